Source: an optimization exercise on an open RTL-to-GDS flow (aim: small area, a short achievable clock period and few clock cycles). Production flows keep margins and buffers that such runs may drop. Where RTL was checked, it was by simulation tests only, not by an equivalence proof against the original. Order is by start time. A run may have started before the one above it ended, and the first run may already hold edits. Not every run is shown, and edits may drop behaviour that the tests do not exercise. No functional check of the RTL was part of runs 9, 12, 13, 15, 16 and 18. Power figures rest on the tool's default switching activity, not on a simulated workload.

--- design/flow/run.sh ---
#!/bin/bash
# synth_recipe.tcl (not shown) runs the flow's synth.tcl, then flattens the netlist and writes it again
# the make line also repeats each setting of config.mk as NAME=value (left out here)
make -C /OpenROAD-flow-scripts/flow DESIGN_CONFIG=/design/flow/config.mk WORK_HOME=/design/flow/orfs CLKGATE_MAP_FILE= SYNTH_SCRIPT=/design/flow/synth_recipe.tcl finish
--- design/flow/constraint.sdc ---
create_clock -name core_clock -period 14.0 [get_ports {clock}]
set_input_delay 2.8000 -clock core_clock [delete_from_list [all_inputs] [get_ports {clock}]]
set_output_delay 2.8000 -clock core_clock [all_outputs]
set_load 0.01 [all_outputs]
--- design/flow/design.v ---
`default_nettype none
package poker_money_pkg;
	typedef logic [14:0] chip_t;	 
	typedef logic seat_t;	 
	localparam chip_t SMALL_BLIND = 15'd100;
	localparam chip_t BIG_BLIND = 15'd200;
endpackage
`default_nettype wire
`default_nettype none
package poker_flow_pkg;
	typedef enum logic [2:0] {
		ACT_CHECK = 3'd0,
		ACT_CALL = 3'd1,
		ACT_RAISE_2BB = 3'd2,
		ACT_RAISE_4BB = 3'd3,
		ACT_RAISE_6BB = 3'd4,
		ACT_ALL_IN = 3'd5,
		ACT_FOLD = 3'd6
	} action_t;
	typedef enum logic [2:0] {
		ST_PREFLOP = 3'd0,
		ST_FLOP = 3'd1,
		ST_TURN = 3'd2,
		ST_RIVER = 3'd3,
		ST_SHOWDOWN = 3'd4
	} street_t;
	typedef enum logic [1:0] {
		WIN_TIE = 2'd0,
		WIN_SEAT0 = 2'd1,
		WIN_SEAT1 = 2'd2
	} winner_t;
	typedef enum logic [3:0] {
		CS_IDLE,
		CS_RESET,
		CS_NEW_HAND,
		CS_BLINDS,
		CS_WAIT_ACTION,
		CS_APPLY,
		CS_STREET_END,
		CS_SHOWDOWN,
		CS_AWARD,
		CS_HAND_DONE,
		CS_MATCH_OVER
	} ctrl_state_t;
endpackage
`default_nettype wire
`timescale 1ns/1ps
`default_nettype none
module chip_bank
#(
	parameter poker_money_pkg::chip_t START_CHIPS = 15'd2000
)
(
	input logic clock,
	input logic resetn,
	input logic reset_chips,	 
	input logic post_blinds,
	input poker_money_pkg::seat_t big_blind_seat,
	input logic add_bet,
	input poker_money_pkg::seat_t bet_seat,
	input poker_money_pkg::chip_t bet_amount,
	input logic collect,	 
	input logic award,
	input poker_flow_pkg::winner_t award_result,
	output poker_money_pkg::chip_t stack0,
	output poker_money_pkg::chip_t stack1,
	output poker_money_pkg::chip_t bet0,
	output poker_money_pkg::chip_t bet1,
	output poker_money_pkg::chip_t pot
);
	poker_money_pkg::chip_t big_stack, small_stack;	 
	poker_money_pkg::chip_t big_post, small_post;	 
	poker_money_pkg::chip_t blind0, blind1;	 
	poker_money_pkg::chip_t total;	 
	poker_money_pkg::chip_t half;	 
	assign big_stack = big_blind_seat ? stack1 : stack0;
	assign small_stack = big_blind_seat ? stack0 : stack1;
	assign big_post = (big_stack < poker_money_pkg::BIG_BLIND) ? big_stack : poker_money_pkg::BIG_BLIND;
	assign small_post = (small_stack < poker_money_pkg::SMALL_BLIND) ? small_stack : poker_money_pkg::SMALL_BLIND;
	assign blind0 = big_blind_seat ? small_post : big_post;
	assign blind1 = big_blind_seat ? big_post : small_post;
	assign total = pot + bet0 + bet1;
	assign half = total >> 1;	 
	always_ff @(posedge clock)
	begin
		if (!resetn)	 
		begin
			stack0 <= '0;
			stack1 <= '0;
			bet0 <= '0;
			bet1 <= '0;
			pot <= '0;
		end
		else if (reset_chips)
		begin
			stack0 <= START_CHIPS;
			stack1 <= START_CHIPS;
			bet0 <= '0;
			bet1 <= '0;
			pot <= '0;
		end
		else if (post_blinds)	 
		begin
			stack0 <= stack0 - blind0;
			stack1 <= stack1 - blind1;
			bet0 <= bet0 + blind0;
			bet1 <= bet1 + blind1;
		end
		else if (add_bet)	 
		begin
			if (bet_seat)
			begin
				stack1 <= stack1 - bet_amount;
				bet1 <= bet1 + bet_amount;
			end
			else
			begin
				stack0 <= stack0 - bet_amount;
				bet0 <= bet0 + bet_amount;
			end
		end
		else if (collect)
		begin
			pot <= total;
			bet0 <= '0;
			bet1 <= '0;
		end
		else if (award)	 
		begin
			pot <= '0;
			bet0 <= '0;
			bet1 <= '0;
			case (award_result)
				poker_flow_pkg::WIN_SEAT0: stack0 <= stack0 + total;
				poker_flow_pkg::WIN_SEAT1: stack1 <= stack1 + total;
				default:	 
				begin
					stack0 <= stack0 + (total - half);
					stack1 <= stack1 + half;
				end
			endcase
		end
	end
endmodule
`default_nettype wire
`timescale 1ns/1ps
`default_nettype none
module bet_sizer
(
	input poker_flow_pkg::action_t action,
	input poker_money_pkg::seat_t to_act,
	input poker_money_pkg::chip_t stack0,
	input poker_money_pkg::chip_t stack1,
	input poker_money_pkg::chip_t bet0,
	input poker_money_pkg::chip_t bet1,
	output poker_money_pkg::chip_t bet_amount,	 
	output logic raised	 
);
	poker_money_pkg::chip_t own_stack, own_bet, opp_stack, opp_bet;
	poker_money_pkg::chip_t own_total, opp_total, cap;	 
	poker_money_pkg::chip_t call_amount;
	poker_money_pkg::chip_t target;	 
	logic raise_ok;
	assign own_stack = to_act ? stack1 : stack0;
	assign own_bet = to_act ? bet1 : bet0;
	assign opp_stack = to_act ? stack0 : stack1;
	assign opp_bet = to_act ? bet0 : bet1;
	assign own_total = own_bet + own_stack;
	assign opp_total = opp_bet + opp_stack;
	assign cap = (own_total < opp_total) ? own_total : opp_total;
	assign call_amount = (opp_bet <= own_bet) ? '0 :
		((opp_bet - own_bet) < own_stack) ? (opp_bet - own_bet) : own_stack;
	always_comb
	begin
		case (action)
			poker_flow_pkg::ACT_RAISE_2BB: target = poker_money_pkg::chip_t'(2 * poker_money_pkg::BIG_BLIND);
			poker_flow_pkg::ACT_RAISE_4BB: target = poker_money_pkg::chip_t'(4 * poker_money_pkg::BIG_BLIND);
			poker_flow_pkg::ACT_RAISE_6BB: target = poker_money_pkg::chip_t'(6 * poker_money_pkg::BIG_BLIND);
			default: target = '0;
		endcase
	end
	assign raise_ok = (target > own_bet) && (target > opp_bet) &&
		(own_total >= target) && (opp_total >= target);
	always_comb
	begin
		bet_amount = call_amount;	 
		raised = 1'b0;
		case (action)
			poker_flow_pkg::ACT_RAISE_2BB, poker_flow_pkg::ACT_RAISE_4BB, poker_flow_pkg::ACT_RAISE_6BB:
				if (raise_ok)	 
				begin
					bet_amount = target - own_bet;
					raised = 1'b1;
				end
			poker_flow_pkg::ACT_ALL_IN:
			begin
				bet_amount = (cap > own_bet) ? (cap - own_bet) : '0;
				raised = (cap > opp_bet);
			end
			poker_flow_pkg::ACT_FOLD: bet_amount = '0;
			default: ;
		endcase
	end
endmodule
`default_nettype wire
`timescale 1ns/1ps
`default_nettype none
module turn_tracker
(
	input logic clock,
	input logic resetn,
	input logic new_hand,	 
	input logic new_street,
	input logic acted,
	input logic raised,
	output poker_money_pkg::seat_t big_blind_seat,
	output poker_flow_pkg::street_t street,
	output poker_money_pkg::seat_t to_act,
	output logic round_done	 
);
	logic [1:0] to_play;	 
	poker_money_pkg::seat_t other;
	assign other = ~to_act;
	assign round_done = ~to_play[other];
	always_ff @(posedge clock)
	begin
		if (!resetn)
		begin
			to_play <= 2'b00;
			street <= poker_flow_pkg::ST_PREFLOP;
			big_blind_seat <= 1'b0;	 
			to_act <= 1'b0;
		end
		else if (new_hand)
		begin
			big_blind_seat <= new_street ? 1'b0 : ~big_blind_seat;
			to_act <= big_blind_seat;	 
			to_play <= 2'b11;
			street <= poker_flow_pkg::ST_PREFLOP;
		end
		else if (new_street)	 
		begin
			to_act <= big_blind_seat;
			to_play <= 2'b11;
			if (street != poker_flow_pkg::ST_SHOWDOWN)
				street <= poker_flow_pkg::street_t'(street + 3'd1);
		end
		else if (acted)
		begin
			to_play[to_act] <= 1'b0;
			if (raised)
				to_play[other] <= 1'b1;
			if (raised || to_play[other])	 
				to_act <= other;
		end
	end
endmodule
`default_nettype wire
`timescale 1ns/1ps
`default_nettype none
module betting_control
(
	input logic clock,
	input logic resetn,
	input logic start,
	input logic action_valid,
	input poker_flow_pkg::action_t action,
	input logic showdown_valid,
	input poker_flow_pkg::winner_t showdown_winner,
	input logic raised,
	input logic round_done,
	input poker_flow_pkg::street_t street,
	input poker_money_pkg::seat_t to_act,
	input poker_money_pkg::chip_t stack0,
	input poker_money_pkg::chip_t stack1,
	output logic action_ready,
	output logic showdown_ready,
	output logic reset_chips,
	output logic post_blinds,
	output logic add_bet,
	output logic collect,
	output logic award,
	output poker_flow_pkg::winner_t award_result,
	output logic new_hand,
	output logic new_street,
	output logic acted,
	output logic hand_over,
	output logic match_over,
	output poker_money_pkg::seat_t match_winner
);
	poker_flow_pkg::ctrl_state_t state, next_state;
	poker_flow_pkg::winner_t result_q;	 
	logic empty_stack;
	logic take_action;	 
	logic take_result;	 
	logic is_fold;
	assign empty_stack = (stack0 == '0) || (stack1 == '0);
	assign take_action = action_ready && action_valid;
	assign take_result = showdown_ready && showdown_valid;
	assign is_fold = (action == poker_flow_pkg::ACT_FOLD);
	always_comb
	begin
		next_state = state;
		case (state)
			poker_flow_pkg::CS_IDLE, poker_flow_pkg::CS_MATCH_OVER:
				if (start)
					next_state = poker_flow_pkg::CS_RESET;
			poker_flow_pkg::CS_RESET: next_state = poker_flow_pkg::CS_NEW_HAND;
			poker_flow_pkg::CS_NEW_HAND: next_state = empty_stack ? poker_flow_pkg::CS_MATCH_OVER : poker_flow_pkg::CS_BLINDS;
			poker_flow_pkg::CS_BLINDS: next_state = poker_flow_pkg::CS_WAIT_ACTION;
			poker_flow_pkg::CS_WAIT_ACTION:
				if (take_action)
				begin
					if (is_fold)
						next_state = poker_flow_pkg::CS_AWARD;
					else if (round_done && !raised)	 
						next_state = poker_flow_pkg::CS_STREET_END;
					else
						next_state = poker_flow_pkg::CS_APPLY;
				end
			poker_flow_pkg::CS_APPLY: next_state = poker_flow_pkg::CS_WAIT_ACTION;	 
			poker_flow_pkg::CS_STREET_END: next_state = (street == poker_flow_pkg::ST_RIVER) ? poker_flow_pkg::CS_SHOWDOWN : poker_flow_pkg::CS_WAIT_ACTION;
			poker_flow_pkg::CS_SHOWDOWN:
				if (take_result)
					next_state = poker_flow_pkg::CS_AWARD;
			poker_flow_pkg::CS_AWARD: next_state = poker_flow_pkg::CS_HAND_DONE;
			poker_flow_pkg::CS_HAND_DONE: next_state = poker_flow_pkg::CS_NEW_HAND;
			default: next_state = poker_flow_pkg::CS_IDLE;
		endcase
	end
	always_ff @(posedge clock)
	begin
		if (!resetn)
		begin
			state <= poker_flow_pkg::CS_IDLE;
			result_q <= poker_flow_pkg::WIN_TIE;
			match_winner <= 1'b0;
		end
		else
		begin
			state <= next_state;
			if (take_action && is_fold)	 
				result_q <= to_act ? poker_flow_pkg::WIN_SEAT0 : poker_flow_pkg::WIN_SEAT1;
			else if (take_result)
				result_q <= showdown_winner;
			if (state == poker_flow_pkg::CS_NEW_HAND && empty_stack)
				match_winner <= poker_money_pkg::seat_t'(stack0 == '0);	 
		end
	end
	assign action_ready = (state == poker_flow_pkg::CS_WAIT_ACTION);
	assign showdown_ready = (state == poker_flow_pkg::CS_SHOWDOWN);
	assign reset_chips = (state == poker_flow_pkg::CS_RESET);
	assign post_blinds = (state == poker_flow_pkg::CS_BLINDS);
	assign add_bet = take_action && !is_fold;
	assign collect = (state == poker_flow_pkg::CS_STREET_END);
	assign award = (state == poker_flow_pkg::CS_AWARD);
	assign award_result = result_q;
	assign new_hand = (state == poker_flow_pkg::CS_RESET) || (state == poker_flow_pkg::CS_NEW_HAND && !empty_stack);
	assign new_street = (state == poker_flow_pkg::CS_RESET) || (state == poker_flow_pkg::CS_STREET_END);
	assign acted = take_action && !is_fold;
	assign hand_over = (state == poker_flow_pkg::CS_HAND_DONE);
	assign match_over = (state == poker_flow_pkg::CS_MATCH_OVER);
endmodule
`default_nettype wire
`timescale 1ns/1ps
`default_nettype none
module poker_table
#(
	parameter poker_money_pkg::chip_t START_CHIPS = 15'd2000
)
(
	input logic clock,
	input logic resetn,
	input logic start,
	input logic action_valid,
	input poker_flow_pkg::action_t action,
	input logic showdown_valid,
	input poker_flow_pkg::winner_t showdown_winner,
	output logic action_ready,
	output logic showdown_ready,
	output poker_money_pkg::seat_t to_act,
	output poker_flow_pkg::street_t street,
	output poker_money_pkg::chip_t stack0,
	output poker_money_pkg::chip_t stack1,
	output poker_money_pkg::chip_t bet0,
	output poker_money_pkg::chip_t bet1,
	output poker_money_pkg::chip_t pot,
	output logic hand_over,
	output logic match_over,
	output poker_money_pkg::seat_t match_winner
);
	logic reset_chips, post_blinds, add_bet, collect, award;	 
	logic new_hand, new_street, acted;	 
	logic raised, round_done;
	poker_flow_pkg::winner_t award_result;
	poker_money_pkg::chip_t bet_amount;
	poker_money_pkg::seat_t big_blind_seat;
	betting_control u_control (
		.clock(clock), .resetn(resetn), .start(start),
		.action_valid(action_valid), .action(action),
		.showdown_valid(showdown_valid), .showdown_winner(showdown_winner),
		.raised(raised), .round_done(round_done), .street(street), .to_act(to_act),
		.stack0(stack0), .stack1(stack1),
		.action_ready(action_ready), .showdown_ready(showdown_ready),
		.reset_chips(reset_chips), .post_blinds(post_blinds), .add_bet(add_bet),
		.collect(collect), .award(award), .award_result(award_result),
		.new_hand(new_hand), .new_street(new_street), .acted(acted),
		.hand_over(hand_over), .match_over(match_over), .match_winner(match_winner)
	);
	chip_bank #(.START_CHIPS(START_CHIPS)) u_bank (
		.clock(clock), .resetn(resetn), .reset_chips(reset_chips),
		.post_blinds(post_blinds), .big_blind_seat(big_blind_seat),
		.add_bet(add_bet), .bet_seat(to_act), .bet_amount(bet_amount),	 
		.collect(collect), .award(award), .award_result(award_result),
		.stack0(stack0), .stack1(stack1), .bet0(bet0), .bet1(bet1), .pot(pot)
	);
	bet_sizer u_sizer (
		.action(action), .to_act(to_act),
		.stack0(stack0), .stack1(stack1), .bet0(bet0), .bet1(bet1),
		.bet_amount(bet_amount), .raised(raised)
	);
	turn_tracker u_turn (
		.clock(clock), .resetn(resetn),
		.new_hand(new_hand), .new_street(new_street), .acted(acted), .raised(raised),
		.big_blind_seat(big_blind_seat), .street(street), .to_act(to_act),
		.round_done(round_done)
	);
endmodule
`default_nettype wire
--- design/flow/config.mk ---
export PLATFORM = sky130hd
export DESIGN_NAME = poker_table
export DESIGN_NICKNAME = poker_table
export VERILOG_FILES = /design/flow/design.v
export SDC_FILE = /design/flow/constraint.sdc
export NUM_CORES = 4
export LEC_CHECK = 0
export CAP_MARGIN = 20
export CORE_MARGIN = 2
export CORE_UTILIZATION = 40
export SLEW_MARGIN = 20
==> results of run 1 <==
## layer usage
metal / routed length, µm / track usage [%] / vias up / share of wire (%)
li1: - / - / 8829 / -
met1: 29700 / 38.1 / 8911 / 43
met2: 32100 / 49.6 / 701 / 46
met3: 3960 / 2.65 / 161 / 5.7
met4: 3310 / 13.4 / 0 / 4.8
met5: 0 / 0 / - / 0
## cell usage after synthesis, drive strengths merged (8+ instances only)
library cell,instances,area share [%]
a2111oi,8,0.47
a211oi,44,1.9
a21boi,21,0.89
a21o,53,2.3
a21oi,207,5.9
a22oi,40,1.8
a31oi,25,1.0
and2,18,0.64
and3,16,0.57
buf,14,0.47
clkbuf,69,1.5
dfxtp,89,10
fa,40,4.5
ha,257,18
inv,217,4.6
mux2,27,1.7
mux2i,41,2.3
nand2,167,3.6
nand2b,40,1.4
nand3,45,1.3
nand4,14,0.50
nor2,228,4.8
nor2b,25,0.89
nor3,82,2.4
nor4,16,0.57
o211a,10,0.57
o211ai,14,0.60
o21a,37,1.6
o21ai,146,4.3
o21bai,15,0.64
o221ai,17,0.84
o22ai,15,0.53
o31ai,13,0.55
o41ai,12,0.64
or2,8,0.28
or3,20,0.71
xnor2,119,5.9
xor2,56,2.9
## through the flow
stage / setup slack, ns / instance area [µm²] / util, % / instances / hold WS, ns
2_1_floorplan: 3.74 / 17700 / - / 2413 / 0.473
3_3_place_gp: 2.28 / 19300 / 44.6 / 3043 / 0.457
3_5_place_dp: 1.96 / 19300 / 44.6 / 3043 / 0.463
4_1_cts: 1.91 / 19600 / 45.3 / 3058 / 0.472
5_1_grt: 0.860 / 19600 / 45.3 / 3058 / 0.493
6_report: 1.74 / 19600 / 45.3 / 3058 / 0.470
## flip-flops by register name, summed over array words and instances, names as in the netlist
signal and cells:
u_turn.street 3, u_bank.stack1 15, u_bank.bet0 15, u_turn.big_blind_seat 1, u_bank.pot 15, u_control.match_winner 1, u_bank.stack0 15, u_turn.to_play 2
u_control.result_q 2, u_turn.to_act 1, u_control.state 4, u_bank.bet1 15
## layout by cell type (no fill, tap or decap), types with 11 or more instances in the layout
master           netlist  final
a21o_1                53     53
nor2b_1               25     25
nor3_1                80     77
xor2_1                54     54
or3_1                 20     20
fa_1                  40     40
mux2i_1               40     40
buf_4                  2     35
o21ai_0              135    135
inv_1                213    213
a21boi_0              20     20
xnor2_1              119    119
nor4_1                16     16
nand2_1              167    167
o21bai_1              15     15
o22ai_1               15     15
a22oi_1               38     38
a31oi_1               23     23
a211oi_1              43     42
mux2_2                27     27
nand3_1               45     45
nand2b_1              40     39
dfxtp_1               89     88
ha_1                 257    257
conb_1                 2     18
and2_1                18     18
a21oi_1              206    203
o41ai_1               11     11
o31ai_1               13     13
nor2_1               228    227
nand4_1               14     14
and3_1                16     16
o21a_1                37     37
clkdlybuf4s50_1        0     93
o221ai_1              17     17
o211ai_1              14     14
## cells by family after synthesis
logic type               count (synthesis)  synth area share, %
AO/OA/AOI/OAI                          760                 28.8
AND/OR/NAND/NOR                        704                 18.8
multiplexers                            68                 4.07
buffers and inverters                  300                 6.55
XOR/XNOR                               175                 8.77
flip-flops                              89                 10.1
other                                    2               0.0425
adder cells (fa/ha/maj)                299                 22.9
## cell type report
| type | instances | area (µm²) |
|---|---|---|
| Sequential cell | 89 | 1790 |
| Tap cell | 585 | 732 |
| Multi-Input combinational cell | 2024 | 14800 |
| Inverter | 217 | 815 |
| Timing Repair Buffer | 128 | 1190 |
| Clock inverter | 4 | 70.1 |
| Clock buffer | 11 | 233 |
| Fill cell | 4415 | 23700 |
## worst paths after layout
path	start	end	slack, ns	depth (start not counted)
min	u_control.match_winner	u_control.match_winner	0.47	2
min reg2reg	u_control.match_winner	u_control.match_winner	0.47	2
max	u_turn.to_act	u_bank.stack1[14]	1.74	43
max reg2reg	u_turn.to_act	u_bank.stack1[14]	1.74	43
## worst reg2reg max path: cells and delay by family (launching register included)
kind / cells / cell delay [ns]
xor+xnor: 1 / 0.23
fa+ha+maj: 5 / 1.63
flops: 1 / 0.84
compound gates: 21 / 5.32
simple gates: 10 / 2.66
mux: 2 / 0.59
buf+inv: 4 / 0.92
==> impl_metrics.json, run 1 <==
{
  "run_status": "finished clean",
  "crit_family": "compound AO/OA/AOI/OAI gates",
  "cts.hold.buffers_added": 0,
  "grt-ovfl-total": 0,
  "finalCritPeriodShare_pct": 87.6,
  "crit_top_cell": "o21ai_0",
  "port_buffers": 93,
  "crit_arrival_ns": 12.57,
  "grt_pass1_vias": 17853,
  "die_h_um": 214,
  "cp_data_required_time_ns": 14.31,
  "critPathSlowestCell": "dfxtp_4",
  "synth_seq_cells": 89,
  "antenna_found_initial": 0,
  "setup_viol": 0,
  "nets": 2776,
  "synth_edf_count": 0,
  "crit_path_max_incr_delay_ns": 0.84,
  "ios": 94,
  "drc": 0,
  "rsz0062_at_grt": "false",
  "fmax_ghz": 0.0815,
  "areaGrowthSynthToFinish_pct": 11.3,
  "min_period_ns": 12.26,
  "drt_wl_total_um": 69000,
  "finalMaxSlewViolations": 0,
  "yosys_warnings": 4,
  "cts_buffers": 9,
  "yosysUniqueCellTypes": 91,
  "detail-route-antenna-nets": 0,
  "place_congestion": 1.02,
  "post_cts_buffers": 0,
  "setup_tns_ns": 0,
  "synth_area_mm2": 0.0177,
  "rows": 76,
  "vias_per_cell": 6.08,
  "hold_viol": 0,
  "clock_skew_ns": 0.0131,
  "crit_path_end_kind": "register",
  "min_path_type": "register to register",
  "dr.pass1.iters": 5,
  "die_w_um": 214,
  "coreArea_mm2": 0.0434,
  "async_flop_share_pct": 0,
  "cts_tree": "built",
  "grt_max_degree": 65,
  "grtUsageTotal_pct": 29.4,
  "place_hpwl_um": 56200,
  "critPathLaunchType": "register",
  "antenna_cells": 0,
  "vias": 18602,
  "critPathBufInv": 4,
  "die_area_mm2": 0.0458,
  "slew_headroom_pct": 29.0,
  "ys.flop_type": "dfxtp_1",
  "ys_seq_area_share_pct": 10.1,
  "cts_resized": 0,
  "critPathKind": "register to register",
  "cts.clk_slew.worst_paths_ns": 0.07,
  "grt_pass1_wl_um": 105000,
  "cts-htree-levels": 3,
  "cts_buffer_depth": 2,
  "start_util_pct": 40.7,
  "wl_per_cell_um": 22.6,
  "synthCells": 2397,
  "clkLatencyLatePin_ns": 0.38,
  "cts-root-buf": "clkbuf_16",
  "drtIter0Drc": 1809,
  "avgSynthCellArea_um2": 7.36,
  "cts.sinks": 89,
  "crit_fanout": 64,
  "worst_slew_pin_slew_ns": 1.06,
  "max-cap-violations": 0,
  "drive_gt1_share_pct": 5.10
}
Testbench counts, summed over its fixed seeds: cycles 22,956.
Power of run 1 is left out: the tool's default activity adds up to more than one toggle a clock period on the data nets, which glitch-free logic cannot reach.
==> inputs of run 2 (changes only) <==
==> design/flow/design.v (replaced) <==
`default_nettype none
package poker_money_pkg;
	typedef logic [14:0] chip_t;	 
	typedef logic seat_t;	 
	localparam chip_t SMALL_BLIND = 15'd100;
	localparam chip_t BIG_BLIND = 15'd200;
endpackage
`default_nettype wire
`default_nettype none
package poker_flow_pkg;
	typedef enum logic [2:0] {
		ACT_CHECK = 3'd0,
		ACT_CALL = 3'd1,
		ACT_RAISE_2BB = 3'd2,
		ACT_RAISE_4BB = 3'd3,
		ACT_RAISE_6BB = 3'd4,
		ACT_ALL_IN = 3'd5,
		ACT_FOLD = 3'd6
	} action_t;
	typedef enum logic [2:0] {
		ST_PREFLOP = 3'd0,
		ST_FLOP = 3'd1,
		ST_TURN = 3'd2,
		ST_RIVER = 3'd3,
		ST_SHOWDOWN = 3'd4
	} street_t;
	typedef enum logic [1:0] {
		WIN_TIE = 2'd0,
		WIN_SEAT0 = 2'd1,
		WIN_SEAT1 = 2'd2
	} winner_t;
	typedef enum logic [3:0] {
		CS_IDLE,
		CS_RESET,
		CS_NEW_HAND,
		CS_BLINDS,
		CS_WAIT_ACTION,
		CS_APPLY,
		CS_STREET_END,
		CS_SHOWDOWN,
		CS_AWARD,
		CS_HAND_DONE,
		CS_MATCH_OVER
	} ctrl_state_t;
endpackage
`default_nettype wire
`timescale 1ns/1ps
`default_nettype none
module poker_table
#(
	parameter poker_money_pkg::chip_t START_CHIPS = 15'd2000
)
(
	input logic clock,
	input logic resetn,
	input logic start,
	input logic action_valid,
	input poker_flow_pkg::action_t action,
	input logic showdown_valid,
	input poker_flow_pkg::winner_t showdown_winner,
	output logic action_ready,
	output logic showdown_ready,
	output poker_money_pkg::seat_t to_act,
	output poker_flow_pkg::street_t street,
	output poker_money_pkg::chip_t stack0,
	output poker_money_pkg::chip_t stack1,
	output poker_money_pkg::chip_t bet0,
	output poker_money_pkg::chip_t bet1,
	output poker_money_pkg::chip_t pot,
	output logic hand_over,
	output logic match_over,
	output poker_money_pkg::seat_t match_winner
);
	localparam int W = 12;
	typedef logic [W-1:0] amt_t;
	localparam amt_t ALL = amt_t'(2 * START_CHIPS);
	localparam amt_t SB = amt_t'(poker_money_pkg::SMALL_BLIND);
	localparam amt_t BB = amt_t'(poker_money_pkg::BIG_BLIND);
	localparam amt_t R1 = amt_t'(2 * poker_money_pkg::BIG_BLIND);
	localparam amt_t R2 = amt_t'(4 * poker_money_pkg::BIG_BLIND);
	localparam amt_t R3 = amt_t'(6 * poker_money_pkg::BIG_BLIND);
	amt_t s0, s1, b0, b1, p;
	logic ta;	 
	logic bb;	 
	logic first;	 
	logic [2:0] st;
	logic ph_act, ph_show, ph_hov, ph_mov;	 
	assign stack0 = poker_money_pkg::chip_t'(s0);
	assign stack1 = poker_money_pkg::chip_t'(s1);
	assign bet0 = poker_money_pkg::chip_t'(b0);
	assign bet1 = poker_money_pkg::chip_t'(b1);
	assign pot = poker_money_pkg::chip_t'(p);
	assign to_act = ta;
	assign street = poker_flow_pkg::street_t'(st);
	assign action_ready = ph_act;
	assign showdown_ready = ph_show;
	assign hand_over = ph_hov;
	assign match_over = ph_mov;
	assign match_winner = s1[W-1];	 
	amt_t os, ob, ps, pb, otot, ptot;
	assign os = ta ? s1 : s0;
	assign ob = ta ? b1 : b0;
	assign ps = ta ? s0 : s1;
	assign pb = ta ? b0 : b1;
	assign otot = os + ob;
	assign ptot = ps + pb;
	logic ok1, ok2, ok3;
	amt_t rs1, rs2, rs3;
	assign ok1 = (ob < R1) && (pb < R1) && (otot >= R1) && (ptot >= R1);
	assign ok2 = (ob < R2) && (pb < R2) && (otot >= R2) && (ptot >= R2);
	assign ok3 = (ob < R3) && (pb < R3) && (otot >= R3) && (ptot >= R3);
	assign rs1 = otot - R1;
	assign rs2 = otot - R2;
	assign rs3 = otot - R3;
	logic need, covers;
	amt_t cbet, cstk;
	assign need = pb > ob;
	assign covers = pb <= otot;
	assign cbet = !need ? ob : covers ? pb : otot;
	assign cstk = !need ? os : covers ? amt_t'(otot - pb) : '0;
	logic araise, agt;
	amt_t abet, astk;
	assign araise = (otot > pb) && (ps != '0);
	assign agt = otot > ptot;
	assign abet = agt ? ptot : otot;
	assign astk = agt ? amt_t'(otot - ptot) : '0;
	amt_t pclose;
	assign pclose = !need ? amt_t'(p + ob + pb) : covers ? amt_t'(p + {pb[W-2:0], 1'b0}) : amt_t'(ALL - ps);
	amt_t fwin;
	assign fwin = ALL - os;
	amt_t half, w0, w1, sp0, sp1;
	assign half = p >> 1;
	assign w0 = ALL - s1;
	assign w1 = ALL - s0;
	assign sp0 = s0 + half + amt_t'(p[0]);
	assign sp1 = s1 + half;
	logic empty;
	amt_t nbs0, nbs1, nbb0, nbb1;	 
	amt_t post0, post1;
	assign empty = (s0 == '0) || (s1 == '0);
	assign post0 = bb ? ((s0 < BB) ? s0 : BB) : ((s0 < SB) ? s0 : SB);
	assign post1 = bb ? ((s1 < SB) ? s1 : SB) : ((s1 < BB) ? s1 : BB);
	assign nbs0 = s0 - post0;
	assign nbs1 = s1 - post1;
	assign nbb0 = post0;
	assign nbb1 = post1;
	logic idle_like, go_start, take_a, take_s;
	logic a_fold, a_r1, a_r2, a_r3, a_all, a_raise, a_call, a_pass, a_close;
	assign idle_like = !(ph_act || ph_show || ph_hov);
	assign go_start = idle_like && start;
	assign take_a = ph_act && action_valid;
	assign take_s = ph_show && showdown_valid;
	assign a_fold = (action == poker_flow_pkg::ACT_FOLD);
	assign a_r1 = (action == poker_flow_pkg::ACT_RAISE_2BB) && ok1;
	assign a_r2 = (action == poker_flow_pkg::ACT_RAISE_4BB) && ok2;
	assign a_r3 = (action == poker_flow_pkg::ACT_RAISE_6BB) && ok3;
	assign a_all = (action == poker_flow_pkg::ACT_ALL_IN) && araise;
	assign a_raise = a_r1 || a_r2 || a_r3 || a_all;
	assign a_call = !a_fold && !a_raise;
	assign a_pass = a_call && first;
	assign a_close = a_call && !first;
	amt_t nos, nob;
	always_comb
	begin
		nos = cstk;
		nob = cbet;
		if (a_r1) begin nos = rs1; nob = R1; end
		if (a_r2) begin nos = rs2; nob = R2; end
		if (a_r3) begin nos = rs3; nob = R3; end
		if (a_all) begin nos = astk; nob = abet; end
	end
	always_ff @(posedge clock)
	begin
		if (!resetn)
		begin
			ph_act <= 1'b0;
			ph_show <= 1'b0;
			ph_hov <= 1'b0;
			ph_mov <= 1'b0;
		end
		else if (go_start)
		begin
			ph_act <= 1'b1;
			ph_mov <= 1'b0;
		end
		else if (take_a)
		begin
			if (a_fold)
			begin
				ph_act <= 1'b0;
				ph_hov <= 1'b1;
			end
			else if (a_close && st == 3'd3)
			begin
				ph_act <= 1'b0;
				ph_show <= 1'b1;
			end
		end
		else if (take_s)
		begin
			ph_show <= 1'b0;
			ph_hov <= 1'b1;
		end
		else if (ph_hov)
		begin
			ph_hov <= 1'b0;
			if (empty)
				ph_mov <= 1'b1;
			else
				ph_act <= 1'b1;
		end
	end
	always_ff @(posedge clock)
	begin
		if (go_start)	 
		begin
			s0 <= ALL / 2 - SB;
			s1 <= ALL / 2 - BB;
			b0 <= SB;
			b1 <= BB;
			p <= '0;
			ta <= 1'b0;
			bb <= 1'b1;
			first <= 1'b1;
			st <= 3'd0;
		end
		else if (take_a)
		begin
			if (a_fold)
			begin
				if (ta)
					s0 <= fwin;
				else
					s1 <= fwin;
				b0 <= '0;
				b1 <= '0;
				p <= '0;
			end
			else
			begin
				if (ta)
				begin
					s1 <= nos;
					b1 <= a_close ? '0 : nob;
					if (a_close)
						b0 <= '0;
				end
				else
				begin
					s0 <= nos;
					b0 <= a_close ? '0 : nob;
					if (a_close)
						b1 <= '0;
				end
				if (a_close)
				begin
					p <= pclose;
					ta <= bb;
					first <= 1'b1;
					st <= st + 3'd1;
				end
				else
				begin
					ta <= !ta;
					first <= 1'b0;
				end
			end
		end
		else if (take_s)
		begin
			case (showdown_winner)
				poker_flow_pkg::WIN_SEAT0: s0 <= w0;
				poker_flow_pkg::WIN_SEAT1: s1 <= w1;
				default:
				begin
					s0 <= sp0;
					s1 <= sp1;
				end
			endcase
			p <= '0;
		end
		else if (ph_hov && !empty)
		begin
			s0 <= nbs0;
			s1 <= nbs1;
			b0 <= nbb0;
			b1 <= nbb1;
			ta <= bb;	 
			bb <= !bb;
			first <= 1'b1;
			st <= 3'd0;
		end
	end
endmodule
`default_nettype wire
==> run 2 against run 1 <==
Critical path depth is 23 lower. Register-to-register slack better by 5.2 ns. Clock-buffer cell count stayed put. Synthesized cell count is 28% lower. Non-clock buffer count is 17 lower. Die area is 28% lower. Global-route usage is 3.5 points higher. Synthesized area is 28% lower. Via count is 25% lower. Critical path type unchanged.
==> impl_metrics.json, run 2 <==
{
  "die_h_um": 182,
  "critPathLaunchType": "register",
  "crit_fanout": 66,
  "critPathLaunch": "ta",
  "synth_edf_count": 0,
  "clock_skew_ns": 0.00716,
  "run_status": "finished clean",
  "hold_viol": 0,
  "rrSetupSlack_ns": 6.89,
  "ys.flop_type": "dfxtp_1",
  "cts_buffers": 9,
  "dr.pass1.iters": 6,
  "start_util_pct": 40.4,
  "vias_per_cell": 6.49,
  "setup_viol": 0,
  "max-cap-violations": 0,
  "die_w_um": 182,
  "coreArea_mm2": 0.0314,
  "detail-route-antenna-nets": 0,
  "wl_per_cell_um": 25.6,
  "endpoint": "s0[11]",
  "crit_arrival_ns": 7.32,
  "yosysUniqueCellTypes": 99,
  "grt.busiest_layer": "met2",
  "clkLatencyLatePin_ns": 0.34,
  "min-delay-start": "st[1]",
  "cts-htree-levels": 3,
  "rows": 65,
  "hold_path_depth": 2,
  "avgSynthCellArea_um2": 7.38,
  "rsz0062_at_grt": "false",
  "cts_tree": "built",
  "grt_max_degree": 67,
  "synthCells": 1717,
  "reg2reg_to": "s0[11]",
  "ys_seq_area_share_pct": 11.1,
  "min_period_ns": 7.11,
  "place_hpwl_um": 43600,
  "place_congestion": 0.986,
  "critPathKind": "register to register",
  "setup_tns_ns": 0,
  "drt_wl_total_um": 55400,
  "yosysTopAreaCell": "ha_1",
  "drive_gt1_share_pct": 6.77,
  "yosys_warnings": 1,
  "cp_data_required_time_ns": 14.20,
  "drc": 0,
  "cts_resized": 0,
  "finalMaxSlewViolations": 0,
  "cts.clk_slew.worst_paths_ns": 0.06,
  "synthTopCellsByArea": "ha_1 (12%), dfxtp_1 (11%), xnor2_1 (5.7%)",
  "areaGrowthSynthToFinish_pct": 11.4,
  "grt_pass1_vias": 13046,
  "nets": 1910,
  "vias": 14020,
  "grtUsageTotal_pct": 32.9,
  "cts.hold.buffers_added": 0,
  "synthTopCellsByCount": "a21oi_1 (139), nand2_1 (139), nor2_1 (134), ha_1 (124), o21ai_0 (115)",
  "synth_area_mm2": 0.0127,
  "synth_top_area_share_pct": 12.2,
  "rr_worst_depth": 20,
  "cts_buffer_depth": 2,
  "whs_ns": 0.468,
  "antenna_found_initial": 0,
  "post_cts_buffers": 0,
  "ios": 94,
  "antenna_cells": 0,
  "met2_usage_pct": 53.7,
  "use_met1_pct": 43.4,
  "drtIter0Drc": 1457,
  "worst_slew_pin_slew_ns": 1.10,
  "async_flop_share_pct": 0,
  "layout_common_cells": "a21oi_1 (139), nand2_1 (139), nor2_1 (134)",
  "synth_seq_cells": 70,
  "grt_pass1_wl_um": 83100,
  "die_area_mm2": 0.0331,
  "met3_usage_pct": 3.69,
  "r2r_start": "ta",
  "crit_path_end_kind": "register",
  "fmax_ghz": 0.141,
  "cts.sinks": 70,
  "port_buffers": 78,
  "grt-ovfl-total": 0,
  "slew_headroom_pct": 26.3,
  "finalCritPeriodShare_pct": 50.8,
  "min_path_type": "register to register",
  "cts-root-buf": "clkbuf_16"
}
run 2: cell families (layout without fill, tap and decap cells):
logic type,after synthesis,in the layout,share of synthesized area [%]
DFF,70,70,11.1
AOI/OAI and AO/OA,576,576,31.2
xor gates and xnor gates,129,129,9.20
and+or+nand+nor,534,534,20.4
buffers and inverters,188,211,6.49
adders and majority gates,151,151,16.1
other,2,21,0.0592
muxes,67,67,5.48
run 2: cell type report:
class | count | area (µm²)
clock buffer | 11 | 243
clock inverter | 5 | 82.6
fill | 3238 | 17300
inverter | 84 | 315
multi-input combinational | 1478 | 10500
sequential | 70 | 1400
tap | 402 | 503
timing repair buffer | 111 | 1030
run 2: through the flow:
step / cells / setup slack (ns) / instance area (µm²) / utilization (%)
after floorplan: 1736 / 7.69 / 12700 / -
after global placement: 2145 / 6.82 / 13800 / 43.9
after detailed placement: 2145 / 6.70 / 13800 / 43.9
after CTS: 2161 / 7.04 / 14100 / 45.0
after global routing: 2161 / 6.57 / 14100 / 45.0
final: 2161 / 6.89 / 14100 / 45.0
run 2: how the worst min path moves through the flow:
stage	to	slack [ns]
after floorplan	st[1]	0.49
after global placement	st[1]	0.46
after detailed placement	st[1]	0.46
after CTS	st[1]	0.47
after global routing	st[1]	0.52
final	st[1]	0.47
run 2: worst max-delay path, cell delays in order, from the launching register on:
cell and delay (ns):
dfxtp_2 0.31, buf_4 0.71, mux2i_1 0.39, inv_1 0.16, ha_1 0.26, fa_1 0.41
a21o_1 0.22, a21oi_1 0.19, xor2_1 0.54, inv_1 0.35, ha_1 0.48, nor2_1 0.15
a21oi_1 0.10, maj3_1 0.41, a2111oi_0 0.70, o22ai_1 0.24, maj3_1 0.41, xnor2_1 0.19
o221ai_1 0.12, a22oi_1 0.43, a31oi_1 0.14
run 2: layer usage:
| layer | vias up | share of wire [%] |
|---|---|---|
| met4 | 0 | 4.9 |
| met5 | - | 0 |
| met1 | 6733 | 42 |
| met2 | 737 | 46 |
| met3 | 155 | 7.6 |
| li1 | 6395 | - |
Testbench counts for the RTL of run 2, summed over its fixed seeds: cycles 10,701.
Power of run 2 is left out for the same reason.
==> inputs of run 3 (changes only) <==
--- a/design/flow/design.v
+++ b/design/flow/design.v
@@ -79,12 +79,27 @@
 	localparam amt_t R1 = amt_t'(2 * poker_money_pkg::BIG_BLIND);
 	localparam amt_t R2 = amt_t'(4 * poker_money_pkg::BIG_BLIND);
 	localparam amt_t R3 = amt_t'(6 * poker_money_pkg::BIG_BLIND);
-	amt_t s0, s1, b0, b1, p;
+	function automatic logic [W:0] radd(input amt_t a, input amt_t b, input logic cin);
+		logic c;
+		logic [W:0] r;
+		c = cin;
+		for (int i = 0; i < W; i++)
+		begin
+			r[i] = a[i] ^ b[i] ^ c;
+			c = (a[i] & b[i]) | (c & (a[i] ^ b[i]));
+		end
+		r[W] = c;
+		radd = r;
+	endfunction
+	amt_t t0, t1, b0, b1, p;
 	logic ta;	 
 	logic bb;	 
 	logic first;	 
 	logic [2:0] st;
 	logic ph_act, ph_show, ph_hov, ph_mov;	 
+	amt_t s0, s1;	 
+	assign s0 = t0 - b0;
+	assign s1 = t1 - b1;
 	assign stack0 = poker_money_pkg::chip_t'(s0);
 	assign stack1 = poker_money_pkg::chip_t'(s1);
 	assign bet0 = poker_money_pkg::chip_t'(b0);
@@ -96,56 +111,50 @@
 	assign showdown_ready = ph_show;
 	assign hand_over = ph_hov;
 	assign match_over = ph_mov;
-	assign match_winner = s1[W-1];	 
-	amt_t os, ob, ps, pb, otot, ptot;
-	assign os = ta ? s1 : s0;
-	assign ob = ta ? b1 : b0;
-	assign ps = ta ? s0 : s1;
+	assign match_winner = t1[W-1];	 
+	logic b0_gt, b1_gt;	 
+	logic t0_gt;	 
+	amt_t cap;	 
+	assign b0_gt = b0 > b1;
+	assign b1_gt = b1 > b0;
+	assign t0_gt = t0 > t1;
+	assign cap = t0_gt ? t1 : t0;
+	amt_t otot, pb;
+	assign otot = ta ? t1 : t0;
 	assign pb = ta ? b0 : b1;
-	assign otot = os + ob;
-	assign ptot = ps + pb;
+	logic need, over, covers, ps_nz, agt;
+	logic [W:0] dc;
+	assign need = ta ? b0_gt : b1_gt;	 
+	assign over = ta ? b1_gt : b0_gt;	 
+	assign dc = {1'b0, otot} - {1'b0, pb};	 
+	assign covers = !dc[W];
+	assign ps_nz = ta ? (t0 != b0) : (t1 != b1);
+	assign agt = ta ? !t0_gt && (t0 != t1) : t0_gt;
 	logic ok1, ok2, ok3;
-	amt_t rs1, rs2, rs3;
-	assign ok1 = (ob < R1) && (pb < R1) && (otot >= R1) && (ptot >= R1);
-	assign ok2 = (ob < R2) && (pb < R2) && (otot >= R2) && (ptot >= R2);
-	assign ok3 = (ob < R3) && (pb < R3) && (otot >= R3) && (ptot >= R3);
-	assign rs1 = otot - R1;
-	assign rs2 = otot - R2;
-	assign rs3 = otot - R3;
-	logic need, covers;
-	amt_t cbet, cstk;
-	assign need = pb > ob;
-	assign covers = pb <= otot;
-	assign cbet = !need ? ob : covers ? pb : otot;
-	assign cstk = !need ? os : covers ? amt_t'(otot - pb) : '0;
-	logic araise, agt;
-	amt_t abet, astk;
-	assign araise = (otot > pb) && (ps != '0);
-	assign agt = otot > ptot;
-	assign abet = agt ? ptot : otot;
-	assign astk = agt ? amt_t'(otot - ptot) : '0;
-	amt_t pclose;
-	assign pclose = !need ? amt_t'(p + ob + pb) : covers ? amt_t'(p + {pb[W-2:0], 1'b0}) : amt_t'(ALL - ps);
-	amt_t fwin;
-	assign fwin = ALL - os;
-	amt_t half, w0, w1, sp0, sp1;
+	assign ok1 = (pb < R1) && (t0 >= R1) && (t1 >= R1);
+	assign ok2 = (pb < R2) && (t0 >= R2) && (t1 >= R2);
+	assign ok3 = (pb < R3) && (t0 >= R3) && (t1 >= R3);
+	logic araise;
+	assign araise = covers && (dc[W-1:0] != '0) && ps_nz;
+	amt_t w0, w1;	 
+	assign w0 = amt_t'(radd(ALL, ~s1, 1'b1));
+	assign w1 = amt_t'(radd(ALL, ~s0, 1'b1));
+	amt_t pclose, p2;
+	assign p2 = amt_t'(radd(p, {pb[W-2:0], 1'b0}, 1'b0));
+	assign pclose = over ? (ta ? w0 : w1) : covers ? p2 : (ta ? w1 : w0);
+	amt_t ctot;
+	assign ctot = !need ? (ta ? s1 : s0) : covers ? dc[W-1:0] : '0;
+	amt_t half, sp0, sp1;
 	assign half = p >> 1;
-	assign w0 = ALL - s1;
-	assign w1 = ALL - s0;
-	assign sp0 = s0 + half + amt_t'(p[0]);
-	assign sp1 = s1 + half;
+	assign sp0 = amt_t'(radd(t0, half, p[0]));
+	assign sp1 = amt_t'(radd(t1, half, 1'b0));
 	logic empty;
-	amt_t nbs0, nbs1, nbb0, nbb1;	 
 	amt_t post0, post1;
-	assign empty = (s0 == '0) || (s1 == '0);
-	assign post0 = bb ? ((s0 < BB) ? s0 : BB) : ((s0 < SB) ? s0 : SB);
-	assign post1 = bb ? ((s1 < SB) ? s1 : SB) : ((s1 < BB) ? s1 : BB);
-	assign nbs0 = s0 - post0;
-	assign nbs1 = s1 - post1;
-	assign nbb0 = post0;
-	assign nbb1 = post1;
+	assign empty = (t0 == '0) || (t1 == '0);
+	assign post0 = bb ? ((t0 < BB) ? t0 : BB) : ((t0 < SB) ? t0 : SB);
+	assign post1 = bb ? ((t1 < SB) ? t1 : SB) : ((t1 < BB) ? t1 : BB);
 	logic idle_like, go_start, take_a, take_s;
-	logic a_fold, a_r1, a_r2, a_r3, a_all, a_raise, a_call, a_pass, a_close;
+	logic a_fold, a_r1, a_r2, a_r3, a_all, a_raise, a_call, a_close;
 	assign idle_like = !(ph_act || ph_show || ph_hov);
 	assign go_start = idle_like && start;
 	assign take_a = ph_act && action_valid;
@@ -157,17 +166,15 @@
 	assign a_all = (action == poker_flow_pkg::ACT_ALL_IN) && araise;
 	assign a_raise = a_r1 || a_r2 || a_r3 || a_all;
 	assign a_call = !a_fold && !a_raise;
-	assign a_pass = a_call && first;
 	assign a_close = a_call && !first;
-	amt_t nos, nob;
+	amt_t nob;
 	always_comb
 	begin
-		nos = cstk;
-		nob = cbet;
-		if (a_r1) begin nos = rs1; nob = R1; end
-		if (a_r2) begin nos = rs2; nob = R2; end
-		if (a_r3) begin nos = rs3; nob = R3; end
-		if (a_all) begin nos = astk; nob = abet; end
+		nob = !need ? (ta ? b1 : b0) : covers ? pb : otot;	 
+		if (a_r1) nob = R1;
+		if (a_r2) nob = R2;
+		if (a_r3) nob = R3;
+		if (a_all) nob = cap;
 	end
 	always_ff @(posedge clock)
 	begin
@@ -214,8 +221,8 @@
 	begin
 		if (go_start)	 
 		begin
-			s0 <= ALL / 2 - SB;
-			s1 <= ALL / 2 - BB;
+			t0 <= ALL / 2;
+			t1 <= ALL / 2;
 			b0 <= SB;
 			b1 <= BB;
 			p <= '0;
@@ -226,65 +233,68 @@
 		end
 		else if (take_a)
 		begin
-			if (a_fold)
+			if (a_fold)	 
 			begin
 				if (ta)
-					s0 <= fwin;
+				begin
+					t0 <= w0;
+					t1 <= s1;
+				end
 				else
-					s1 <= fwin;
+				begin
+					t0 <= s0;
+					t1 <= w1;
+				end
 				b0 <= '0;
 				b1 <= '0;
 				p <= '0;
 			end
-			else
+			else if (a_close)	 
 			begin
 				if (ta)
 				begin
-					s1 <= nos;
-					b1 <= a_close ? '0 : nob;
-					if (a_close)
-						b0 <= '0;
+					t1 <= ctot;
+					t0 <= s0;
 				end
 				else
 				begin
-					s0 <= nos;
-					b0 <= a_close ? '0 : nob;
-					if (a_close)
-						b1 <= '0;
-				end
-				if (a_close)
-				begin
-					p <= pclose;
-					ta <= bb;
-					first <= 1'b1;
-					st <= st + 3'd1;
+					t0 <= ctot;
+					t1 <= s1;
 				end
+				b0 <= '0;
+				b1 <= '0;
+				p <= pclose;
+				ta <= bb;
+				first <= 1'b1;
+				st <= st + 3'd1;
+			end
+			else
+			begin
+				if (ta)
+					b1 <= nob;
 				else
-				begin
-					ta <= !ta;
-					first <= 1'b0;
-				end
+					b0 <= nob;
+				ta <= !ta;
+				first <= 1'b0;
 			end
 		end
 		else if (take_s)
 		begin
 			case (showdown_winner)
-				poker_flow_pkg::WIN_SEAT0: s0 <= w0;
-				poker_flow_pkg::WIN_SEAT1: s1 <= w1;
+				poker_flow_pkg::WIN_SEAT0: t0 <= w0;
+				poker_flow_pkg::WIN_SEAT1: t1 <= w1;
 				default:
 				begin
-					s0 <= sp0;
-					s1 <= sp1;
+					t0 <= sp0;
+					t1 <= sp1;
 				end
 			endcase
 			p <= '0;
 		end
 		else if (ph_hov && !empty)
 		begin
-			s0 <= nbs0;
-			s1 <= nbs1;
-			b0 <= nbb0;
-			b1 <= nbb1;
+			b0 <= post0;
+			b1 <= post1;
 			ta <= bb;	 
 			bb <= !bb;
 			first <= 1'b1;
==> run 3 against run 2 <==
Via count fell by 27%. Flip-flop and latch count did not move. Setup slack improved by 0.65 ns. Critical path depth fell by 9. Register-to-register slack improved by 1.5 ns. Non-clock buffer count fell by 16. Highest routed layer unchanged. First-iteration DRC count fell by 8.1%. Final area fell by 26%. Still clean on timing, DRC and antenna. Critical path type is now register to output pin.
==> impl_metrics.json, run 3 <==
{
  "worst_slew_pin_slew_ns": 1.02,
  "rr_worst_depth": 18,
  "port_buffers": 78,
  "met3_usage_pct": 6.69,
  "vias": 10185,
  "grt_pass1_vias": 9445,
  "max-cap-violations": 0,
  "met2_usage_pct": 49.8,
  "hold_path_depth": 2,
  "drt_wl_total_um": 40000,
  "cts-root-buf": "clkbuf_16",
  "synthTopCellsByCount": "o21ai_0 (90), inv_1 (85), nand2_1 (84), ha_1 (82), nor2_1 (79)",
  "detail-route-antenna-nets": 0,
  "cts_buffer_depth": 2,
  "hold_end": "st[1]",
  "ys.flop_type": "dfxtp_1",
  "slew_headroom_pct": 32.1,
  "final_common_cell": "o21ai_0",
  "run_status": "finished clean",
  "place_hpwl_um": 30100,
  "cts.hold.buffers_added": 0,
  "place_congestion": 1.02,
  "setup_tns_ns": 0,
  "synth_seq_cells": 70,
  "coreArea_mm2": 0.0226,
  "use_met1_pct": 42.9,
  "synth_area_mm2": 0.00917,
  "min-delay-start": "st[1]",
  "start_util_pct": 40.6,
  "grt_pass1_wl_um": 59400,
  "antenna_found_initial": 0,
  "grt-ovfl-total": 0,
  "synth_top_area_share_pct": 15.3,
  "clkLatencyLatePin_ns": 0.36,
  "yosysMostFrequentCell": "o21ai_0",
  "reg2reg_to": "p[11]",
  "finalCritPeriodShare_pct": 46.2,
  "areaGrowthSynthToFinish_pct": 13.2,
  "setup_viol": 0,
  "grt.busiest_layer": "met2",
  "critPathKind": "register to output pin",
  "ys_seq_area_share_pct": 15.3,
  "yosysUniqueCellTypes": 94,
  "ios": 94,
  "nFillCells": 2306,
  "finalMaxSlewViolations": 0,
  "hold_viol": 0,
  "cts_buffers": 9,
  "post_cts_buffers": 0,
  "grtUsageTotal_pct": 32.7,
  "clock_skew_ns": 0.0102,
  "min_period_ns": 6.46,
  "layout_common_cells": "o21ai_0 (90), inv_1 (85), nand2_1 (84)",
  "synth_edf_count": 0,
  "drc": 0,
  "rsz0062_at_grt": "false",
  "crit_arrival_ns": 3.66,
  "yosys_warnings": 1,
  "r2r_start": "ta",
  "crit_fanout": 6,
  "crit_path_end_kind": "output pin",
  "grt_max_degree": 55,
  "cts-htree-levels": 3,
  "cts_tree": "built",
  "cts.clk_slew.worst_paths_ns": 0.07,
  "drtIter0Drc": 1339,
  "rrSetupSlack_ns": 8.39,
  "dr.pass1.iters": 6,
  "die_area_mm2": 0.0242,
  "critPathLaunchType": "register",
  "cts_resized": 0,
  "synthTopCellsByArea": "dfxtp_1 (15%), ha_1 (11%), fa_1 (7.2%)",
  "rows": 55,
  "async_flop_share_pct": 0,
  "vias_per_cell": 6.73,
  "fmax_ghz": 0.155,
  "die_w_um": 155,
  "ff_latch_area_mm2": 0.00141,
  "cts.sinks": 70,
  "multi_input_area_mm2": 0.00711,
  "cp_data_required_time_ns": 11.20,
  "nets": 1348,
  "wl_per_cell_um": 26.4,
  "antenna_cells": 0,
  "avgSynthCellArea_um2": 7.73,
  "die_h_um": 155,
  "min_path_type": "register to register",
  "drive_gt1_share_pct": 6.84,
  "yosysTopAreaCell": "dfxtp_1",
  "synthCells": 1187
}
[run 3: worst max path at each step]
stage / startpoint / to / slack [ns] / depth (start not counted)
finish: t0[0] / stack0[10] / 7.54 / 11
global route: t0[0] / stack0[10] / 7.33 / 11
CTS: t0[0] / stack0[10] / 7.59 / 11
detailed placement: action[2] / b1[7] / 7.85 / 10
global placement: action[1] / b0[7] / 7.99 / 10
floorplan: ta / p[11] / 7.61 / 25
[run 3: layer usage]
| layer | share of wire, % | wire length [µm] | vias up |
|---|---|---|---|
| li1 | - | - | 4538 |
| met1 | 41 | 16300 | 4834 |
| met2 | 43 | 17100 | 649 |
| met3 | 9.7 | 3870 | 164 |
| met4 | 6.7 | 2690 | 0 |
| met5 | 0 | 0 | - |
[run 3: critical path, stage by stage (launching register included)]
cell,delay [ns]
dfxtp_1,0.43
inv_1,0.12
ha_1,0.24
fa_1,0.41
nor2b_1,0.12
o21ai_0,0.10
a21oi_1,0.24
o41ai_1,0.17
o21bai_1,0.15
a21oi_1,0.09
xnor2_1,0.56
clkdlybuf4s50_1,0.67
[run 3: cells by family after synthesis]
group,count (synthesis),synth area share [%]
AO/OA/AOI/OAI,427,32.4
XOR/XNOR,32,3.14
adder cells (fa/ha/maj),115,18.4
buffers and inverters,170,8.01
flip-flops,70,15.3
multiplexers,43,4.83
other,1,0.0409
AND/OR/NAND/NOR,329,17.9
[run 3: layout make-up]
type | count | area share, %
Clock buffer | 10 | 2.30
Clock inverter | 6 | 0.434
Inverter | 86 | 3.11
Multi-Input combinational cell | 961 | 68.4
Sequential cell | 70 | 13.5
Tap cell | 285 | 3.43
Timing Repair Buffer | 95 | 8.75
[run 3: per-stage QoR]
step | area (µm²) | hold WS, ns | cells | util (%) | worst slack (ns)
after CTS | 10400 | 0.495 | 1513 | 46.0 | 7.59
after floorplan | 9230 | 0.483 | 1201 | - | 7.61
after detailed placement | 10100 | 0.486 | 1497 | 44.7 | 7.85
final | 10400 | 0.494 | 1513 | 46.0 | 7.54
after global placement | 10100 | 0.475 | 1497 | 44.7 | 7.99
after global routing | 10400 | 0.521 | 1513 | 46.0 | 7.33
Testbench counts for the RTL of run 3, summed over its fixed seeds: cycles 10,701.
Power of run 3 is not shown: the default activity estimate is doubtful for this run.
==> inputs of run 4 (changes only) <==
--- a/design/flow/config.mk
+++ b/design/flow/config.mk
@@ -5,6 +5,7 @@
 export SDC_FILE = /design/flow/constraint.sdc
 export NUM_CORES = 4
 export LEC_CHECK = 0
+export ABC_AREA = 1
 export CAP_MARGIN = 20
 export CORE_MARGIN = 2
 export CORE_UTILIZATION = 40
==> run 4 against run 3 <==
Still clean. Die area grew 10%. Register-to-register slack lost 0.31 ns. Via count grew 17%. Setup slack gained 0.16 ns. Global-route usage grew 0.72 points. Fmax grew 2.5%. Flip-flop and latch count is the same.
==> impl_metrics.json, run 4 <==
{
  "setup_viol": 0,
  "synthTopCellsByArea": "nand2_1 (21%), dfxtp_1 (14%), ha_1 (10%)",
  "clkLatencyLatePin_ns": 0.36,
  "ys_seq_area_share_pct": 13.8,
  "synth_seq_cells": 70,
  "port_buffers": 78,
  "synth_area_mm2": 0.0101,
  "dr.pass1.iters": 6,
  "synth_edf_count": 0,
  "place_ws_ns": 7.66,
  "start_util_pct": 40.5,
  "cp_data_required_time_ns": 11.20,
  "die_h_um": 163,
  "cts.sinks": 70,
  "critPathLaunchType": "register",
  "nFillCells": 2746,
  "yosys_warnings": 1,
  "cts-htree-levels": 3,
  "antenna_cells": 0,
  "cts-root-buf": "clkbuf_16",
  "cts_buffers": 9,
  "place_hpwl_um": 34800,
  "die_w_um": 163,
  "drt_wl_total_um": 44600,
  "crit_path_end_kind": "output pin",
  "cts.hold.buffers_added": 0,
  "hold_viol": 0,
  "yosysTopAreaCell": "nand2_1",
  "antenna_found_initial": 0,
  "vias": 11952,
  "grt_max_degree": 77,
  "grt_pass1_wl_um": 66300,
  "yosysMostFrequentCell": "nand2_1",
  "finalMaxSlewViolations": 0,
  "cts_resized": 0,
  "post_cts_buffers": 0,
  "detail-route-antenna-nets": 0,
  "crit_arrival_ns": 3.50,
  "max-cap-violations": 0,
  "ys.flop_type": "dfxtp_1",
  "grt-ovfl-total": 0,
  "setup_tns_ns": 0,
  "worst_slew_pin_slew_ns": 1.12,
  "slew_headroom_pct": 25.0,
  "areaGrowthSynthToFinish_pct": 12.6,
  "yosysUniqueCellTypes": 45,
  "drtIter0Drc": 1373,
  "final_common_cell": "nand2_1",
  "worst_slack_ns": 7.70,
  "async_flop_share_pct": 0,
  "fin_cells": 2123,
  "grtUsageTotal_pct": 33.4,
  "nets": 1913,
  "utilization_pct": 45.6,
  "rows": 58,
  "vias_per_cell": 5.63,
  "avgSynthCellArea_um2": 5.80,
  "cts_buffer_depth": 2,
  "layout_common_cells": "nand2_1 (567), inv_1 (230), nor2_1 (174)",
  "run_status": "finished clean",
  "grt_pass1_vias": 10938,
  "die_area_mm2": 0.0266,
  "cts_tree": "built",
  "wl_per_cell_um": 21.0,
  "finalCritPeriodShare_pct": 45.0,
  "rsz0062_at_grt": "false",
  "drive_gt1_share_pct": 4.13,
  "dp_cells": 2107,
  "clock_skew_ns": 0.0116,
  "coreArea_mm2": 0.0250,
  "drc": 0,
  "fmax_ghz": 0.159,
  "cts.clk_slew.worst_paths_ns": 0.07,
  "synthCells": 1747,
  "critPathKind": "register to output pin",
  "place_congestion": 1.05,
  "synthTopCellsByCount": "nand2_1 (567), inv_1 (231), nor2_1 (175), nand3_1 (147), o21ai_0 (100)",
  "ios": 94,
  "synth_top_area_share_pct": 21.0,
  "crit_fanout": 5,
  "min_period_ns": 6.30,
  "min_path_type": "register to register"
}
run 4: layout make-up:
class / instances / area [µm²] / area share (%)
clock buffer: 10 / 250 / 2.19
clock inverter: 6 / 75.1 / 0.658
inverter: 236 / 886 / 7.76
multi-input combinational: 1379 / 7500 / 65.7
sequential: 70 / 1410 / 12.3
tap: 330 / 413 / 3.62
timing repair buffer: 92 / 886 / 7.76
run 4: logic make-up (layout without fill, tap and decap cells):
family | count (synthesis) | in the layout | synth area share [%]
XOR/XNOR | 15 | 15 | 1.30
flip-flops | 70 | 70 | 13.8
AND/OR/NAND/NOR | 970 | 970 | 40.4
AO/OA/AOI/OAI | 264 | 264 | 15.0
buffers and inverters | 312 | 344 | 12.8
adder cells (fa/ha/maj) | 115 | 115 | 16.6
other | 1 | 15 | 0.0370
run 4: final timing paths:
| kind | from | cells past startpoint | to | slack, ns |
|---|---|---|---|---|
| worst min register to register | st[2] | 2 | st[2] | 0.46 |
| worst max-delay path | t1[1] | 8 | stack1[6] | 7.70 |
| worst min-delay path | st[2] | 2 | st[2] | 0.46 |
| worst max register to register | ta | 19 | p[11] | 8.08 |
run 4: routing by layer:
layer	part of all wire [%]	vias to the layer above	GRT usage [%]
li1	-	5688	-
met1	43	5529	45.4
met2	43	629	51.5
met3	9.6	106	6.55
met4	4.3	0	14.3
met5	0	-	0
run 4: per-stage QoR:
step	hold slack, ns	cell area (µm²)
floorplan	0.439	10200
global placement	0.451	11100
detailed placement	0.452	11100
CTS	0.462	11400
global route	0.483	11400
finish	0.461	11400
run 4: critical path, stage by stage (launching register included):
cell	delay [ns]
dfxtp_1	0.65
inv_1	0.30
fa_1	0.60
o21ai_0	0.39
a21oi_1	0.14
or2_2	0.29
nand2_1	0.19
inv_1	0.09
clkdlybuf4s50_1	0.50
Power of run 4 is not shown: default switching activity piles up to over one toggle a cycle in this logic, so the estimate is an artifact.
==> inputs of run 5 (changes only) <==
==> design/flow/flow/run.sh (new file) <==
#!/bin/bash
set -euo pipefail
MARGIN=$(cat flow/margin.txt 2>/dev/null || echo 9)
bash standard.sh synth > synth.log 2>&1
bash standard.sh SETUP_SLACK_MARGIN=$MARGIN finish > layout.log 2>&1
==> design/flow/flow/margin.txt (new file) <==
9.5
==> design/flow/standard.sh (new file) <==
#!/bin/bash
# synth_recipe.tcl (not shown) runs the flow's synth.tcl, then flattens the netlist and writes it again
# the make line also repeats each setting of config.mk as NAME=value (left out here)
make -C /OpenROAD-flow-scripts/flow DESIGN_CONFIG=/design/flow/config.mk WORK_HOME=/design/flow/orfs CLKGATE_MAP_FILE= SYNTH_SCRIPT=/design/flow/synth_recipe.tcl "${@:-finish}"
--- a/design/flow/config.mk
+++ b/design/flow/config.mk
@@ -5,7 +5,6 @@
 export SDC_FILE = /design/flow/constraint.sdc
 export NUM_CORES = 4
 export LEC_CHECK = 0
-export ABC_AREA = 1
 export CAP_MARGIN = 20
 export CORE_MARGIN = 2
 export CORE_UTILIZATION = 40
removed: design/flow/run.sh
==> run 5 against run 4 <==
Still clean on timing, DRC and antenna. Synthesized cell count is 32% lower. Fmax is 18% higher. Final area is 17% higher. Global-route usage is 3.6 points higher. Synthesized area is 9.5% lower. Critical path depth is 3 higher. Cell count is 19% lower. Clock-buffer cell count is 1 higher. Flip-flop and latch count stayed put. Sequential share of layout area is 1.0 points lower. Routed wire length is 5.5% higher. First-iteration DRC count is 23% higher. Critical endpoint is now stack1[10]. Largest cell class unchanged.
==> impl_metrics.json, run 5 <==
{
  "cts-htree-levels": 3,
  "hold_viol": 0,
  "muxShareOfSynthArea_pct": 4.83,
  "run_status": "finished clean",
  "min-delay-start": "st[1]",
  "ys.flop_type": "dfxtp_1",
  "nFillCells": 1980,
  "avgSynthCellArea_um2": 7.73,
  "yosysMostFrequentCell": "o21ai_0",
  "worst_slack_ns": 8.66,
  "fmax_ghz": 0.187,
  "drtIter0Drc": 1683,
  "cts_buffers": 9,
  "place_ws_ns": 7.96,
  "crit_fanout": 2,
  "wl_per_cell_um": 27.5,
  "synthCells": 1187,
  "clock_skew_ns": 0.0129,
  "yosysTopAreaCell": "dfxtp_1",
  "critPathLaunch": "t1[0]",
  "crit_path_end_kind": "output pin",
  "async_flop_share_pct": 0,
  "grt-ovfl-total": 0,
  "antenna_cells": 0,
  "critPathLaunchType": "register",
  "cts.sinks": 70,
  "worst_slew_pin_slew_ns": 0.956,
  "ios": 94,
  "synth_fa_ha_area_share_pct": 18.4,
  "nets": 1546,
  "synth-simple-area-share_pct": 17.9,
  "finalCritPeriodShare_pct": 38.2,
  "setup_tns_ns": 0,
  "vias": 11486,
  "die_area_mm2": 0.0242,
  "coreArea_mm2": 0.0226,
  "rows": 55,
  "port_buffers": 78,
  "max-cap-violations": 0,
  "min_path_type": "register to register",
  "crit_arrival_ns": 2.54,
  "antenna_found_initial": 0,
  "drt_wl_total_um": 47000,
  "synth_seq_cells": 70,
  "clkLatencyLatePin_ns": 0.36,
  "areaGrowthSynthToFinish_pct": 46.1,
  "vias_per_cell": 6.71,
  "synth_compound_area_share_pct": 32.4,
  "r2r_start": "b0[1]",
  "cts.clk_slew.worst_paths_ns": 0.06,
  "cts_tree": "built",
  "die_h_um": 155,
  "synth_comb_area_leader": "compound AO/OA/AOI/OAI gates",
  "place_hpwl_um": 29900,
  "finalMaxSlewViolations": 0,
  "layout_common_cells": "buf_4 (149), nand2_1 (77), o21ai_0 (75)",
  "cts_buffer_depth": 2,
  "synth_top_area_share_pct": 15.3,
  "final_common_cell": "buf_4",
  "rsz0062_at_grt": "true",
  "synthTopCellsByCount": "o21ai_0 (90), inv_1 (85), nand2_1 (84), ha_1 (82), nor2_1 (79)",
  "multi_input_area_mm2": 0.00823,
  "drive_gt1_share_pct": 35.5,
  "slew_headroom_pct": 35.8,
  "grt_max_degree": 43,
  "cp_data_required_time_ns": 11.20,
  "start_util_pct": 40.6,
  "synthTopCellsByArea": "dfxtp_1 (15%), ha_1 (11%), fa_1 (7.2%)",
  "synth_area_mm2": 0.00917,
  "grt_pass1_vias": 10741,
  "min_period_ns": 5.34,
  "place_congestion": 1.02,
  "synth_xor_xnor_area_share_pct": 3.14,
  "setup_viol": 0,
  "ff_latch_area_mm2": 0.00151,
  "yosysUniqueCellTypes": 94,
  "cts-root-buf": "clkbuf_16",
  "yosys_warnings": 1,
  "drc": 0,
  "dr.pass1.iters": 9,
  "die_w_um": 155,
  "detail-route-antenna-nets": 0,
  "synth_edf_count": 0,
  "ys_seq_area_share_pct": 15.3,
  "critPathKind": "register to output pin",
  "grtUsageTotal_pct": 37.0,
  "grt_pass1_wl_um": 67000
}
run 5: cell types whose count changed after synthesis, moves of 24 or more:
cell / previous run / this run
o22ai_1: 0 / 29
nor3_1: 12 / 36
nand2_1: 567 / 84
mux2i_1: 0 / 33
inv_1: 231 / 85
nor2_1: 175 / 79
nand3_1: 147 / 29
run 5: metrics by stage:
stage               cell area [µm²]  cells  utilization (%)  hold WS [ns]
global placement              10500   1500             46.3         0.478
global route                  13400   1711             59.4         0.522
floorplan                      9630   1201                -         0.483
finish                        13400   1711             59.4         0.496
CTS                           12700   1667             56.3         0.500
detailed placement            10500   1500             46.3         0.489
run 5: per-layer routing:
| layer | vias to the layer above | part of all wire, % | global-route usage (%) |
|---|---|---|---|
| li1 | 4930 | - | - |
| met2 | 932 | 41 | 54.6 |
| met1 | 5372 | 38 | 47.3 |
| met3 | 252 | 12 | 9.81 |
| met5 | - | 0 | 0 |
| met4 | 0 | 8.6 | 24.8 |
run 5: cell type report:
cell class              instances  share of cell area (%)
repair buffers                288                    19.9
well taps                     285                    2.66
flip-flops and latches         70                    11.3
inverters                      86                    2.53
clock buffers                  11                    1.81
clock inverters                 5                   0.430
multi-input cells             966                    61.4
run 5: worst paths after layout:
kind / cells after the start / to / slack [ns]
max: 11 / stack1[10] / 8.66
min: 2 / st[1] / 0.50
max reg2reg: 34 / t0[11] / 8.71
min reg2reg: 2 / st[1] / 0.50
run 5: logic make-up after synthesis:
family | after synthesis
AO/OA/AOI/OAI | 427
adder cells (fa/ha/maj) | 115
XOR/XNOR | 32
flip-flops | 70
buffers and inverters | 170
other | 1
multiplexers | 43
AND/OR/NAND/NOR | 329
run 5: worst max-delay path, cell delays in order, from the launching register on:
cell and delay [ns]:
dfxtp_4 0.38, inv_4 0.04, ha_4 0.16, fa_2 0.40
nor2b_2 0.15, o21ai_2 0.09, a21boi_2 0.21, o41ai_2 0.11
o21ai_1 0.18, a21oi_2 0.09, xnor2_2 0.20, buf_2 0.16
run 5: what timing repair did:
item | in CTS | in global routing
endpoints found under the setup margin | 91 | 83
setup buffers | 146 | 39
cloned | 5 | 5
hold buffers | 0 | 0
pin swaps | 69 | 55
gates resized for setup | 281 | 98
Power of run 5 is not shown: the default activity estimate is doubtful for this run.
==> inputs of run 6 (changes only) <==
==> design/flow/run.sh (new file) <==
#!/bin/bash
# synth_recipe.tcl (not shown) runs the flow's synth.tcl, then flattens the netlist and writes it again
# the make line also repeats each setting of config.mk as NAME=value (left out here)
make -C /OpenROAD-flow-scripts/flow DESIGN_CONFIG=/design/flow/config.mk WORK_HOME=/design/flow/orfs CLKGATE_MAP_FILE= SYNTH_SCRIPT=/design/flow/synth_recipe.tcl finish
--- a/design/flow/config.mk
+++ b/design/flow/config.mk
@@ -7,5 +7,6 @@
 export LEC_CHECK = 0
 export CAP_MARGIN = 20
 export CORE_MARGIN = 2
-export CORE_UTILIZATION = 40
+export CORE_UTILIZATION = 65
+export PLACE_DENSITY = 0.75
 export SLEW_MARGIN = 20
removed: design/flow/flow/run.sh
removed: design/flow/flow/margin.txt
removed: design/flow/standard.sh
==> run 6 against run 5 <==
Non-clock buffer count decreased by 197. Critical path depth shrank 1. Core utilization increased by 15 points. Global-route usage grew 14 points. Clock-buffer cell count grew 1. Critical endpoint unchanged. Clock skew shrank 0.0022 ns. Final area down 23%. Flip-flop and latch count unchanged. Fmax fell by 18%. Still clean on timing, DRC and antenna. Routed wire length fell by 19%.
==> impl_metrics.json, run 6 <==
{
  "setup_tns_ns": 0,
  "layout_common_cells": "o21ai_0 (90), inv_1 (85), nand2_1 (84)",
  "crit_path_max_incr_delay_ns": 0.61,
  "crit_arrival_ns": 3.74,
  "avgSynthCellArea_um2": 7.73,
  "synth_edf_count": 0,
  "die_w_um": 123,
  "antenna_found_initial": 0,
  "detail-route-antenna-nets": 0,
  "cts.clk_slew.worst_paths_ns": 0.06,
  "synthTopCellsByArea": "dfxtp_1 (15%), ha_1 (11%), fa_1 (7.2%)",
  "synthTopCellsByCount": "o21ai_0 (90), inv_1 (85), nand2_1 (84), ha_1 (82), nor2_1 (79)",
  "clock_skew_ns": 0.0106,
  "finalMaxSlewViolations": 0,
  "crit_fanout": 7,
  "clkLatencyLatePin_ns": 0.36,
  "areaGrowthSynthToFinish_pct": 11.8,
  "min_path_type": "register to register",
  "nets": 1344,
  "vias": 10872,
  "grtUsageTotal_pct": 51.1,
  "yosysUniqueCellTypes": 94,
  "ys.flop_type": "dfxtp_1",
  "yosysMostFrequentCell": "o21ai_0",
  "start_util_pct": 66.3,
  "coreArea_mm2": 0.0138,
  "synth_top_area_share_pct": 15.3,
  "finalCritPeriodShare_pct": 46.7,
  "drt_wl_total_um": 38200,
  "setup_viol": 0,
  "max-cap-violations": 0,
  "critPathLaunchType": "register",
  "async_flop_share_pct": 0,
  "worst_slew_pin_slew_ns": 1.16,
  "min_period_ns": 6.54,
  "cp_data_required_time_ns": 11.20,
  "antenna_cells": 0,
  "synthCells": 1187,
  "drive_gt1_share_pct": 6.45,
  "hold_viol": 0,
  "grt_max_degree": 55,
  "run_status": "finished clean",
  "drc": 0,
  "grt_pass1_vias": 10014,
  "cts.sinks": 70,
  "cts-root-buf": "clkbuf_16",
  "cts_resized": 0,
  "drtIter0Drc": 2092,
  "fmax_ghz": 0.153,
  "ys_seq_area_share_pct": 15.3,
  "wl_per_cell_um": 27.2,
  "place_congestion": 1.05,
  "critPathSlowestCell": "dfxtp_1",
  "crit_top_cell": "o21ai_0",
  "yosys_warnings": 1,
  "vias_per_cell": 7.74,
  "post_cts_buffers": 0,
  "cts_tree": "built",
  "cts.hold.buffers_added": 0,
  "slew_headroom_pct": 21.8,
  "cts_buffers": 9,
  "cts_buffer_depth": 2,
  "grt-ovfl-total": 0,
  "critPathKind": "register to output pin",
  "path_cells": "inv_1 > ha_1 > nor2b_1 > o21ai_0 > a21boi_0 > o41ai_1 > o21ai_0 > a21oi_1 > xnor2_1 > clkdlybuf4s50_1",
  "synth_area_mm2": 0.00917,
  "final_common_cell": "o21ai_0",
  "port_buffers": 78,
  "yosysTopAreaCell": "dfxtp_1",
  "ios": 94,
  "cts-htree-levels": 3,
  "synth_seq_cells": 70,
  "crit_path_end_kind": "output pin",
  "rsz0062_at_grt": "false",
  "die_area_mm2": 0.0151,
  "dr.pass1.iters": 10,
  "rows": 43,
  "die_h_um": 123,
  "grt_pass1_wl_um": 57500,
  "place_hpwl_um": 28100
}
run 6: cell types whose count changed in the layout (fill, tap and decap cells not counted), moves of 15 or more:
cell             delta
buf_6              -57
dfxtp_4            -23
o21ai_0            +15
ha_1               +19
dfxtp_1            +37
clkdlybuf4s50_1    +28
fa_1               +30
ha_4               -16
fa_2               -30
buf_4             -136
buf_2              -17
inv_2              -16
inv_1              +21
run 6: logic make-up (layout without fill, tap and decap cells):
group	Yosys count	after routing	share of synthesized area, %
compound gates	427	427	32.4
simple gates	329	329	17.9
buf+inv	170	193	8.01
fa+ha+maj	115	115	18.4
flops	70	70	15.3
mux	43	43	4.83
xor+xnor	32	32	3.14
other cells	1	15	0.0409
run 6: area by class of cell:
cell class / count / area [µm²]
Multi-Input combinational cell: 961 / 7110
Fill cell: 1115 / 3570
Sequential cell: 70 / 1410
Timing Repair Buffer: 91 / 878
Inverter: 86 / 323
Clock buffer: 12 / 246
Tap cell: 180 / 225
Clock inverter: 4 / 70.1
run 6: critical path, delay by kind of cell (launching register included):
kind | cells | cell delay [ns]
adders and majority gates | 1 | 0.37
and+or+nand+nor | 1 | 0.15
xor gates and xnor gates | 1 | 0.23
buffers and inverters | 2 | 0.71
AOI/OAI and AO/OA | 5 | 1.30
DFF | 1 | 0.61
run 6: per-layer routing:
| metal | up-vias | GRT usage [%] | wire, µm |
|---|---|---|---|
| li1 | 4519 | - | - |
| met1 | 4942 | 66.0 | 13700 |
| met2 | 1131 | 71.8 | 15300 |
| met3 | 280 | 16.2 | 6030 |
| met4 | 0 | 35.6 | 3220 |
| met5 | - | 0 | 0 |
run 6: per-stage QoR:
step                      hold WS [ns]  setup slack (ns)  instances  utilization, %  instance area, µm²
final                            0.483              7.46       1404            74.2               10300
after CTS                        0.492              7.67       1404            74.1               10300
after floorplan                  0.483              7.61       1201               -                9230
after detailed placement         0.479              7.93       1388            71.8                9930
after global placement           0.466              7.75       1388            71.8                9930
after global routing             0.534              7.31       1404            74.2               10300
run 6: worst paths after layout:
kind         start          to  slack (ns)  cells past startpoint
max          b1[2]  stack1[10]        7.46                     10
min          st[1]       st[1]        0.48                      2
max reg2reg     ta       st[2]        8.00                     11
min reg2reg  st[1]       st[1]        0.48                      2
Power of run 6 is not shown: the default activity estimate is doubtful for this run.
==> inputs of run 7 (changes only) <==
==> design/flow/flow/run.sh (new file) <==
#!/bin/bash
set -euo pipefail
args() { [ -f "flow/$1" ] && grep -v '^#' "flow/$1" | xargs || true; }
bash standard.sh synth > synth.log 2>&1
bash standard.sh $(args stage_fp.txt) floorplan > floorplan.log 2>&1
bash standard.sh $(args stage_place.txt) place > place.log 2>&1
bash standard.sh $(args stage_cts.txt) cts > cts.log 2>&1
bash standard.sh $(args stage_route.txt) finish > route.log 2>&1
==> design/flow/flow/stage_fp.txt (new file) <==
SETUP_SLACK_MARGIN=9.5
==> design/flow/standard.sh (new file) <==
#!/bin/bash
# synth_recipe.tcl (not shown) runs the flow's synth.tcl, then flattens the netlist and writes it again
# the make line also repeats each setting of config.mk as NAME=value (left out here)
make -C /OpenROAD-flow-scripts/flow DESIGN_CONFIG=/design/flow/config.mk WORK_HOME=/design/flow/orfs CLKGATE_MAP_FILE= SYNTH_SCRIPT=/design/flow/synth_recipe.tcl "${@:-finish}"
--- a/design/flow/config.mk
+++ b/design/flow/config.mk
@@ -7,6 +7,5 @@
 export LEC_CHECK = 0
 export CAP_MARGIN = 20
 export CORE_MARGIN = 2
-export CORE_UTILIZATION = 65
-export PLACE_DENSITY = 0.75
+export CORE_UTILIZATION = 40
 export SLEW_MARGIN = 20
removed: design/flow/run.sh
==> run 7 against run 6 <==
Highest routed layer unchanged. Sequential share of layout area decreased by 0.28 points. Fmax is 7.1% higher. Final area grew 4.9%. Global-route usage down 19 points. Register-to-register slack improved by 0.19 ns. Critical path depth down 2. Cell count grew 8.0%.
==> impl_metrics.json, run 7 <==
{
  "run_status": "finished clean",
  "cts_resized": 0,
  "drive_gt1_share_pct": 13.3,
  "finalMaxSlewViolations": 0,
  "critPathBufInv": 1,
  "synth_top_area_share_pct": 15.3,
  "finalCritPeriodShare_pct": 43.6,
  "areaGrowthSynthToFinish_pct": 17.3,
  "ys_seq_area_share_pct": 15.3,
  "setup_viol": 0,
  "min_path_type": "register to register",
  "crit_path_end_kind": "output pin",
  "synthCells": 1187,
  "drc": 0,
  "cts-root-buf": "clkbuf_16",
  "cts.sinks": 70,
  "yosysTopAreaCell": "dfxtp_1",
  "crit_path_max_incr_delay_ns": 0.71,
  "crit_fanout": 13,
  "rrSetupSlack_ns": 8.19,
  "avgSynthCellArea_um2": 7.73,
  "dr.pass1.iters": 6,
  "nets": 1351,
  "antenna_found_initial": 0,
  "synthTopCellsByCount": "o21ai_0 (90), inv_1 (85), nand2_1 (84), ha_1 (82), nor2_1 (79)",
  "die_w_um": 155,
  "min_period_ns": 6.11,
  "grt_pass1_wl_um": 58900,
  "cts_tree": "built",
  "final_common_cell": "o21ai_0",
  "place_hpwl_um": 29900,
  "async_flop_share_pct": 0,
  "cts.hold.buffers_added": 0,
  "cts_buffers": 9,
  "yosysUniqueCellTypes": 94,
  "post_cts_buffers": 0,
  "crit_arrival_ns": 3.31,
  "layout_common_cells": "o21ai_0 (85), nand2_1 (82), nor2_1 (78), clkdlybuf4s50_1 (78), inv_1 (77)",
  "yosys_warnings": 1,
  "place_congestion": 1.02,
  "ys.flop_type": "dfxtp_1",
  "crit_family": "compound AO/OA/AOI/OAI gates",
  "vias": 10035,
  "die_h_um": 155,
  "met3_length_um": 3660,
  "vias_per_cell": 6.62,
  "clock_skew_ns": 0.0124,
  "port_buffers": 78,
  "cts_buffer_depth": 2,
  "drt_wl_total_um": 39500,
  "rows": 55,
  "cts.clk_slew.worst_paths_ns": 0.06,
  "critPathKind": "register to output pin",
  "grtUsageTotal_pct": 32.3,
  "synth_seq_cells": 70,
  "grt_max_degree": 57,
  "clkLatencyLatePin_ns": 0.35,
  "critPathLaunchType": "register",
  "synth_edf_count": 0,
  "ios": 94,
  "rsz0062_at_grt": "false",
  "cp_data_required_time_ns": 11.20,
  "top_layer_used": "met4",
  "wl_per_cell_um": 26.1,
  "grt-ovfl-total": 0,
  "wl_met2_um": 16700,
  "detail-route-antenna-nets": 0,
  "worst_slew_pin_slew_ns": 1.11,
  "setup_tns_ns": 0,
  "synthTopCellsByArea": "dfxtp_1 (15%), ha_1 (11%), fa_1 (7.2%)",
  "drtIter0Drc": 981,
  "slew_headroom_pct": 25.9,
  "grt_pass1_vias": 9346,
  "hold_viol": 0,
  "antenna_cells": 0,
  "coreArea_mm2": 0.0226,
  "cts-htree-levels": 3,
  "critPathSlowestCell": "dfxtp_1",
  "die_area_mm2": 0.0242,
  "nFillCells": 2232,
  "yosysMostFrequentCell": "o21ai_0",
  "start_util_pct": 40.6,
  "path_cells": "ha_2 > o21ai_0 > a21oi_1 > o41ai_2 > o21bai_1 > a21oi_2 > xnor2_2 > clkdlybuf4s50_1",
  "synth_area_mm2": 0.00917,
  "wl_met1_um": 16400,
  "fmax_ghz": 0.164,
  "max-cap-violations": 0
}
## run 7: cell count changes in the layout (fill, tap and decap cells not counted), moves of 11 or more
cell and change:
fa_2 +22, fa_1 -22, dfxtp_2 +13, dfxtp_1 -19, ha_1 -11
## run 7: kinds of logic after synthesis
kind of cell / count (synthesis) / synth area share (%)
other cells: 1 / 0.0409
flops: 70 / 15.3
buf+inv: 170 / 8.01
compound gates: 427 / 32.4
mux: 43 / 4.83
fa+ha+maj: 115 / 18.4
simple gates: 329 / 17.9
xor+xnor: 32 / 3.14
## run 7: layout make-up
class | instances | area (µm²) | area share (%)
repair buffers | 98 | 931 | 8.65
flip-flops and latches | 70 | 1440 | 13.4
multi-input cells | 961 | 7400 | 68.8
well taps | 285 | 357 | 3.31
clock inverters | 5 | 57.6 | 0.535
clock buffers | 11 | 243 | 2.26
inverters | 86 | 328 | 3.05
## run 7: final timing paths
kind / depth (start not counted) / from / endpoint
max reg2reg: 14 / ta / st[2]
max: 8 / t0[5] / stack0[10]
min reg2reg: 2 / st[1] / st[1]
min: 2 / st[1] / st[1]
## run 7: metrics by stage
step	util [%]	cells	worst slack [ns]	instance area, µm²	hold slack [ns]
6_report	47.7	1516	7.89	10800	0.494
5_1_grt	47.7	1516	7.75	10800	0.522
2_1_floorplan	-	1201	8.85	9630	0.483
4_1_cts	47.7	1516	7.92	10800	0.500
3_3_place_gp	46.3	1500	8.08	10500	0.478
3_5_place_dp	46.3	1500	7.96	10500	0.489
## run 7: worst reg2reg max path: cells and delay by family (launching register included)
kind                     cells  cell delay, ns
flip-flops                   1            0.70
adder cells (fa/ha/maj)      2            0.63
AND/OR/NAND/NOR              3            0.78
multiplexers                 1            0.43
AO/OA/AOI/OAI                6            2.49
buffers and inverters        2            0.70
## run 7: routing by layer
layer  GRT usage, %  vias to the layer above
met5              0                        -
met4           20.1                        0
met1           43.2                     4749
met3           6.18                      132
met2           47.9                      624
li1               -                     4530
Power of run 7 is not shown: the default activity estimate is doubtful for this run.
==> inputs of run 8 (changes only) <==
==> design/flow/flow/run.sh (replaced) <==
#!/bin/bash
# Standard synthesis and layout, run stage by stage so each stage can get its
# own ORFS settings: flow/stage_<name>.txt holds make variable assignments,
# one per line (for example a setup margin for the timing repair, or the
# buffer cell for the port buffers). Each stage logs to <name>.log here.
set -euo pipefail
run() {
	local name=$1 target=$2
	local -a extra=()
	if [[ -f flow/stage_$name.txt ]]; then
		while IFS= read -r line; do
			[[ -z $line || $line == \#* ]] || extra+=("$line")
		done < flow/stage_$name.txt
	fi
	bash standard.sh "${extra[@]}" "$target" > "$name.log" 2>&1
}
bash standard.sh synth > synth.log 2>&1
run fp floorplan
run place place
run cts cts
run route finish
==> design/flow/flow/stage_cts.txt (new file) <==
SETUP_SLACK_MARGIN=9.5
SETUP_MOVE_SEQUENCE=unbuffer,sizeup,swap
==> design/flow/flow/stage_place.txt (new file) <==
BUFFER_PORTS_ARGS=-buffer_cell sky130_fd_sc_hd__buf_2
==> design/flow/flow/stage_route.txt (new file) <==
SETUP_SLACK_MARGIN=9.5
SETUP_MOVE_SEQUENCE=unbuffer,sizeup,swap
==> run 8 against run 7 <==
Still clean on timing, DRC and antenna. Flip-flop and latch count unchanged. Setup slack better by 0.63 ns. Core utilization up 1.0 points. Global-route usage up 0.77 points. First-iteration DRC count up 29%. Routed wire length up 2.4%. Non-clock buffer count down 1. Die area unchanged. Critical path type unchanged. Highest routed layer unchanged.
==> impl_metrics.json, run 8 <==
{
  "grt_max_degree": 59,
  "cp_num_cells": 11,
  "max-cap-violations": 0,
  "rows": 55,
  "grt-ovfl-total": 0,
  "cts_buffer_depth": 2,
  "detail-route-antenna-nets": 0,
  "cts_buffers": 9,
  "synthTopCellsByCount": "o21ai_0 (90), inv_1 (85), nand2_1 (84), ha_1 (82), nor2_1 (79)",
  "ys.flop_type": "dfxtp_1",
  "final_common_cell": "o21ai_0",
  "cts.hold.buffers_added": 0,
  "areaGrowthSynthToFinish_pct": 19.8,
  "finalMaxSlewViolations": 0,
  "drt_wl_total_um": 40400,
  "cts-root-buf": "clkbuf_16",
  "grt_pass1_wl_um": 60300,
  "coreArea_mm2": 0.0226,
  "critPathLaunchType": "register",
  "ios": 94,
  "synthTopCellsByArea": "dfxtp_1 (15%), ha_1 (11%), fa_1 (7.2%)",
  "yosysUniqueCellTypes": 94,
  "synth_top_area_share_pct": 15.3,
  "grtUsageTotal_pct": 33.1,
  "rr_worst_depth": 20,
  "endpoint": "stack0[10]",
  "setup_viol": 0,
  "cts_tree": "built",
  "rrSetupSlack_ns": 8.79,
  "drive_gt1_share_pct": 26.2,
  "drc": 0,
  "die_h_um": 155,
  "critPathSlowestCell": "dfxtp_4",
  "nets": 1350,
  "synth_edf_count": 0,
  "crit_family": "compound AO/OA/AOI/OAI gates",
  "r2r_start": "ta",
  "clkLatencyLatePin_ns": 0.36,
  "vias": 10163,
  "min_path_type": "register to register",
  "crit_path_max_incr_delay_ns": 0.41,
  "reg2reg_to": "p[11]",
  "crit_fanout": 6,
  "critPathKind": "register to output pin",
  "fmax_ghz": 0.182,
  "min_period_ns": 5.48,
  "crit_path_end_kind": "output pin",
  "cts-htree-levels": 3,
  "place_congestion": 0.995,
  "avgSynthCellArea_um2": 7.73,
  "cts.clk_slew.worst_paths_ns": 0.06,
  "ys_seq_area_share_pct": 15.3,
  "critPathLaunch": "t0[0]",
  "cp_data_required_time_ns": 11.20,
  "die_w_um": 155,
  "critPathBufInv": 2,
  "layout_common_cells": "o21ai_0 (81), nand2_1 (78), buf_2 (72)",
  "synth_area_mm2": 0.00917,
  "dr.pass1.iters": 6,
  "grt_pass1_vias": 9590,
  "synth_seq_cells": 70,
  "yosysMostFrequentCell": "o21ai_0",
  "antenna_cells": 0,
  "antenna_found_initial": 0,
  "hold_viol": 0,
  "synthCells": 1187,
  "clock_skew_ns": 0.00605,
  "vias_per_cell": 6.71,
  "yosys_warnings": 1,
  "nFillCells": 2249,
  "port_buffers": 78,
  "slew_headroom_pct": 22.8,
  "drtIter0Drc": 1269,
  "yosysTopAreaCell": "dfxtp_1",
  "rsz0062_at_grt": "true",
  "wl_per_cell_um": 26.7,
  "crit_arrival_ns": 2.68,
  "path_cells": "inv_6 > ha_4 > fa_2 > nor2b_2 > o21ai_2 > a21oi_4 > o41ai_4 > o21bai_1 > a21oi_2 > xnor2_2 > buf_2",
  "worst_slew_pin_slew_ns": 1.15,
  "die_area_mm2": 0.0242,
  "start_util_pct": 40.6,
  "run_status": "finished clean",
  "cts.sinks": 70,
  "place_hpwl_um": 30200,
  "finalCritPeriodShare_pct": 39.2,
  "async_flop_share_pct": 0,
  "setup_tns_ns": 0
}
[run 8: cell types whose count changed in the layout (fill, tap and decap cells not counted), moves of 7 or more]
cell / change
dfxtp_4: +9
nor2_1: -7
dfxtp_1: -13
xnor2_1: -7
buf_2: +72
clkdlybuf4s50_1: -78
[run 8: cell families after synthesis]
logic type / Yosys count / synth area share, %
AO/OA/AOI/OAI: 427 / 32.4
AND/OR/NAND/NOR: 329 / 17.9
buffers and inverters: 170 / 8.01
adder cells (fa/ha/maj): 115 / 18.4
flip-flops: 70 / 15.3
multiplexers: 43 / 4.83
XOR/XNOR: 32 / 3.14
other: 1 / 0.0409
[run 8: final cells by class]
class	instances	area (µm²)	share of cell area (%)
inverters	86	340	3.10
clock buffers	12	246	2.24
well taps	285	357	3.24
repair buffers	97	587	5.34
flip-flops and latches	70	1480	13.5
clock inverters	4	21.3	0.194
multi-input cells	961	7960	72.4
[run 8: worst min path at each step]
stage                from  endpoint  cells past startpoint
floorplan           first     first                      2
global placement    st[1]     st[1]                      2
detailed placement  st[1]     st[1]                      2
CTS                 st[1]     st[1]                      2
global route        st[1]     st[1]                      2
finish              st[1]     st[1]                      2
[run 8: routing by layer]
layer	vias to the layer above	wire length [µm]	track usage (%)
met5	-	0	0
met4	0	2930	20.5
met3	141	3670	5.29
met2	676	17200	49.4
met1	4813	16600	44.7
li1	4533	-	-
[run 8: timing repair]
item / CTS / global route
setup buffers: 0 / 0
endpoints found under the setup margin: 89 / 89
gates cloned: 0 / 0
gates resized for setup: 111 / 35
pin swaps: 39 / 18
[run 8: worst register-to-register path, cell delays in order (launching register included)]
cell       delay (ns)
dfxtp_4          0.68
buf_16           0.34
nand2_4          0.14
o21ai_2          0.07
ha_2             0.20
inv_2            0.04
fa_2             0.33
fa_2             0.36
fa_2             0.36
fa_2             0.35
fa_2             0.34
fa_2             0.34
fa_2             0.34
inv_2            0.06
fa_1             0.15
inv_1            0.05
fa_1             0.37
xnor2_1          0.14
xnor2_1          0.14
o2111ai_1        0.19
o22ai_1          0.09
[run 8: stage by stage]
step / std cells / instance area, µm² / utilization [%] / setup slack [ns] / hold WS [ns]
after floorplan: 1201 / 9630 / - / 8.85 / 0.483
after global placement: 1499 / 10100 / 44.6 / 8.11 / 0.474
after detailed placement: 1499 / 10100 / 44.6 / 8.11 / 0.474
after CTS: 1515 / 10800 / 47.8 / 8.50 / 0.479
after global routing: 1515 / 11000 / 48.7 / 8.45 / 0.510
final: 1515 / 11000 / 48.7 / 8.52 / 0.482
Power of run 8 is not shown: the default activity estimate is doubtful for this run.
==> inputs of run 9 (changes only) <==
--- a/design/flow/design.v
+++ b/design/flow/design.v
@@ -97,6 +97,7 @@
 	logic first;	 
 	logic [2:0] st;
 	logic ph_act, ph_show, ph_hov, ph_mov;	 
+	logic gt0, gt1;	 
 	amt_t s0, s1;	 
 	assign s0 = t0 - b0;
 	assign s1 = t1 - b1;
@@ -112,11 +113,8 @@
 	assign hand_over = ph_hov;
 	assign match_over = ph_mov;
 	assign match_winner = t1[W-1];	 
-	logic b0_gt, b1_gt;	 
 	logic t0_gt;	 
 	amt_t cap;	 
-	assign b0_gt = b0 > b1;
-	assign b1_gt = b1 > b0;
 	assign t0_gt = t0 > t1;
 	assign cap = t0_gt ? t1 : t0;
 	amt_t otot, pb;
@@ -124,8 +122,8 @@
 	assign pb = ta ? b0 : b1;
 	logic need, over, covers, ps_nz, agt;
 	logic [W:0] dc;
-	assign need = ta ? b0_gt : b1_gt;	 
-	assign over = ta ? b1_gt : b0_gt;	 
+	assign need = ta ? gt0 : gt1;	 
+	assign over = ta ? gt1 : gt0;	 
 	assign dc = {1'b0, otot} - {1'b0, pb};	 
 	assign covers = !dc[W];
 	assign ps_nz = ta ? (t0 != b0) : (t1 != b1);
@@ -153,6 +151,14 @@
 	assign empty = (t0 == '0) || (t1 == '0);
 	assign post0 = bb ? ((t0 < BB) ? t0 : BB) : ((t0 < SB) ? t0 : SB);
 	assign post1 = bb ? ((t1 < SB) ? t1 : SB) : ((t1 < BB) ? t1 : BB);
+	logic tsb_full, tbb_gt_sb, tbb_lt_sb, bbg, sbg, hgt0, hgt1;
+	assign tsb_full = bb ? !(t1 < SB) : !(t0 < SB);
+	assign tbb_gt_sb = bb ? t0_gt : !t0_gt && (t0 != t1);	 
+	assign tbb_lt_sb = bb ? !t0_gt && (t0 != t1) : t0_gt;
+	assign bbg = tsb_full ? (bb ? (t0 > SB) : (t1 > SB)) : tbb_gt_sb;
+	assign sbg = tsb_full ? (bb ? (t0 < SB) : (t1 < SB)) : tbb_lt_sb;
+	assign hgt0 = bb ? bbg : sbg;
+	assign hgt1 = bb ? sbg : bbg;
 	logic idle_like, go_start, take_a, take_s;
 	logic a_fold, a_r1, a_r2, a_r3, a_all, a_raise, a_call, a_close;
 	assign idle_like = !(ph_act || ph_show || ph_hov);
@@ -225,6 +231,8 @@
 			t1 <= ALL / 2;
 			b0 <= SB;
 			b1 <= BB;
+			gt0 <= 1'b0;
+			gt1 <= 1'b1;
 			p <= '0;
 			ta <= 1'b0;
 			bb <= 1'b1;
@@ -263,6 +271,8 @@
 				end
 				b0 <= '0;
 				b1 <= '0;
+				gt0 <= 1'b0;
+				gt1 <= 1'b0;
 				p <= pclose;
 				ta <= bb;
 				first <= 1'b1;
@@ -274,6 +284,16 @@
 					b1 <= nob;
 				else
 					b0 <= nob;
+				if (a_raise)	 
+				begin
+					gt0 <= !ta;
+					gt1 <= ta;
+				end
+				else if (need && covers)	 
+				begin
+					gt0 <= 1'b0;
+					gt1 <= 1'b0;
+				end
 				ta <= !ta;
 				first <= 1'b0;
 			end
@@ -295,6 +315,8 @@
 		begin
 			b0 <= post0;
 			b1 <= post1;
+			gt0 <= hgt0;
+			gt1 <= hgt1;
 			ta <= bb;	 
 			bb <= !bb;
 			first <= 1'b1;
removed: design/flow/flow/stage_cts.txt
removed: design/flow/flow/stage_route.txt
==> run 9 against run 8 <==
Clock-buffer cell count fell by 1. Sequential share of layout area increased by 0.66 points. Routed wire length fell by 3.5%. Final area decreased by 4.1%. Critical path depth increased by 1. Fmax is 5.7% lower. Critical path type unchanged.
==> impl_metrics.json, run 9 <==
{
  "antenna_cells": 0,
  "dr.pass1.iters": 8,
  "die_w_um": 155,
  "cts-root-buf": "clkbuf_16",
  "ios": 94,
  "crit_path_end_kind": "output pin",
  "fmax_ghz": 0.172,
  "worst_slew_pin_slew_ns": 1.04,
  "grt-ovfl-total": 0,
  "detail-route-antenna-nets": 0,
  "yosysTopAreaCell": "dfxtp_1",
  "slew_headroom_pct": 31.0,
  "synthCells": 1238,
  "coreArea_mm2": 0.0226,
  "cp_num_cells": 12,
  "crit_fanout": 7,
  "cts_buffers": 9,
  "crit_path_max_incr_delay_ns": 0.43,
  "critPathBufInv": 2,
  "cts_resized": 0,
  "rr_worst_depth": 15,
  "finalMaxSlewViolations": 0,
  "synth_seq_cells": 72,
  "areaGrowthSynthToFinish_pct": 15.0,
  "cts.sinks": 72,
  "start_util_pct": 40.6,
  "run_status": "finished clean",
  "cts-htree-levels": 3,
  "grtUsageTotal_pct": 32.0,
  "min_path_type": "register to register",
  "vias": 10092,
  "rsz0062_at_grt": "false",
  "rows": 55,
  "synth_area_mm2": 0.00916,
  "die_h_um": 155,
  "async_flop_share_pct": 0,
  "place_hpwl_um": 29100,
  "critPathKind": "register to output pin",
  "ys_seq_area_share_pct": 15.7,
  "min_period_ns": 5.82,
  "setup_tns_ns": 0,
  "setup_viol": 0,
  "cts_buffer_depth": 2,
  "cts_tree": "built",
  "wl_per_cell_um": 24.9,
  "use_met1_pct": 43.0,
  "place_ws_ns": 8.35,
  "met3_usage_pct": 7.49,
  "grt_pass1_wl_um": 58300,
  "drtIter0Drc": 1232,
  "crit_top_cell": "nand2_1",
  "avgSynthCellArea_um2": 7.40,
  "place_congestion": 1.03,
  "synthTopCellsByCount": "nand2_1 (119), nor2_1 (101), a21oi_1 (98), inv_1 (92), o21ai_0 (92)",
  "worst_slack_ns": 8.18,
  "cts.hold.buffers_added": 0,
  "crit_arrival_ns": 3.02,
  "layout_common_cells": "nand2_1 (119), nor2_1 (96), a21oi_1 (92)",
  "drc": 0,
  "port_buffers": 78,
  "grt.busiest_layer": "met2",
  "hold_viol": 0,
  "drive_gt1_share_pct": 20.3,
  "yosysUniqueCellTypes": 83,
  "synth_top_area_share_pct": 15.7,
  "drt_wl_total_um": 39000,
  "yosys_warnings": 1,
  "yosysMostFrequentCell": "nand2_1",
  "max-cap-violations": 0,
  "grt_pass1_vias": 9420,
  "whs_ns": 0.478,
  "hold_path_depth": 2,
  "antenna_found_initial": 0,
  "path_cells": "inv_1 > ha_2 > fa_2 > nor2b_1 > o21ai_0 > nand2_1 > a21o_1 > nand2_1 > a21oi_2 > a31oi_2 > xnor2_2 > buf_2",
  "die_area_mm2": 0.0241,
  "critPathSlowestCell": "dfxtp_4",
  "cp_data_required_time_ns": 11.20,
  "synth_edf_count": 0,
  "met2_usage_pct": 49.5,
  "cts.clk_slew.worst_paths_ns": 0.07,
  "grt_max_degree": 58,
  "critPathLaunchType": "register",
  "ys.flop_type": "dfxtp_1",
  "crit_family": "compound AO/OA/AOI/OAI gates",
  "vias_per_cell": 6.44,
  "clock_skew_ns": 0.00877,
  "nets": 1391,
  "final_common_cell": "nand2_1",
  "synthTopCellsByArea": "dfxtp_1 (16%), ha_1 (9.6%), fa_1 (7.2%)",
  "post_cts_buffers": 0,
  "finalCritPeriodShare_pct": 41.5,
  "clkLatencyLatePin_ns": 0.36
}
[run 9: cell types whose count changed after synthesis, moves of 12 or more]
cell / previous run / this run
nor2_1: 79 / 101
ha_1: 82 / 70
a21oi_1: 70 / 98
nand2_1: 84 / 119
o22ai_1: 29 / 16
[run 9: kinds of logic after synthesis]
group                      Yosys count  synth area share (%)
AOI/OAI and AO/OA                  405                  29.2
and+or+nand+nor                    391                  20.7
buffers and inverters              183                  8.71
adders and majority gates          103                  16.8
DFF                                 72                  15.7
muxes                               54                  6.09
xor gates and xnor gates            29                  2.77
other                                1                0.0409
[run 9: final cells by class]
cell class | count | area (µm²)
clock buffer | 11 | 243
clock inverter | 5 | 126
fill | 2292 | 12000
inverter | 92 | 358
multi-input combinational | 997 | 7370
sequential | 72 | 1490
tap | 285 | 357
timing repair buffer | 106 | 601
[run 9: per-stage QoR]
| stage | instance area [µm²] | std cells | utilization, % |
|---|---|---|---|
| 2_1_floorplan | 9750 | 1252 | - |
| 3_3_place_gp | 10200 | 1552 | 45.1 |
| 3_5_place_dp | 10200 | 1552 | 45.1 |
| 4_1_cts | 10500 | 1568 | 46.7 |
| 5_1_grt | 10500 | 1568 | 46.7 |
| 6_report | 10500 | 1568 | 46.7 |
[run 9: path summary, 6_finish.rpt]
check	end	slack [ns]	startpoint
worst max-delay path	stack0[10]	8.18	t0[0]
worst min register to register	st[1]	0.48	st[1]
worst max register to register	b0[7]	8.34	ta
worst min-delay path	st[1]	0.48	st[1]
[run 9: routing by layer]
metal	routed length (µm)	part of all wire [%]
met1	16200	41
met2	17300	44
met3	4110	11
met4	1420	3.6
met5	0	0
[run 9: tightest hold or removal path, stage by stage (launching register included)]
cell	delay [ns]
dfxtp_1	0.32
nand2_1	0.05
o21ai_0	0.06
Power of run 9 is not shown: the default activity estimate is doubtful for this run.
==> inputs of run 10 (changes only) <==
--- a/design/flow/design.v
+++ b/design/flow/design.v
@@ -97,7 +97,6 @@
 	logic first;	 
 	logic [2:0] st;
 	logic ph_act, ph_show, ph_hov, ph_mov;	 
-	logic gt0, gt1;	 
 	amt_t s0, s1;	 
 	assign s0 = t0 - b0;
 	assign s1 = t1 - b1;
@@ -113,8 +112,11 @@
 	assign hand_over = ph_hov;
 	assign match_over = ph_mov;
 	assign match_winner = t1[W-1];	 
+	logic b0_gt, b1_gt;	 
 	logic t0_gt;	 
 	amt_t cap;	 
+	assign b0_gt = b0 > b1;
+	assign b1_gt = b1 > b0;
 	assign t0_gt = t0 > t1;
 	assign cap = t0_gt ? t1 : t0;
 	amt_t otot, pb;
@@ -122,8 +124,8 @@
 	assign pb = ta ? b0 : b1;
 	logic need, over, covers, ps_nz, agt;
 	logic [W:0] dc;
-	assign need = ta ? gt0 : gt1;	 
-	assign over = ta ? gt1 : gt0;	 
+	assign need = ta ? b0_gt : b1_gt;	 
+	assign over = ta ? b1_gt : b0_gt;	 
 	assign dc = {1'b0, otot} - {1'b0, pb};	 
 	assign covers = !dc[W];
 	assign ps_nz = ta ? (t0 != b0) : (t1 != b1);
@@ -151,14 +153,6 @@
 	assign empty = (t0 == '0) || (t1 == '0);
 	assign post0 = bb ? ((t0 < BB) ? t0 : BB) : ((t0 < SB) ? t0 : SB);
 	assign post1 = bb ? ((t1 < SB) ? t1 : SB) : ((t1 < BB) ? t1 : BB);
-	logic tsb_full, tbb_gt_sb, tbb_lt_sb, bbg, sbg, hgt0, hgt1;
-	assign tsb_full = bb ? !(t1 < SB) : !(t0 < SB);
-	assign tbb_gt_sb = bb ? t0_gt : !t0_gt && (t0 != t1);	 
-	assign tbb_lt_sb = bb ? !t0_gt && (t0 != t1) : t0_gt;
-	assign bbg = tsb_full ? (bb ? (t0 > SB) : (t1 > SB)) : tbb_gt_sb;
-	assign sbg = tsb_full ? (bb ? (t0 < SB) : (t1 < SB)) : tbb_lt_sb;
-	assign hgt0 = bb ? bbg : sbg;
-	assign hgt1 = bb ? sbg : bbg;
 	logic idle_like, go_start, take_a, take_s;
 	logic a_fold, a_r1, a_r2, a_r3, a_all, a_raise, a_call, a_close;
 	assign idle_like = !(ph_act || ph_show || ph_hov);
@@ -231,8 +225,6 @@
 			t1 <= ALL / 2;
 			b0 <= SB;
 			b1 <= BB;
-			gt0 <= 1'b0;
-			gt1 <= 1'b1;
 			p <= '0;
 			ta <= 1'b0;
 			bb <= 1'b1;
@@ -271,8 +263,6 @@
 				end
 				b0 <= '0;
 				b1 <= '0;
-				gt0 <= 1'b0;
-				gt1 <= 1'b0;
 				p <= pclose;
 				ta <= bb;
 				first <= 1'b1;
@@ -284,16 +274,6 @@
 					b1 <= nob;
 				else
 					b0 <= nob;
-				if (a_raise)	 
-				begin
-					gt0 <= !ta;
-					gt1 <= ta;
-				end
-				else if (need && covers)	 
-				begin
-					gt0 <= 1'b0;
-					gt1 <= 1'b0;
-				end
 				ta <= !ta;
 				first <= 1'b0;
 			end
@@ -315,8 +295,6 @@
 		begin
 			b0 <= post0;
 			b1 <= post1;
-			gt0 <= hgt0;
-			gt1 <= hgt1;
 			ta <= bb;	 
 			bb <= !bb;
 			first <= 1'b1;
==> run 10 against run 9 <==
Die area hardly changed. Critical endpoint unchanged. Sequential share of layout area is 0.17 points lower. Still clean on timing, DRC and antenna. Synthesized area hardly changed. Synthesized cell count is 4.1% lower. Via count is 0.58% lower.
==> impl_metrics.json, run 10 <==
{
  "critPathKind": "register to output pin",
  "cts.clk_slew.worst_paths_ns": 0.06,
  "ys.flop_type": "dfxtp_1",
  "cts_tree": "built",
  "cts_buffers": 9,
  "drt_wl_total_um": 39700,
  "critPathLaunchType": "register",
  "drtIter0Drc": 1301,
  "cts.hold.buffers_added": 0,
  "cts.sinks": 70,
  "grt_pass1_vias": 9489,
  "yosysTopAreaCell": "dfxtp_1",
  "drive_gt1_share_pct": 19.6,
  "yosysUniqueCellTypes": 94,
  "slew_headroom_pct": 26.9,
  "yosysMostFrequentCell": "o21ai_0",
  "cts-root-buf": "clkbuf_16",
  "placed_cell_area_mm2": 0.0101,
  "synthTopCellsByCount": "o21ai_0 (90), inv_1 (85), nand2_1 (84), ha_1 (82), nor2_1 (79)",
  "die_w_um": 155,
  "layout_common_cells": "o21ai_0 (85), nand2_1 (82), buf_2 (78)",
  "synth_area_mm2": 0.00917,
  "nFillCells": 2317,
  "rows": 55,
  "dr.pass1.iters": 7,
  "cp_data_required_time_ns": 11.20,
  "crit_fanout": 6,
  "synth_top_area_share_pct": 15.3,
  "finalMaxSlewViolations": 0,
  "worst_slew_pin_slew_ns": 1.10,
  "cts_resized": 0,
  "nets": 1350,
  "avgSynthCellArea_um2": 7.73,
  "run_status": "finished clean",
  "setup_tns_ns": 0,
  "wl_per_cell_um": 26.2,
  "synth_seq_cells": 70,
  "min_path_type": "register to register",
  "finalCritPeriodShare_pct": 40.9,
  "die_area_mm2": 0.0242,
  "rsz0062_at_grt": "false",
  "hold_viol": 0,
  "synth_edf_count": 0,
  "place_congestion": 0.995,
  "start_util_pct": 40.6,
  "grt_pass1_wl_um": 59600,
  "ios": 94,
  "ys_seq_area_share_pct": 15.3,
  "setup_viol": 0,
  "met3_usage_pct": 5.82,
  "vias_per_cell": 6.62,
  "grt.busiest_layer": "met2",
  "min_period_ns": 5.73,
  "final_common_cell": "o21ai_0",
  "grt_max_degree": 59,
  "crit_arrival_ns": 2.93,
  "fmax_ghz": 0.175,
  "drc": 0,
  "async_flop_share_pct": 0,
  "port_buffers": 78,
  "antenna_cells": 0,
  "synthCells": 1187,
  "cts-htree-levels": 3,
  "max-cap-violations": 0,
  "cts_buffer_depth": 2,
  "met2_usage_pct": 48.4,
  "vias": 10033,
  "areaGrowthSynthToFinish_pct": 12.6,
  "stdcell_area_mm2": 0.0103,
  "die_h_um": 155,
  "yosys_warnings": 1,
  "antenna_found_initial": 0,
  "whs_ns": 0.482,
  "use_met1_pct": 44.1,
  "clkLatencyLatePin_ns": 0.35,
  "detail-route-antenna-nets": 0,
  "grtUsageTotal_pct": 32.8,
  "post_cts_buffers": 0,
  "crit_path_end_kind": "output pin",
  "coreArea_mm2": 0.0226,
  "grt-ovfl-total": 0,
  "place_hpwl_um": 30200,
  "clock_skew_ns": 0.00713,
  "synthTopCellsByArea": "dfxtp_1 (15%), ha_1 (11%), fa_1 (7.2%)"
}
## run 10: final cells by class
type / instances / area, µm² / area share (%)
Clock buffer: 12 / 246 / 2.39
Clock inverter: 4 / 21.3 / 0.206
Inverter: 86 / 328 / 3.17
Multi-Input combinational cell: 961 / 7400 / 71.6
Sequential cell: 70 / 1440 / 14.0
Tap cell: 285 / 357 / 3.45
Timing Repair Buffer: 97 / 533 / 5.16
## run 10: through the flow
| step | utilization [%] | setup WS [ns] | std cells |
|---|---|---|---|
| after floorplan | - | 8.85 | 1201 |
| after global placement | 44.6 | 8.11 | 1499 |
| after detailed placement | 44.6 | 8.11 | 1499 |
| after CTS | 45.8 | 8.29 | 1515 |
| after global routing | 45.8 | 8.13 | 1515 |
| final | 45.8 | 8.27 | 1515 |
## run 10: worst paths after layout
kind,start,endpoint,slack (ns),depth (start not counted)
min,st[1],st[1],0.48,2
min reg2reg,st[1],st[1],0.48,2
max,t0[0],stack0[10],8.27,11
max reg2reg,ta,st[2],8.45,12
## run 10: metal layers
layer,up-vias,wire [µm]
li1,4539,-
met1,4735,16400
met2,632,16900
met3,127,3650
met4,0,2820
met5,-,0
## run 10: critical path: stages, from the launching register on
cell and delay [ns]:
dfxtp_4 0.37, inv_2 0.11, ha_2 0.23, fa_2 0.23, nor2b_1 0.05, o21ai_1 0.18, a21oi_1 0.14, o41ai_2 0.48
o21bai_1 0.16, a21oi_2 0.19, xnor2_2 0.21, buf_2 0.21
## run 10: logic make-up (layout without fill, tap and decap cells)
family / Yosys count / count (layout) / synth area share (%)
AO/OA/AOI/OAI: 427 / 427 / 32.4
XOR/XNOR: 32 / 32 / 3.14
adder cells (fa/ha/maj): 115 / 115 / 18.4
buffers and inverters: 170 / 199 / 8.01
flip-flops: 70 / 70 / 15.3
multiplexers: 43 / 43 / 4.83
other: 1 / 15 / 0.0409
AND/OR/NAND/NOR: 329 / 329 / 17.9
Testbench counts for the RTL of run 10, summed over its fixed seeds: cycles 10,701.
Power of run 10 is not shown: the default activity estimate is doubtful for this run.
==> inputs of run 11 (changes only) <==
==> design/flow/flow/stage_route.txt (new file) <==
SETUP_SLACK_MARGIN=9.5
SETUP_MOVE_SEQUENCE=unbuffer,sizeup,swap
==> run 11 against run 10 <==
Synthesized cell count unchanged. Largest cell class unchanged. Synthesized area stayed put. Critical endpoint unchanged. Still clean. Register-to-register slack improved by 0.35 ns. Sequential share of layout area decreased by 0.48 points. First-iteration DRC count fell by 16%. Setup slack better by 0.19 ns. Highest routed layer unchanged.
==> impl_metrics.json, run 11 <==
{
  "clkLatencyLatePin_ns": 0.35,
  "grt-ovfl-total": 0,
  "cp_data_required_time_ns": 11.20,
  "critPathKind": "register to output pin",
  "final_common_cell": "o21ai_0",
  "grt_pass1_vias": 9489,
  "coreArea_mm2": 0.0226,
  "min_period_ns": 5.54,
  "place_hpwl_um": 30200,
  "cts.sinks": 70,
  "rrSetupSlack_ns": 8.80,
  "nets": 1350,
  "start_util_pct": 40.6,
  "grt_max_degree": 59,
  "crit_path_end_kind": "output pin",
  "areaGrowthSynthToFinish_pct": 18.9,
  "cts_tree": "built",
  "cts.hold.buffers_added": 0,
  "slew_headroom_pct": 22.9,
  "crit_top_cell": "a21oi_2",
  "max-cap-violations": 0,
  "die_h_um": 155,
  "min_path_type": "register to register",
  "vias_per_cell": 6.68,
  "reg2reg_to": "p[11]",
  "run_status": "finished clean",
  "cts-root-buf": "clkbuf_16",
  "layout_common_cells": "o21ai_0 (79), nand2_1 (78), buf_2 (75)",
  "yosysUniqueCellTypes": 94,
  "rr_worst_depth": 20,
  "vias": 10116,
  "synth_area_mm2": 0.00917,
  "fin_cells": 1515,
  "drive_gt1_share_pct": 25.2,
  "rsz0062_at_grt": "true",
  "grtUsageTotal_pct": 32.8,
  "synthCells": 1187,
  "drtIter0Drc": 1089,
  "fmax_ghz": 0.181,
  "synth_top_area_share_pct": 15.3,
  "crit_path_max_incr_delay_ns": 0.40,
  "r2r_start": "ta",
  "worst_slew_pin_slew_ns": 1.15,
  "synth_seq_cells": 70,
  "detail-route-antenna-nets": 0,
  "antenna_found_initial": 0,
  "rows": 55,
  "min-delay-start": "st[1]",
  "avgSynthCellArea_um2": 7.73,
  "critPathSlowestCell": "dfxtp_4",
  "clock_skew_ns": 0.00549,
  "drt_wl_total_um": 40100,
  "synthTopCellsByCount": "o21ai_0 (90), inv_1 (85), nand2_1 (84), ha_1 (82), nor2_1 (79)",
  "crit_family": "compound AO/OA/AOI/OAI gates",
  "crit_arrival_ns": 2.74,
  "finalMaxSlewViolations": 0,
  "grt_pass1_wl_um": 59600,
  "yosysTopAreaCell": "dfxtp_1",
  "finalCritPeriodShare_pct": 39.6,
  "critPathLaunchType": "register",
  "antenna_cells": 0,
  "die_w_um": 155,
  "cts_buffers": 9,
  "path_cells": "inv_4 > ha_4 > fa_2 > nor2b_2 > o21ai_2 > a21oi_2 > o41ai_4 > o21bai_1 > a21oi_2 > xnor2_2 > buf_2",
  "ys_seq_area_share_pct": 15.3,
  "crit_fanout": 6,
  "synth_edf_count": 0,
  "cts-htree-levels": 3,
  "place_congestion": 0.995,
  "yosysMostFrequentCell": "o21ai_0",
  "critPathBufInv": 2,
  "setup_tns_ns": 0,
  "dp_cells": 1499,
  "synthTopCellsByArea": "dfxtp_1 (15%), ha_1 (11%), fa_1 (7.2%)",
  "hold_path_depth": 2,
  "cts_buffer_depth": 2,
  "ys.flop_type": "dfxtp_1",
  "die_area_mm2": 0.0242,
  "wl_per_cell_um": 26.5,
  "ios": 94,
  "setup_viol": 0,
  "port_buffers": 78,
  "dr.pass1.iters": 6,
  "hold_end": "st[1]",
  "yosys_warnings": 1,
  "hold_viol": 0,
  "async_flop_share_pct": 0,
  "drc": 0,
  "cts.clk_slew.worst_paths_ns": 0.06
}
run 11: cell counts after synthesis:
Identical to the previous run, type by type.
run 11: final cells by class:
type,count,area [µm²]
repair buffers,97,572
inverters,86,333
clock inverters,4,21.3
clock buffers,12,246
well taps,285,357
multi-input cells,961,7900
flip-flops and latches,70,1470
fillers,2249,11700
run 11: through the flow:
stage / utilization (%) / instance area (µm²) / worst slack, ns / hold slack [ns]
6_report: 48.3 / 10900 / 8.46 / 0.481
2_1_floorplan: - / 9630 / 8.85 / 0.483
5_1_grt: 48.3 / 10900 / 8.39 / 0.510
4_1_cts: 45.8 / 10300 / 8.29 / 0.479
3_3_place_gp: 44.6 / 10100 / 8.11 / 0.474
3_5_place_dp: 44.6 / 10100 / 8.11 / 0.474
run 11: cell families after synthesis:
logic type / after synthesis / share of synthesized area, %
AOI/OAI and AO/OA: 427 / 32.4
xor gates and xnor gates: 32 / 3.14
adders and majority gates: 115 / 18.4
buffers and inverters: 170 / 8.01
DFF: 70 / 15.3
muxes: 43 / 4.83
other: 1 / 0.0409
and+or+nand+nor: 329 / 17.9
run 11: how the worst max path moves through the flow:
stage,startpoint,end,slack (ns),depth (start not counted)
2_1_floorplan,ta,p[11],8.85,24
3_3_place_gp,action[1],b1[7],8.11,10
3_5_place_dp,action[1],b1[7],8.11,10
4_1_cts,t0[0],stack0[10],8.29,11
5_1_grt,t0[0],stack0[10],8.39,11
6_report,t0[0],stack0[10],8.46,11
run 11: tightest hold or removal path, cell delays in order (launching register included):
cell and delay (ns):
dfxtp_1 0.32, nand2_1 0.05, o21ai_0 0.06
run 11: repair_timing:
| action | in CTS | in global routing |
|---|---|---|
| setup buffers | 0 | 0 |
| endpoints found under the hold margin | 0 | 0 |
| endpoints found under the setup margin | 0 | 89 |
| resized for setup | 0 | 125 |
run 11: routing by layer:
| metal | part of all wire [%] | track usage [%] | up-vias |
|---|---|---|---|
| met5 | 0 | 0 | - |
| met4 | 7.3 | 20.8 | 0 |
| met3 | 9.9 | 5.82 | 148 |
| met2 | 43 | 48.4 | 633 |
| met1 | 40 | 44.1 | 4800 |
| li1 | - | - | 4535 |
Power of run 11 is not shown: the default activity estimate is doubtful for this run.
==> inputs of run 12 (changes only) <==
--- a/design/flow/design.v
+++ b/design/flow/design.v
@@ -153,28 +153,66 @@
 	assign empty = (t0 == '0) || (t1 == '0);
 	assign post0 = bb ? ((t0 < BB) ? t0 : BB) : ((t0 < SB) ? t0 : SB);
 	assign post1 = bb ? ((t1 < SB) ? t1 : SB) : ((t1 < BB) ? t1 : BB);
-	logic idle_like, go_start, take_a, take_s;
-	logic a_fold, a_r1, a_r2, a_r3, a_all, a_raise, a_call, a_close;
+	logic idle_like, go_start, take_a, take_s, hov_deal;
 	assign idle_like = !(ph_act || ph_show || ph_hov);
 	assign go_start = idle_like && start;
 	assign take_a = ph_act && action_valid;
 	assign take_s = ph_show && showdown_valid;
-	assign a_fold = (action == poker_flow_pkg::ACT_FOLD);
-	assign a_r1 = (action == poker_flow_pkg::ACT_RAISE_2BB) && ok1;
-	assign a_r2 = (action == poker_flow_pkg::ACT_RAISE_4BB) && ok2;
-	assign a_r3 = (action == poker_flow_pkg::ACT_RAISE_6BB) && ok3;
-	assign a_all = (action == poker_flow_pkg::ACT_ALL_IN) && araise;
+	assign hov_deal = ph_hov && !empty;
+	logic c_fold, c_r1, c_r2, c_r3, c_all;	 
+	assign c_fold = (action == poker_flow_pkg::ACT_FOLD);
+	assign c_r1 = (action == poker_flow_pkg::ACT_RAISE_2BB);
+	assign c_r2 = (action == poker_flow_pkg::ACT_RAISE_4BB);
+	assign c_r3 = (action == poker_flow_pkg::ACT_RAISE_6BB);
+	assign c_all = (action == poker_flow_pkg::ACT_ALL_IN);
+	logic a_r1, a_r2, a_r3, a_all, a_raise, a_call, a_close, a_fold;
+	assign a_r1 = take_a && c_r1 && ok1;
+	assign a_r2 = take_a && c_r2 && ok2;
+	assign a_r3 = take_a && c_r3 && ok3;
+	assign a_all = take_a && c_all && araise;
 	assign a_raise = a_r1 || a_r2 || a_r3 || a_all;
-	assign a_call = !a_fold && !a_raise;
+	assign a_fold = take_a && c_fold;
+	assign a_call = take_a && !c_fold && !(c_r1 && ok1) && !(c_r2 && ok2) && !(c_r3 && ok3) && !(c_all && araise);
 	assign a_close = a_call && !first;
-	amt_t nob;
-	always_comb
+	logic win0, win1, split;
+	assign win0 = take_s && (showdown_winner == poker_flow_pkg::WIN_SEAT0);
+	assign win1 = take_s && (showdown_winner == poker_flow_pkg::WIN_SEAT1);
+	assign split = take_s && !(showdown_winner == poker_flow_pkg::WIN_SEAT0) && !(showdown_winner == poker_flow_pkg::WIN_SEAT1);
+	function automatic amt_t pick(input logic sel, input amt_t v);
+		pick = {W{sel}} & v;
+	endfunction
+	amt_t cbet;
+	assign cbet = !need ? (ta ? b1 : b0) : covers ? pb : otot;
+	logic own0, own1;
+	assign own0 = !ta;
+	assign own1 = ta;
+	amt_t nb0, nb1, nt0, nt1, np;
+	assign nb0 = pick(go_start, SB) | pick(hov_deal, post0) |
+		pick(own0 && a_r1, R1) | pick(own0 && a_r2, R2) | pick(own0 && a_r3, R3) |
+		pick(own0 && a_all, cap) | pick(own0 && a_call && first, cbet) |
+		pick(!(go_start || hov_deal || a_fold || a_close || (own0 && take_a)), b0);
+	assign nb1 = pick(go_start, BB) | pick(hov_deal, post1) |
+		pick(own1 && a_r1, R1) | pick(own1 && a_r2, R2) | pick(own1 && a_r3, R3) |
+		pick(own1 && a_all, cap) | pick(own1 && a_call && first, cbet) |
+		pick(!(go_start || hov_deal || a_fold || a_close || (own1 && take_a)), b1);
+	assign nt0 = pick(go_start, ALL / 2) |
+		pick((a_fold && own0) || (a_close && own1), s0) |
+		pick((a_fold && own1) || win0, w0) |
+		pick(a_close && own0, ctot) | pick(split, sp0) |
+		pick(!(go_start || a_fold || a_close || win0 || split), t0);
+	assign nt1 = pick(go_start, ALL / 2) |
+		pick((a_fold && own1) || (a_close && own0), s1) |
+		pick((a_fold && own0) || win1, w1) |
+		pick(a_close && own1, ctot) | pick(split, sp1) |
+		pick(!(go_start || a_fold || a_close || win1 || split), t1);
+	assign np = pick(a_close, pclose) | pick(!(go_start || a_fold || a_close || take_s), p);
+	always_ff @(posedge clock)
 	begin
-		nob = !need ? (ta ? b1 : b0) : covers ? pb : otot;	 
-		if (a_r1) nob = R1;
-		if (a_r2) nob = R2;
-		if (a_r3) nob = R3;
-		if (a_all) nob = cap;
+		b0 <= nb0;
+		b1 <= nb1;
+		t0 <= nt0;
+		t1 <= nt1;
+		p <= np;
 	end
 	always_ff @(posedge clock)
 	begin
@@ -221,80 +259,24 @@
 	begin
 		if (go_start)	 
 		begin
-			t0 <= ALL / 2;
-			t1 <= ALL / 2;
-			b0 <= SB;
-			b1 <= BB;
-			p <= '0;
 			ta <= 1'b0;
 			bb <= 1'b1;
 			first <= 1'b1;
 			st <= 3'd0;
 		end
-		else if (take_a)
-		begin
-			if (a_fold)	 
-			begin
-				if (ta)
-				begin
-					t0 <= w0;
-					t1 <= s1;
-				end
-				else
-				begin
-					t0 <= s0;
-					t1 <= w1;
-				end
-				b0 <= '0;
-				b1 <= '0;
-				p <= '0;
-			end
-			else if (a_close)	 
-			begin
-				if (ta)
-				begin
-					t1 <= ctot;
-					t0 <= s0;
-				end
-				else
-				begin
-					t0 <= ctot;
-					t1 <= s1;
-				end
-				b0 <= '0;
-				b1 <= '0;
-				p <= pclose;
-				ta <= bb;
-				first <= 1'b1;
-				st <= st + 3'd1;
-			end
-			else
-			begin
-				if (ta)
-					b1 <= nob;
-				else
-					b0 <= nob;
-				ta <= !ta;
-				first <= 1'b0;
-			end
-		end
-		else if (take_s)
-		begin
-			case (showdown_winner)
-				poker_flow_pkg::WIN_SEAT0: t0 <= w0;
-				poker_flow_pkg::WIN_SEAT1: t1 <= w1;
-				default:
-				begin
-					t0 <= sp0;
-					t1 <= sp1;
-				end
-			endcase
-			p <= '0;
-		end
-		else if (ph_hov && !empty)
-		begin
-			b0 <= post0;
-			b1 <= post1;
+		else if (a_close)	 
+		begin
+			ta <= bb;
+			first <= 1'b1;
+			st <= st + 3'd1;
+		end
+		else if (take_a && !a_fold)
+		begin
+			ta <= !ta;
+			first <= 1'b0;
+		end
+		else if (hov_deal)
+		begin
 			ta <= bb;	 
 			bb <= !bb;
 			first <= 1'b1;
removed: design/flow/flow/stage_route.txt
==> run 12 against run 11 <==
First-iteration DRC count increased by 16%. Via count is 1.3% lower. Critical path depth is 12 higher. Setup slack got worse by 0.55 ns. Routed wire length is 2.0% higher. Synthesized cell count decreased by 4.1%. Clock skew up 0.0035 ns. Worst hold slack worse by 0.0018 ns. Critical endpoint is now p[11]. Largest cell class unchanged. Highest routed layer unchanged.
==> impl_metrics.json, run 12 <==
{
  "run_status": "finished clean",
  "place_hpwl_um": 32300,
  "hold_path_depth": 1,
  "port_buffers": 78,
  "final_common_cell": "inv_1",
  "drt_wl_total_um": 40900,
  "synth_area_mm2": 0.00898,
  "rrSetupSlack_ns": 7.91,
  "die_w_um": 154,
  "cp_data_required_time_ns": 14.25,
  "synthTopCellsByCount": "inv_1 (105), ha_1 (82), nor2_1 (76), a21oi_1 (72), nand2_1 (72)",
  "nets": 1303,
  "crit_arrival_ns": 6.33,
  "fmax_ghz": 0.164,
  "power_mw": 2.34,
  "use_met1_pct": 45.9,
  "vias": 9981,
  "yosysUniqueCellTypes": 93,
  "grt-ovfl-total": 0,
  "rsz0062_at_grt": "false",
  "coreArea_mm2": 0.0220,
  "clkLatencyLatePin_ns": 0.36,
  "met2_usage_pct": 50.5,
  "cts_tree": "built",
  "post_cts_buffers": 0,
  "vias_per_cell": 6.82,
  "grt_pass1_vias": 9363,
  "antenna_found_initial": 0,
  "p_leak_nw": 4.07,
  "setup_viol": 0,
  "areaGrowthSynthToFinish_pct": 13.2,
  "async_flop_share_pct": 0,
  "hold_viol": 0,
  "drc": 0,
  "rows": 54,
  "cts.hold.buffers_added": 0,
  "wl_per_cell_um": 28.0,
  "crit_path_max_incr_delay_ns": 0.52,
  "setup_tns_ns": 0,
  "avgSynthCellArea_um2": 7.90,
  "start_util_pct": 40.9,
  "drtIter0Drc": 1265,
  "rr_worst_depth": 23,
  "grtUsageTotal_pct": 34.0,
  "ys.flop_type": "dfxtp_1",
  "synth_seq_cells": 70,
  "slew_headroom_pct": 26.5,
  "fin_cells": 1463,
  "nFillCells": 2234,
  "cts.clk_slew.worst_paths_ns": 0.06,
  "crit_family": "adder cells",
  "utilization_pct": 46.3,
  "cp_num_cells": 23,
  "crit_top_cell": "fa_2",
  "cts_buffer_depth": 2,
  "critPathBufInv": 5,
  "clock_skew_ns": 0.00901,
  "stdcell_area_mm2": 0.0102,
  "detail-route-antenna-nets": 0,
  "ys_seq_area_share_pct": 15.6,
  "antenna_cells": 0,
  "min_path_type": "register to register",
  "cts-root-buf": "clkbuf_16",
  "yosysMostFrequentCell": "inv_1",
  "worst_slack_ns": 7.91,
  "max-cap-violations": 0,
  "ios": 94,
  "crit_fanout": 46,
  "grt_pass1_wl_um": 60200,
  "synthTopCellsByArea": "dfxtp_1 (16%), ha_1 (11%), fa_1 (7.4%)",
  "grt.busiest_layer": "met2",
  "critPathLaunchType": "register",
  "dr.pass1.iters": 6,
  "crit_path_end_kind": "register",
  "cts_resized": 0,
  "dp_cells": 1447,
  "critPathSlowestCell": "dfxtp_4",
  "synth_top_area_share_pct": 15.6,
  "place_congestion": 1.03,
  "placed_cell_area_mm2": 0.00990,
  "min_period_ns": 6.09,
  "cts.sinks": 70,
  "drive_gt1_share_pct": 20.7,
  "grt_max_degree": 47,
  "cts_buffers": 9,
  "powerDensity_mw_per_mm2": 231,
  "layout_common_cells": "inv_1 (90), buf_2 (78), nor2_1 (76)",
  "path_cells": "buf_4 > inv_4 > nand2_1 > nand2_1 > ha_1 > inv_1 > fa_2 > fa_2 > fa_2 > fa_2 > fa_2 > fa_2 > fa_2 > inv_2 > fa_1 > inv_1 > fa_1 > xnor2_1 > xnor2_1 > nor3_1 > a211oi_1 > a21o_1 > a32o_1",
  "critPathKind": "register to register",
  "synthCells": 1138,
  "yosys_warnings": 1,
  "vdd_drop_max_mv": 0.115,
  "worst_slew_pin_slew_ns": 1.07,
  "whs_ns": 0.480,
  "finalMaxSlewViolations": 0,
  "cts-htree-levels": 3,
  "die_h_um": 154,
  "yosysTopAreaCell": "dfxtp_1",
  "die_area_mm2": 0.0237,
  "place_ws_ns": 8.05,
  "synth_edf_count": 0,
  "finalCritPeriodShare_pct": 43.5,
  "met3_usage_pct": 7.33
}
-- run 12: metal layers --
metal  share of wire [%]  wire, µm
met4                 6.6      2690
met2                  42     17000
met1                  41     16800
met5                   0         0
met3                  11      4410
-- run 12: path summary, 6_finish.rpt --
path,endpoint,start
max,p[11],ta
min,p[2],p[2]
max reg2reg,p[11],ta
min reg2reg,p[2],p[2]
-- run 12: report_power, final --
part / internal, mW / switching [mW] / total (mW)
clock: 0.120 / 0.105 / 0.225
combinational: 0.610 / 1.17 / 1.78
sequential: 0.232 / 0.111 / 0.343
total: 0.962 / 1.38 / 2.34
-- run 12: kinds of logic after synthesis --
group	synth area share, %
simple gates	19.5
buf+inv	8.86
compound gates	30.5
mux	3.24
flops	15.6
xor+xnor	3.47
fa+ha+maj	18.8
other cells	0.0417
-- run 12: area by class of cell --
type / instances / area, µm² / area share, %
Clock buffer: 10 / 229 / 2.25
Clock inverter: 6 / 38.8 / 0.381
Inverter: 106 / 408 / 4.01
Multi-Input combinational cell: 904 / 7230 / 71.1
Sequential cell: 70 / 1450 / 14.3
Tap cell: 280 / 350 / 3.45
Timing Repair Buffer: 87 / 458 / 4.50
-- run 12: worst register-to-register path: cells and delay by family (launching register included) --
kind,cells,cell delay [ns]
adders and majority gates,10,3.12
buffers and inverters,5,0.87
and+or+nand+nor,3,0.55
DFF,1,0.52
AOI/OAI and AO/OA,3,0.50
xor gates and xnor gates,2,0.43
==> inputs of run 13 (changes only) <==
--- a/design/flow/design.v
+++ b/design/flow/design.v
@@ -97,6 +97,7 @@
 	logic first;	 
 	logic [2:0] st;
 	logic ph_act, ph_show, ph_hov, ph_mov;	 
+	logic gt0, gt1;	 
 	amt_t s0, s1;	 
 	assign s0 = t0 - b0;
 	assign s1 = t1 - b1;
@@ -112,11 +113,8 @@
 	assign hand_over = ph_hov;
 	assign match_over = ph_mov;
 	assign match_winner = t1[W-1];	 
-	logic b0_gt, b1_gt;	 
 	logic t0_gt;	 
 	amt_t cap;	 
-	assign b0_gt = b0 > b1;
-	assign b1_gt = b1 > b0;
 	assign t0_gt = t0 > t1;
 	assign cap = t0_gt ? t1 : t0;
 	amt_t otot, pb;
@@ -124,8 +122,8 @@
 	assign pb = ta ? b0 : b1;
 	logic need, over, covers, ps_nz, agt;
 	logic [W:0] dc;
-	assign need = ta ? b0_gt : b1_gt;	 
-	assign over = ta ? b1_gt : b0_gt;	 
+	assign need = ta ? gt0 : gt1;	 
+	assign over = ta ? gt1 : gt0;	 
 	assign dc = {1'b0, otot} - {1'b0, pb};	 
 	assign covers = !dc[W];
 	assign ps_nz = ta ? (t0 != b0) : (t1 != b1);
@@ -153,6 +151,14 @@
 	assign empty = (t0 == '0) || (t1 == '0);
 	assign post0 = bb ? ((t0 < BB) ? t0 : BB) : ((t0 < SB) ? t0 : SB);
 	assign post1 = bb ? ((t1 < SB) ? t1 : SB) : ((t1 < BB) ? t1 : BB);
+	logic tsb_full, tbb_gt_sb, tbb_lt_sb, bbg, sbg, hgt0, hgt1;
+	assign tsb_full = bb ? !(t1 < SB) : !(t0 < SB);
+	assign tbb_gt_sb = bb ? t0_gt : !t0_gt && (t0 != t1);	 
+	assign tbb_lt_sb = bb ? !t0_gt && (t0 != t1) : t0_gt;
+	assign bbg = tsb_full ? (bb ? (t0 > SB) : (t1 > SB)) : tbb_gt_sb;
+	assign sbg = tsb_full ? (bb ? (t0 < SB) : (t1 < SB)) : tbb_lt_sb;
+	assign hgt0 = bb ? bbg : sbg;
+	assign hgt1 = bb ? sbg : bbg;
 	logic idle_like, go_start, take_a, take_s, hov_deal;
 	assign idle_like = !(ph_act || ph_show || ph_hov);
 	assign go_start = idle_like && start;
@@ -216,6 +222,34 @@
 	end
 	always_ff @(posedge clock)
 	begin
+		if (go_start)
+		begin
+			gt0 <= 1'b0;
+			gt1 <= 1'b1;
+		end
+		else if (a_fold || a_close)
+		begin
+			gt0 <= 1'b0;
+			gt1 <= 1'b0;
+		end
+		else if (a_raise)	 
+		begin
+			gt0 <= !ta;
+			gt1 <= ta;
+		end
+		else if (a_call && need && covers)	 
+		begin
+			gt0 <= 1'b0;
+			gt1 <= 1'b0;
+		end
+		else if (hov_deal)
+		begin
+			gt0 <= hgt0;
+			gt1 <= hgt1;
+		end
+	end
+	always_ff @(posedge clock)
+	begin
 		if (!resetn)
 		begin
 			ph_act <= 1'b0;
==> run 13 against run 12 <==
Clock power grew 11%. Critical endpoint is now b0[0]. First-iteration DRC count grew 30%. Via count grew 4.9%. Non-clock buffer count grew 4. Synthesized area grew 0.58%. Fmax grew 1.6%. Cell count grew 4.2%. Flip-flop and latch count grew 2.
==> impl_metrics.json, run 13 <==
{
  "place_hpwl_um": 34400,
  "yosysUniqueCellTypes": 82,
  "die_area_mm2": 0.0238,
  "antenna_cells": 0,
  "finalCritPeriodShare_pct": 42.8,
  "drive_gt1_share_pct": 18.2,
  "ys_seq_area_share_pct": 15.9,
  "reg2reg_to": "b0[0]",
  "crit_fanout": 82,
  "hold_end": "st[2]",
  "avgSynthCellArea_um2": 7.46,
  "port_buffers": 78,
  "powerDensity_mw_per_mm2": 256,
  "min-delay-start": "st[2]",
  "hold_viol": 0,
  "ios": 94,
  "cts-root-buf": "clkbuf_16",
  "critPathKind": "register to register",
  "dp_cells": 1509,
  "vias_per_cell": 6.87,
  "dr.pass1.iters": 9,
  "critPathSlowestCell": "dfxtp_4",
  "rrSetupSlack_ns": 8.01,
  "cts-htree-levels": 3,
  "power_mw": 2.61,
  "crit_path_end_kind": "register",
  "utilization_pct": 46.4,
  "hold_path_depth": 2,
  "max-cap-violations": 0,
  "yosys_warnings": 1,
  "grt_max_degree": 83,
  "synth_edf_count": 0,
  "synthCells": 1211,
  "synth_seq_cells": 72,
  "drtIter0Drc": 1648,
  "slew_headroom_pct": 24.2,
  "critPathLaunchType": "register",
  "start_util_pct": 41.0,
  "cp_data_required_time_ns": 14.24,
  "p_leak_nw": 4.09,
  "path_cells": "buf_4 > o21ai_0 > ha_1 > o21ai_1 > o21bai_1 > a2111oi_0 > o31ai_1 > or4_4 > o31ai_4 > nand2_4 > and3_1 > a221o_1",
  "synth_area_mm2": 0.00904,
  "rr_worst_depth": 12,
  "crit_path_max_incr_delay_ns": 0.98,
  "cts_buffer_depth": 2,
  "post_cts_buffers": 0,
  "die_h_um": 154,
  "setup_tns_ns": 0,
  "drc": 0,
  "cts_tree": "built",
  "nFillCells": 2285,
  "rows": 54,
  "setup_viol": 0,
  "vdd_drop_max_mv": 0.0921,
  "synth_top_area_share_pct": 15.9,
  "antenna_found_initial": 0,
  "areaGrowthSynthToFinish_pct": 13.2,
  "min_period_ns": 5.99,
  "coreArea_mm2": 0.0220,
  "drt_wl_total_um": 44400,
  "grtUsageTotal_pct": 36.8,
  "die_w_um": 154,
  "clkLatencyLatePin_ns": 0.36,
  "cts_buffers": 9,
  "finalMaxSlewViolations": 0,
  "ys.flop_type": "dfxtp_1",
  "yosysMostFrequentCell": "nand2_1",
  "async_flop_share_pct": 0,
  "crit_arrival_ns": 6.23,
  "synthTopCellsByArea": "dfxtp_1 (16%), ha_1 (9.7%), fa_1 (7.3%)",
  "place_congestion": 1.03,
  "grt_pass1_vias": 9645,
  "detail-route-antenna-nets": 0,
  "wl_per_cell_um": 29.1,
  "rsz0062_at_grt": "false",
  "cts.clk_slew.worst_paths_ns": 0.07,
  "r2r_start": "ta",
  "vias": 10471,
  "yosysTopAreaCell": "dfxtp_1",
  "worst_slew_pin_slew_ns": 1.14,
  "fmax_ghz": 0.167,
  "final_common_cell": "nand2_1",
  "layout_common_cells": "nand2_1 (109), nor2_1 (94), inv_1 (93)",
  "min_path_type": "register to register",
  "cts_resized": 0,
  "cts.hold.buffers_added": 0,
  "grt-ovfl-total": 0,
  "cts.sinks": 72,
  "nets": 1353,
  "run_status": "finished clean",
  "fin_cells": 1525,
  "clock_skew_ns": 0.00924,
  "synthTopCellsByCount": "nand2_1 (111), inv_1 (105), nor2_1 (95), o21ai_0 (83), dfxtp_1 (72)",
  "grt_pass1_wl_um": 64700
}
[run 13: cell types whose count changed after synthesis, moves of 7 or more]
| cell | change |
|---|---|
| o21ai_0 | +38 |
| nor2_1 | +19 |
| o22ai_1 | +10 |
| clkbuf_1 | +22 |
| a31oi_1 | +9 |
| o211ai_1 | +20 |
| nand3_1 | -17 |
| nor3_1 | -10 |
| ha_1 | -12 |
| nand2_1 | +39 |
| a221oi_1 | -11 |
| o2bb2ai_1 | -7 |
| a221o_1 | -15 |
[run 13: cell families (layout without fill, tap and decap cells)]
kind of cell	after synthesis	after routing	share of synthesized area (%)
multiplexers	21	21	2.35
other	1	15	0.0415
AND/OR/NAND/NOR	357	357	18.9
AO/OA/AOI/OAI	437	437	34.1
buffers and inverters	193	213	9.03
XOR/XNOR	27	27	2.62
adder cells (fa/ha/maj)	103	103	17.0
flip-flops	72	72	15.9
[run 13: report_power, final]
group / total, mW / internal (mW) / switching, mW
Clock: 0.249 / 0.137 / 0.111
Combinational: 1.99 / 0.683 / 1.31
Sequential: 0.373 / 0.249 / 0.125
[run 13: area by class of cell]
type	count	area, µm²	area share, %
clock buffer	11	264	2.58
clock inverter	5	35.0	0.343
inverter	106	403	3.94
multi-input combinational	960	7190	70.3
sequential	72	1490	14.6
tap	280	350	3.43
timing repair buffer	91	495	4.84
[run 13: per-layer routing]
layer	vias to the layer above	wire (µm)	global-route usage, %	share of wire (%)
met1	4975	18500	49.8	42
met3	168	5230	10.6	12
met4	0	3000	19.1	6.8
li1	4579	-	-	-
met2	749	17700	53.0	40
met5	-	0	0	0
[run 13: critical path, delay by kind of cell, from the launching register on]
family | cells | cell delay (ns)
AO/OA/AOI/OAI | 7 | 2.47
AND/OR/NAND/NOR | 3 | 1.29
flip-flops | 1 | 0.98
buffers and inverters | 1 | 0.62
adder cells (fa/ha/maj) | 1 | 0.42
[run 13: how the worst max path moves through the flow]
stage               startpoint    end  slack, ns  depth (start not counted)
global placement            ta  t1[9]       8.14                         12
finish                      ta  b0[0]       8.01                         12
floorplan                   ta  p[11]       8.73                         25
detailed placement          ta  b0[1]       8.19                         12
global route                ta  b0[4]       7.71                         12
CTS                         ta  b0[4]       8.17                         12
[run 13: per-stage QoR]
| step | worst slack [ns] | instance area, µm² | hold slack, ns |
|---|---|---|---|
| 6_report | 8.01 | 10200 | 0.499 |
| 5_1_grt | 7.71 | 10200 | 0.516 |
| 4_1_cts | 8.17 | 10200 | 0.490 |
| 3_5_place_dp | 8.19 | 9930 | 0.479 |
| 3_3_place_gp | 8.14 | 9910 | 0.475 |
| 2_1_floorplan | 8.73 | 9580 | 0.470 |
==> inputs of run 14 (changes only) <==
==> design/flow/design.v: back to that of run 3 <==
==> design/flow/flow/stage_place.txt (replaced) <==
BUFFER_PORTS_ARGS=-buffer_cell sky130_fd_sc_hd__buf_1
==> run 14 against run 13 <==
Core utilization is 1.1 points lower. Final area hardly changed. Clock-buffer cell count is 1 higher. Still clean. Worst hold slack worse by 0.018 ns. Sequential share of layout area is 0.45 points lower. Global-route usage is 4.3 points lower.
==> impl_metrics.json, run 14 <==
{
  "run_status": "finished clean",
  "critPathBufInv": 2,
  "yosysUniqueCellTypes": 94,
  "avgSynthCellArea_um2": 7.73,
  "clock_skew_ns": 0.0125,
  "ys_seq_area_share_pct": 15.3,
  "hold_viol": 0,
  "finalMaxSlewViolations": 0,
  "synth_xor_xnor_area_share_pct": 3.14,
  "crit_family": "flip-flops",
  "cts_buffer_depth": 2,
  "fmax_ghz": 0.171,
  "cts.clk_slew.worst_paths_ns": 0.06,
  "drt_wl_total_um": 39400,
  "synth_area_mm2": 0.00917,
  "crit_path_end_kind": "output pin",
  "synth_top_area_share_pct": 15.3,
  "clkLatencyLatePin_ns": 0.36,
  "worst_slew_pin_slew_ns": 0.945,
  "drive_gt1_share_pct": 13.1,
  "die_w_um": 155,
  "yosysTopAreaCell": "dfxtp_1",
  "finalCritPeriodShare_pct": 41.7,
  "areaGrowthSynthToFinish_pct": 11.5,
  "post_cts_buffers": 0,
  "synth_edf_count": 0,
  "cts_resized": 0,
  "port_buffers": 78,
  "synth_compound_area_share_pct": 32.4,
  "die_area_mm2": 0.0242,
  "layout_common_cells": "o21ai_0 (85), nand2_1 (82), nor2_1 (78), buf_1 (78), inv_1 (77)",
  "cts_tree": "built",
  "grt-ovfl-total": 0,
  "rsz0062_at_grt": "false",
  "die_h_um": 155,
  "async_flop_share_pct": 0,
  "synth_comb_area_leader": "compound AO/OA/AOI/OAI gates",
  "max-cap-violations": 0,
  "yosysMostFrequentCell": "o21ai_0",
  "slew_headroom_pct": 36.8,
  "synthTopCellsByArea": "dfxtp_1 (15%), ha_1 (11%), fa_1 (7.2%)",
  "synth_seq_cells": 70,
  "cts-root-buf": "clkbuf_16",
  "drtIter0Drc": 1234,
  "detail-route-antenna-nets": 0,
  "ios": 94,
  "dr.pass1.iters": 8,
  "synthCells": 1187,
  "drc": 0,
  "crit_fanout": 13,
  "place_congestion": 1.14,
  "start_util_pct": 40.6,
  "nets": 1349,
  "setup_tns_ns": 0,
  "cts.hold.buffers_added": 0,
  "antenna_found_initial": 1,
  "critPathKind": "register to output pin",
  "coreArea_mm2": 0.0226,
  "cts.sinks": 70,
  "vias_per_cell": 6.72,
  "vias": 10187,
  "min_period_ns": 5.84,
  "crit_path_max_incr_delay_ns": 0.75,
  "wl_per_cell_um": 26.0,
  "critPathLaunchType": "register",
  "cts-htree-levels": 3,
  "path_cells": "ha_2 > nor3_1 > nor2_1 > o2111ai_2 > a31oi_1 > xor2_1 > inv_1 > buf_1",
  "ys.flop_type": "dfxtp_1",
  "cp_data_required_time_ns": 11.20,
  "crit_arrival_ns": 3.04,
  "grt_max_degree": 57,
  "place_hpwl_um": 29800,
  "critPathSlowestCell": "dfxtp_1",
  "setup_viol": 0,
  "cts_buffers": 9,
  "synthTopCellsByCount": "o21ai_0 (90), inv_1 (85), nand2_1 (84), ha_1 (82), nor2_1 (79)",
  "grtUsageTotal_pct": 32.5,
  "muxShareOfSynthArea_pct": 4.83,
  "final_common_cell": "o21ai_0",
  "rows": 55,
  "grt_pass1_vias": 9497,
  "grt_pass1_wl_um": 59500,
  "yosys_warnings": 1,
  "synth_fa_ha_area_share_pct": 18.4,
  "synth-simple-area-share_pct": 17.9,
  "min_path_type": "register to register"
}
run 14: per-layer routing:
layer	up-vias	share of wire, %	global-route usage [%]
met5	-	0.18	2.28
met4	2	7.1	19.4
met3	156	9.7	5.93
met2	643	43	49.8
met1	4851	40	42.5
li1	4535	-	-
run 14: kinds of logic after synthesis:
logic type	after synthesis
AO/OA/AOI/OAI	427
AND/OR/NAND/NOR	329
buffers and inverters	170
adder cells (fa/ha/maj)	115
flip-flops	70
multiplexers	43
XOR/XNOR	32
other	1
run 14: final timing paths:
kind	from	endpoint	depth (start not counted)	slack, ns
setup / recovery	t0[5]	stack0[11]	8	8.16
hold / removal	st[1]	st[1]	2	0.48
setup reg to reg	ta	p[11]	20	8.44
hold reg to reg	st[1]	st[1]	2	0.48
run 14: worst min-delay path, cell delays in order (launching register included):
cell and delay (ns):
dfxtp_1 0.32, nand2_1 0.05, o21ai_0 0.06
run 14: area by class of cell:
type | count | area, µm²
multi-input cells | 961 | 7400
inverters | 86 | 328
diodes | 1 | 2.50
fillers | 2345 | 12300
clock buffers | 12 | 246
well taps | 285 | 357
repair buffers | 96 | 428
flip-flops and latches | 70 | 1440
clock inverters | 4 | 22.5
run 14: through the flow:
stage | instance area, µm² | utilization (%) | setup slack (ns) | instances | hold slack [ns]
final | 10200 | 45.3 | 8.16 | 1515 | 0.481
after global routing | 10200 | 45.3 | 8.06 | 1514 | 0.532
after CTS | 10200 | 45.3 | 8.28 | 1513 | 0.483
after detailed placement | 9950 | 44.1 | 8.26 | 1497 | 0.474
after global placement | 9950 | 44.1 | 8.33 | 1497 | 0.471
after floorplan | 9630 | - | 8.85 | 1201 | 0.483
Testbench counts for the RTL of run 14, summed over its fixed seeds: cycles 10,701.
Power of run 14 is not shown: the default activity estimate is doubtful for this run.
==> inputs of run 15 (changes only) <==
--- a/design/flow/design.v
+++ b/design/flow/design.v
@@ -140,7 +140,7 @@
 	assign w0 = amt_t'(radd(ALL, ~s1, 1'b1));
 	assign w1 = amt_t'(radd(ALL, ~s0, 1'b1));
 	amt_t pclose, p2;
-	assign p2 = amt_t'(radd(p, {pb[W-2:0], 1'b0}, 1'b0));
+	assign p2 = p + {pb[W-2:0], 1'b0};
 	assign pclose = over ? (ta ? w0 : w1) : covers ? p2 : (ta ? w1 : w0);
 	amt_t ctot;
 	assign ctot = !need ? (ta ? s1 : s0) : covers ? dc[W-1:0] : '0;
@@ -153,28 +153,66 @@
 	assign empty = (t0 == '0) || (t1 == '0);
 	assign post0 = bb ? ((t0 < BB) ? t0 : BB) : ((t0 < SB) ? t0 : SB);
 	assign post1 = bb ? ((t1 < SB) ? t1 : SB) : ((t1 < BB) ? t1 : BB);
-	logic idle_like, go_start, take_a, take_s;
-	logic a_fold, a_r1, a_r2, a_r3, a_all, a_raise, a_call, a_close;
+	logic idle_like, go_start, take_a, take_s, hov_deal;
 	assign idle_like = !(ph_act || ph_show || ph_hov);
 	assign go_start = idle_like && start;
 	assign take_a = ph_act && action_valid;
 	assign take_s = ph_show && showdown_valid;
-	assign a_fold = (action == poker_flow_pkg::ACT_FOLD);
-	assign a_r1 = (action == poker_flow_pkg::ACT_RAISE_2BB) && ok1;
-	assign a_r2 = (action == poker_flow_pkg::ACT_RAISE_4BB) && ok2;
-	assign a_r3 = (action == poker_flow_pkg::ACT_RAISE_6BB) && ok3;
-	assign a_all = (action == poker_flow_pkg::ACT_ALL_IN) && araise;
+	assign hov_deal = ph_hov && !empty;
+	logic c_fold, c_r1, c_r2, c_r3, c_all;	 
+	assign c_fold = (action == poker_flow_pkg::ACT_FOLD);
+	assign c_r1 = (action == poker_flow_pkg::ACT_RAISE_2BB);
+	assign c_r2 = (action == poker_flow_pkg::ACT_RAISE_4BB);
+	assign c_r3 = (action == poker_flow_pkg::ACT_RAISE_6BB);
+	assign c_all = (action == poker_flow_pkg::ACT_ALL_IN);
+	logic a_r1, a_r2, a_r3, a_all, a_raise, a_call, a_close, a_fold;
+	assign a_r1 = take_a && c_r1 && ok1;
+	assign a_r2 = take_a && c_r2 && ok2;
+	assign a_r3 = take_a && c_r3 && ok3;
+	assign a_all = take_a && c_all && araise;
 	assign a_raise = a_r1 || a_r2 || a_r3 || a_all;
-	assign a_call = !a_fold && !a_raise;
+	assign a_fold = take_a && c_fold;
+	assign a_call = take_a && !c_fold && !(c_r1 && ok1) && !(c_r2 && ok2) && !(c_r3 && ok3) && !(c_all && araise);
 	assign a_close = a_call && !first;
-	amt_t nob;
-	always_comb
+	logic win0, win1, split;
+	assign win0 = take_s && (showdown_winner == poker_flow_pkg::WIN_SEAT0);
+	assign win1 = take_s && (showdown_winner == poker_flow_pkg::WIN_SEAT1);
+	assign split = take_s && !(showdown_winner == poker_flow_pkg::WIN_SEAT0) && !(showdown_winner == poker_flow_pkg::WIN_SEAT1);
+	function automatic amt_t pick(input logic sel, input amt_t v);
+		pick = {W{sel}} & v;
+	endfunction
+	amt_t cbet;
+	assign cbet = !need ? (ta ? b1 : b0) : covers ? pb : otot;
+	logic own0, own1;
+	assign own0 = !ta;
+	assign own1 = ta;
+	amt_t nb0, nb1, nt0, nt1, np;
+	assign nb0 = pick(go_start, SB) | pick(hov_deal, post0) |
+		pick(own0 && a_r1, R1) | pick(own0 && a_r2, R2) | pick(own0 && a_r3, R3) |
+		pick(own0 && a_all, cap) | pick(own0 && a_call && first, cbet) |
+		pick(!(go_start || hov_deal || a_fold || a_close || (own0 && take_a)), b0);
+	assign nb1 = pick(go_start, BB) | pick(hov_deal, post1) |
+		pick(own1 && a_r1, R1) | pick(own1 && a_r2, R2) | pick(own1 && a_r3, R3) |
+		pick(own1 && a_all, cap) | pick(own1 && a_call && first, cbet) |
+		pick(!(go_start || hov_deal || a_fold || a_close || (own1 && take_a)), b1);
+	assign nt0 = pick(go_start, ALL / 2) |
+		pick((a_fold && own0) || (a_close && own1), s0) |
+		pick((a_fold && own1) || win0, w0) |
+		pick(a_close && own0, ctot) | pick(split, sp0) |
+		pick(!(go_start || a_fold || a_close || win0 || split), t0);
+	assign nt1 = pick(go_start, ALL / 2) |
+		pick((a_fold && own1) || (a_close && own0), s1) |
+		pick((a_fold && own0) || win1, w1) |
+		pick(a_close && own1, ctot) | pick(split, sp1) |
+		pick(!(go_start || a_fold || a_close || win1 || split), t1);
+	assign np = pick(a_close, pclose) | pick(!(go_start || a_fold || a_close || take_s), p);
+	always_ff @(posedge clock)
 	begin
-		nob = !need ? (ta ? b1 : b0) : covers ? pb : otot;	 
-		if (a_r1) nob = R1;
-		if (a_r2) nob = R2;
-		if (a_r3) nob = R3;
-		if (a_all) nob = cap;
+		b0 <= nb0;
+		b1 <= nb1;
+		t0 <= nt0;
+		t1 <= nt1;
+		p <= np;
 	end
 	always_ff @(posedge clock)
 	begin
@@ -221,80 +259,24 @@
 	begin
 		if (go_start)	 
 		begin
-			t0 <= ALL / 2;
-			t1 <= ALL / 2;
-			b0 <= SB;
-			b1 <= BB;
-			p <= '0;
 			ta <= 1'b0;
 			bb <= 1'b1;
 			first <= 1'b1;
 			st <= 3'd0;
 		end
-		else if (take_a)
-		begin
-			if (a_fold)	 
-			begin
-				if (ta)
-				begin
-					t0 <= w0;
-					t1 <= s1;
-				end
-				else
-				begin
-					t0 <= s0;
-					t1 <= w1;
-				end
-				b0 <= '0;
-				b1 <= '0;
-				p <= '0;
-			end
-			else if (a_close)	 
-			begin
-				if (ta)
-				begin
-					t1 <= ctot;
-					t0 <= s0;
-				end
-				else
-				begin
-					t0 <= ctot;
-					t1 <= s1;
-				end
-				b0 <= '0;
-				b1 <= '0;
-				p <= pclose;
-				ta <= bb;
-				first <= 1'b1;
-				st <= st + 3'd1;
-			end
-			else
-			begin
-				if (ta)
-					b1 <= nob;
-				else
-					b0 <= nob;
-				ta <= !ta;
-				first <= 1'b0;
-			end
-		end
-		else if (take_s)
-		begin
-			case (showdown_winner)
-				poker_flow_pkg::WIN_SEAT0: t0 <= w0;
-				poker_flow_pkg::WIN_SEAT1: t1 <= w1;
-				default:
-				begin
-					t0 <= sp0;
-					t1 <= sp1;
-				end
-			endcase
-			p <= '0;
-		end
-		else if (ph_hov && !empty)
-		begin
-			b0 <= post0;
-			b1 <= post1;
+		else if (a_close)	 
+		begin
+			ta <= bb;
+			first <= 1'b1;
+			st <= st + 3'd1;
+		end
+		else if (take_a && !a_fold)
+		begin
+			ta <= !ta;
+			first <= 1'b0;
+		end
+		else if (hov_deal)
+		begin
 			ta <= bb;	 
 			bb <= !bb;
 			first <= 1'b1;
==> design/flow/flow/stage_place.txt (replaced) <==
BUFFER_PORTS_ARGS=-buffer_cell sky130_fd_sc_hd__buf_2
==> run 15 against run 14 <==
Highest routed layer is now met4. Worst hold slack better by 0.0091 ns. Flip-flop and latch count stayed put. Clock-buffer cell count is 2 lower. Global-route usage is 0.93 points higher. Synthesized area is 1.9% lower. Critical path depth is 6 higher. Still clean. Largest cell class unchanged.
==> impl_metrics.json, run 15 <==
{
  "grt_pass1_vias": 9360,
  "min-delay-start": "st[1]",
  "min_path_type": "register to register",
  "cts_buffers": 9,
  "setup_viol": 0,
  "critPathLaunchType": "register",
  "start_util_pct": 41.0,
  "antenna_found_initial": 0,
  "post_cts_buffers": 0,
  "layout_common_cells": "inv_1 (102), nand2_1 (94), ha_1 (82)",
  "nets": 1357,
  "power_frac_seq_pct": 13.9,
  "antenna_cells": 0,
  "cts.sinks": 70,
  "p_int_mw": 0.944,
  "yosysMostFrequentCell": "inv_1",
  "critPathKind": "register to register",
  "synth_top_area_share_pct": 15.6,
  "synthCells": 1184,
  "synth_seq_cells": 70,
  "ff_latch_area_mm2": 0.00144,
  "cts-htree-levels": 3,
  "die_area_mm2": 0.0237,
  "cts_tree": "built",
  "utilization_pct": 46.1,
  "rows": 54,
  "p_sw_mw": 1.33,
  "crit_fanout": 51,
  "ios": 94,
  "rr_worst_depth": 14,
  "worst_slew_pin_slew_ns": 1.15,
  "cts.clk_slew.worst_paths_ns": 0.07,
  "p_leak_nw": 4.24,
  "rrSetupSlack_ns": 7.96,
  "yosysTopAreaCell": "dfxtp_1",
  "fmax_ghz": 0.166,
  "crit_arrival_ns": 6.29,
  "slew_headroom_pct": 22.8,
  "synth_area_mm2": 0.00900,
  "cts_resized": 0,
  "rsz0062_at_grt": "false",
  "dr.pass1.iters": 6,
  "vias": 10018,
  "r2r_start": "ta",
  "port_buffers": 78,
  "drt_wl_total_um": 40000,
  "run_status": "finished clean",
  "coreArea_mm2": 0.0220,
  "clock_skew_ns": 0.0146,
  "reg2reg_to": "t1[9]",
  "cts-root-buf": "clkbuf_16",
  "wl_per_cell_um": 26.4,
  "synthTopCellsByCount": "inv_1 (110), nand2_1 (94), ha_1 (91), a21oi_1 (78), o21ai_0 (71)",
  "areaGrowthSynthToFinish_pct": 12.4,
  "min_period_ns": 6.04,
  "finalMaxSlewViolations": 0,
  "finalCritPeriodShare_pct": 43.1,
  "max-cap-violations": 0,
  "dp_cells": 1500,
  "crit_path_end_kind": "register",
  "die_h_um": 154,
  "setup_tns_ns": 0,
  "drc": 0,
  "yosys_warnings": 1,
  "detail-route-antenna-nets": 0,
  "final_common_cell": "inv_1",
  "cts_buffer_depth": 2,
  "async_flop_share_pct": 0,
  "ys.flop_type": "dfxtp_1",
  "cp_data_required_time_ns": 14.25,
  "cts.hold.buffers_added": 0,
  "powerDensity_mw_per_mm2": 225,
  "drive_gt1_share_pct": 16.0,
  "grtUsageTotal_pct": 33.4,
  "hold_viol": 0,
  "yosysUniqueCellTypes": 80,
  "power_frac_comb_pct": 76.4,
  "grt_max_degree": 52,
  "die_w_um": 154,
  "clkLatencyLatePin_ns": 0.36,
  "p_clk_share_pct": 9.7,
  "swShare_pct": 58.4,
  "drtIter0Drc": 1231,
  "fin_cells": 1516,
  "vias_per_cell": 6.61,
  "nFillCells": 2255,
  "place_congestion": 0.965,
  "hold_path_depth": 2,
  "vdd_drop_max_mv": 0.0894,
  "ys_seq_area_share_pct": 15.6,
  "avgSynthCellArea_um2": 7.60,
  "hold_end": "st[1]",
  "power_mw": 2.27,
  "grt-ovfl-total": 0,
  "grt_pass1_wl_um": 59800,
  "multi_input_area_mm2": 0.00714,
  "synthTopCellsByArea": "dfxtp_1 (16%), ha_1 (13%), fa_1 (5.6%)",
  "synth_edf_count": 0,
  "place_hpwl_um": 31600
}
## run 15: cell types whose count changed in the layout (fill, tap and decap cells not counted), sizes merged, moves of 12 or more
cell	delta
a221o	+14
a22oi	+12
a31oi	-12
inv	+25
o21ai	-21
o221ai	+21
o22ai	-12
## run 15: power groups by stage
stage          Combinational, mW  Clock [mW]  Sequential (mW)
4_1_cts                     1.69       0.223            0.310
6_report                    1.74       0.221            0.315
5_1_grt                     1.87       0.230            0.319
2_1_floorplan               1.15           0            0.281
3_5_place_dp                1.68           0            0.315
3_3_place_gp                1.68           0            0.314
## run 15: area by class of cell
type                            count  area share, %
Clock buffer                       10           2.26
Clock inverter                      6          0.371
Tap cell                          280           3.46
Multi-Input combinational cell    948           70.6
Sequential cell                    70           14.3
Timing Repair Buffer               92           4.90
Inverter                          110           4.16
## run 15: critical path: stages (launching register included)
cell      delay [ns]
dfxtp_4         0.72
inv_1           0.36
buf_4           0.40
a21boi_0        0.61
ha_1            0.41
a211oi_4        0.10
o21ai_1         0.18
and2_1          0.20
a221o_1         0.92
nand3_1         0.32
a31oi_2         0.24
buf_4           0.34
or2_4           0.51
o32ai_1         0.15
a2111o_1        0.43
## run 15: through the flow
| step | hold WS, ns | worst slack (ns) | instance area [µm²] |
|---|---|---|---|
| floorplan | 0.485 | 9.15 | 9380 |
| finish | 0.490 | 7.96 | 10100 |
| global route | 0.525 | 7.74 | 10100 |
| CTS | 0.492 | 8.13 | 10100 |
| global placement | 0.476 | 8.14 | 9850 |
| detailed placement | 0.481 | 8.16 | 9850 |
## run 15: cell families after synthesis
kind of cell	after synthesis	synth area share, %
AO/OA/AOI/OAI	405	31.9
AND/OR/NAND/NOR	347	19.1
buffers and inverters	180	8.40
adder cells (fa/ha/maj)	116	18.2
flip-flops	70	15.6
XOR/XNOR	38	3.70
multiplexers	27	3.07
other	1	0.0417
## run 15: how the worst max path moves through the flow
stage | start | end | slack [ns]
global route | ta | t1[9] | 7.74
global placement | ta | t1[9] | 8.14
detailed placement | ta | t1[9] | 8.16
CTS | ta | t1[9] | 8.13
finish | ta | t1[9] | 7.96
floorplan | b1[1] | stack1[11] | 9.15
## run 15: per-layer routing
metal,vias to the layer above,GRT usage [%],share of wire [%]
met5,-,0,0
met4,0,14.3,4.6
met3,108,7.53,11
met2,677,49.6,43
met1,4700,46.4,42
li1,4533,-,-
==> inputs of run 16 (changes only) <==
--- a/design/flow/design.v
+++ b/design/flow/design.v
@@ -93,6 +93,7 @@
 	endfunction
 	amt_t t0, t1, b0, b1, p;
 	logic ta;	 
+	logic nta;	 
 	logic bb;	 
 	logic first;	 
 	logic [2:0] st;
@@ -120,8 +121,8 @@
 	assign t0_gt = t0 > t1;
 	assign cap = t0_gt ? t1 : t0;
 	amt_t otot, pb;
-	assign otot = ta ? t1 : t0;
-	assign pb = ta ? b0 : b1;
+	assign otot = nta ? t0 : t1;
+	assign pb = nta ? b1 : b0;
 	logic need, over, covers, ps_nz, agt;
 	logic [W:0] dc;
 	assign need = ta ? b0_gt : b1_gt;	 
@@ -140,7 +141,7 @@
 	assign w0 = amt_t'(radd(ALL, ~s1, 1'b1));
 	assign w1 = amt_t'(radd(ALL, ~s0, 1'b1));
 	amt_t pclose, p2;
-	assign p2 = p + {pb[W-2:0], 1'b0};
+	assign p2 = amt_t'(radd(p, {pb[W-2:0], 1'b0}, 1'b0));
 	assign pclose = over ? (ta ? w0 : w1) : covers ? p2 : (ta ? w1 : w0);
 	amt_t ctot;
 	assign ctot = !need ? (ta ? s1 : s0) : covers ? dc[W-1:0] : '0;
@@ -153,66 +154,28 @@
 	assign empty = (t0 == '0) || (t1 == '0);
 	assign post0 = bb ? ((t0 < BB) ? t0 : BB) : ((t0 < SB) ? t0 : SB);
 	assign post1 = bb ? ((t1 < SB) ? t1 : SB) : ((t1 < BB) ? t1 : BB);
-	logic idle_like, go_start, take_a, take_s, hov_deal;
+	logic idle_like, go_start, take_a, take_s;
+	logic a_fold, a_r1, a_r2, a_r3, a_all, a_raise, a_call, a_close;
 	assign idle_like = !(ph_act || ph_show || ph_hov);
 	assign go_start = idle_like && start;
 	assign take_a = ph_act && action_valid;
 	assign take_s = ph_show && showdown_valid;
-	assign hov_deal = ph_hov && !empty;
-	logic c_fold, c_r1, c_r2, c_r3, c_all;	 
-	assign c_fold = (action == poker_flow_pkg::ACT_FOLD);
-	assign c_r1 = (action == poker_flow_pkg::ACT_RAISE_2BB);
-	assign c_r2 = (action == poker_flow_pkg::ACT_RAISE_4BB);
-	assign c_r3 = (action == poker_flow_pkg::ACT_RAISE_6BB);
-	assign c_all = (action == poker_flow_pkg::ACT_ALL_IN);
-	logic a_r1, a_r2, a_r3, a_all, a_raise, a_call, a_close, a_fold;
-	assign a_r1 = take_a && c_r1 && ok1;
-	assign a_r2 = take_a && c_r2 && ok2;
-	assign a_r3 = take_a && c_r3 && ok3;
-	assign a_all = take_a && c_all && araise;
+	assign a_fold = (action == poker_flow_pkg::ACT_FOLD);
+	assign a_r1 = (action == poker_flow_pkg::ACT_RAISE_2BB) && ok1;
+	assign a_r2 = (action == poker_flow_pkg::ACT_RAISE_4BB) && ok2;
+	assign a_r3 = (action == poker_flow_pkg::ACT_RAISE_6BB) && ok3;
+	assign a_all = (action == poker_flow_pkg::ACT_ALL_IN) && araise;
 	assign a_raise = a_r1 || a_r2 || a_r3 || a_all;
-	assign a_fold = take_a && c_fold;
-	assign a_call = take_a && !c_fold && !(c_r1 && ok1) && !(c_r2 && ok2) && !(c_r3 && ok3) && !(c_all && araise);
+	assign a_call = !a_fold && !a_raise;
 	assign a_close = a_call && !first;
-	logic win0, win1, split;
-	assign win0 = take_s && (showdown_winner == poker_flow_pkg::WIN_SEAT0);
-	assign win1 = take_s && (showdown_winner == poker_flow_pkg::WIN_SEAT1);
-	assign split = take_s && !(showdown_winner == poker_flow_pkg::WIN_SEAT0) && !(showdown_winner == poker_flow_pkg::WIN_SEAT1);
-	function automatic amt_t pick(input logic sel, input amt_t v);
-		pick = {W{sel}} & v;
-	endfunction
-	amt_t cbet;
-	assign cbet = !need ? (ta ? b1 : b0) : covers ? pb : otot;
-	logic own0, own1;
-	assign own0 = !ta;
-	assign own1 = ta;
-	amt_t nb0, nb1, nt0, nt1, np;
-	assign nb0 = pick(go_start, SB) | pick(hov_deal, post0) |
-		pick(own0 && a_r1, R1) | pick(own0 && a_r2, R2) | pick(own0 && a_r3, R3) |
-		pick(own0 && a_all, cap) | pick(own0 && a_call && first, cbet) |
-		pick(!(go_start || hov_deal || a_fold || a_close || (own0 && take_a)), b0);
-	assign nb1 = pick(go_start, BB) | pick(hov_deal, post1) |
-		pick(own1 && a_r1, R1) | pick(own1 && a_r2, R2) | pick(own1 && a_r3, R3) |
-		pick(own1 && a_all, cap) | pick(own1 && a_call && first, cbet) |
-		pick(!(go_start || hov_deal || a_fold || a_close || (own1 && take_a)), b1);
-	assign nt0 = pick(go_start, ALL / 2) |
-		pick((a_fold && own0) || (a_close && own1), s0) |
-		pick((a_fold && own1) || win0, w0) |
-		pick(a_close && own0, ctot) | pick(split, sp0) |
-		pick(!(go_start || a_fold || a_close || win0 || split), t0);
-	assign nt1 = pick(go_start, ALL / 2) |
-		pick((a_fold && own1) || (a_close && own0), s1) |
-		pick((a_fold && own0) || win1, w1) |
-		pick(a_close && own1, ctot) | pick(split, sp1) |
-		pick(!(go_start || a_fold || a_close || win1 || split), t1);
-	assign np = pick(a_close, pclose) | pick(!(go_start || a_fold || a_close || take_s), p);
-	always_ff @(posedge clock)
+	amt_t nob;
+	always_comb
 	begin
-		b0 <= nb0;
-		b1 <= nb1;
-		t0 <= nt0;
-		t1 <= nt1;
-		p <= np;
+		nob = !need ? (ta ? b1 : b0) : covers ? pb : otot;	 
+		if (a_r1) nob = R1;
+		if (a_r2) nob = R2;
+		if (a_r3) nob = R3;
+		if (a_all) nob = cap;
 	end
 	always_ff @(posedge clock)
 	begin
@@ -259,25 +222,85 @@
 	begin
 		if (go_start)	 
 		begin
+			t0 <= ALL / 2;
+			t1 <= ALL / 2;
+			b0 <= SB;
+			b1 <= BB;
+			p <= '0;
 			ta <= 1'b0;
+			nta <= 1'b1;
 			bb <= 1'b1;
 			first <= 1'b1;
 			st <= 3'd0;
 		end
-		else if (a_close)	 
-		begin
+		else if (take_a)
+		begin
+			if (a_fold)	 
+			begin
+				if (ta)
+				begin
+					t0 <= w0;
+					t1 <= s1;
+				end
+				else
+				begin
+					t0 <= s0;
+					t1 <= w1;
+				end
+				b0 <= '0;
+				b1 <= '0;
+				p <= '0;
+			end
+			else if (a_close)	 
+			begin
+				if (ta)
+				begin
+					t1 <= ctot;
+					t0 <= s0;
+				end
+				else
+				begin
+					t0 <= ctot;
+					t1 <= s1;
+				end
+				b0 <= '0;
+				b1 <= '0;
+				p <= pclose;
+				ta <= bb;
+				nta <= !bb;
+				first <= 1'b1;
+				st <= st + 3'd1;
+			end
+			else
+			begin
+				if (ta)
+					b1 <= nob;
+				else
+					b0 <= nob;
+				ta <= !ta;
+				nta <= ta;
+				first <= 1'b0;
+			end
+		end
+		else if (take_s)
+		begin
+			case (showdown_winner)
+				poker_flow_pkg::WIN_SEAT0: t0 <= w0;
+				poker_flow_pkg::WIN_SEAT1: t1 <= w1;
+				default:
+				begin
+					t0 <= sp0;
+					t1 <= sp1;
+				end
+			endcase
+			p <= '0;
+		end
+		else if (ph_hov && !empty)
+		begin
+			b0 <= post0;
+			b1 <= post1;
 			ta <= bb;
-			first <= 1'b1;
-			st <= st + 3'd1;
-		end
-		else if (take_a && !a_fold)
-		begin
-			ta <= !ta;
-			first <= 1'b0;
-		end
-		else if (hov_deal)
-		begin
-			ta <= bb;	 
+			nta <= !bb;	 
 			bb <= !bb;
 			first <= 1'b1;
 			st <= 3'd0;
==> run 16 against run 15 <==
Clock skew down 0.0043 ns. Via count up 2.2%. Critical endpoint is now t0[7]. Still clean on timing, DRC and antenna. Fmax up 2.5%. Flip-flop and latch count up 1. Core utilization down 0.46 points. Combinational power up 13%. Clock power up 15%. Sequential share of layout area down 0.48 points. Final area up 4.9%. First-iteration DRC count up 5.6%. Routed wire length up 0.18%. Cell count up 4.2%.
==> impl_metrics.json, run 16 <==
{
  "run_status": "finished clean",
  "max-cap-violations": 0,
  "worst_slew_pin_slew_ns": 1.09,
  "yosys_warnings": 1,
  "drt_wl_total_um": 40100,
  "path_cells": "mux2i_1 > ha_1 > inv_1 > fa_1 > a21o_1 > a221oi_4 > or3_4 > nand2_1 > and3_1 > o21ai_1 > a21oi_4 > nor3_2 > a41oi_1",
  "cts.hold.buffers_added": 0,
  "top_layer_used": "met4",
  "ys_seq_area_share_pct": 15.1,
  "synthCells": 1222,
  "place_hpwl_um": 30800,
  "power_frac_comb_pct": 76.2,
  "met3_length_um": 4090,
  "port_buffers": 78,
  "vias": 10242,
  "hold_viol": 0,
  "synth_edf_count": 0,
  "ys.flop_type": "dfxtp_1",
  "crit_fanout": 45,
  "stdcell_area_mm2": 0.0106,
  "start_util_pct": 40.5,
  "yosysTopAreaCell": "dfxtp_1",
  "synth_seq_cells": 71,
  "synthTopCellsByCount": "nand2_1 (117), inv_1 (102), a21oi_1 (94), o21ai_0 (92), ha_1 (82)",
  "synthTopCellsByArea": "dfxtp_1 (15%), ha_1 (11%), fa_1 (7.0%)",
  "grtUsageTotal_pct": 32.0,
  "p_clk_share_pct": 9.9,
  "wl_met1_um": 17100,
  "min_period_ns": 5.89,
  "coreArea_mm2": 0.0233,
  "cts_buffer_depth": 2,
  "critPathSlowestCell": "dfxtp_2",
  "avgSynthCellArea_um2": 7.71,
  "powerDensity_mw_per_mm2": 243,
  "min_path_type": "register to register",
  "drc": 0,
  "rsz0062_at_grt": "false",
  "dr.pass1.iters": 6,
  "setup_viol": 0,
  "grt_pass1_vias": 9460,
  "cp_data_required_time_ns": 14.17,
  "yosysUniqueCellTypes": 97,
  "critPathKind": "register to register",
  "yosysMostFrequentCell": "nand2_1",
  "clock_skew_ns": 0.0103,
  "crit_arrival_ns": 6.06,
  "setup_tns_ns": 0,
  "slew_headroom_pct": 26.7,
  "die_area_mm2": 0.0248,
  "fmax_ghz": 0.170,
  "detail-route-antenna-nets": 0,
  "critPathLaunchType": "register",
  "place_congestion": 0.996,
  "cts-root-buf": "clkbuf_16",
  "ios": 94,
  "post_cts_buffers": 0,
  "finalMaxSlewViolations": 0,
  "cts_tree": "built",
  "async_flop_share_pct": 0,
  "clkLatencyLatePin_ns": 0.36,
  "drive_gt1_share_pct": 18.6,
  "rows": 56,
  "cts.sinks": 71,
  "drtIter0Drc": 1300,
  "cts_resized": 0,
  "cts-htree-levels": 3,
  "final_common_cell": "nand2_1",
  "grt_pass1_wl_um": 59500,
  "die_w_um": 157,
  "synth_top_area_share_pct": 15.1,
  "finalCritPeriodShare_pct": 42.1,
  "layout_common_cells": "nand2_1 (115), inv_1 (95), a21oi_1 (90)",
  "die_h_um": 157,
  "crit_path_max_incr_delay_ns": 0.95,
  "synth_area_mm2": 0.00942,
  "antenna_found_initial": 0,
  "placed_cell_area_mm2": 0.0103,
  "nets": 1381,
  "cts_buffers": 9,
  "cts.clk_slew.worst_paths_ns": 0.06,
  "wl_per_cell_um": 25.4,
  "wl_met2_um": 17300,
  "p_int_mw": 1.13,
  "grt-ovfl-total": 0,
  "areaGrowthSynthToFinish_pct": 12.7,
  "p_leak_nw": 4.25,
  "power_frac_seq_pct": 13.9,
  "crit_path_end_kind": "register",
  "p_sw_mw": 1.45,
  "vdd_drop_max_mv": 0.101,
  "swShare_pct": 56.2,
  "grt_max_degree": 50,
  "antenna_cells": 0,
  "vias_per_cell": 6.48
}
==> run 16: changes by cell type after synthesis, sizes merged, moves of 10 or more <==
cell | before | now
nand3 | 43 | 21
o221ai | 35 | 11
mux2i | 22 | 60
nand2 | 94 | 118
a21o | 21 | 8
clkbuf | 41 | 51
a211oi | 4 | 21
o21ai | 75 | 96
a21oi | 78 | 97
a221o | 14 | 1
a221oi | 7 | 18
==> run 16: final cells by class <==
cell class	instances	area (µm²)
multi-input cells	980	7550
clock inverters	4	51.3
fillers	2368	12700
repair buffers	91	488
well taps	319	399
clock buffers	12	267
inverters	103	392
flip-flops and latches	71	1460
==> run 16: logic make-up (layout without fill, tap and decap cells) <==
family,count (synthesis),in the layout,synth area share (%)
AO/OA/AOI/OAI,408,408,29.9
AND/OR/NAND/NOR,344,344,18.3
buffers and inverters,185,210,8.60
adder cells (fa/ha/maj),115,115,17.9
flip-flops,71,71,15.1
multiplexers,68,68,7.37
XOR/XNOR,30,30,2.79
other,1,15,0.0398
==> run 16: final timing paths <==
path	cells past startpoint	slack, ns	to	startpoint
worst max-delay path	13	8.11	t0[7]	nta
worst min-delay path	2	0.50	st[1]	st[1]
worst max register to register	13	8.11	t0[7]	nta
worst min register to register	2	0.50	st[1]	st[1]
==> run 16: per-stage QoR <==
step                      cells  hold WS (ns)  utilization (%)  power [mW]  worst slack, ns
after floorplan            1236         0.482                -        1.68             9.14
after global placement     1564         0.479             44.2        2.25             8.33
after detailed placement   1564         0.482             44.2        2.25             8.26
after CTS                  1580         0.497             45.6        2.51             8.24
after global routing       1580         0.515             45.6        2.74             7.91
final                      1580         0.497             45.6        2.58             8.11
==> run 16: critical path, delay by kind of cell (launching register included) <==
family                     cells  cell delay [ns]
buffers and inverters          1             0.05
AOI/OAI and AO/OA              5             1.77
DFF                            1             0.95
and+or+nand+nor                4             1.94
adders and majority gates      2             0.60
muxes                          1             0.36
==> run 16: power groups by stage <==
stage	registers (mW)	logic [mW]	clock network (mW)
after floorplan	0.298	1.38	0
after global placement	0.357	1.89	0
after detailed placement	0.357	1.89	0
after CTS	0.352	1.91	0.255
after global routing	0.361	2.12	0.262
final	0.358	1.96	0.254
==> run 16: metal layers <==
layer	vias to the layer above	GRT usage, %
li1	4591	-
met1	4884	44.8
met2	658	48.6
met3	109	5.73
met4	0	12.8
met5	-	0
==> inputs of run 17 (changes only) <==
--- a/design/flow/design.v
+++ b/design/flow/design.v
@@ -141,7 +141,7 @@
 	assign w0 = amt_t'(radd(ALL, ~s1, 1'b1));
 	assign w1 = amt_t'(radd(ALL, ~s0, 1'b1));
 	amt_t pclose, p2;
-	assign p2 = amt_t'(radd(p, {pb[W-2:0], 1'b0}, 1'b0));
+	assign p2 = p + {pb[W-2:0], 1'b0};
 	assign pclose = over ? (ta ? w0 : w1) : covers ? p2 : (ta ? w1 : w0);
 	amt_t ctot;
 	assign ctot = !need ? (ta ? s1 : s0) : covers ? dc[W-1:0] : '0;
@@ -154,28 +154,66 @@
 	assign empty = (t0 == '0) || (t1 == '0);
 	assign post0 = bb ? ((t0 < BB) ? t0 : BB) : ((t0 < SB) ? t0 : SB);
 	assign post1 = bb ? ((t1 < SB) ? t1 : SB) : ((t1 < BB) ? t1 : BB);
-	logic idle_like, go_start, take_a, take_s;
-	logic a_fold, a_r1, a_r2, a_r3, a_all, a_raise, a_call, a_close;
+	logic idle_like, go_start, take_a, take_s, hov_deal;
 	assign idle_like = !(ph_act || ph_show || ph_hov);
 	assign go_start = idle_like && start;
 	assign take_a = ph_act && action_valid;
 	assign take_s = ph_show && showdown_valid;
-	assign a_fold = (action == poker_flow_pkg::ACT_FOLD);
-	assign a_r1 = (action == poker_flow_pkg::ACT_RAISE_2BB) && ok1;
-	assign a_r2 = (action == poker_flow_pkg::ACT_RAISE_4BB) && ok2;
-	assign a_r3 = (action == poker_flow_pkg::ACT_RAISE_6BB) && ok3;
-	assign a_all = (action == poker_flow_pkg::ACT_ALL_IN) && araise;
+	assign hov_deal = ph_hov && !empty;
+	logic c_fold, c_r1, c_r2, c_r3, c_all;	 
+	assign c_fold = (action == poker_flow_pkg::ACT_FOLD);
+	assign c_r1 = (action == poker_flow_pkg::ACT_RAISE_2BB);
+	assign c_r2 = (action == poker_flow_pkg::ACT_RAISE_4BB);
+	assign c_r3 = (action == poker_flow_pkg::ACT_RAISE_6BB);
+	assign c_all = (action == poker_flow_pkg::ACT_ALL_IN);
+	logic a_r1, a_r2, a_r3, a_all, a_raise, a_call, a_close, a_fold;
+	assign a_r1 = take_a && c_r1 && ok1;
+	assign a_r2 = take_a && c_r2 && ok2;
+	assign a_r3 = take_a && c_r3 && ok3;
+	assign a_all = take_a && c_all && araise;
 	assign a_raise = a_r1 || a_r2 || a_r3 || a_all;
-	assign a_call = !a_fold && !a_raise;
+	assign a_fold = take_a && c_fold;
+	assign a_call = take_a && !c_fold && !(c_r1 && ok1) && !(c_r2 && ok2) && !(c_r3 && ok3) && !(c_all && araise);
 	assign a_close = a_call && !first;
-	amt_t nob;
-	always_comb
+	logic win0, win1, split;
+	assign win0 = take_s && (showdown_winner == poker_flow_pkg::WIN_SEAT0);
+	assign win1 = take_s && (showdown_winner == poker_flow_pkg::WIN_SEAT1);
+	assign split = take_s && !(showdown_winner == poker_flow_pkg::WIN_SEAT0) && !(showdown_winner == poker_flow_pkg::WIN_SEAT1);
+	function automatic amt_t pick(input logic sel, input amt_t v);
+		pick = {W{sel}} & v;
+	endfunction
+	amt_t cbet;
+	assign cbet = !need ? (ta ? b1 : b0) : covers ? pb : otot;
+	logic own0, own1;
+	assign own0 = !ta;
+	assign own1 = ta;
+	amt_t nb0, nb1, nt0, nt1, np;
+	assign nb0 = pick(go_start, SB) | pick(hov_deal, post0) |
+		pick(own0 && a_r1, R1) | pick(own0 && a_r2, R2) | pick(own0 && a_r3, R3) |
+		pick(own0 && a_all, cap) | pick(own0 && a_call && first, cbet) |
+		pick(!(go_start || hov_deal || a_fold || a_close || (own0 && take_a)), b0);
+	assign nb1 = pick(go_start, BB) | pick(hov_deal, post1) |
+		pick(own1 && a_r1, R1) | pick(own1 && a_r2, R2) | pick(own1 && a_r3, R3) |
+		pick(own1 && a_all, cap) | pick(own1 && a_call && first, cbet) |
+		pick(!(go_start || hov_deal || a_fold || a_close || (own1 && take_a)), b1);
+	assign nt0 = pick(go_start, ALL / 2) |
+		pick((a_fold && own0) || (a_close && own1), s0) |
+		pick((a_fold && own1) || win0, w0) |
+		pick(a_close && own0, ctot) | pick(split, sp0) |
+		pick(!(go_start || a_fold || a_close || win0 || split), t0);
+	assign nt1 = pick(go_start, ALL / 2) |
+		pick((a_fold && own1) || (a_close && own0), s1) |
+		pick((a_fold && own0) || win1, w1) |
+		pick(a_close && own1, ctot) | pick(split, sp1) |
+		pick(!(go_start || a_fold || a_close || win1 || split), t1);
+	assign np = pick(a_close, pclose) | pick(!(go_start || a_fold || a_close || take_s), p);
+	always_ff @(posedge clock)
 	begin
-		nob = !need ? (ta ? b1 : b0) : covers ? pb : otot;	 
-		if (a_r1) nob = R1;
-		if (a_r2) nob = R2;
-		if (a_r3) nob = R3;
-		if (a_all) nob = cap;
+		b0 <= nb0;
+		b1 <= nb1;
+		t0 <= nt0;
+		t1 <= nt1;
+		p <= np;
 	end
 	always_ff @(posedge clock)
 	begin
@@ -222,85 +260,29 @@
 	begin
 		if (go_start)	 
 		begin
-			t0 <= ALL / 2;
-			t1 <= ALL / 2;
-			b0 <= SB;
-			b1 <= BB;
-			p <= '0;
 			ta <= 1'b0;
 			nta <= 1'b1;
 			bb <= 1'b1;
 			first <= 1'b1;
 			st <= 3'd0;
 		end
-		else if (take_a)
+		else if (a_close)	 
 		begin
-			if (a_fold)	 
-			begin
-				if (ta)
-				begin
-					t0 <= w0;
-					t1 <= s1;
-				end
-				else
-				begin
-					t0 <= s0;
-					t1 <= w1;
-				end
-				b0 <= '0;
-				b1 <= '0;
-				p <= '0;
-			end
-			else if (a_close)	 
-			begin
-				if (ta)
-				begin
-					t1 <= ctot;
-					t0 <= s0;
-				end
-				else
-				begin
-					t0 <= ctot;
-					t1 <= s1;
-				end
-				b0 <= '0;
-				b1 <= '0;
-				p <= pclose;
-				ta <= bb;
-				nta <= !bb;
-				first <= 1'b1;
-				st <= st + 3'd1;
-			end
-			else
-			begin
-				if (ta)
-					b1 <= nob;
-				else
-					b0 <= nob;
-				ta <= !ta;
-				nta <= ta;
-				first <= 1'b0;
-			end
+			ta <= bb;
+			nta <= !bb;
+			first <= 1'b1;
+			st <= st + 3'd1;
 		end
-		else if (take_s)
+		else if (take_a && !a_fold)
 		begin
-			case (showdown_winner)
-				poker_flow_pkg::WIN_SEAT0: t0 <= w0;
-				poker_flow_pkg::WIN_SEAT1: t1 <= w1;
-				default:
-				begin
-					t0 <= sp0;
-					t1 <= sp1;
-				end
-			endcase
-			p <= '0;
+			ta <= !ta;
+			nta <= ta;
+			first <= 1'b0;
 		end
-		else if (ph_hov && !empty)
+		else if (hov_deal)
 		begin
-			b0 <= post0;
-			b1 <= post1;
-			ta <= bb;
-			nta <= !bb;	 
+			nta <= !bb;
+			ta <= bb;	 
 			bb <= !bb;
 			first <= 1'b1;
 			st <= 3'd0;
==> run 17 against run 16 <==
Still clean. Worst hold slack lost 0.029 ns. Non-clock buffer count fell by 3. Register-to-register slack improved by 0.53 ns. Cell count decreased by 6.1%. Clock-buffer cell count grew 1. Setup slack gained 0.13 ns. Flip-flop and latch count is the same. Critical path type is now register to output pin. Largest cell class unchanged. Highest routed layer unchanged.
==> impl_metrics.json, run 17 <==
{
  "run_status": "finished clean",
  "cts_buffers": 9,
  "detail-route-antenna-nets": 0,
  "finalMaxSlewViolations": 0,
  "critPathBufInv": 4,
  "clkLatencyLatePin_ns": 0.36,
  "place_hpwl_um": 29900,
  "wl_per_cell_um": 25.8,
  "cts.sinks": 71,
  "critPathSlowestCell": "xnor2_1",
  "drtIter0Drc": 1208,
  "critPathLaunch": "t0[0]",
  "stdcell_area_mm2": 0.0102,
  "min_period_ns": 5.76,
  "cts.clk_slew.worst_paths_ns": 0.07,
  "nFillCells": 2207,
  "areaGrowthSynthToFinish_pct": 13.7,
  "drive_gt1_share_pct": 18.5,
  "final_common_cell": "inv_1",
  "cts-root-buf": "clkbuf_16",
  "dr.pass1.iters": 6,
  "place_congestion": 1.01,
  "cts_buffer_depth": 2,
  "yosysMostFrequentCell": "inv_1",
  "critPathKind": "register to output pin",
  "synth_area_mm2": 0.00895,
  "hold_viol": 0,
  "crit_fanout": 6,
  "rsz0062_at_grt": "false",
  "start_util_pct": 40.9,
  "ios": 94,
  "drc": 0,
  "async_flop_share_pct": 0,
  "crit_path_max_incr_delay_ns": 0.47,
  "crit_family": "compound AO/OA/AOI/OAI gates",
  "grt-ovfl-total": 0,
  "coreArea_mm2": 0.0219,
  "yosys_warnings": 1,
  "grt_pass1_wl_um": 57400,
  "grtUsageTotal_pct": 31.8,
  "place_ws_ns": 8.45,
  "whs_ns": 0.468,
  "slew_headroom_pct": 18.8,
  "cts-htree-levels": 3,
  "rrSetupSlack_ns": 8.64,
  "port_buffers": 78,
  "ys_seq_area_share_pct": 15.9,
  "die_h_um": 154,
  "avgSynthCellArea_um2": 7.70,
  "fmax_ghz": 0.174,
  "cts.hold.buffers_added": 0,
  "layout_common_cells": "inv_1 (100), nand2_1 (95), o21ai_0 (83)",
  "cp_data_required_time_ns": 11.20,
  "crit_arrival_ns": 2.96,
  "post_cts_buffers": 0,
  "synth_top_area_share_pct": 15.9,
  "yosysTopAreaCell": "dfxtp_1",
  "min_path_type": "register to register",
  "ff_latch_area_mm2": 0.00148,
  "critPathLaunchType": "register",
  "yosysUniqueCellTypes": 86,
  "setup_tns_ns": 0,
  "multi_input_area_mm2": 0.00711,
  "synth_edf_count": 0,
  "grt_max_degree": 46,
  "worst_slew_pin_slew_ns": 1.22,
  "clock_skew_ns": 0.00643,
  "powerDensity_mw_per_mm2": 230,
  "antenna_found_initial": 0,
  "vias_per_cell": 6.64,
  "r2r_start": "nta",
  "synthCells": 1162,
  "placed_cell_area_mm2": 0.00983,
  "rows": 54,
  "worst_slack_ns": 8.24,
  "die_w_um": 154,
  "crit_path_end_kind": "output pin",
  "path_cells": "inv_2 > ha_4 > inv_2 > fa_2 > a211oi_2 > o21ai_1 > a21o_1 > a21o_1 > xnor2_1 > inv_1 > buf_2",
  "vias": 9844,
  "vdd_drop_max_mv": 0.102,
  "synth_seq_cells": 71,
  "synthTopCellsByCount": "inv_1 (110), nand2_1 (96), ha_1 (91), o21ai_0 (89), a21oi_1 (81)",
  "synthTopCellsByArea": "dfxtp_1 (16%), ha_1 (13%), fa_1 (5.6%)",
  "min-delay-start": "p[0]",
  "die_area_mm2": 0.0236,
  "p_leak_nw": 4.31,
  "ys.flop_type": "dfxtp_1",
  "cts_tree": "built",
  "grt_pass1_vias": 9034,
  "nets": 1323,
  "finalCritPeriodShare_pct": 41.1,
  "drt_wl_total_um": 38300,
  "cts_resized": 0,
  "max-cap-violations": 0,
  "setup_viol": 0
}
-- run 17: cell types whose count changed after synthesis, moves of 9 or more --
cell,previous run,this run
a211oi_1,20,10
a21o_1,7,22
a21oi_1,94,81
a221o_1,1,29
a221oi_1,17,8
ha_1,82,91
mux2i_1,59,37
nand2_1,117,96
nand4_1,23,12
nor2_1,73,60
o211ai_1,15,29
o22ai_1,16,27
xnor2_1,15,26
-- run 17: metrics by stage --
stage	utilization (%)	std cells	total power, mW
global route	46.5	1482	2.47
CTS	46.5	1482	2.28
floorplan	-	1176	1.48
global placement	44.9	1466	1.99
finish	46.5	1483	2.34
detailed placement	44.9	1466	2.00
-- run 17: cells by family (layout without fill, tap and decap cells) --
family,after synthesis,after routing,share of synthesized area [%]
fa+ha+maj,116,116,18.3
simple gates,290,290,16.0
flops,71,71,15.9
xor+xnor,43,43,4.21
mux,42,42,4.92
compound gates,410,410,31.6
buf+inv,189,215,9.02
other cells,1,16,0.0419
-- run 17: final cells by class --
type / instances / share of cell area [%]
Multi-Input combinational cell: 916 / 69.9
Sequential cell: 71 / 14.6
Timing Repair Buffer: 88 / 4.57
Inverter: 111 / 4.12
Tap cell: 280 / 3.44
Clock buffer: 13 / 2.98
Clock inverter: 3 / 0.430
Antenna cell: 1 / 0.0246
-- run 17: routing by layer --
metal	vias up	part of all wire, %	global-route usage [%]	routed length, µm
li1	4381	-	-	-
met1	4746	41	43.7	15800
met2	626	43	48.6	16600
met3	91	11	6.54	4330
met4	0	4.0	13.5	1520
met5	-	0	0	0
-- run 17: worst min-delay path, delay by kind of cell (launching register included) --
family / cells / cell delay [ns]
simple gates: 2 / 0.09
flops: 1 / 0.34
-- run 17: report_power, final --
| part | switching, mW | total (mW) | internal [mW] | leakage [nW] |
|---|---|---|---|---|
| clock network | 0.110 | 0.279 | 0.170 | 0.172 |
| registers | 0.109 | 0.346 | 0.238 | 0.593 |
| logic | 1.09 | 1.71 | 0.621 | 3.54 |
| total | 1.31 | 2.34 | 1.03 | 4.31 |
-- run 17: final timing paths --
check,endpoint,cells past startpoint
setup reg to reg,b1[0],12
setup / recovery,stack0[8],11
hold reg to reg,p[0],2
hold / removal,p[0],2
Testbench counts for the RTL of run 17, summed over its fixed seeds: cycles 10,701.
==> inputs of run 18 (changes only) <==
--- a/design/flow/design.v
+++ b/design/flow/design.v
@@ -44,6 +44,47 @@
 	} ctrl_state_t;
 endpackage
 `default_nettype wire
+`default_nettype none
+module pfx_add #(parameter int N = 12)
+(
+	input logic [N-1:0] a,
+	input logic [N-1:0] b,
+	input logic cin,
+	output logic [N:0] y
+);
+	localparam int L = $clog2(N + 1);
+	logic [N:0] g [0:L];
+	logic [N:0] p [0:L];
+	logic [N-1:0] x;
+	assign x = a ^ b;
+	assign g[0][0] = cin;
+	assign p[0][0] = 1'b0;
+	assign g[0][N:1] = a & b;
+	assign p[0][N:1] = x;
+	genvar l, i;
+	generate
+		for (l = 0; l < L; l++)
+		begin : lv
+			for (i = 0; i <= N; i++)
+			begin : bt
+				if (((i >> l) & 1) == 1)
+				begin : mg
+					localparam int J = ((i >> l) << l) - 1;
+					assign g[l+1][i] = g[l][i] | (p[l][i] & g[l][J]);
+					assign p[l+1][i] = p[l][i] & p[l][J];
+				end
+				else
+				begin : ps
+					assign g[l+1][i] = g[l][i];
+					assign p[l+1][i] = p[l][i];
+				end
+			end
+		end
+	endgenerate
+	assign y[N-1:0] = x ^ g[L][N-1:0];
+	assign y[N] = g[L][N];
+endmodule
+`default_nettype wire
 `timescale 1ns/1ps
 `default_nettype none
 module poker_table
@@ -99,8 +140,11 @@
 	logic [2:0] st;
 	logic ph_act, ph_show, ph_hov, ph_mov;	 
 	amt_t s0, s1;	 
-	assign s0 = t0 - b0;
-	assign s1 = t1 - b1;
+	logic [W:0] sd0, sd1;
+	pfx_add #(.N(W)) u_s0 (.a(t0), .b(~b0), .cin(1'b1), .y(sd0));
+	pfx_add #(.N(W)) u_s1 (.a(t1), .b(~b1), .cin(1'b1), .y(sd1));
+	assign s0 = sd0[W-1:0];
+	assign s1 = sd1[W-1:0];
 	assign stack0 = poker_money_pkg::chip_t'(s0);
 	assign stack1 = poker_money_pkg::chip_t'(s1);
 	assign bet0 = poker_money_pkg::chip_t'(b0);
==> run 18 against run 17 <==
Sequential power fell by 8.1%. Clock skew about the same. Final area grew 0.25%. Non-clock buffer count is 2 higher. Global-route usage increased by 0.55 points. First-iteration DRC count shrank 17%.
==> impl_metrics.json, run 18 <==
{
  "place_hpwl_um": 30600,
  "wl_per_cell_um": 25.8,
  "rr_worst_depth": 12,
  "hold_end": "st[1]",
  "crit_family": "compound AO/OA/AOI/OAI gates",
  "max-cap-violations": 0,
  "drive_gt1_share_pct": 17.8,
  "cts.sinks": 71,
  "grt-ovfl-total": 0,
  "dp_cells": 1486,
  "powerDensity_mw_per_mm2": 231,
  "cts-root-buf": "clkbuf_16",
  "vias": 9583,
  "yosysMostFrequentCell": "nand2_1",
  "synth_area_mm2": 0.00902,
  "grt_max_degree": 58,
  "synthCells": 1171,
  "grt_pass1_wl_um": 58000,
  "yosys_warnings": 4,
  "antenna_found_initial": 1,
  "placed_cell_area_mm2": 0.00984,
  "finalMaxSlewViolations": 0,
  "p_leak_nw": 4.27,
  "cts_tree": "built",
  "synth_edf_count": 0,
  "nFillCells": 2226,
  "synth_top_area_share_pct": 15.8,
  "rsz0062_at_grt": "false",
  "whs_ns": 0.485,
  "layout_common_cells": "nand2_1 (106), inv_1 (98), o21ai_0 (84), ha_1 (84), buf_2 (78)",
  "worst_slew_pin_slew_ns": 1.02,
  "path_cells": "ha_1 > o21a_1 > o31a_1 > o211ai_1 > a21oi_1 > o21ai_1 > nand2b_1 > xnor2_1 > inv_1 > buf_2",
  "port_buffers": 78,
  "min_period_ns": 6.04,
  "final_common_cell": "nand2_1",
  "crit_path_max_incr_delay_ns": 0.66,
  "cts_buffers": 9,
  "drc": 0,
  "clock_skew_ns": 0.00639,
  "rows": 54,
  "fmax_ghz": 0.166,
  "reg2reg_to": "nta",
  "vdd_drop_max_mv": 0.112,
  "vias_per_cell": 6.38,
  "coreArea_mm2": 0.0220,
  "cts_buffer_depth": 2,
  "grtUsageTotal_pct": 32.4,
  "ys.flop_type": "dfxtp_1",
  "crit_arrival_ns": 3.24,
  "slew_headroom_pct": 31.6,
  "finalCritPeriodShare_pct": 43.1,
  "critPathLaunchType": "register",
  "die_w_um": 154,
  "cts_resized": 0,
  "critPathKind": "register to output pin",
  "drtIter0Drc": 1005,
  "start_util_pct": 41.1,
  "critPathSlowestCell": "dfxtp_1",
  "crit_fanout": 10,
  "dr.pass1.iters": 6,
  "ios": 94,
  "die_h_um": 154,
  "hold_viol": 0,
  "grt_pass1_vias": 9162,
  "clkLatencyLatePin_ns": 0.36,
  "setup_viol": 0,
  "cts.hold.buffers_added": 0,
  "cts-htree-levels": 3,
  "r2r_start": "nta",
  "detail-route-antenna-nets": 0,
  "synthTopCellsByArea": "dfxtp_1 (16%), ha_1 (13%), fa_1 (6.4%)",
  "areaGrowthSynthToFinish_pct": 13.0,
  "cts.clk_slew.worst_paths_ns": 0.07,
  "run_status": "finished clean",
  "async_flop_share_pct": 0,
  "die_area_mm2": 0.0238,
  "critPathBufInv": 2,
  "yosysUniqueCellTypes": 83,
  "synthTopCellsByCount": "nand2_1 (107), inv_1 (104), ha_1 (91), o21ai_0 (86), a21oi_1 (78)",
  "power_mw": 2.36,
  "post_cts_buffers": 0,
  "crit_path_end_kind": "output pin",
  "synth_seq_cells": 71,
  "setup_tns_ns": 0,
  "place_congestion": 1.00,
  "nets": 1347,
  "yosysTopAreaCell": "dfxtp_1",
  "min_path_type": "register to register",
  "rrSetupSlack_ns": 8.46,
  "hold_path_depth": 2,
  "min-delay-start": "st[1]",
  "avgSynthCellArea_um2": 7.71,
  "stdcell_area_mm2": 0.0102,
  "ys_seq_area_share_pct": 15.8,
  "drt_wl_total_um": 38800,
  "fin_cells": 1503,
  "cp_data_required_time_ns": 11.20
}
## run 18: cell count changes after synthesis, sizes merged, moves of 8 or more
cell	change
mux2i	-8
clkbuf	-16
o22ai	-15
a21o	-10
xnor2	-11
nand2b	+8
nor2	+16
nand2	+12
## run 18: through the flow
step	setup WS, ns	utilization [%]
final	7.96	46.5
after global placement	8.40	44.8
after detailed placement	8.47	44.8
after global routing	7.96	46.4
after floorplan	9.10	-
after CTS	8.06	46.4
## run 18: metal layers
| metal | share of wire (%) | wire [µm] | GRT usage, % |
|---|---|---|---|
| met4 | 3.5 | 1340 | 11.1 |
| met5 | 0.14 | 54 | 0 |
| met3 | 9.1 | 3540 | 8.29 |
| met1 | 43 | 16900 | 43.7 |
| met2 | 44 | 17000 | 50.4 |
## run 18: area by class of cell
class	instances	area, µm²	area share (%)
clock buffer	10	239	2.34
inverter	104	398	3.90
clock inverter	6	116	1.14
tap	280	350	3.43
sequential	71	1470	14.4
multi-input combinational	941	7150	70.1
antenna	1	2.50	0.0245
timing repair buffer	90	480	4.71
## run 18: cell families (layout without fill, tap and decap cells)
logic type                 after synthesis  in the layout  share of synthesized area [%]
adders and majority gates              120            120                           19.1
and+or+nand+nor                        331            331                           17.7
DFF                                     71             71                           15.8
xor gates and xnor gates                32             32                           3.11
buffers and inverters                  173            210                           8.40
AOI/OAI and AO/OA                      410            410                           32.2
muxes                                   33             33                           3.73
other                                    1             16                         0.0416
## run 18: power breakdown
group / internal, mW / switching (mW)
combinational: 0.615 / 1.14
clock: 0.181 / 0.107
sequential: 0.237 / 0.0818
## run 18: worst max-delay path by stage
stage | start | endpoint | slack, ns | cells after the start
2_1_floorplan | b0[1] | stack0[8] | 9.10 | 8
3_3_place_gp | action[2] | nta | 8.40 | 8
3_5_place_dp | action[2] | nta | 8.47 | 8
4_1_cts | t0[2] | stack0[8] | 8.06 | 8
5_1_grt | t0[2] | stack0[10] | 7.96 | 10
6_report | t0[3] | stack0[10] | 7.96 | 10
## run 18: worst register-to-register path, cell delays in order (launching register included)
cell      delay [ns]
dfxtp_2         0.31
buf_4           0.44
mux2i_1         0.66
ha_1            0.45
o21a_1          0.16
o21ai_0         0.31
a31oi_2         0.14
o211ai_2        0.26
mux2_2          0.43
o21ai_2         0.77
nand2_1         0.89
mux2i_1         0.42
o21ai_0         0.12
==> inputs of run 19 (changes only) <==
--- a/design/flow/design.v
+++ b/design/flow/design.v
@@ -44,47 +44,6 @@
 	} ctrl_state_t;
 endpackage
 `default_nettype wire
-`default_nettype none
-module pfx_add #(parameter int N = 12)
-(
-	input logic [N-1:0] a,
-	input logic [N-1:0] b,
-	input logic cin,
-	output logic [N:0] y
-);
-	localparam int L = $clog2(N + 1);
-	logic [N:0] g [0:L];
-	logic [N:0] p [0:L];
-	logic [N-1:0] x;
-	assign x = a ^ b;
-	assign g[0][0] = cin;
-	assign p[0][0] = 1'b0;
-	assign g[0][N:1] = a & b;
-	assign p[0][N:1] = x;
-	genvar l, i;
-	generate
-		for (l = 0; l < L; l++)
-		begin : lv
-			for (i = 0; i <= N; i++)
-			begin : bt
-				if (((i >> l) & 1) == 1)
-				begin : mg
-					localparam int J = ((i >> l) << l) - 1;
-					assign g[l+1][i] = g[l][i] | (p[l][i] & g[l][J]);
-					assign p[l+1][i] = p[l][i] & p[l][J];
-				end
-				else
-				begin : ps
-					assign g[l+1][i] = g[l][i];
-					assign p[l+1][i] = p[l][i];
-				end
-			end
-		end
-	endgenerate
-	assign y[N-1:0] = x ^ g[L][N-1:0];
-	assign y[N] = g[L][N];
-endmodule
-`default_nettype wire
 `timescale 1ns/1ps
 `default_nettype none
 module poker_table
@@ -140,11 +99,8 @@
 	logic [2:0] st;
 	logic ph_act, ph_show, ph_hov, ph_mov;	 
 	amt_t s0, s1;	 
-	logic [W:0] sd0, sd1;
-	pfx_add #(.N(W)) u_s0 (.a(t0), .b(~b0), .cin(1'b1), .y(sd0));
-	pfx_add #(.N(W)) u_s1 (.a(t1), .b(~b1), .cin(1'b1), .y(sd1));
-	assign s0 = sd0[W-1:0];
-	assign s1 = sd1[W-1:0];
+	assign s0 = t0 - b0;
+	assign s1 = t1 - b1;
 	assign stack0 = poker_money_pkg::chip_t'(s0);
 	assign stack1 = poker_money_pkg::chip_t'(s1);
 	assign bet0 = poker_money_pkg::chip_t'(b0);
==> design/flow/flow/stage_place.txt (replaced) <==
BUFFER_PORTS_ARGS=-buffer_cell sky130_fd_sc_hd__buf_2
PLACE_DENSITY=0.8
==> run 19 against run 18 <==
Flip-flop and latch count unchanged. Cell count down 1.3%. Via count up 4.4%. Fmax up 5.1%.
==> impl_metrics.json, run 19 <==
{
  "run_status": "finished clean",
  "critPathKind": "register to output pin",
  "start_util_pct": 40.9,
  "nFillCells": 2179,
  "cts_tree": "built",
  "crit_fanout": 11,
  "yosysTopAreaCell": "dfxtp_1",
  "grtUsageTotal_pct": 32.3,
  "critPathLaunchType": "register",
  "cp_data_required_time_ns": 11.20,
  "port_buffers": 78,
  "hold_viol": 0,
  "ff_latch_area_mm2": 0.00148,
  "drive_gt1_share_pct": 18.5,
  "cts_buffers": 9,
  "cts-htree-levels": 3,
  "final_common_cell": "inv_1",
  "clkLatencyLatePin_ns": 0.36,
  "yosys_warnings": 1,
  "yosysUniqueCellTypes": 86,
  "placed_cell_area_mm2": 0.00983,
  "synth_top_area_share_pct": 15.9,
  "cts_resized": 0,
  "synthTopCellsByCount": "inv_1 (110), nand2_1 (96), ha_1 (91), o21ai_0 (89), a21oi_1 (81)",
  "areaGrowthSynthToFinish_pct": 13.2,
  "yosysMostFrequentCell": "inv_1",
  "dr.pass1.iters": 7,
  "rrSetupSlack_ns": 8.53,
  "rows": 54,
  "cp_num_cells": 7,
  "synth_edf_count": 0,
  "min_path_type": "register to register",
  "finalMaxSlewViolations": 0,
  "async_flop_share_pct": 0,
  "place_congestion": 1.03,
  "crit_path_max_incr_delay_ns": 0.77,
  "vias_per_cell": 6.74,
  "coreArea_mm2": 0.0219,
  "crit_top_cell": "a21o_1",
  "wl_per_cell_um": 26.0,
  "drtIter0Drc": 1475,
  "antenna_found_initial": 0,
  "grt-ovfl-total": 0,
  "place_hpwl_um": 29800,
  "cts_buffer_depth": 2,
  "ys.flop_type": "dfxtp_1",
  "critPathBufInv": 2,
  "setup_tns_ns": 0,
  "p_leak_nw": 4.29,
  "rsz0062_at_grt": "false",
  "utilization_pct": 46.3,
  "crit_path_end_kind": "output pin",
  "nets": 1324,
  "setup_viol": 0,
  "stdcell_area_mm2": 0.0101,
  "finalCritPeriodShare_pct": 41.0,
  "die_h_um": 154,
  "synth_seq_cells": 71,
  "ios": 94,
  "cts.clk_slew.worst_paths_ns": 0.06,
  "fin_cells": 1484,
  "post_cts_buffers": 0,
  "power_mw": 2.32,
  "min_period_ns": 5.74,
  "crit_arrival_ns": 2.94,
  "detail-route-antenna-nets": 0,
  "cts-root-buf": "clkbuf_16",
  "critPathSlowestCell": "dfxtp_1",
  "vdd_drop_max_mv": 0.102,
  "ys_seq_area_share_pct": 15.9,
  "synthCells": 1162,
  "whs_ns": 0.480,
  "drc": 0,
  "layout_common_cells": "inv_1 (100), nand2_1 (95), o21ai_0 (83)",
  "die_w_um": 154,
  "slew_headroom_pct": 17.9,
  "path_cells": "ha_1 > o21a_1 > a21o_1 > a21o_1 > xnor2_1 > inv_1 > buf_2",
  "cts.sinks": 71,
  "worst_slack_ns": 8.26,
  "hold_path_depth": 2,
  "grt_pass1_vias": 9498,
  "synth_area_mm2": 0.00895,
  "crit_family": "flip-flops",
  "avgSynthCellArea_um2": 7.70,
  "vias": 10003,
  "place_ws_ns": 8.50,
  "grt_max_degree": 46,
  "dp_cells": 1467,
  "multi_input_area_mm2": 0.00711,
  "clock_skew_ns": 0.0124,
  "cts.hold.buffers_added": 0,
  "worst_slew_pin_slew_ns": 1.23,
  "synthTopCellsByArea": "dfxtp_1 (16%), ha_1 (13%), fa_1 (5.6%)",
  "fmax_ghz": 0.174,
  "grt_pass1_wl_um": 58300,
  "rr_worst_depth": 12,
  "die_area_mm2": 0.0236,
  "powerDensity_mw_per_mm2": 229,
  "max-cap-violations": 0,
  "drt_wl_total_um": 38600
}
==> run 19: changes by cell type after synthesis, moves of 10 or more <==
cell,delta
nor2_1,-15
o22ai_1,+15
nand2_1,-11
a21o_1,+10
xnor2_1,+11
clkbuf_1,+15
==> run 19: layer usage <==
layer | global-route usage (%) | share of wire (%) | up-vias
met4 | 15.6 | 6.1 | 0
met2 | 46.9 | 40 | 759
met3 | 9.41 | 14 | 169
li1 | - | - | 4368
met5 | 0 | 0 | -
met1 | 43.7 | 40 | 4707
==> run 19: area by class of cell <==
type | count | share of cell area [%]
Multi-Input combinational cell | 916 | 70.2
Sequential cell | 71 | 14.6
Timing Repair Buffer | 89 | 4.67
Inverter | 111 | 4.14
Tap cell | 280 | 3.46
Clock buffer | 12 | 2.64
Clock inverter | 4 | 0.247
Antenna cell | 1 | 0.0247
==> run 19: cell families (layout without fill, tap and decap cells) <==
| group | Yosys count | count (layout) | synth area share [%] |
|---|---|---|---|
| xor gates and xnor gates | 43 | 43 | 4.21 |
| DFF | 71 | 71 | 15.9 |
| adders and majority gates | 116 | 116 | 18.3 |
| AOI/OAI and AO/OA | 410 | 410 | 31.6 |
| buffers and inverters | 189 | 216 | 9.02 |
| muxes | 42 | 42 | 4.92 |
| other | 1 | 16 | 0.0419 |
| and+or+nand+nor | 290 | 290 | 16.0 |
==> run 19: worst reg2reg max path, cell delays in order, from the launching register on <==
cell	delay (ns)
dfxtp_2	1.01
mux2i_1	1.02
ha_1	0.40
nand2_1	0.10
nor2_1	0.12
nor2_1	0.05
a221o_1	0.30
a41oi_1	0.63
o31ai_2	0.16
buf_4	0.23
and2_4	0.30
nor4_4	0.80
a221o_1	0.29
==> run 19: power by group <==
part	leakage [nW]	switching (mW)	internal, mW	total (mW)
registers	0.593	0.108	0.238	0.345
clock network	0.148	0.104	0.136	0.240
logic	3.55	1.11	0.623	1.73
==> run 19: worst paths after layout <==
| path | startpoint | endpoint |
|---|---|---|
| min reg2reg | p[0] | p[0] |
| max reg2reg | nta | b1[7] |
| max | t0[5] | stack0[8] |
| min | p[0] | p[0] |
Testbench counts for the RTL of run 19, summed over its fixed seeds: cycles 10,701.
==> inputs of run 20 (changes only) <==
==> design/flow/flow/stage_cts.txt (new file) <==
SETUP_SLACK_MARGIN=8.7
SETUP_MOVE_SEQUENCE=unbuffer,sizeup,swap
==> design/flow/flow/stage_place.txt (replaced) <==
BUFFER_PORTS_ARGS=-buffer_cell sky130_fd_sc_hd__buf_2
==> run 20 against run 19 <==
Largest cell class unchanged. Fmax grew 2.9%. Core utilization grew 0.87 points. First-iteration DRC count shrank 9.8%. Via count shrank 2.4%. Setup slack gained 0.16 ns. Highest routed layer unchanged. Clock power grew 16%. Still clean. Largest power group unchanged. Power grew 2.2%.
==> impl_metrics.json, run 20 <==
{
  "ff_latch_area_mm2": 0.00151,
  "cts_tree": "built",
  "fmax_ghz": 0.179,
  "ys.flop_type": "dfxtp_1",
  "start_util_pct": 40.9,
  "final_common_cell": "inv_1",
  "vias_per_cell": 6.59,
  "port_buffers": 78,
  "crit_fanout": 9,
  "rows": 54,
  "post_cts_buffers": 0,
  "async_flop_share_pct": 0,
  "critPathLaunchType": "register",
  "areaGrowthSynthToFinish_pct": 15.4,
  "finalCritPeriodShare_pct": 39.9,
  "powerDensity_mw_per_mm2": 230,
  "cts.hold.buffers_added": 0,
  "wl_per_cell_um": 25.9,
  "crit_path_end_kind": "output pin",
  "cts.sinks": 71,
  "yosysUniqueCellTypes": 86,
  "drt_wl_total_um": 38300,
  "p_leak_nw": 4.33,
  "yosysMostFrequentCell": "inv_1",
  "min_path_type": "register to register",
  "slew_headroom_pct": 18.2,
  "power_mw": 2.37,
  "clock_skew_ns": 0.00527,
  "synth_area_mm2": 0.00895,
  "rrSetupSlack_ns": 8.60,
  "cts_buffers": 9,
  "clkLatencyLatePin_ns": 0.36,
  "min_period_ns": 5.58,
  "rsz0062_at_grt": "false",
  "hold_viol": 0,
  "cts.clk_slew.worst_paths_ns": 0.07,
  "antenna_cells": 0,
  "vias": 9767,
  "synthCells": 1162,
  "cts-root-buf": "clkbuf_16",
  "cp_data_required_time_ns": 11.20,
  "drc": 0,
  "grtUsageTotal_pct": 32.0,
  "place_congestion": 1.01,
  "fin_cells": 1482,
  "finalMaxSlewViolations": 0,
  "synthTopCellsByArea": "dfxtp_1 (16%), ha_1 (13%), fa_1 (5.6%)",
  "setup_tns_ns": 0,
  "multi_input_area_mm2": 0.00723,
  "crit_arrival_ns": 2.78,
  "die_w_um": 154,
  "grt_pass1_vias": 9104,
  "run_status": "finished clean",
  "nFillCells": 2182,
  "avgSynthCellArea_um2": 7.70,
  "cts_resized": 39,
  "critPathKind": "register to output pin",
  "dr.pass1.iters": 6,
  "grt-ovfl-total": 0,
  "drive_gt1_share_pct": 21.0,
  "detail-route-antenna-nets": 0,
  "die_h_um": 154,
  "antenna_found_initial": 0,
  "grt_max_degree": 46,
  "place_hpwl_um": 29900,
  "yosys_warnings": 1,
  "yosysTopAreaCell": "dfxtp_1",
  "setup_viol": 0,
  "max-cap-violations": 0,
  "cts-htree-levels": 3,
  "vdd_drop_max_mv": 0.101,
  "coreArea_mm2": 0.0219,
  "synth_top_area_share_pct": 15.9,
  "synth_edf_count": 0,
  "synthTopCellsByCount": "inv_1 (110), nand2_1 (96), ha_1 (91), o21ai_0 (89), a21oi_1 (81)",
  "layout_common_cells": "inv_1 (98), nand2_1 (94), o21ai_0 (82)",
  "worst_slew_pin_slew_ns": 1.23,
  "ios": 94,
  "nets": 1323,
  "die_area_mm2": 0.0236,
  "dp_cells": 1466,
  "ys_seq_area_share_pct": 15.9,
  "drtIter0Drc": 1330,
  "grt_pass1_wl_um": 57700,
  "synth_seq_cells": 71,
  "cts_buffer_depth": 2
}
## run 20: cell counts after synthesis
Identical to the previous run, type by type.
## run 20: stage by stage
stage	setup WS (ns)	util, %	hold WS (ns)	instance area (µm²)
4_1_cts	8.44	47.2	0.471	10300
2_1_floorplan	9.11	-	0.461	9430
6_report	8.42	47.2	0.468	10300
3_3_place_gp	8.54	44.9	0.452	9830
5_1_grt	8.28	47.2	0.484	10300
3_5_place_dp	8.45	44.9	0.462	9830
## run 20: cells by family after synthesis
group	synth area share (%)
simple gates	16.0
compound gates	31.6
other cells	0.0419
flops	15.9
fa+ha+maj	18.3
buf+inv	9.02
xor+xnor	4.21
mux	4.92
## run 20: final cells by class
type                       count  share of cell area, %
clock inverter                 3                  0.424
clock buffer                  13                   2.93
multi-input combinational    916                   70.0
tap                          280                   3.39
timing repair buffer          88                   4.51
inverter                     111                   4.11
sequential                    71                   14.6
## run 20: worst max-delay path: stages, from the launching register on
cell and delay (ns):
dfxtp_1 0.68, ha_1 0.39, o21ai_0 0.13, o21ai_1 0.11, a21o_1 0.17, a21o_1 0.19
a21o_1 0.17, a21oi_2 0.17, xnor2_2 0.21, buf_2 0.21
## run 20: routing by layer
metal,global-route usage (%),vias to the layer above,wire length (µm),part of all wire [%]
li1,-,4375,-,-
met1,43.8,4661,15900,41
met2,48.9,627,16600,43
met3,6.65,104,4250,11
met4,13.5,0,1580,4.1
met5,0,-,0,0
## run 20: worst paths after layout
path | from | end | depth (start not counted)
worst min register to register | p[0] | p[0] | 2
worst max register to register | nta | b1[0] | 12
worst min-delay path | p[0] | p[0] | 2
worst max-delay path | t0[4] | stack0[10] | 9
## run 20: where the power goes
group | total, mW | switching (mW) | internal, mW
combinational | 1.74 | 1.10 | 0.641
clock | 0.279 | 0.109 | 0.170
sequential | 0.350 | 0.110 | 0.240
total | 2.37 | 1.32 | 1.05
==> inputs of run 21 (changes only) <==
==> design/flow/flow/stage_route.txt (new file) <==
SETUP_SLACK_MARGIN=8.7
SETUP_MOVE_SEQUENCE=unbuffer,sizeup,swap
==> run 21 against run 20 <==
Clock skew up 0.0014 ns. Clock power about the same. Synthesized cell count did not move. Setup slack got worse by 0.066 ns. Critical path depth grew 1. Critical path type unchanged. Worst hold slack better by 0.00091 ns. First-iteration DRC count shrank 4.1%. Highest routed layer unchanged. Cell count did not move. Fmax fell by 1.2%. Final area rose by 1.2%. Still clean on timing, DRC and antenna.
==> impl_metrics.json, run 21 <==
{
  "run_status": "finished clean",
  "final_common_cell": "inv_1",
  "synth-simple-area-share_pct": 16.0,
  "drtIter0Drc": 1276,
  "cts.hold.buffers_added": 0,
  "crit_path_end_kind": "output pin",
  "synth_comb_area_leader": "compound AO/OA/AOI/OAI gates",
  "ios": 94,
  "async_flop_share_pct": 0,
  "drc": 0,
  "critPathLaunchType": "register",
  "cts-htree-levels": 3,
  "start_util_pct": 40.9,
  "yosysUniqueCellTypes": 86,
  "antenna_cells": 0,
  "synth_seq_cells": 71,
  "ys_seq_area_share_pct": 15.9,
  "path_cells": "inv_1 > ha_1 > o21ai_0 > o21ai_1 > a21o_1 > a21o_1 > a21o_1 > a21oi_2 > xnor2_2 > buf_2",
  "drive_gt1_share_pct": 22.3,
  "setup_tns_ns": 0,
  "worst_slew_pin_slew_ns": 1.26,
  "die_w_um": 154,
  "port_buffers": 78,
  "yosys_warnings": 1,
  "post_cts_buffers": 0,
  "place_hpwl_um": 29900,
  "synth_top_area_share_pct": 15.9,
  "cts_buffer_depth": 2,
  "synthTopCellsByArea": "dfxtp_1 (16%), ha_1 (13%), fa_1 (5.6%)",
  "avgSynthCellArea_um2": 7.70,
  "crit_fanout": 6,
  "dr.pass1.iters": 7,
  "clock_skew_ns": 0.00669,
  "die_h_um": 154,
  "crit_arrival_ns": 2.85,
  "min_path_type": "register to register",
  "critPathSlowestCell": "dfxtp_1",
  "max-cap-violations": 0,
  "rows": 54,
  "nets": 1323,
  "cp_data_required_time_ns": 11.20,
  "vdd_drop_max_mv": 0.101,
  "antenna_found_initial": 0,
  "cts.clk_slew.worst_paths_ns": 0.07,
  "critPathKind": "register to output pin",
  "powerDensity_mw_per_mm2": 230,
  "yosysMostFrequentCell": "inv_1",
  "setup_viol": 0,
  "slew_headroom_pct": 16.1,
  "layout_common_cells": "inv_1 (96), nand2_1 (94), o21ai_0 (81)",
  "wl_per_cell_um": 26.1,
  "grtUsageTotal_pct": 32.0,
  "utilization_pct": 47.7,
  "place_congestion": 1.01,
  "grt_pass1_wl_um": 57700,
  "cts.sinks": 71,
  "cts_tree": "built",
  "synthTopCellsByCount": "inv_1 (110), nand2_1 (96), ha_1 (91), o21ai_0 (89), a21oi_1 (81)",
  "hold_viol": 0,
  "muxShareOfSynthArea_pct": 4.92,
  "min_period_ns": 5.65,
  "clkLatencyLatePin_ns": 0.36,
  "power_mw": 2.41,
  "cts-root-buf": "clkbuf_16",
  "synth_fa_ha_area_share_pct": 18.3,
  "areaGrowthSynthToFinish_pct": 16.8,
  "finalMaxSlewViolations": 0,
  "fmax_ghz": 0.177,
  "detail-route-antenna-nets": 0,
  "rsz0062_at_grt": "true",
  "critPathBufInv": 2,
  "synth_edf_count": 0,
  "drt_wl_total_um": 38700,
  "p_leak_nw": 4.35,
  "rrSetupSlack_ns": 8.85,
  "nFillCells": 2168,
  "crit_top_cell": "a21o_1",
  "finalCritPeriodShare_pct": 40.4,
  "vias": 9786,
  "synth_xor_xnor_area_share_pct": 4.21,
  "synth_area_mm2": 0.00895,
  "crit_path_max_incr_delay_ns": 0.51,
  "crit_family": "compound AO/OA/AOI/OAI gates",
  "synthCells": 1162,
  "yosysTopAreaCell": "dfxtp_1",
  "grt_pass1_vias": 9104,
  "cts_buffers": 9,
  "coreArea_mm2": 0.0219,
  "synth_compound_area_share_pct": 31.6,
  "die_area_mm2": 0.0236,
  "vias_per_cell": 6.60,
  "grt_max_degree": 46,
  "grt-ovfl-total": 0,
  "ys.flop_type": "dfxtp_1"
}
-- run 21: repair_timing --
action | CTS | global route
gates cloned | 0 | 0
pin swaps | 13 | 17
setup endpoints to repair | 12 | 43
gates resized for setup | 39 | 28
-- run 21: cells by family after synthesis --
family                     after synthesis
AOI/OAI and AO/OA                      410
DFF                                     71
xor gates and xnor gates                43
other                                    1
muxes                                   42
adders and majority gates              116
buffers and inverters                  189
and+or+nand+nor                        290
-- run 21: tightest hold or removal path: cells and delay by family, from the launching register on --
family	cells	cell delay (ns)
DFF	1	0.34
and+or+nand+nor	2	0.09
-- run 21: worst paths after layout --
path              cells after the start  start    endpoint
setup / recovery                     10  b0[4]  stack0[10]
hold / removal                        2   p[0]        p[0]
setup reg to reg                     17   p[0]      t0[10]
hold reg to reg                       2   p[0]        p[0]
-- run 21: metrics by stage --
stage	worst slack, ns	hold WS [ns]	instance area [µm²]	instances
floorplan	9.11	0.461	9430	1176
global placement	8.54	0.452	9830	1466
detailed placement	8.45	0.462	9830	1466
CTS	8.44	0.471	10300	1482
global route	8.29	0.484	10500	1482
finish	8.35	0.469	10500	1482
-- run 21: cell type report --
class                           count  area, µm²  area share (%)
Multi-Input combinational cell    916       7330            70.2
Tap cell                          280        350            3.35
Inverter                          111        427            4.08
Sequential cell                    71       1520            14.6
Timing Repair Buffer               88        472            4.51
Clock buffer                       13        303            2.90
Clock inverter                      3       43.8           0.419
-- run 21: power by group --
group / total (mW) / internal [mW] / switching, mW
combinational: 1.77 / 0.658 / 1.12
sequential: 0.352 / 0.241 / 0.110
clock: 0.280 / 0.170 / 0.110
-- run 21: routing by layer --
metal / global-route usage [%] / up-vias / routed length (µm)
met1: 43.8 / 4653 / 16000
met3: 6.65 / 109 / 4300
li1: - / 4388 / -
met4: 13.5 / 0 / 1680
met5: 0 / - / 0
met2: 48.9 / 636 / 16700
==> inputs of run 22 (changes only) <==
==> design/flow/flow/stage_place.txt (replaced) <==
BUFFER_PORTS_ARGS=-buffer_cell sky130_fd_sc_hd__buf_2
PLACE_DENSITY=0.8
removed: design/flow/flow/stage_route.txt
==> run 22 against run 21 <==
Still clean. Worst hold slack better by 0.011 ns. Combinational power about the same. Die area did not move. Register-to-register slack worse by 0.22 ns. First-iteration DRC count rose by 12%. Fmax increased by 1.7%. Synthesized area unchanged. Routed wire length is 0.78% higher. Clock power shrank 15%. Setup slack improved by 0.093 ns. Non-clock buffer count is 1 higher. Highest routed layer is now met5.
==> impl_metrics.json, run 22 <==
{
  "synth_top_area_share_pct": 15.9,
  "critPathBufInv": 3,
  "place_congestion": 1.03,
  "r2r_start": "nta",
  "yosysMostFrequentCell": "inv_1",
  "setup_viol": 0,
  "coreArea_mm2": 0.0219,
  "crit_path_end_kind": "output pin",
  "yosysUniqueCellTypes": 86,
  "powerDensity_mw_per_mm2": 229,
  "synth_seq_cells": 71,
  "cts.clk_slew.worst_paths_ns": 0.06,
  "cts_buffer_depth": 2,
  "run_status": "finished clean",
  "critPathLaunchType": "register",
  "drt_wl_total_um": 39000,
  "synth_comb_area_leader": "compound AO/OA/AOI/OAI gates",
  "cts-root-buf": "clkbuf_16",
  "synth_edf_count": 0,
  "cts-htree-levels": 3,
  "start_util_pct": 40.9,
  "hold_viol": 0,
  "fmax_ghz": 0.180,
  "vdd_drop_max_mv": 0.101,
  "wl_per_cell_um": 26.3,
  "cp_data_required_time_ns": 11.20,
  "critPathLaunch": "t0[0]",
  "rows": 54,
  "endpoint": "stack0[10]",
  "rrSetupSlack_ns": 8.63,
  "max-cap-violations": 0,
  "reg2reg_to": "b1[7]",
  "drc": 0,
  "multi_input_area_mm2": 0.00720,
  "slew_headroom_pct": 22.4,
  "critPathKind": "register to output pin",
  "ios": 94,
  "drtIter0Drc": 1434,
  "avgSynthCellArea_um2": 7.70,
  "synth_area_mm2": 0.00895,
  "synth_xor_xnor_area_share_pct": 4.21,
  "nets": 1324,
  "port_buffers": 78,
  "crit_family": "compound AO/OA/AOI/OAI gates",
  "path_cells": "inv_4 > ha_4 > inv_2 > fa_2 > a211oi_2 > o21ai_1 > a21o_1 > a21o_1 > a21o_1 > a21oi_2 > xnor2_2 > buf_2",
  "areaGrowthSynthToFinish_pct": 14.4,
  "ys.flop_type": "dfxtp_1",
  "final_common_cell": "inv_1",
  "synthTopCellsByCount": "inv_1 (110), nand2_1 (96), ha_1 (91), o21ai_0 (89), a21oi_1 (81)",
  "die_area_mm2": 0.0236,
  "finalMaxSlewViolations": 0,
  "crit_top_cell": "a21o_1",
  "layout_common_cells": "inv_1 (99), nand2_1 (94), o21ai_0 (83)",
  "place_ws_ns": 8.50,
  "drive_gt1_share_pct": 20.8,
  "crit_arrival_ns": 2.76,
  "setup_tns_ns": 0,
  "clkLatencyLatePin_ns": 0.36,
  "cp_num_cells": 12,
  "grt-ovfl-total": 0,
  "dr.pass1.iters": 8,
  "yosys_warnings": 1,
  "clock_skew_ns": 0.0104,
  "yosysTopAreaCell": "dfxtp_1",
  "antenna_found_initial": 1,
  "async_flop_share_pct": 0,
  "vias_per_cell": 6.74,
  "die_w_um": 154,
  "grt_pass1_vias": 9629,
  "ys_seq_area_share_pct": 15.9,
  "ff_latch_area_mm2": 0.00151,
  "synth_fa_ha_area_share_pct": 18.3,
  "grt_pass1_wl_um": 58600,
  "worst_slack_ns": 8.44,
  "synth-simple-area-share_pct": 16.0,
  "rsz0062_at_grt": "false",
  "rr_worst_depth": 13,
  "min_path_type": "register to register",
  "synth_compound_area_share_pct": 31.6,
  "synthTopCellsByArea": "dfxtp_1 (16%), ha_1 (13%), fa_1 (5.6%)",
  "cts.hold.buffers_added": 0,
  "place_hpwl_um": 29800,
  "crit_fanout": 6,
  "detail-route-antenna-nets": 0,
  "die_h_um": 154,
  "cts.sinks": 71,
  "grt_max_degree": 46,
  "p_leak_nw": 4.31,
  "finalCritPeriodShare_pct": 39.7,
  "antenna_cells": 0,
  "crit_path_max_incr_delay_ns": 0.37,
  "cts_tree": "built",
  "cts_buffers": 9,
  "muxShareOfSynthArea_pct": 4.92,
  "worst_slew_pin_slew_ns": 1.16,
  "min_period_ns": 5.56,
  "critPathSlowestCell": "fa_2",
  "vias": 10000,
  "synthCells": 1162,
  "grtUsageTotal_pct": 32.4,
  "nFillCells": 2165
}
run 22: cell counts after synthesis:
No cell type changed its count.
run 22: what timing repair did:
item                       in CTS  in global routing
setup buffers                   0                  0
gates resized for setup        32                  0
setup endpoints to repair      13                  0
run 22: area by class of cell:
class                   instances  area share (%)
multi-input cells             916            70.3
well taps                     280            3.42
clock inverters                 4           0.244
flip-flops and latches         71            14.7
repair buffers                 89            4.62
clock buffers                  12            2.61
inverters                     111            4.12
run 22: logic make-up (layout without fill, tap and decap cells):
kind of cell	Yosys count	count (layout)
xor gates and xnor gates	43	43
adders and majority gates	116	116
AOI/OAI and AO/OA	410	410
DFF	71	71
and+or+nand+nor	290	290
buffers and inverters	189	216
other	1	15
muxes	42	42
run 22: where the power goes:
| part | internal, mW | total (mW) | switching, mW | leakage [nW] |
|---|---|---|---|---|
| clock | 0.136 | 0.239 | 0.103 | 0.148 |
| sequential | 0.241 | 0.350 | 0.109 | 0.597 |
| combinational | 0.635 | 1.76 | 1.12 | 3.56 |
run 22: how the worst min path moves through the flow:
stage / start / end / cells after the start / slack [ns]
2_1_floorplan: p[0] / p[0] / 2 / 0.46
3_3_place_gp: p[0] / p[0] / 2 / 0.45
3_5_place_dp: p[11] / p[11] / 2 / 0.46
4_1_cts: p[11] / p[11] / 2 / 0.47
5_1_grt: p[0] / p[0] / 2 / 0.50
6_report: p[0] / p[0] / 2 / 0.48
run 22: worst reg2reg max path, stage by stage (launching register included):
cell      delay [ns]
dfxtp_2         1.00
o21ai_0         0.66
inv_1           0.25
ha_1            0.36
o211ai_1        0.15
nand2_1         0.07
o31ai_1         0.10
a221o_1         0.34
a41oi_1         0.62
o31ai_2         0.16
buf_4           0.23
and2_4          0.30
nor4_4          0.78
a221o_1         0.29
run 22: metal layers:
metal / wire length (µm) / GRT usage [%] / up-vias
met3: 5540 / 10.7 / 170
met2: 15700 / 46.8 / 799
met5: 13 / 0 / -
met4: 2360 / 16.4 / 2
li1: - / - / 4364
met1: 15300 / 43.0 / 4665
run 22: metrics by stage:
stage          cells  power, mW  hold slack, ns  utilization [%]  cell area, µm²
2_1_floorplan   1176       1.48           0.461                -            9430
3_3_place_gp    1467       1.97           0.450             44.9            9830
3_5_place_dp    1467       2.00           0.465             44.9            9830
4_1_cts         1483       2.27           0.475             46.8           10200
5_1_grt         1483       2.48           0.501             46.8           10200
6_report        1483       2.35           0.480             46.8           10200
==> inputs of run 23 (changes only) <==
==> design/flow/flow/stage_cts.txt (replaced) <==
SETUP_SLACK_MARGIN=9.2
SETUP_MOVE_SEQUENCE=unbuffer,sizeup,swap
==> run 23 against run 22 <==
Register-to-register slack got worse by 0.06 ns. First-iteration DRC count is 1.4% higher. Critical endpoint unchanged. Worst hold slack better by 0.0034 ns. Clock-buffer cell count unchanged. Power grew 4.0%. Routed wire length up 1.4%. Critical path depth shrank 2. Fmax shrank 1.8%. Largest cell class unchanged. Synthesized area stayed put. Final area grew 3.4%.
==> impl_metrics.json, run 23 <==
{
  "hold_path_depth": 2,
  "areaGrowthSynthToFinish_pct": 18.3,
  "dr.pass1.iters": 8,
  "layout_common_cells": "nand2_1 (93), inv_1 (90), o21ai_0 (79)",
  "rows": 54,
  "cp_num_cells": 10,
  "crit_path_max_incr_delay_ns": 0.46,
  "dp_cells": 1467,
  "vias_per_cell": 6.83,
  "cp_data_required_time_ns": 11.20,
  "worst_slew_pin_slew_ns": 0.940,
  "ys.flop_type": "dfxtp_1",
  "synth_seq_cells": 71,
  "min_period_ns": 5.66,
  "max-cap-violations": 0,
  "grt_max_degree": 46,
  "grt_pass1_wl_um": 59500,
  "async_flop_share_pct": 0,
  "detail-route-antenna-nets": 0,
  "wl_per_cell_um": 26.6,
  "antenna_cells": 0,
  "synthTopCellsByCount": "inv_1 (110), nand2_1 (96), ha_1 (91), o21ai_0 (89), a21oi_1 (81)",
  "cts_buffer_depth": 2,
  "die_area_mm2": 0.0236,
  "critPathBufInv": 2,
  "grt-ovfl-total": 0,
  "synth_top_area_share_pct": 15.9,
  "cts.hold.buffers_added": 0,
  "drc": 0,
  "r2r_start": "p[1]",
  "drtIter0Drc": 1454,
  "critPathLaunch": "b0[4]",
  "setup_viol": 0,
  "min-delay-start": "p[11]",
  "critPathSlowestCell": "dfxtp_1",
  "critPathKind": "register to output pin",
  "cts_resized": 116,
  "min_path_type": "register to register",
  "placed_cell_area_mm2": 0.00983,
  "drive_gt1_share_pct": 24.4,
  "crit_arrival_ns": 2.86,
  "nets": 1324,
  "crit_family": "compound AO/OA/AOI/OAI gates",
  "place_hpwl_um": 29800,
  "port_buffers": 78,
  "powerDensity_mw_per_mm2": 231,
  "rrSetupSlack_ns": 8.57,
  "crit_path_end_kind": "output pin",
  "grtUsageTotal_pct": 32.9,
  "grt_pass1_vias": 9656,
  "stdcell_area_mm2": 0.0106,
  "setup_tns_ns": 0,
  "slew_headroom_pct": 36.7,
  "cts_tree": "built",
  "antenna_found_initial": 1,
  "hold_viol": 0,
  "cts.sinks": 71,
  "yosys_warnings": 1,
  "yosysUniqueCellTypes": 86,
  "finalMaxSlewViolations": 0,
  "drt_wl_total_um": 39500,
  "fmax_ghz": 0.177,
  "cts_buffers": 9,
  "path_cells": "inv_1 > ha_1 > o21ai_0 > o21ai_1 > a21o_1 > a21o_1 > a21o_1 > a21oi_2 > xnor2_2 > buf_2",
  "final_common_cell": "nand2_1",
  "cts-root-buf": "clkbuf_16",
  "clock_skew_ns": 0.0127,
  "crit_fanout": 6,
  "yosysTopAreaCell": "dfxtp_1",
  "start_util_pct": 40.9,
  "rr_worst_depth": 17,
  "clkLatencyLatePin_ns": 0.36,
  "yosysMostFrequentCell": "inv_1",
  "synth_area_mm2": 0.00895,
  "utilization_pct": 48.4,
  "synth_edf_count": 0,
  "synthCells": 1162,
  "ys_seq_area_share_pct": 15.9,
  "finalCritPeriodShare_pct": 40.4,
  "vdd_drop_max_mv": 0.102,
  "die_w_um": 154,
  "synthTopCellsByArea": "dfxtp_1 (16%), ha_1 (13%), fa_1 (5.6%)",
  "cts.clk_slew.worst_paths_ns": 0.06,
  "cts-htree-levels": 3,
  "run_status": "finished clean",
  "fin_cells": 1483,
  "place_congestion": 1.03,
  "critPathLaunchType": "register",
  "coreArea_mm2": 0.0219,
  "die_h_um": 154,
  "ios": 94,
  "post_cts_buffers": 0,
  "p_leak_nw": 4.36,
  "rsz0062_at_grt": "false",
  "avgSynthCellArea_um2": 7.70,
  "vias": 10127,
  "crit_top_cell": "a21o_1"
}
## run 23: stage by stage
stage | hold WS [ns] | worst slack (ns) | power, mW
3_3_place_gp | 0.450 | 8.56 | 1.97
3_5_place_dp | 0.465 | 8.50 | 2.00
6_report | 0.483 | 8.34 | 2.44
2_1_floorplan | 0.461 | 9.11 | 1.48
5_1_grt | 0.507 | 8.24 | 2.56
4_1_cts | 0.475 | 8.47 | 2.35
## run 23: cells by family after synthesis
kind of cell	Yosys count	synth area share [%]
AO/OA/AOI/OAI	410	31.6
XOR/XNOR	43	4.21
adder cells (fa/ha/maj)	116	18.3
buffers and inverters	189	9.02
flip-flops	71	15.9
multiplexers	42	4.92
other	1	0.0419
AND/OR/NAND/NOR	290	16.0
## run 23: final cells by class
class | count | area (µm²)
Sequential cell | 71 | 1540
Clock inverter | 4 | 25.0
Tap cell | 280 | 350
Timing Repair Buffer | 89 | 497
Inverter | 111 | 429
Multi-Input combinational cell | 916 | 7480
Fill cell | 2118 | 11300
Clock buffer | 12 | 268
## run 23: worst min-delay path: cells and delay by family, from the launching register on
| family | cells | cell delay (ns) |
|---|---|---|
| AO/OA/AOI/OAI | 1 | 0.05 |
| flip-flops | 1 | 0.33 |
| AND/OR/NAND/NOR | 1 | 0.06 |
## run 23: per-layer routing
metal  up-vias  wire length, µm  global-route usage, %
met5         -               13                      0
met4         2             2450                   16.5
met3       186             5560                   10.6
met2       844            16100                   47.7
met1      4720            15400                   43.6
li1       4375                -                      -
## run 23: final timing paths
kind | end
max | stack0[10]
max reg2reg | t0[10]
min | p[11]
min reg2reg | p[11]
## run 23: power breakdown
group / switching [mW] / total [mW] / leakage, nW / internal (mW)
Sequential: 0.110 / 0.353 / 0.601 / 0.242
Combinational: 1.17 / 1.85 / 3.61 / 0.679
Clock: 0.104 / 0.240 / 0.148 / 0.136
Total: 1.38 / 2.44 / 4.36 / 1.06

## afterwards: timing with drivers on the ports
Ports are ideal in the flow. The routed layouts listed here were re-timed in OpenROAD.
Step 1: set_driving_cell puts a clkbuf_16 on clock and a buf_2 on each other input, an assumption about the parent block.
Step 2 times the ports against the registers' clock, not the clock port: input delays grow and output delays shrink by t, the midpoint of the rising clock arrivals with the driver on.
a / b / c = no drivers / after step 1 / after step 2; a / b = the first two.
run | t, ns | setup slack, ns | hold slack, ns | worst register clock-pin slew, ns
run 1 | 0.423 | 1.735 / 1.735 / 1.735 | 0.470 / 0.470 / 0.470 | 0.07 / 0.07
run 2 | 0.387 | 6.887 / 6.887 / 6.887 | 0.468 / 0.468 / 0.468 | 0.06 / 0.06
run 3 | 0.400 | 7.538 / 7.489 / 7.708 | 0.494 / 0.494 / 0.494 | 0.07 / 0.07
run 4 | 0.401 | 7.696 / 7.649 / 7.533 | 0.461 / 0.461 / 0.461 | 0.07 / 0.07
run 5 | 0.401 | 8.656 / 8.604 / 8.707 | 0.496 / 0.496 / 0.496 | 0.07 / 0.07
run 6 | 0.396 | 7.459 / 7.416 / 7.736 | 0.483 / 0.483 / 0.483 | 0.06 / 0.06
run 7 | 0.400 | 7.892 / 7.840 / 7.872 | 0.494 / 0.494 / 0.494 | 0.07 / 0.07
run 8 | 0.404 | 8.517 / 8.466 / 8.782 | 0.482 / 0.482 / 0.482 | 0.07 / 0.07
run 9 | 0.398 | 8.184 / 8.140 / 8.317 | 0.478 / 0.478 / 0.478 | 0.07 / 0.07
run 10 | 0.401 | 8.275 / 8.225 / 7.955 | 0.482 / 0.482 / 0.482 | 0.06 / 0.06
run 11 | 0.402 | 8.462 / 8.411 / 8.732 | 0.481 / 0.481 / 0.481 | 0.06 / 0.06
run 12 | 0.402 | 7.914 / 7.914 / 7.914 | 0.480 / 0.480 / 0.480 | 0.07 / 0.07
run 13 | 0.402 | 8.010 / 8.010 / 8.010 | 0.499 / 0.499 / 0.499 | 0.07 / 0.07
run 14 | 0.398 | 8.159 / 8.111 / 8.126 | 0.481 / 0.481 / 0.481 | 0.07 / 0.07
run 15 | 0.399 | 7.965 / 7.965 / 7.965 | 0.490 / 0.490 / 0.490 | 0.07 / 0.07
run 16 | 0.400 | 8.111 / 8.111 / 8.111 | 0.497 / 0.497 / 0.497 | 0.07 / 0.07
run 17 | 0.403 | 8.243 / 8.196 / 8.422 | 0.468 / 0.468 / 0.468 | 0.07 / 0.07
run 18 | 0.399 | 7.962 / 7.915 / 8.314 | 0.485 / 0.485 / 0.485 | 0.07 / 0.07
run 19 | 0.400 | 8.256 / 8.210 / 8.407 | 0.480 / 0.480 / 0.480 | 0.07 / 0.07
run 20 | 0.404 | 8.416 / 8.371 / 8.469 | 0.468 / 0.468 / 0.468 | 0.07 / 0.07
run 21 | 0.405 | 8.351 / 8.303 / 8.446 | 0.469 / 0.469 / 0.469 | 0.07 / 0.07
run 22 | 0.397 | 8.444 / 8.398 / 8.430 | 0.480 / 0.480 / 0.480 | 0.07 / 0.07
run 23 | 0.399 | 8.343 / 8.295 / 8.546 | 0.483 / 0.483 / 0.483 | 0.07 / 0.07
After both steps every run listed still meets setup and hold. The setup slack of run 10, which loses most, moves by -0.050 ns with the drivers and by -0.320 ns with both steps.
